Source: an optimization exercise on an open RTL-to-GDS flow (aim: small area, a short achievable clock period and few clock cycles per item). Production flows keep margins and buffers that such runs may drop.
Only simulation tests tie the RTL to the original design; equivalence was not proved.
The runs stand in the order in which they began. Some may have run side by side, so a run need not build on the results above it, and the first need not be the original design.
Not every run is shown, and edits may drop behaviour that the tests do not exercise.
Power and IR drop assume default switching activity.

==> flow/design.v <==
`default_nettype none
package nn_cfg_pkg;
    localparam int CFG_WORD_W = 256;
    localparam int CFG_ADDR_W = 17;
    localparam int LCOUNT_W    = 11;
    localparam int NINPUTS_W   = 10;
    localparam int SHIFT_W     = 5;
    localparam int CHUNK_LANES = 8;
    localparam int CHUNK_IDX_W = 10;
    localparam int CHUNK_WGT_W = 16;
    typedef logic [CFG_ADDR_W-1:0] cfg_addr_t;
    typedef struct packed {
        logic [LCOUNT_W-1:0] count;
        cfg_addr_t           location;
        logic [3:0]          reserved;
    } layer_hdr_t;
    typedef struct packed {
        logic [NINPUTS_W-1:0] ninputs;
        cfg_addr_t            lbase;
        cfg_addr_t            oloc;
        cfg_addr_t            nimap;
        cfg_addr_t            wimap;
        cfg_addr_t            neuron_table;
        logic [SHIFT_W-1:0]   neuron_shift;
        logic [SHIFT_W-1:0]   post_shift;
        logic [22:0]          unused;
    } neuron_tbl_t;
    typedef struct packed {
        logic [31:0]                                   unused_hi;
        logic [CHUNK_LANES-1:0][CHUNK_WGT_W-1:0]       weight;
        logic [15:0]                                   unused_mid;
        logic [CHUNK_LANES-1:0][CHUNK_IDX_W-1:0]       index;
    } chunk_word_t;
endpackage
`default_nettype wire
`default_nettype none
package nn_operand_pkg;
    localparam int LANES       = 8;   
    localparam int IN_W        = 24;
    localparam int W_W         = 16;  
    localparam int DATA_ADDR_W = 17;
    localparam int INDEX_W     = 10;  
    localparam int QUEUE_DEPTH = 4;
    localparam int QUEUE_PTR_W = $clog2(QUEUE_DEPTH);
    localparam int QUEUE_CNT_W = $clog2(QUEUE_DEPTH + 1);
    typedef logic [DATA_ADDR_W-1:0]            data_addr_t;
    typedef logic [LANES-1:0][DATA_ADDR_W-1:0] lane_addr_t;
    typedef logic [LANES-1:0][IN_W-1:0]        lane_in_t;
    typedef logic [LANES-1:0][W_W-1:0]         lane_wgt_t;
    typedef struct packed {
        lane_addr_t                              addr;
        lane_wgt_t                               weight;
        logic [9:0]                      ninputs_left;
        logic [16:0]                             neuron_table;
        logic [4:0]                      neuron_shift;
        logic [4:0]                      post_shift;
        data_addr_t                              oloc;
        logic [10:0]                     neuron_number;
    } chunk_t;
    typedef struct packed {
        lane_in_t                                inputs;
        lane_wgt_t                               weights;
        logic [16:0]                             neuron_table;
        logic [4:0]                      neuron_shift;
        logic [4:0]                      post_shift;
        data_addr_t                              oloc;
        logic [9:0]                      ninputs;
        logic [10:0]                     neuron_number;
    } operand_t;
endpackage
`default_nettype wire
`default_nettype none
module fetch_sequencer (
    input  logic                              clk,
    input  logic                              reset,
    input  logic                              i_start,
    input  nn_cfg_pkg::cfg_addr_t             i_table_base,
    input  logic [nn_cfg_pkg::CFG_WORD_W-1:0] i_cfg_data,
    input  logic                              i_nearly_full,
    input  logic                              i_layer_done,
    output nn_cfg_pkg::cfg_addr_t             o_cfg_addr,
    output logic                              o_chunk_valid,
    output nn_operand_pkg::chunk_t            o_chunk,
    output logic                              o_finish
);
    typedef enum logic [2:0] {
        S_IDLE,
        S_HDR,
        S_LAYER,
        S_NEURON,
        S_CHUNK,
        S_NEXT,
        S_LWAIT
    } state_t;
    state_t state;
    state_t state_n;
    nn_cfg_pkg::layer_hdr_t  hdr_word;
    nn_cfg_pkg::neuron_tbl_t tbl_word;
    nn_cfg_pkg::chunk_word_t chunk_word;
    nn_cfg_pkg::neuron_tbl_t tbl_q;
    nn_cfg_pkg::cfg_addr_t layer_ptr;
    nn_cfg_pkg::cfg_addr_t neuron_ptr;
    nn_cfg_pkg::cfg_addr_t chunk_ptr;
    logic [nn_cfg_pkg::LCOUNT_W-1:0]  layer_left;
    logic [nn_cfg_pkg::LCOUNT_W-1:0]  neuron_left;
    logic [nn_cfg_pkg::LCOUNT_W-1:0]  neuron_idx;
    logic [nn_cfg_pkg::LCOUNT_W-1:0]  cur_number;
    logic [nn_cfg_pkg::NINPUTS_W-1:0] rem;
    logic [nn_cfg_pkg::NINPUTS_W-1:0] issue_left;
    logic                 issue;
    logic                 chunk_valid_q;
    logic                 finish_q;
    assign hdr_word   = i_cfg_data[31:0];
    assign tbl_word   = i_cfg_data[127:0];
    assign chunk_word = i_cfg_data;
    assign issue = (state == S_CHUNK) && (rem != '0) && !i_nearly_full;
    always_comb
    begin
        state_n    = state;
        o_cfg_addr = chunk_ptr;
        case (state)
            S_IDLE:
            begin
                o_cfg_addr = i_table_base;
                if (i_start)
                    state_n = S_HDR;
            end
            S_HDR:
            begin
                o_cfg_addr = hdr_word.location;
                state_n    = (hdr_word.count != '0) ? S_LAYER : S_IDLE;
            end
            S_LAYER:
            begin
                o_cfg_addr = hdr_word.location;
                state_n    = (hdr_word.count != '0) ? S_NEURON : S_LWAIT;
            end
            S_NEURON:
                state_n = S_CHUNK;
            S_CHUNK:
            begin
                if ((rem == '0) || (issue && (rem <= 10'd8)))
                    state_n = S_NEXT;
            end
            S_NEXT:
            begin
                o_cfg_addr = neuron_ptr;
                state_n    = (neuron_left != '0) ? S_NEURON : S_LWAIT;
            end
            S_LWAIT:
            begin
                o_cfg_addr = layer_ptr;
                if (i_layer_done)
                    state_n = (layer_left != '0) ? S_LAYER : S_IDLE;
            end
            default:
                state_n = S_IDLE;
        endcase
    end
    always_ff @(posedge clk or posedge reset)
    begin
        if (reset)
        begin
            state         <= S_IDLE;
            chunk_valid_q <= 1'b0;
            finish_q      <= 1'b0;
            layer_ptr     <= '0;
            neuron_ptr    <= '0;
            chunk_ptr     <= '0;
            layer_left    <= '0;
            neuron_left   <= '0;
            neuron_idx    <= '0;
            rem           <= '0;
        end
        else
        begin
            state         <= state_n;
            chunk_valid_q <= issue;
            case (state)
                S_IDLE:
                begin
                    if (i_start)
                        finish_q <= 1'b0;
                end
                S_HDR:
                begin
                    layer_ptr  <= hdr_word.location + 1'b1;
                    layer_left <= hdr_word.count - 1'b1;
                    if (hdr_word.count == '0)
                        finish_q <= 1'b1;
                end
                S_LAYER:
                begin
                    neuron_ptr  <= hdr_word.location + 1'b1;
                    neuron_left <= hdr_word.count - 1'b1;
                    neuron_idx  <= '0;
                end
                S_NEURON:
                begin
                    chunk_ptr  <= tbl_word.wimap;
                    rem        <= tbl_word.ninputs;
                    neuron_idx <= neuron_idx + 1'b1;
                end
                S_CHUNK:
                begin
                    if (issue)
                    begin
                        chunk_ptr <= chunk_ptr + 1'b1;
                        rem <= (rem > 10'd8) ? rem - 10'd8 : '0;
                    end
                end
                S_NEXT:
                begin
                    if (neuron_left != '0)
                    begin
                        neuron_ptr  <= neuron_ptr + 1'b1;
                        neuron_left <= neuron_left - 1'b1;
                    end
                end
                S_LWAIT:
                begin
                    if (i_layer_done)
                    begin
                        if (layer_left != '0)
                        begin
                            layer_ptr  <= layer_ptr + 1'b1;
                            layer_left <= layer_left - 1'b1;
                        end
                        else
                            finish_q <= 1'b1;
                    end
                end
                default:
                    finish_q <= finish_q;
            endcase
        end
    end
    always_ff @(posedge clk or posedge reset)
    begin
        if (reset)
            tbl_q <= '0;
        else if (state == S_NEURON)
            tbl_q <= tbl_word;
    end
    always_ff @(posedge clk)
    begin
        if (state == S_NEURON)
            cur_number <= neuron_idx;
        if (issue)
            issue_left <= rem;
    end
    logic [nn_operand_pkg::LANES*nn_operand_pkg::DATA_ADDR_W-1:0] lane_addr;
    always_comb
    begin
        for (int l = 0; l < nn_operand_pkg::LANES; l++)
            lane_addr[l*17 +: 17] = tbl_q.lbase + {7'b0, i_cfg_data[l*10 +: 10]};
    end
    always_comb
    begin
        o_chunk.addr          = lane_addr;
        o_chunk.weight        = chunk_word.weight;
        o_chunk.ninputs_left  = issue_left;
        o_chunk.neuron_table  = tbl_q.neuron_table;
        o_chunk.neuron_shift  = tbl_q.neuron_shift;
        o_chunk.post_shift    = tbl_q.post_shift;
        o_chunk.oloc          = tbl_q.oloc;
        o_chunk.neuron_number = cur_number;
    end
    assign o_chunk_valid = chunk_valid_q;
    assign o_finish      = finish_q;
endmodule
`default_nettype wire
`default_nettype none
module operand_gather (
    input  logic                       clk,
    input  logic                       reset,
    input  logic                       i_chunk_valid,
    input  nn_operand_pkg::chunk_t     i_chunk,
    input  nn_operand_pkg::lane_in_t   i_data,
    output nn_operand_pkg::lane_addr_t o_data_addr,
    output logic                       o_wr,
    output nn_operand_pkg::operand_t   o_wr_data
);
    nn_operand_pkg::chunk_t chunk_q;
    logic   valid_q;
    assign o_data_addr = i_chunk.addr;
    assign o_wr        = valid_q;
    always_ff @(posedge clk or posedge reset)
    begin
        if (reset)
            valid_q <= 1'b0;
        else
            valid_q <= i_chunk_valid;
    end
    always_ff @(posedge clk)
    begin
        if (i_chunk_valid)
            chunk_q <= i_chunk;
    end
    logic [nn_operand_pkg::LANES*nn_operand_pkg::IN_W-1:0] lane_in;
    logic [nn_operand_pkg::LANES*nn_operand_pkg::W_W-1:0]  lane_wgt;
    logic [nn_operand_pkg::LANES*nn_operand_pkg::IN_W-1:0] data_flat;
    logic [nn_operand_pkg::LANES*nn_operand_pkg::W_W-1:0]  wgt_flat;
    assign data_flat = i_data;
    assign wgt_flat  = chunk_q.weight;
    always_comb
    begin
        for (int l = 0; l < nn_operand_pkg::LANES; l++)
        begin
            if (l < chunk_q.ninputs_left)
            begin
                lane_in[l*24 +: 24]  = data_flat[l*24 +: 24];
                lane_wgt[l*16 +: 16] = wgt_flat[l*16 +: 16];
            end
            else
            begin
                lane_in[l*24 +: 24]  = '0;
                lane_wgt[l*16 +: 16] = '0;
            end
        end
    end
    always_comb
    begin
        o_wr_data.inputs        = lane_in;
        o_wr_data.weights       = lane_wgt;
        o_wr_data.neuron_table  = chunk_q.neuron_table;
        o_wr_data.neuron_shift  = chunk_q.neuron_shift;
        o_wr_data.post_shift    = chunk_q.post_shift;
        o_wr_data.oloc          = chunk_q.oloc;
        o_wr_data.ninputs       = chunk_q.ninputs_left;
        o_wr_data.neuron_number = chunk_q.neuron_number;
    end
endmodule
`default_nettype wire
`default_nettype none
module operand_queue (
    input  logic                     clk,
    input  logic                     reset,
    input  logic                     i_wr,
    input  nn_operand_pkg::operand_t i_wr_data,
    input  logic                     i_stopin,
    output logic                     o_nearly_full,
    output logic                     o_push,
    output nn_operand_pkg::operand_t o_operand
);
    logic [384:0]                           mem [0:nn_operand_pkg::QUEUE_DEPTH-1];
    logic [nn_operand_pkg::QUEUE_PTR_W-1:0] wr_ptr;
    logic [nn_operand_pkg::QUEUE_PTR_W-1:0] rd_ptr;
    logic [nn_operand_pkg::QUEUE_CNT_W-1:0] count;
    logic                   empty;
    logic                   pop;
    logic                   store;
    logic [384:0]                           head;
    assign empty = (count == '0);
    assign head  = empty ? i_wr_data : mem[rd_ptr];
    assign pop   = (!empty || i_wr) && !i_stopin;
    assign store = i_wr && !(empty && pop);
    assign o_nearly_full = (count > 3'd1);
    always_ff @(posedge clk or posedge reset)
    begin
        if (reset)
        begin
            wr_ptr <= '0;
            rd_ptr <= '0;
            count  <= '0;
            o_push <= 1'b0;
        end
        else
        begin
            o_push <= pop;
            count  <= count + {2'b0, i_wr} - {2'b0, pop};
            if (store)
                wr_ptr <= wr_ptr + 1'b1;
            if (pop && !empty)
                rd_ptr <= rd_ptr + 1'b1;
        end
    end
    always_ff @(posedge clk)
    begin
        if (store)
            mem[wr_ptr] <= i_wr_data;
        if (pop)
            o_operand <= head;
    end
endmodule
`default_nettype wire
`default_nettype none
module neuron_fetch_top (
    input  logic                              clk,
    input  logic                              reset,
    input  logic                              i_start,
    input  nn_cfg_pkg::cfg_addr_t             i_table_base,
    output nn_cfg_pkg::cfg_addr_t             o_cfg_addr,
    input  logic [nn_cfg_pkg::CFG_WORD_W-1:0] i_cfg_data,
    output nn_operand_pkg::lane_addr_t        o_data_addr,
    input  nn_operand_pkg::lane_in_t          i_data,
    input  logic                              i_stopin,
    input  logic                              i_layer_done,
    output logic                              o_push,
    output nn_operand_pkg::operand_t          o_operand,
    output logic                              o_finish
);
    logic     chunk_valid;
    nn_operand_pkg::chunk_t   chunk;
    logic     wr;
    nn_operand_pkg::operand_t wr_data;
    logic     nearly_full;
    fetch_sequencer u_sequencer (
        .clk           (clk),
        .reset         (reset),
        .i_start       (i_start),
        .i_table_base  (i_table_base),
        .i_cfg_data    (i_cfg_data),
        .i_nearly_full (nearly_full),
        .i_layer_done  (i_layer_done),
        .o_cfg_addr    (o_cfg_addr),
        .o_chunk_valid (chunk_valid),
        .o_chunk       (chunk),
        .o_finish      (o_finish)
    );
    operand_gather u_gather (
        .clk           (clk),
        .reset         (reset),
        .i_chunk_valid (chunk_valid),
        .i_chunk       (chunk),
        .i_data        (i_data),
        .o_data_addr   (o_data_addr),
        .o_wr          (wr),
        .o_wr_data     (wr_data)
    );
    operand_queue u_queue (
        .clk           (clk),
        .reset         (reset),
        .i_wr          (wr),
        .i_wr_data     (wr_data),
        .i_stopin      (i_stopin),
        .o_nearly_full (nearly_full),
        .o_push        (o_push),
        .o_operand     (o_operand)
    );
endmodule
`default_nettype wire
==> flow/run.sh <==
#!/bin/bash
# synth_recipe.tcl (not shown) runs the flow's synth.tcl, then flattens the netlist and writes it again
# the make line also repeats each setting of config.mk as NAME=value (left out here)
make -C /OpenROAD-flow-scripts/flow DESIGN_CONFIG=/design/flow/config.mk WORK_HOME=/design/flow/orfs CLKGATE_MAP_FILE= SYNTH_SCRIPT=/design/flow/synth_recipe.tcl finish
==> flow/config.mk <==
export PLATFORM = sky130hd
export DESIGN_NAME = neuron_fetch_top
export DESIGN_NICKNAME = neuron_fetch_top
export VERILOG_FILES = /design/flow/design.v
export SDC_FILE = /design/flow/constraint.sdc
export NUM_CORES = 4
export LEC_CHECK = 0
export CAP_MARGIN = 20
export CORE_MARGIN = 2
export CORE_UTILIZATION = 40
export SLEW_MARGIN = 20
==> flow/constraint.sdc <==
create_clock -name core_clock -period 6.5 [get_ports {clk}]
set_input_delay 1.3000 -clock core_clock [delete_from_list [all_inputs] [get_ports {clk}]]
set_output_delay 1.3000 -clock core_clock [all_outputs]
set_load 0.01 [all_outputs]
==> summary.md, run 1 <==
| Metric | Value |
|---|---|
| Status | no timing/DRC/antenna violations |
| Simple logic cell fraction of the synthesized area | 5.87% |
| Area of the multi-input gates | 25200 um2 |
| Largest area contributor in the netlist | edfxtp_1 |
| Synth Flop Type | edfxtp_1 |
| CP Capture Type | output port |
| Routed vias/inst | 5.44 |
| Setup Skew | 0.0904 ns |
| First-pass GRT wire length | 377000 um |
| Die H | 494 um |
| Initial drt markers | 4693 |
| Xor-xnor portion of the synthesized cell area | 1.14% |
| CTS tree | built |
| Routed WL per cell | 27.2 um |
| Vias in the first global route | 53.4k |
| Antenna violations before repair | 79 |
| Residual DRC count | 0 |
| Synthesized cell area | 95900 um2 |
| HPWL Detailed | 170000 um |
| Vias | 53.1k |
| Root Buffer | clkbuf_16 |
| IR drop worst, VDD | 0.408 mV |
| Yosys reg bits | 2308 |
| Mux contribution to synthesized area | 13.6% |
| Min-Delay Path Class | register to register |
| Cells after Synth | 5459 |
| Headroom to the max-slew limit | 22.0% |
| Final hold viol count | 0 |
| Startpoint Class | primary input |
| Cells after DPL | 9294 |
| Fill count | 19.8k |
| Lkg Pwr | 38.8 nW |
| Starting Density | 40.3% |
| CTS max path bufs | 3 |
| Std cell rows | 179 |
| Top cell type's share of synthesized area | 67.0% |
| Tightest Pin Transition | 1.17 ns |
| Ys async rst share | 7.32% |
| EDFF count, synth | 2139 |
| Ports | 1010 |
| Final core utilization | 49.0% |
| Net count, final | 6939 |
| Clock slew at reported path FFs | 0.06 ns |
| Port bufs | 973 |
| Max incr delay on CP | 0.68 ns |
| H-tree depth | 4 |
| Main combinational cell family by area after synthesis | multiplexers |
| Max-Cap Viols | 0 |
| Register area | 68500 um2 |
| Slew Limit Fails | 0 |
| Crit path DAT | 4.70 ns |
| Worst-skew pair later-pin latency | 0.88 ns |
| Quantity of gates resized following cts | 0 |
| Max Clock Freq | 0.167 GHz |
| PD cells | 444 nW/um2 |
| PnR Total Power | 51.7 mW |
| RePlAce Congestion | 0.885 |
| Top cells by area, synth | edfxtp_1 (67%), mux4_2 (9.0%), mux2_2 (4.5%) |
| Commonest non-fill, non-tap cell in the layout | edfxtp_1 |
| CP max-delay cell | clkdlybuf4s50_1 |
| Synth warn | 3 |
| Avg Inst Size Synth | 17.6 um2 |
| GRT Residual Overflow | 0 |
| CP max FO | 9 |
| CORE AREA | 238000 um2 |
| Fin crit share | 92.3% |
| Most frequent cells in the layout | edfxtp_1 (2139), clkdlybuf4s50_1 (973), mux2_2 (386) |
| Share of layout cells above drive strength 1 | 19.3% |
| Worst-path cell chain | clkdlybuf4s50_1 > ha_1 > o21ai_0 > o21ai_0 > a41oi_1 > buf_4 > nor2_1 > xor2_1 > clkdlybuf4s50_1 |
| Adder-cell share of the synthesized area | 1.45% |
| Worst Hold Depth | 0 |
| Sequential element share of the synthesized area | 71.4% |
| Final setup fails | 0 |
| Hold Slack | 0.415 ns |
| Setup Fix Bufs, Post-CTS | 0 |
| Die Area | 244000 um2 |
| Final Non-Filler Cells | 9758 |
| CP required | 5.20 ns |
| Syn Nets | 6035 |
| Final Critical Period | 6.00 ns |
| Hold buffers post-CTS | 0 |
| Crit path kind | primary input to output port |
| Number of buffers created by CTS | 233 |
| Sum Neg Setup Slack | 0 ns |
| Clk sinks | 2308 |
| Antenna viol nets, final | 0 |
| Register-to-Register Path Depth | 7 |
| Area Overhead vs Synth | 21.5% |
| Netlist cell types | 82 |
| Total Routing Usage GR | 21.2% |
| Pre-antenna DRT Iters | 6 |
| Post-synthesis compound-gate area fraction | 4.15% |
| RSZ-0062 raised after global routing | false |
| WL final | 266000 um |
| Die X | 494 um |
| Pin count of the biggest net entering global routing | 126 |
## cells by family after synthesis
logic type | count (synthesis)
flops | 2308
simple gates | 1093
mux | 777
compound gates | 600
buf+inv | 450
xor+xnor | 125
fa+ha+maj | 106
## routing by layer
layer	track usage (%)	vias to the layer above	wire [um]
met5	0	-	452
met4	9.19	68	11600
met3	5.94	529	20600
met2	33.4	1896	126000
met1	27.6	27400	107000
li1	-	23200	-
## worst max-delay path, delay by kind of cell
kind | cells | cell delay [ns]
xor gates and xnor gates | 1 | 0.20
AOI/OAI and AO/OA | 3 | 1.08
adders and majority gates | 1 | 0.50
and+or+nand+nor | 1 | 0.12
buffers and inverters | 3 | 1.48
## area by class of cell
cell class,instances,area share [%]
antenna,27,0.0580
clock buffer,305,5.42
clock inverter,131,1.26
inverter,47,0.159
multi-input combinational,2701,21.7
sequential,2308,58.7
tap,3167,3.40
timing repair buffer,1072,9.31
## per-stage QoR
stage                     setup WS [ns]  cell area, um2
after floorplan                   -2.10           95900
after global placement            0.567          109000
after detailed placement          0.541          109000
after CTS                         0.532          116000
after global routing              0.352          117000
final                             0.499          117000
## power by group
| group | leakage [nW] | internal (mW) | switching (mW) |
|---|---|---|---|
| combinational | 13.5 | 8.84 | 9.09 |
| sequential | 21.5 | 18.9 | 1.47 |
| clock | 3.78 | 7.62 | 5.82 |
## final timing paths
check / from / end / slack (ns)
min in group asynchronous: reset / u_sequencer.tbl_q[88]$_DFFE_PP0P_ / 0.88
worst max-delay path: i_cfg_data[14] / o_data_addr[33] / 0.50
worst min register to register: u_sequencer.cur_number[2]$_DFFE_PP_ / u_gather.chunk_q[2]$_DFFE_PP_ / 0.42
max in group asynchronous: reset / u_sequencer.finish_q$_DFFE_PP0P_ / 4.52
worst max register to register: u_sequencer.state[2]$_DFFE_PP0P_ / u_sequencer.neuron_ptr[12]$_DFFE_PP0P_ / 2.77
worst min-delay path: u_sequencer.cur_number[2]$_DFFE_PP_ / u_gather.chunk_q[2]$_DFFE_PP_ / 0.42
## sequential cells by signal (all words and copies together), names as in the netlist, 2 cells and up
signal / flops
u_queue.mem: 1540
u_queue.o_operand: 385
u_gather.chunk_q: 193
u_sequencer.tbl_q: 61
u_sequencer.chunk_ptr: 17
u_sequencer.layer_ptr: 17
u_sequencer.neuron_ptr: 17
u_sequencer.cur_number: 11
u_sequencer.layer_left: 11
u_sequencer.neuron_idx: 11
u_sequencer.neuron_left: 11
u_sequencer.issue_left: 10
u_sequencer.rem: 10
u_queue.count: 3
u_sequencer.state: 3
u_queue.rd_ptr: 2
u_queue.wr_ptr: 2
## cell usage after synthesis (13+ instances only)
cell type	number
o31ai_1	33
buf_1	44
buf_4	138
nand3_1	63
a31oi_1	18
buf_2	45
inv_1	44
o21a_1	18
ha_1	97
edfxtp_1	2139
a22o_1	13
dfrtp_1	169
a21oi_1	126
nor2_1	167
and3_1	14
mux2_2	386
o21ai_0	155
a21o_1	31
xnor2_1	61
nor3_1	49
nor2b_1	23
nand4_1	24
clkbuf_1	173
mux4_2	385
o31a_1	13
a211oi_1	32
o211ai_1	25
nand2_1	309
o22ai_1	19
nor4_1	21
and2_1	350
xor2_1	64
Testbench counts, summed over its fixed seeds: cycles 4,713, items 2,745.
==> inputs of run 2 (changes only) <==
==> flow/design.v (replaced) <==
`default_nettype none
package nn_cfg_pkg;
    localparam int CFG_WORD_W = 256;
    localparam int CFG_ADDR_W = 17;
    localparam int LCOUNT_W    = 11;
    localparam int NINPUTS_W   = 10;
    localparam int SHIFT_W     = 5;
    localparam int CHUNK_LANES = 8;
    localparam int CHUNK_IDX_W = 10;
    localparam int CHUNK_WGT_W = 16;
    typedef logic [CFG_ADDR_W-1:0] cfg_addr_t;
    typedef struct packed {
        logic [LCOUNT_W-1:0] count;
        cfg_addr_t           location;
        logic [3:0]          reserved;
    } layer_hdr_t;
    typedef struct packed {
        logic [NINPUTS_W-1:0] ninputs;
        cfg_addr_t            lbase;
        cfg_addr_t            oloc;
        cfg_addr_t            nimap;
        cfg_addr_t            wimap;
        cfg_addr_t            neuron_table;
        logic [SHIFT_W-1:0]   neuron_shift;
        logic [SHIFT_W-1:0]   post_shift;
        logic [22:0]          unused;
    } neuron_tbl_t;
    typedef struct packed {
        logic [31:0]                                   unused_hi;
        logic [CHUNK_LANES-1:0][CHUNK_WGT_W-1:0]       weight;
        logic [15:0]                                   unused_mid;
        logic [CHUNK_LANES-1:0][CHUNK_IDX_W-1:0]       index;
    } chunk_word_t;
endpackage
`default_nettype wire
`default_nettype none
package nn_operand_pkg;
    localparam int LANES       = 8;   
    localparam int IN_W        = 24;
    localparam int W_W         = 16;  
    localparam int DATA_ADDR_W = 17;
    localparam int INDEX_W     = 10;  
    localparam int QUEUE_DEPTH = 4;
    localparam int QUEUE_PTR_W = $clog2(QUEUE_DEPTH);
    localparam int QUEUE_CNT_W = $clog2(QUEUE_DEPTH + 1);
    typedef logic [DATA_ADDR_W-1:0]            data_addr_t;
    typedef logic [LANES-1:0][DATA_ADDR_W-1:0] lane_addr_t;
    typedef logic [LANES-1:0][IN_W-1:0]        lane_in_t;
    typedef logic [LANES-1:0][W_W-1:0]         lane_wgt_t;
    typedef struct packed {
        lane_addr_t                              addr;
        lane_wgt_t                               weight;
        logic [9:0]                      ninputs_left;
        logic [16:0]                             neuron_table;
        logic [4:0]                      neuron_shift;
        logic [4:0]                      post_shift;
        data_addr_t                              oloc;
        logic [10:0]                     neuron_number;
    } chunk_t;
    typedef struct packed {
        lane_in_t                                inputs;
        lane_wgt_t                               weights;
        logic [16:0]                             neuron_table;
        logic [4:0]                      neuron_shift;
        logic [4:0]                      post_shift;
        data_addr_t                              oloc;
        logic [9:0]                      ninputs;
        logic [10:0]                     neuron_number;
    } operand_t;
endpackage
`default_nettype wire
`default_nettype none
module fetch_sequencer (
    input  logic                              clk,
    input  logic                              reset,
    input  logic                              i_start,
    input  nn_cfg_pkg::cfg_addr_t             i_table_base,
    input  logic [nn_cfg_pkg::CFG_WORD_W-1:0] i_cfg_data,
    input  logic                              i_stopin,
    input  logic                              i_layer_done,
    output nn_cfg_pkg::cfg_addr_t             o_cfg_addr,
    output nn_operand_pkg::lane_addr_t        o_data_addr,
    output logic                              o_push,
    output logic [127:0]                      o_weights,
    output logic [9:0]                        o_left,
    output logic [43:0]                       o_fields,
    output logic [10:0]                       o_number,
    output logic                              o_finish
);
    typedef enum logic [2:0] {
        S_IDLE,
        S_HDR,
        S_LAYER,
        S_TABLE,
        S_CHUNK,
        S_LAST
    } state_t;
    state_t state;
    nn_cfg_pkg::layer_hdr_t  hdr_word;
    nn_cfg_pkg::neuron_tbl_t tbl_word;
    logic        data_ok;      
    logic        push_q;
    logic        finish_q;
    logic [16:0] layer_ptr;    
    logic [10:0] layer_left;
    logic [16:0] neuron_ptr;   
    logic [10:0] number;       
    logic [10:0] nlast;        
    logic [16:0] chunk_ptr;    
    logic [9:0]  rem;          
    logic [9:0]  left_q;       
    logic [127:0] wgt_q;       
    logic [43:0] fields_q;
    logic [9:0]  lbase_lo;
    logic [6:0]  lbase_hi;
    logic [6:0]  lbase_hi1;    
    logic        issue;
    logic        last_chunk;
    logic        last_neuron;
    logic        last_layer;
    logic [16:0] loc_inc;
    logic [16:0] chunk_inc;
    assign hdr_word = i_cfg_data[31:0];
    assign tbl_word = i_cfg_data[127:0];
    assign issue       = (state == S_CHUNK) && data_ok && !i_stopin;
    assign last_chunk  = (rem[9:4] == 6'd0) && (!rem[3] || (rem[2:0] == 3'd0));
    assign last_neuron = (number == nlast);
    assign last_layer  = (layer_left == 11'd0);
    assign loc_inc     = hdr_word.location + 1'b1;
    assign chunk_inc   = chunk_ptr + 1'b1;
    always_comb
    begin
        o_cfg_addr = chunk_ptr;
        case (state)
            S_IDLE:  o_cfg_addr = i_table_base;
            S_HDR:   o_cfg_addr = hdr_word.location;
            S_LAYER: o_cfg_addr = hdr_word.location;
            S_TABLE: o_cfg_addr = tbl_word.wimap;
            S_CHUNK:
            begin
                if (issue)
                begin
                    if (!last_chunk)
                        o_cfg_addr = chunk_inc;
                    else if (!last_neuron)
                        o_cfg_addr = neuron_ptr;
                    else
                        o_cfg_addr = layer_ptr;
                end
            end
            default: o_cfg_addr = chunk_ptr;
        endcase
    end
    always_ff @(posedge clk or posedge reset)
    begin
        if (reset)
        begin
            state    <= S_IDLE;
            data_ok  <= 1'b0;
            push_q   <= 1'b0;
            finish_q <= 1'b0;
        end
        else
        begin
            push_q <= issue;
            if (i_layer_done)
                data_ok <= 1'b1;
            case (state)
                S_IDLE:
                begin
                    if (i_start)
                    begin
                        state    <= S_HDR;
                        data_ok  <= 1'b1;
                        finish_q <= 1'b0;
                    end
                end
                S_HDR:
                begin
                    if (hdr_word.count == 11'd0)
                    begin
                        state    <= S_IDLE;
                        finish_q <= 1'b1;
                    end
                    else
                        state <= S_LAYER;
                end
                S_LAYER:
                    state <= S_TABLE;
                S_TABLE:
                    state <= S_CHUNK;
                S_CHUNK:
                begin
                    if (issue && last_chunk)
                    begin
                        if (!last_neuron)
                            state <= S_TABLE;
                        else
                        begin
                            data_ok <= 1'b0;
                            state   <= last_layer ? S_LAST : S_LAYER;
                        end
                    end
                end
                S_LAST:
                begin
                    if (i_layer_done)
                    begin
                        state    <= S_IDLE;
                        finish_q <= 1'b1;
                    end
                end
                default:
                    state <= S_IDLE;
            endcase
        end
    end
    always_ff @(posedge clk)
    begin
        wgt_q  <= i_cfg_data[223:96];
        left_q <= rem;
        case (state)
            S_HDR:
            begin
                layer_ptr  <= loc_inc;
                layer_left <= hdr_word.count - 1'b1;
            end
            S_LAYER:
            begin
                neuron_ptr <= loc_inc;
                nlast      <= hdr_word.count - 1'b1;
                number     <= 11'h7ff;
            end
            S_TABLE:
            begin
                chunk_ptr <= tbl_word.wimap;
                rem       <= tbl_word.ninputs;
                number    <= number + 1'b1;
                fields_q  <= {tbl_word.neuron_table, tbl_word.neuron_shift,
                              tbl_word.post_shift, tbl_word.oloc};
                lbase_lo  <= tbl_word.lbase[9:0];
                lbase_hi  <= tbl_word.lbase[16:10];
                lbase_hi1 <= tbl_word.lbase[16:10] + 1'b1;
            end
            S_CHUNK:
            begin
                if (issue)
                begin
                    chunk_ptr <= chunk_inc;
                    rem[9:3]  <= rem[9:3] - 1'b1;
                    if (last_chunk && !last_neuron)
                        neuron_ptr <= neuron_ptr + 1'b1;
                    if (last_chunk && last_neuron)
                    begin
                        layer_ptr  <= layer_ptr + 1'b1;
                        layer_left <= layer_left - 1'b1;
                    end
                end
            end
            default:
            begin
            end
        endcase
    end
    logic [135:0] lane_addr;
    always_comb
    begin
        for (int l = 0; l < 8; l++)
        begin
            logic [10:0] lo;
            lo = {1'b0, lbase_lo} + {1'b0, i_cfg_data[l*10 +: 10]};
            lane_addr[l*17 +: 17] = {lo[10] ? lbase_hi1 : lbase_hi, lo[9:0]};
        end
    end
    assign o_data_addr = lane_addr;
    assign o_push      = push_q;
    assign o_weights   = wgt_q;
    assign o_left      = left_q;
    assign o_fields    = fields_q;
    assign o_number    = number;
    assign o_finish    = finish_q;
endmodule
`default_nettype wire
`default_nettype none
module operand_gather (
    input  nn_operand_pkg::lane_in_t  i_data,
    input  logic [127:0]              i_weights,
    input  logic [9:0]                i_left,
    input  logic [43:0]               i_fields,    
    input  logic [10:0]               i_number,
    output nn_operand_pkg::operand_t  o_operand
);
    logic [191:0] lane_in;
    logic [127:0] lane_wgt;
    logic [191:0] data_flat;
    assign data_flat = i_data;
    always_comb
    begin
        for (int l = 0; l < 8; l++)
        begin
            if ((i_left[9:3] != 7'd0) || (i_left[2:0] > l[2:0]))
            begin
                lane_in[l*24 +: 24]  = data_flat[l*24 +: 24];
                lane_wgt[l*16 +: 16] = i_weights[l*16 +: 16];
            end
            else
            begin
                lane_in[l*24 +: 24]  = '0;
                lane_wgt[l*16 +: 16] = '0;
            end
        end
    end
    assign o_operand = {lane_in, lane_wgt, i_fields, i_left, i_number};
endmodule
`default_nettype wire
`default_nettype none
module neuron_fetch_top (
    input  logic                              clk,
    input  logic                              reset,
    input  logic                              i_start,
    input  nn_cfg_pkg::cfg_addr_t             i_table_base,
    output nn_cfg_pkg::cfg_addr_t             o_cfg_addr,
    input  logic [nn_cfg_pkg::CFG_WORD_W-1:0] i_cfg_data,
    output nn_operand_pkg::lane_addr_t        o_data_addr,
    input  nn_operand_pkg::lane_in_t          i_data,
    input  logic                              i_stopin,
    input  logic                              i_layer_done,
    output logic                              o_push,
    output nn_operand_pkg::operand_t          o_operand,
    output logic                              o_finish
);
    logic [127:0] wgt;
    logic [9:0]   left;
    logic [43:0]  fields;
    logic [10:0]  number;
    fetch_sequencer u_sequencer (
        .clk          (clk),
        .reset        (reset),
        .i_start      (i_start),
        .i_table_base (i_table_base),
        .i_cfg_data   (i_cfg_data),
        .i_stopin     (i_stopin),
        .i_layer_done (i_layer_done),
        .o_cfg_addr   (o_cfg_addr),
        .o_data_addr  (o_data_addr),
        .o_push       (o_push),
        .o_weights    (wgt),
        .o_left       (left),
        .o_fields     (fields),
        .o_number     (number),
        .o_finish     (o_finish)
    );
    operand_gather u_gather (
        .i_data    (i_data),
        .i_weights (wgt),
        .i_left    (left),
        .i_fields  (fields),
        .i_number  (number),
        .o_operand (o_operand)
    );
endmodule
`default_nettype wire
==> run 2 against run 1 <==
- the flow now stops in I/O pin placement (3_2_place_iop)
- synthesized area is 81% lower
- synthesized cell count down 67%
==> summary.md, run 2 <==
| Metric | Value |
|---|---|
| Top cell type's share of synthesized area | 27.1% |
| Ys async rst share | 1.96% |
| Syn Nets | 2380 |
| Most numerous cell in the Yosys netlist | and2_1 |
| Synth Flop Type | edfxtp_1 |
| Log Error | [ERROR PPL-0024] Number of IO pins (1010) exceeds maximum number of available positions (776). Increase the die perimeter from 863.16um to 1373.60um. |
| Yosys reg bits | 306 |
| Most frequent cells after synthesis | and2_1 (206), edfxtp_1 (162), nand2_1 (144), dfxtp_1 (138), nor2b_1 (126) |
| Die X | 216 um |
| Cells after Synth | 1812 |
| Avg Inst Size Synth | 9.90 um2 |
| Starting Density | 40.6% |
| Die H | 216 um |
| Status | aborted with a tool error |
| Top cells by area, synth | edfxtp_1 (27%), dfxtp_1 (15%), and2_1 (7.2%) |
| Fail Step | I/O pin placement (3_2_place_iop) |
| Netlist cell types | 77 |
| Synth warn | 2 |
| EDFF count, synth | 162 |
| Synthesized cell area | 17900 um2 |
| Std cell rows | 77 |
| Sequential element share of the synthesized area | 43.3% |
| Largest area contributor in the netlist | edfxtp_1 |
run 2: kinds of logic after synthesis:
| group | Yosys count | synth area share (%) |
|---|---|---|
| and+or+nand+nor | 725 | 21.8 |
| AOI/OAI and AO/OA | 323 | 12.1 |
| DFF | 306 | 43.3 |
| xor gates and xnor gates | 158 | 7.80 |
| buffers and inverters | 116 | 2.63 |
| adders and majority gates | 98 | 7.17 |
| muxes | 86 | 5.20 |
Testbench counts for the RTL of run 2, summed over its fixed seeds: cycles 4,284, items 2,745.
==> inputs of run 3 (changes only) <==
--- a/flow/config.mk
+++ b/flow/config.mk
@@ -6,6 +6,6 @@
 export NUM_CORES = 4
 export LEC_CHECK = 0
 export CAP_MARGIN = 20
-export CORE_MARGIN = 2
-export CORE_UTILIZATION = 40
+export CORE_AREA = 2 2 348 348
+export DIE_AREA = 0 0 350 350
 export SLEW_MARGIN = 20
==> run 3 against run 2 <==
- the run now finishes clean
- synthesized cell count unchanged
- synthesized area did not move
==> summary.md, run 3 <==
| Metric | Value |
|---|---|
| PnR Total Power | 8.20 mW |
| Fin crit share | 95.6% |
| H-tree depth | 2 |
| Synth warn | 2 |
| Initial drt markers | 1517 |
| Clock power share | 29.8% |
| Ports | 1010 |
| Top flop regs | u_sequencer.wgt_q (128), u_sequencer.fields_q (44) |
| Worst-skew pair later-pin latency | 0.61 ns |
| CTS tree | built |
| Slew Limit Fails | 0 |
| Internal Power | 5.19 mW |
| GRT Residual Overflow | 0 |
| Startpoint Class | primary input |
| Psw | 3.00 mW |
| Worst-path cell chain | clkdlybuf4s50_1 > ha_1 > fa_1 > a21o_1 > a21oi_1 > o21ai_1 > a311oi_1 > o21bai_2 > mux2_2 > clkdlybuf4s50_1 |
| IR drop worst, VDD | 0.287 mV |
| Number of buffers created by CTS | 42 |
| Residual DRC count | 0 |
| Final hold viol count | 0 |
| Most frequent cells after synthesis | and2_1 (206), edfxtp_1 (162), nand2_1 (144), dfxtp_1 (138), nor2b_1 (126) |
| Most frequent cells in the layout | clkdlybuf4s50_1 (972), and2_1 (206), edfxtp_1 (162) |
| Port bufs | 973 |
| Share of layout cells above drive strength 1 | 7.71% |
| First-pass GRT wire length | 179000 um |
| Tightest Pin Transition | 1.22 ns |
| Synth Flop Type | edfxtp_1 |
| Clock slew at reported path FFs | 0.06 ns |
| Status | no timing/DRC/antenna violations |
| Final core utilization | 26.3% |
| CTS max path bufs | 3 |
| Clk sinks | 306 |
| Synthesized cell area | 17900 um2 |
| Ys async rst share | 1.96% |
| Yosys reg bits | 306 |
| Pre-antenna DRT Iters | 5 |
| Vias | 18.6k |
| WL final | 145000 um |
| Std cell rows | 126 |
| Commonest non-fill, non-tap cell in the layout | clkdlybuf4s50_1 |
| Vias in the first global route | 17.7k |
| Area Overhead vs Synth | 73.9% |
| Worst Hold Depth | 0 |
| Max-Cap Viols | 0 |
| Met3 Wirelength | 17400 um |
| Root Buffer | clkbuf_16 |
| EDFF count, synth | 162 |
| Cells after DPL | 4352 |
| Final Non-Filler Cells | 4439 |
| PD cells | 263 nW/um2 |
| Netlist cell types | 77 |
| Largest area contributor in the netlist | edfxtp_1 |
| Pin count of the biggest net entering global routing | 69 |
| Starting Density | 15.2% |
| Most numerous cell in the Yosys netlist | and2_1 |
| Final Critical Period | 6.21 ns |
| Lkg Pwr | 11.3 nW |
| Top layer in use | met5 |
| M1 WL | 55500 um |
| Routed vias/inst | 4.19 |
| RSZ-0062 raised after global routing | false |
| Top reg by flops | u_sequencer.wgt_q |
| Max incr delay on CP | 0.58 ns |
| CP Capture Type | output port |
| Sw Ratio | 36.6% |
| HPWL Detailed | 126000 um |
| Sequential element share of the synthesized area | 43.3% |
| Setup Skew | 0.0375 ns |
| Largest delay contributor family on the critical path | compound AO/OA/AOI/OAI gates |
| Antenna viol nets, final | 0 |
| Die H | 350 um |
| Worst flop-to-flop path startpoint | u_sequencer.state[1]$_DFFE_PP0P_ |
| Die Area | 123000 um2 |
| Syn Nets | 2380 |
| Hold_sp | u_sequencer.rem[1]$_DFFE_PP_ |
| Register-to-Register Path Depth | 6 |
| CORE AREA | 118000 um2 |
| Comb power frac | 39.6% |
| Top cell type's share of synthesized area | 27.1% |
| CP max FO | 7 |
| Reg power frac | 30.6% |
| Most used cell, CP | clkdlybuf4s50_1 |
| Crit path DAT | 4.91 ns |
| Net count, final | 3364 |
| Final setup fails | 0 |
| Max Clock Freq | 0.161 GHz |
| Met2 routed WL | 62800 um |
| Crit path kind | primary input to output port |
| Avg Inst Size Synth | 9.90 um2 |
| Quantity of gates resized following cts | 0 |
| Antenna violations before repair | 55 |
| Routed WL per cell | 32.6 um |
| Headroom to the max-slew limit | 18.6% |
| Total Routing Usage GR | 22.5% |
| Min-Delay Path Class | register to register |
| Setup Fix Bufs, Post-CTS | 0 |
| Hold Slack | 0.380 ns |
| Worst Setup SP | i_cfg_data[10] |
| CP required | 5.20 ns |
| RePlAce Congestion | 0.946 |
| Max FFs per register | 128 |
| Top cells by area, synth | edfxtp_1 (27%), dfxtp_1 (15%), and2_1 (7.2%) |
| Crit. path cell count | 10 |
| CP max-delay cell | clkdlybuf4s50_1 |
| Hold buffers post-CTS | 0 |
| Buffer and inverter count on the worst path | 2 |
| Cells after Synth | 1812 |
| Die X | 350 um |
| Sum Neg Setup Slack | 0 ns |
==> run 3: cell counts after synthesis <==
Identical to the previous run, type by type.
==> run 3: final cells by class <==
type	count	area (um2)
fill	12600	87200
timing repair buffer	1016	10100
multi-input combinational	1390	9760
sequential	306	7780
tap	1600	2000
clock buffer	54	1170
clock inverter	23	244
inverter	40	153
antenna	10	25.0
==> run 3: cells by family after synthesis <==
logic type                 Yosys count  synth area share, %
and+or+nand+nor                    725                 21.8
muxes                               86                 5.20
AOI/OAI and AO/OA                  323                 12.1
xor gates and xnor gates           158                 7.80
DFF                                306                 43.3
buffers and inverters              116                 2.63
adders and majority gates           98                 7.17
==> run 3: power groups by stage <==
| stage | Sequential, mW | Combinational [mW] | Clock (mW) |
|---|---|---|---|
| floorplan | 2.50 | 1.46 | 0 |
| global placement | 2.54 | 3.22 | 0 |
| detailed placement | 2.55 | 3.24 | 0 |
| CTS | 2.51 | 3.26 | 2.52 |
| global route | 2.54 | 3.44 | 2.57 |
| finish | 2.51 | 3.24 | 2.44 |
==> run 3: path summary, 6_finish.rpt <==
check                                                endpoint  slack, ns
setup / recovery                              o_data_addr[33]       0.29
hold / removal                  u_sequencer.left_q[1]$_DFF_P_       0.38
setup reg to reg           u_sequencer.fields_q[13]$_DFFE_PP_       3.04
hold reg to reg                 u_sequencer.left_q[1]$_DFF_P_       0.38
max in group asynchronous    u_sequencer.state[0]$_DFFE_PP0P_       5.26
min in group asynchronous        u_sequencer.push_q$_DFF_PP0_       0.97
==> run 3: per-layer routing <==
metal | vias to the layer above | track usage (%)
li1 | 8379 | -
met1 | 8965 | 26.1
met2 | 989 | 34.4
met3 | 215 | 10.4
met4 | 52 | 12.1
met5 | - | 0
==> run 3: metrics by stage <==
step / cell area, um2 / setup slack [ns]
after floorplan: 17900 / 1.92
after global placement: 29700 / 0.275
after detailed placement: 29800 / 0.285
after CTS: 31200 / 0.265
after global routing: 31200 / 0.0862
final: 31200 / 0.287
==> inputs of run 4 (changes only) <==
--- a/flow/design.v
+++ b/flow/design.v
@@ -102,13 +102,12 @@
     logic        push_q;
     logic        finish_q;
     logic [16:0] layer_ptr;    
-    logic [10:0] layer_left;
+    logic [10:0] layer_left;   
     logic [16:0] neuron_ptr;   
     logic [10:0] number;       
-    logic [10:0] nlast;        
+    logic [10:0] ncount;       
     logic [16:0] chunk_ptr;    
     logic [9:0]  rem;          
-    logic [9:0]  left_q;       
     logic [127:0] wgt_q;       
     logic [43:0] fields_q;
     logic [9:0]  lbase_lo;
@@ -118,16 +117,20 @@
     logic        last_chunk;
     logic        last_neuron;
     logic        last_layer;
-    logic [16:0] loc_inc;
     logic [16:0] chunk_inc;
+    logic [10:0] number_inc;
+    logic [16:0] neuron_inc;
+    logic [16:0] layer_inc;
     assign hdr_word = i_cfg_data[31:0];
     assign tbl_word = i_cfg_data[127:0];
     assign issue       = (state == S_CHUNK) && data_ok && !i_stopin;
     assign last_chunk  = (rem[9:4] == 6'd0) && (!rem[3] || (rem[2:0] == 3'd0));
-    assign last_neuron = (number == nlast);
-    assign last_layer  = (layer_left == 11'd0);
-    assign loc_inc     = hdr_word.location + 1'b1;
+    assign number_inc  = number + 1'b1;
+    assign last_neuron = (number_inc == ncount);
+    assign last_layer  = (layer_left == 11'd1);
     assign chunk_inc   = chunk_ptr + 1'b1;
+    assign neuron_inc  = neuron_ptr + 1'b1;
+    assign layer_inc   = layer_ptr + 1'b1;
     always_comb
     begin
         o_cfg_addr = chunk_ptr;
@@ -143,9 +146,9 @@
                     if (!last_chunk)
                         o_cfg_addr = chunk_inc;
                     else if (!last_neuron)
-                        o_cfg_addr = neuron_ptr;
+                        o_cfg_addr = neuron_inc;
                     else
-                        o_cfg_addr = layer_ptr;
+                        o_cfg_addr = layer_inc;
                 end
             end
             default: o_cfg_addr = chunk_ptr;
@@ -217,25 +220,24 @@
     end
     always_ff @(posedge clk)
     begin
-        wgt_q  <= i_cfg_data[223:96];
-        left_q <= rem;
+        wgt_q <= i_cfg_data[223:96];
         case (state)
             S_HDR:
             begin
-                layer_ptr  <= loc_inc;
-                layer_left <= hdr_word.count - 1'b1;
+                layer_ptr  <= hdr_word.location;
+                layer_left <= hdr_word.count;
             end
             S_LAYER:
             begin
-                neuron_ptr <= loc_inc;
-                nlast      <= hdr_word.count - 1'b1;
+                neuron_ptr <= hdr_word.location;
+                ncount     <= hdr_word.count;
                 number     <= 11'h7ff;
             end
             S_TABLE:
             begin
                 chunk_ptr <= tbl_word.wimap;
                 rem       <= tbl_word.ninputs;
-                number    <= number + 1'b1;
+                number    <= number_inc;
                 fields_q  <= {tbl_word.neuron_table, tbl_word.neuron_shift,
                               tbl_word.post_shift, tbl_word.oloc};
                 lbase_lo  <= tbl_word.lbase[9:0];
@@ -249,10 +251,10 @@
                     chunk_ptr <= chunk_inc;
                     rem[9:3]  <= rem[9:3] - 1'b1;
                     if (last_chunk && !last_neuron)
-                        neuron_ptr <= neuron_ptr + 1'b1;
+                        neuron_ptr <= neuron_inc;
                     if (last_chunk && last_neuron)
                     begin
-                        layer_ptr  <= layer_ptr + 1'b1;
+                        layer_ptr  <= layer_inc;
                         layer_left <= layer_left - 1'b1;
                     end
                 end
@@ -275,7 +277,7 @@
     assign o_data_addr = lane_addr;
     assign o_push      = push_q;
     assign o_weights   = wgt_q;
-    assign o_left      = left_q;
+    assign o_left      = {rem[9:3] + 1'b1, rem[2:0]};
     assign o_fields    = fields_q;
     assign o_number    = number;
     assign o_finish    = finish_q;
==> flow/flow/run.sh (new file) <==
#!/bin/bash
# The standard layout, with the smallest buffer on every input and output
# port instead of the default port buffer.
set -euo pipefail
export BUFFER_PORTS_ARGS="-buffer_cell sky130_fd_sc_hd__buf_1"
bash standard.sh > standard_make.log 2>&1
==> flow/standard.sh (new file) <==
#!/bin/bash
# synth_recipe.tcl (not shown) runs the flow's synth.tcl, then flattens the netlist and writes it again
# the make line also repeats each setting of config.mk as NAME=value (left out here)
make -C /OpenROAD-flow-scripts/flow DESIGN_CONFIG=/design/flow/config.mk WORK_HOME=/design/flow/orfs CLKGATE_MAP_FILE= SYNTH_SCRIPT=/design/flow/synth_recipe.tcl "${@:-finish}"
removed: flow/run.sh
==> run 4 against run 3 <==
- combinational power increased by 8.6%
- sequential cell count decreased by 10
- clock skew decreased by 0.011 ns
- utilization decreased by 5.5 points
- sequential power increased by 8%
- first-iteration DRC count increased by 15%
- hold slack improved by 0.21 ns
- critical path type unchanged
- largest cell class is now multi-input combinational cells
==> summary.md, run 4 <==
| Metric | Value |
|---|---|
| Status | no timing/DRC/antenna violations |
| DP Area | 23000 um2 |
| Pin count of the biggest net entering global routing | 73 |
| Avg Inst Size Synth | 9.76 um2 |
| CP max FO | 7 |
| R2R Setup Slk | 2.20 ns |
| First-pass GRT wire length | 170000 um |
| CP Capture Type | output port |
| Top cells by area, synth | edfxtp_1 (28%), dfxtp_1 (15%), and2_1 (7.4%) |
| Dpl ws | 0.764 ns |
| Sequential element share of the synthesized area | 43.8% |
| Port bufs | 973 |
| Antenna viol nets, final | 0 |
| Final hold viol count | 0 |
| Sum Neg Setup Slack | 0 ns |
| Slew Limit Fails | 0 |
| Synthesized cell area | 17300 um2 |
| Residual DRC count | 0 |
| Number of buffers created by CTS | 44 |
| Final Non-Filler Cells | 4398 |
| Die Area | 123000 um2 |
| Top flop regs | u_sequencer.wgt_q (128), u_sequencer.fields_q (44) |
| Max FFs per register | 128 |
| Synth warn | 2 |
| Routed WL per cell | 31.3 um |
| Root Buffer | clkbuf_16 |
| Clock slew at reported path FFs | 0.07 ns |
| Setup Skew | 0.0261 ns |
| Startpoint Class | primary input |
| Final Worst Setup Slack | 0.671 ns |
| Starting Density | 14.6% |
| Most frequent cells after synthesis | and2_1 (205), edfxtp_1 (162), nor2b_1 (143), nand2_1 (134), dfxtp_1 (128) |
| Max Clock Freq | 0.172 GHz |
| IR drop worst, VDD | 0.192 mV |
| CORE AREA | 118000 um2 |
| Net count, final | 3316 |
| RePlAce Congestion | 0.896 |
| Final Critical Period | 5.83 ns |
| RSZ-0062 raised after global routing | false |
| Most numerous cell in the Yosys netlist | and2_1 |
| Antenna violations before repair | 78 |
| WL final | 138000 um |
| Cells after Synth | 1771 |
| Std cell rows | 126 |
| HPWL Detailed | 120000 um |
| Top cell type's share of synthesized area | 28.1% |
| Clk sinks | 296 |
| PD cells | 362 nW/um2 |
| Pre-antenna DRT Iters | 5 |
| Top reg by flops | u_sequencer.wgt_q |
| Ys async rst share | 2.03% |
| GRT Residual Overflow | 0 |
| Vias | 18.1k |
| Crit path DAT | 4.53 ns |
| Cells after DPL | 4302 |
| Routed vias/inst | 4.11 |
| Quantity of gates resized following cts | 0 |
| Fin area | 24700 um2 |
| Tightest Pin Transition | 1.10 ns |
| Setup Fix Bufs, Post-CTS | 0 |
| Vias in the first global route | 16.7k |
| Fin crit share | 89.7% |
| CTS max path bufs | 3 |
| Die X | 350 um |
| Most frequent cells in the layout | buf_1 (949), and2_1 (205), edfxtp_1 (162) |
| Total Routing Usage GR | 21.4% |
| Worst-skew pair later-pin latency | 0.63 ns |
| Yosys reg bits | 296 |
| Crit path kind | primary input to output port |
| Synth Flop Type | edfxtp_1 |
| CP required | 5.20 ns |
| Final setup fails | 0 |
| Largest area contributor in the netlist | edfxtp_1 |
| Die H | 350 um |
| EDFF count, synth | 162 |
| Headroom to the max-slew limit | 26.7% |
| Lkg Pwr | 8.90 nW |
| Syn Nets | 2338 |
| Fill count | 13.2k |
| Hold buffers post-CTS | 0 |
| Netlist cell types | 63 |
| Ports | 1010 |
| Share of layout cells above drive strength 1 | 8.01% |
| Min-Delay Path Class | primary input to async pin |
| Commonest non-fill, non-tap cell in the layout | buf_1 |
| H-tree depth | 2 |
| Initial drt markers | 1749 |
| Hold Slack | 0.595 ns |
| CTS tree | built |
| Area Overhead vs Synth | 42.7% |
| Max-Cap Viols | 0 |
run 4: changes by cell type after synthesis, moves of 10 or more:
cell | previous run | this run
inv_1 | 38 | 65
xnor2_1 | 106 | 76
nand3_1 | 44 | 32
nor2b_1 | 126 | 143
dfxtp_1 | 138 | 128
nor3_1 | 30 | 10
a31o_2 | 11 | 0
nand2_1 | 144 | 134
a21boi_0 | 0 | 10
xor2_1 | 50 | 63
o21ai_0 | 64 | 104
nand4_1 | 20 | 8
nor2_1 | 103 | 116
run 4: cell families after synthesis:
| logic type | share of synthesized area [%] |
|---|---|
| and+or+nand+nor | 21.3 |
| AOI/OAI and AO/OA | 10.4 |
| DFF | 43.8 |
| buffers and inverters | 3.56 |
| xor gates and xnor gates | 7.67 |
| adders and majority gates | 7.37 |
| muxes | 5.78 |
run 4: critical path, stage by stage:
cell and delay (ns):
buf_1 0.28, ha_1 0.23, inv_1 0.05, fa_1 0.41, nor2b_1 0.14, o21ai_0 0.10, a21boi_0 0.25, o21ai_0 0.15
a21oi_1 0.27, o21ai_0 0.17, a21oi_2 0.61, mux2_2 0.42, buf_1 0.13
run 4: layout make-up:
| class | instances | area (um2) | share of cell area [%] |
|---|---|---|---|
| diodes | 14 | 35.0 | 0.142 |
| clock buffers | 56 | 1270 | 5.15 |
| clock inverters | 25 | 344 | 1.40 |
| inverters | 65 | 244 | 0.989 |
| multi-input cells | 1329 | 9130 | 37.0 |
| flip-flops and latches | 296 | 7580 | 30.7 |
| well taps | 1600 | 2000 | 8.12 |
| repair buffers | 1013 | 4060 | 16.5 |
run 4: path summary, 6_finish.rpt:
path	startpoint	end	cells after the start
hold reg to reg	u_sequencer.finish_q$_DFFE_PP0P_	u_sequencer.finish_q$_DFFE_PP0P_	2
setup reg to reg	u_sequencer.number[0]$_SDFFCE_PN1P_	u_sequencer.layer_ptr[12]$_DFFE_PP_	10
max in group asynchronous	reset	u_sequencer.data_ok$_DFF_PP0_	2
setup / recovery	i_cfg_data[30]	o_data_addr[66]	13
hold / removal	reset	u_sequencer.push_q$_DFF_PP0_	2
min in group core_clock	u_sequencer.finish_q$_DFFE_PP0P_	u_sequencer.finish_q$_DFFE_PP0P_	2
run 4: report_power, final:
part	switching (mW)	internal (mW)	total (mW)
Clock	1.07	1.64	2.71
Combinational	2.36	1.16	3.52
Sequential	0.319	2.38	2.70
run 4: per-stage QoR:
stage	util (%)	total power, mW
after floorplan	-	4.57
after global placement	19.4	6.22
after detailed placement	19.4	6.26
after CTS	20.8	9.03
after global routing	20.8	9.36
final	20.8	8.93
run 4: metal layers:
metal	up-vias	global-route usage, %	wire length (um)	share of wire [%]
met5	-	1.49	783	0.57
met4	86	6.01	4100	3.0
met3	218	14.2	22000	16
met2	1039	30.6	56700	41
met1	8673	25.8	54300	39
li1	8049	-	-	-
Testbench counts for the RTL of run 4, summed over its fixed seeds: cycles 4,284, items 2,745.
==> inputs of run 5 (changes only) <==
--- a/flow/config.mk
+++ b/flow/config.mk
@@ -5,7 +5,9 @@
 export SDC_FILE = /design/flow/constraint.sdc
 export NUM_CORES = 4
 export LEC_CHECK = 0
+export ABC_CLOCK_PERIOD_IN_PS = 2500
 export CAP_MARGIN = 20
 export CORE_AREA = 2 2 348 348
 export DIE_AREA = 0 0 350 350
+export SETUP_SLACK_MARGIN = 2.0
 export SLEW_MARGIN = 20
==> run 5 against run 4 <==
- clock power is 14% lower
- first-iteration DRC count is 15% lower
- clock-buffer cell count is 5 lower
- final area is 11% higher
- cell count is 3.3% higher
- sequential power hardly changed
- non-clock buffer count is 138 higher
- critical path type unchanged
- largest cell class unchanged
- largest power group unchanged
- highest routed layer unchanged
==> summary.md, run 5 <==
| Metric | Value |
|---|---|
| Status | no timing/DRC/antenna violations |
| Max-Cap Viols | 0 |
| Commonest non-fill, non-tap cell in the layout | buf_1 |
| Met1 GRT Util | 27.0% |
| Final Worst Setup Slack | 1.56 ns |
| Die X | 350 um |
| Largest area contributor in the netlist | edfxtp_1 |
| HPWL Detailed | 122000 um |
| Pin count of the biggest net entering global routing | 72 |
| CTS tree | built |
| Netlist cell types | 63 |
| Residual DRC count | 0 |
| Clock slew at reported path FFs | 0.06 ns |
| Area of the multi-input gates | 10300 um2 |
| Port bufs | 973 |
| Headroom to the max-slew limit | 29.2% |
| RePlAce Congestion | 0.890 |
| Crit path DAT | 3.64 ns |
| Number of buffers created by CTS | 40 |
| Avg Inst Size Synth | 9.76 um2 |
| Sequential element share of the synthesized area | 43.8% |
| Startpoint Class | primary input |
| Lkg Pwr | 10.3 nW |
| PD cells | 342 nW/um2 |
| Routed WL per cell | 31.5 um |
| WHS Endpoint | u_sequencer.finish_q$_DFFE_PP0P_ |
| Hold Slack | 0.592 ns |
| Clk sinks | 296 |
| First-pass GRT wire length | 177000 um |
| Final hold viol count | 0 |
| Vias in the first global route | 17.8k |
| Syn Nets | 2338 |
| Fill count | 12.9k |
| Register area | 7580 um2 |
| Initial drt markers | 1480 |
| Top reg by flops | u_sequencer.wgt_q |
| Vias | 18.9k |
| Most frequent cells in the layout | buf_1 (845), and2_1 (204), buf_4 (164) |
| Net count, final | 3456 |
| Hold_sp | u_sequencer.finish_q$_DFFE_PP0P_ |
| Top cells by area, synth | edfxtp_1 (28%), dfxtp_1 (15%), and2_1 (7.4%) |
| Top flop regs | u_sequencer.wgt_q (128), u_sequencer.fields_q (44) |
| Sum Neg Setup Slack | 0 ns |
| Top cell type's share of synthesized area | 28.1% |
| Die H | 350 um |
| Min-Delay Path Class | register to register |
| EDFF count, synth | 162 |
| Cells after Synth | 1771 |
| Root Buffer | clkbuf_16 |
| Final core utilization | 23.2% |
| Most numerous cell in the Yosys netlist | and2_1 |
| Routed vias/inst | 4.16 |
| Final Critical Period | 4.94 ns |
| Most frequent cells after synthesis | and2_1 (205), edfxtp_1 (162), nor2b_1 (143), nand2_1 (134), dfxtp_1 (128) |
| Final setup fails | 0 |
| Max Clock Freq | 0.203 GHz |
| Share of layout cells above drive strength 1 | 21.5% |
| GRT Residual Overflow | 0 |
| Starting Density | 14.6% |
| Setup Skew | 0.0181 ns |
| Synthesized cell area | 17300 um2 |
| Yosys reg bits | 296 |
| H-tree depth | 2 |
| CP Capture Type | output port |
| Hold buffers post-CTS | 0 |
| Dpl ws | 0.847 ns |
| Slew Limit Fails | 0 |
| Worst flop-to-flop path startpoint | u_sequencer.number[2]$_SDFFCE_PN1P_ |
| Worst Hold Depth | 2 |
| Fin crit share | 76.0% |
| Std cell rows | 126 |
| Total Routing Usage GR | 22.2% |
| DP Area | 23300 um2 |
| CP max FO | 3 |
| Antenna violations before repair | 93 |
| Area Overhead vs Synth | 59.0% |
| IR drop worst, VDD | 0.186 mV |
| Ys async rst share | 2.03% |
| Register-to-Register Path Depth | 11 |
| Tightest Pin Transition | 1.06 ns |
| Worst-skew pair later-pin latency | 0.60 ns |
| GR Layer Usage met3 | 13.7% |
| RSZ-0062 raised after global routing | true |
| CTS max path bufs | 3 |
| Met2 Track Usage GR | 32.7% |
| Die Area | 123000 um2 |
| R2R Setup Slk | 3.09 ns |
| Max FFs per register | 128 |
| CORE AREA | 118000 um2 |
| CP required | 5.20 ns |
| Ports | 1010 |
| RR Endpoint | u_sequencer.layer_left[1]$_DFFE_PP_ |
| Pre-antenna DRT Iters | 5 |
| Antenna viol nets, final | 0 |
| Crit path kind | primary input to output port |
| Fin area | 27500 um2 |
| WL final | 143000 um |
| Layer with the highest usage | met2 |
| Synth warn | 2 |
| Synth Flop Type | edfxtp_1 |
[run 5: cells by family after synthesis]
family	synth area share, %
simple gates	21.3
mux	5.78
xor+xnor	7.67
buf+inv	3.56
compound gates	10.4
flops	43.8
fa+ha+maj	7.37
[run 5: worst max path at each step]
stage                        start                to  depth (start not counted)
floorplan           i_cfg_data[70]  o_data_addr[129]                         11
global placement    i_cfg_data[20]   o_data_addr[50]                         13
detailed placement  i_cfg_data[20]   o_data_addr[50]                         13
CTS                 i_cfg_data[70]  o_data_addr[135]                         14
global route        i_cfg_data[70]  o_data_addr[135]                         14
finish              i_cfg_data[70]  o_data_addr[135]                         14
[run 5: final cells by class]
class | instances | area share (%)
Clock inverter | 21 | 0.842
Tap cell | 1600 | 7.29
Antenna cell | 23 | 0.209
Timing Repair Buffer | 1151 | 21.5
Clock buffer | 51 | 4.09
Sequential cell | 296 | 27.6
Multi-Input combinational cell | 1335 | 37.6
Inverter | 65 | 0.902
[run 5: per-stage QoR]
| step | cells | power, mW |
|---|---|---|
| finish | 4542 | 9.40 |
| global route | 4534 | 9.84 |
| CTS | 4476 | 9.15 |
| detailed placement | 4301 | 6.34 |
| global placement | 4300 | 6.30 |
| floorplan | 1771 | 4.68 |
[run 5: report_power, final]
part           switching (mW)  leakage (nW)  internal, mW
logic                    2.65          7.05          1.74
registers               0.299          2.62          2.38
clock network           0.971         0.677          1.36
total                    3.92          10.3          5.48
[run 5: timing repair]
item,CTS,global route
setup buffers,98,42
pin swaps,81,101
endpoints found under the setup margin,343,251
gates resized for setup,264,203
cloned,5,1
[run 5: routing by layer]
| metal | share of wire [%] | vias up |
|---|---|---|
| li1 | - | 8343 |
| met1 | 40 | 9189 |
| met2 | 42 | 1041 |
| met3 | 15 | 229 |
| met4 | 2.7 | 98 |
| met5 | 0.43 | - |
[run 5: worst max-delay path: stages]
cell and delay [ns]:
buf_1 0.09, ha_2 0.20, inv_2 0.04, fa_2 0.44, nor2b_4 0.17, o21ai_4 0.09, a21boi_2 0.20, o21ai_2 0.09
a21oi_2 0.17, o21ai_2 0.09, a21oi_4 0.17, buf_12 0.13, mux2_4 0.33, buf_6 0.13
==> inputs of run 6 (changes only) <==
--- a/flow/design.v
+++ b/flow/design.v
@@ -82,6 +82,7 @@
     output nn_operand_pkg::lane_addr_t        o_data_addr,
     output logic                              o_push,
     output logic [127:0]                      o_weights,
+    output logic [7:0]                        o_lanes,
     output logic [9:0]                        o_left,
     output logic [43:0]                       o_fields,
     output logic [10:0]                       o_number,
@@ -105,55 +106,50 @@
     logic [10:0] layer_left;   
     logic [16:0] neuron_ptr;   
     logic [10:0] number;       
-    logic [10:0] ncount;       
+    logic [10:0] nlast;        
     logic [16:0] chunk_ptr;    
     logic [9:0]  rem;          
+    logic        last_chunk;   
+    logic        last_neuron;  
+    logic [7:0]  lanes_q;      
     logic [127:0] wgt_q;       
     logic [43:0] fields_q;
     logic [9:0]  lbase_lo;
     logic [6:0]  lbase_hi;
     logic [6:0]  lbase_hi1;    
     logic        issue;
-    logic        last_chunk;
-    logic        last_neuron;
-    logic        last_layer;
     logic [16:0] chunk_inc;
     logic [10:0] number_inc;
     logic [16:0] neuron_inc;
     logic [16:0] layer_inc;
+    logic [16:0] next_addr;
+    logic [16:0] hold_addr;
+    logic [7:0]  lanes;
+    logic [127:0] wgt_in;
     assign hdr_word = i_cfg_data[31:0];
     assign tbl_word = i_cfg_data[127:0];
-    assign issue       = (state == S_CHUNK) && data_ok && !i_stopin;
-    assign last_chunk  = (rem[9:4] == 6'd0) && (!rem[3] || (rem[2:0] == 3'd0));
-    assign number_inc  = number + 1'b1;
-    assign last_neuron = (number_inc == ncount);
-    assign last_layer  = (layer_left == 11'd1);
-    assign chunk_inc   = chunk_ptr + 1'b1;
-    assign neuron_inc  = neuron_ptr + 1'b1;
-    assign layer_inc   = layer_ptr + 1'b1;
+    assign issue      = (state == S_CHUNK) && data_ok && !i_stopin;
+    assign number_inc = number + 1'b1;
+    assign chunk_inc  = chunk_ptr + 1'b1;
+    assign neuron_inc = neuron_ptr + 1'b1;
+    assign layer_inc  = layer_ptr + 1'b1;
     always_comb
     begin
-        o_cfg_addr = chunk_ptr;
+        if (!last_chunk)
+            next_addr = chunk_inc;
+        else if (!last_neuron)
+            next_addr = neuron_inc;
+        else
+            next_addr = layer_inc;
         case (state)
-            S_IDLE:  o_cfg_addr = i_table_base;
-            S_HDR:   o_cfg_addr = hdr_word.location;
-            S_LAYER: o_cfg_addr = hdr_word.location;
-            S_TABLE: o_cfg_addr = tbl_word.wimap;
-            S_CHUNK:
-            begin
-                if (issue)
-                begin
-                    if (!last_chunk)
-                        o_cfg_addr = chunk_inc;
-                    else if (!last_neuron)
-                        o_cfg_addr = neuron_inc;
-                    else
-                        o_cfg_addr = layer_inc;
-                end
-            end
-            default: o_cfg_addr = chunk_ptr;
+            S_IDLE:  hold_addr = i_table_base;
+            S_HDR:   hold_addr = hdr_word.location;
+            S_LAYER: hold_addr = hdr_word.location;
+            S_TABLE: hold_addr = tbl_word.wimap;
+            default: hold_addr = chunk_ptr;
         endcase
     end
+    assign o_cfg_addr = issue ? next_addr : hold_addr;
     always_ff @(posedge clk or posedge reset)
     begin
         if (reset)
@@ -201,7 +197,7 @@
                         else
                         begin
                             data_ok <= 1'b0;
-                            state   <= last_layer ? S_LAST : S_LAYER;
+                            state   <= (layer_left == 11'd0) ? S_LAST : S_LAYER;
                         end
                     end
                 end
@@ -218,38 +214,50 @@
             endcase
         end
     end
+    always_comb
+    begin
+        for (int l = 0; l < 8; l++)
+        begin
+            lanes[l] = (rem[9:3] != 7'd0) || (rem[2:0] > l[2:0]);
+            wgt_in[l*16 +: 16] = lanes[l] ? i_cfg_data[96 + l*16 +: 16] : 16'd0;
+        end
+    end
     always_ff @(posedge clk)
     begin
-        wgt_q <= i_cfg_data[223:96];
+        wgt_q   <= wgt_in;
+        lanes_q <= lanes;
         case (state)
             S_HDR:
             begin
                 layer_ptr  <= hdr_word.location;
-                layer_left <= hdr_word.count;
+                layer_left <= hdr_word.count - 1'b1;
             end
             S_LAYER:
             begin
                 neuron_ptr <= hdr_word.location;
-                ncount     <= hdr_word.count;
+                nlast      <= hdr_word.count - 1'b1;
                 number     <= 11'h7ff;
             end
             S_TABLE:
             begin
-                chunk_ptr <= tbl_word.wimap;
-                rem       <= tbl_word.ninputs;
-                number    <= number_inc;
-                fields_q  <= {tbl_word.neuron_table, tbl_word.neuron_shift,
-                              tbl_word.post_shift, tbl_word.oloc};
-                lbase_lo  <= tbl_word.lbase[9:0];
-                lbase_hi  <= tbl_word.lbase[16:10];
-                lbase_hi1 <= tbl_word.lbase[16:10] + 1'b1;
+                chunk_ptr   <= tbl_word.wimap;
+                rem         <= tbl_word.ninputs;
+                last_chunk  <= (tbl_word.ninputs <= 10'd8);
+                number      <= number_inc;
+                last_neuron <= (number_inc == nlast);
+                fields_q    <= {tbl_word.neuron_table, tbl_word.neuron_shift,
+                                tbl_word.post_shift, tbl_word.oloc};
+                lbase_lo    <= tbl_word.lbase[9:0];
+                lbase_hi    <= tbl_word.lbase[16:10];
+                lbase_hi1   <= tbl_word.lbase[16:10] + 1'b1;
             end
             S_CHUNK:
             begin
                 if (issue)
                 begin
-                    chunk_ptr <= chunk_inc;
-                    rem[9:3]  <= rem[9:3] - 1'b1;
+                    chunk_ptr  <= chunk_inc;
+                    rem[9:3]   <= rem[9:3] - 1'b1;
+                    last_chunk <= (rem <= 10'd16);
                     if (last_chunk && !last_neuron)
                         neuron_ptr <= neuron_inc;
                     if (last_chunk && last_neuron)
@@ -277,6 +285,7 @@
     assign o_data_addr = lane_addr;
     assign o_push      = push_q;
     assign o_weights   = wgt_q;
+    assign o_lanes     = lanes_q;
     assign o_left      = {rem[9:3] + 1'b1, rem[2:0]};
     assign o_fields    = fields_q;
     assign o_number    = number;
@@ -287,32 +296,21 @@
 module operand_gather (
     input  nn_operand_pkg::lane_in_t  i_data,
     input  logic [127:0]              i_weights,
+    input  logic [7:0]                i_lanes,
     input  logic [9:0]                i_left,
     input  logic [43:0]               i_fields,    
     input  logic [10:0]               i_number,
     output nn_operand_pkg::operand_t  o_operand
 );
     logic [191:0] lane_in;
-    logic [127:0] lane_wgt;
     logic [191:0] data_flat;
     assign data_flat = i_data;
     always_comb
     begin
         for (int l = 0; l < 8; l++)
-        begin
-            if ((i_left[9:3] != 7'd0) || (i_left[2:0] > l[2:0]))
-            begin
-                lane_in[l*24 +: 24]  = data_flat[l*24 +: 24];
-                lane_wgt[l*16 +: 16] = i_weights[l*16 +: 16];
-            end
-            else
-            begin
-                lane_in[l*24 +: 24]  = '0;
-                lane_wgt[l*16 +: 16] = '0;
-            end
-        end
+            lane_in[l*24 +: 24] = i_lanes[l] ? data_flat[l*24 +: 24] : 24'd0;
     end
-    assign o_operand = {lane_in, lane_wgt, i_fields, i_left, i_number};
+    assign o_operand = {lane_in, i_weights, i_fields, i_left, i_number};
 endmodule
 `default_nettype wire
 `default_nettype none
@@ -332,6 +330,7 @@
     output logic                              o_finish
 );
     logic [127:0] wgt;
+    logic [7:0]   lanes;
     logic [9:0]   left;
     logic [43:0]  fields;
     logic [10:0]  number;
@@ -347,6 +346,7 @@
         .o_data_addr  (o_data_addr),
         .o_push       (o_push),
         .o_weights    (wgt),
+        .o_lanes      (lanes),
         .o_left       (left),
         .o_fields     (fields),
         .o_number     (number),
@@ -355,6 +355,7 @@
     operand_gather u_gather (
         .i_data    (i_data),
         .i_weights (wgt),
+        .i_lanes   (lanes),
         .i_left    (left),
         .i_fields  (fields),
         .i_number  (number),
==> flow/flow/run.sh (replaced) <==
#!/bin/bash
# The standard layout, except:
#  - the smallest buffer on every input and output port instead of the
#    default port buffer;
#  - synthesis leaves adders to abc as plain gates (no full/half-adder cells).
set -euo pipefail
export BUFFER_PORTS_ARGS="-buffer_cell sky130_fd_sc_hd__buf_1"
export ADDER_MAP_FILE=
bash standard.sh > standard_make.log 2>&1
==> flow/config.mk (replaced) <==
export PLATFORM = sky130hd
export DESIGN_NAME = neuron_fetch_top
export DESIGN_NICKNAME = neuron_fetch_top
export VERILOG_FILES = /design/flow/design.v
export SDC_FILE = /design/flow/constraint.sdc
export NUM_CORES = 4
export LEC_CHECK = 0
export CAP_MARGIN = 20
export CORE_AREA = 75 75 275 275
export DIE_AREA = 0 0 350 350
export SLEW_MARGIN = 20
==> run 6 against run 5 <==
- still clean on timing, DRC and antenna
- synthesized area up 2.0%
- maximum frequency down 11%
- utilization increased by 35 points
- critical endpoint is now o_data_addr[29]
- largest power group unchanged
==> summary.md, run 6 <==
| Metric | Value |
|---|---|
| Std cell rows | 73 |
| PnR Total Power | 8.86 mW |
| Netlist cell types | 70 |
| Fin crit share | 85.8% |
| Initial drt markers | 1707 |
| CP Capture Type | output port |
| Top flop regs | u_sequencer.wgt_q (128), u_sequencer.fields_q (44) |
| Yosys reg bits | 306 |
| Worst-path cell chain | buf_1 > a31oi_1 > o32ai_1 > nor3b_1 > a41o_1 > maj3_1 > maj3_2 > mux2_2 > buf_1 |
| Final setup fails | 0 |
| CP max FO | 7 |
| Buffer and inverter count on the worst path | 2 |
| Final core utilization | 58.1% |
| Synthesized cell area | 17600 um2 |
| Hold buffers post-CTS | 0 |
| First-pass GRT wire length | 203000 um |
| Area Overhead vs Synth | 30.3% |
| Vias | 18.9k |
| Commonest non-fill, non-tap cell in the layout | buf_1 |
| Cells after Synth | 1861 |
| Max Clock Freq | 0.179 GHz |
| Crit path DAT | 4.28 ns |
| Clock slew at reported path FFs | 0.06 ns |
| Synth warn | 2 |
| Share of layout cells above drive strength 1 | 5.31% |
| Most frequent cells in the layout | buf_1 (973), and2_1 (291), xnor2_1 (165) |
| Antenna viol nets, final | 0 |
| Residual DRC count | 0 |
| CTS max path bufs | 3 |
| CP required | 5.20 ns |
| Top reg by flops | u_sequencer.wgt_q |
| Startpoint Class | primary input |
| Routed WL per cell | 50.4 um |
| Largest area contributor in the netlist | edfxtp_1 |
| Die H | 350 um |
| Pin count of the biggest net entering global routing | 77 |
| Clk sinks | 306 |
| Tightest Pin Transition | 1.12 ns |
| Port bufs | 973 |
| Slew Limit Fails | 0 |
| PD cells | 386 nW/um2 |
| Min-Delay Path Class | register to register |
| Net count, final | 3228 |
| Fill count | 3761 |
| Routed vias/inst | 5.64 |
| Pre-antenna DRT Iters | 7 |
| Vias in the first global route | 16.8k |
| IR drop worst, VDD | 0.224 mV |
| Sum Neg Setup Slack | 0 ns |
| Ports | 1010 |
| H-tree depth | 2 |
| Headroom to the max-slew limit | 25.2% |
| Syn Nets | 2331 |
| EDFF count, synth | 164 |
| Number of buffers created by CTS | 37 |
| Synth Flop Type | edfxtp_1 |
| Lkg Pwr | 7.86 nW |
| Die X | 350 um |
| Setup Fix Bufs, Post-CTS | 0 |
| Most used cell, CP | buf_1 |
| RePlAce Congestion | 0.955 |
| Crit path kind | primary input to output port |
| Root Buffer | clkbuf_16 |
| GRT Residual Overflow | 0 |
| Antenna violations before repair | 132 |
| Final hold viol count | 0 |
| WL final | 168000 um |
| Total Routing Usage GR | 23.2% |
| Max incr delay on CP | 0.44 ns |
| Sequential element share of the synthesized area | 44.2% |
| Most numerous cell in the Yosys netlist | and2_1 |
| Worst-skew pair later-pin latency | 0.54 ns |
| Top cell type's share of synthesized area | 27.9% |
| Setup Skew | 0.00997 ns |
| Quantity of gates resized following cts | 0 |
| Ys async rst share | 1.96% |
| CORE AREA | 39500 um2 |
| Die Area | 123000 um2 |
| Most frequent cells after synthesis | and2_1 (291), xnor2_1 (165), edfxtp_1 (164), dfxtp_1 (136), nand2_1 (127) |
| Hold Slack | 0.552 ns |
| Final Critical Period | 5.58 ns |
| CTS tree | built |
| Avg Inst Size Synth | 9.48 um2 |
| CP max-delay cell | buf_1 |
| Status | no timing/DRC/antenna violations |
| Starting Density | 44.6% |
| Largest delay contributor family on the critical path | compound AO/OA/AOI/OAI gates |
| Max FFs per register | 128 |
| HPWL Detailed | 153000 um |
| RSZ-0062 raised after global routing | false |
| Max-Cap Viols | 0 |
| Top cells by area, synth | edfxtp_1 (28%), dfxtp_1 (15%), and2_1 (10%) |
## run 6: final cells by class
cell class	instances	area, um2	area share (%)
inverter	28	105	0.458
timing repair buffer	1002	3870	16.8
clock buffer	50	1080	4.72
multi-input combinational	1383	9190	40.0
antenna	29	72.6	0.316
tap	525	657	2.86
clock inverter	17	198	0.861
sequential	306	7800	34.0
## run 6: power breakdown
part           switching, mW  total (mW)  internal, mW
sequential             0.321        2.81          2.49
combinational           2.72        3.86          1.15
clock                  0.848        2.18          1.33
total                   3.89        8.86          4.97
## run 6: routing by layer
layer,routed length [um],track usage [%],vias up,share of wire [%]
met4,3980,4.78,102,2.4
li1,-,-,8286,-
met5,680,0,-,0.40
met3,28200,18.2,349,17
met2,84800,41.1,1196,50
met1,50700,20.4,8921,30
## run 6: cells by family after synthesis
logic type                 synth area share (%)
muxes                                      3.34
AOI/OAI and AO/OA                          12.7
xor gates and xnor gates                   12.0
buffers and inverters                      3.89
adders and majority gates                  2.47
and+or+nand+nor                            21.4
DFF                                        44.2
## run 6: stage by stage
| step | instance area, um2 | setup slack [ns] | std cells |
|---|---|---|---|
| 3_3_place_gp | 21600 | 0.985 | 3244 |
| 2_1_floorplan | 17600 | 1.81 | 1861 |
| 6_report | 23000 | 0.924 | 3340 |
| 4_1_cts | 22900 | 0.977 | 3311 |
| 5_1_grt | 22900 | 0.751 | 3325 |
| 3_5_place_dp | 21600 | 0.992 | 3244 |
## run 6: final timing paths
kind                                               endpoint  depth (start not counted)  slack, ns                     startpoint
min reg2reg                   u_sequencer.data_ok$_DFF_PP0_                          1       0.55  u_sequencer.data_ok$_DFF_PP0_
max reg2reg                u_sequencer.wgt_q[22]$_SDFF_PN0_                          8       3.01   u_sequencer.rem[3]$_DFFE_PP_
max                                         o_data_addr[29]                          9       0.92                 i_cfg_data[11]
min in group asynchronous      u_sequencer.push_q$_DFF_PP0_                          2       0.66                          reset
max in group asynchronous  u_sequencer.state[0]$_DFFE_PP0P_                          2       5.62                          reset
min                           u_sequencer.data_ok$_DFF_PP0_                          1       0.55  u_sequencer.data_ok$_DFF_PP0_
Testbench counts for the RTL of run 6, summed over its fixed seeds: cycles 4,284, items 2,745.
==> inputs of run 7 (changes only) <==
--- a/flow/config.mk
+++ b/flow/config.mk
@@ -8,4 +8,5 @@
 export CAP_MARGIN = 20
 export CORE_AREA = 75 75 275 275
 export DIE_AREA = 0 0 350 350
+export SETUP_SLACK_MARGIN = 2.0
 export SLEW_MARGIN = 20
==> run 7 against run 6 <==
- maximum frequency rose by 15%
- clock skew rose by 0.0092 ns
- die area did not move
- first-iteration DRC count rose by 3.4%
- sequential cell count did not move
- synthesized area did not move
- utilization rose by 5.4 points
- routed wire length rose by 0.85%
- via count rose by 3.9%
- register-to-register slack improved by 0.03 ns
- worst setup slack improved by 0.73 ns
- highest routed layer unchanged
==> summary.md, run 7 <==
| Metric | Value |
|---|---|
| Status | no timing/DRC/antenna violations |
| Pin count of the biggest net entering global routing | 77 |
| Max FFs per register | 128 |
| Top cell type's share of synthesized area | 27.9% |
| Tightest Pin Transition | 1.00 ns |
| Worst flop-to-flop path startpoint | u_sequencer.rem[3]$_DFFE_PP_ |
| Vias | 19.6k |
| Area of the multi-input gates | 9990 um2 |
| Share of layout cells above drive strength 1 | 16.2% |
| Antenna viol nets, final | 0 |
| Dpl ws | 0.979 ns |
| Worst Setup SP | i_cfg_data[13] |
| First-pass GRT wire length | 204000 um |
| Number of buffers created by CTS | 36 |
| Netlist cell types | 70 |
| Die Area | 123000 um2 |
| Cells after Synth | 1861 |
| Lkg Pwr | 9.05 nW |
| Register-to-Register Path Depth | 8 |
| DP Area | 21600 um2 |
| CP max FO | 7 |
| Final hold viol count | 0 |
| PD cells | 373 nW/um2 |
| Top flop regs | u_sequencer.wgt_q (128), u_sequencer.fields_q (44) |
| Total Routing Usage GR | 23.3% |
| Startpoint Class | primary input |
| Worst-skew pair later-pin latency | 0.55 ns |
| Met2 Track Usage GR | 40.6% |
| IR drop worst, VDD | 0.260 mV |
| Max-Cap Viols | 0 |
| Setup Skew | 0.0192 ns |
| GR Layer Usage met3 | 18.7% |
| Net count, final | 3313 |
| WL final | 170000 um |
| Yosys reg bits | 306 |
| Top cells by area, synth | edfxtp_1 (28%), dfxtp_1 (15%), and2_1 (10%) |
| Crit path kind | primary input to output port |
| Sum Neg Setup Slack | 0 ns |
| Routed WL per cell | 49.5 um |
| RePlAce Congestion | 0.949 |
| Starting Density | 44.6% |
| Port bufs | 973 |
| Final Non-Filler Cells | 3429 |
| Min-Delay Path Class | register to register |
| Layer with the highest usage | met2 |
| RR Endpoint | u_sequencer.wgt_q[20]$_SDFF_PN0_ |
| Hold buffers post-CTS | 0 |
| Final Worst Setup Slack | 1.66 ns |
| Register area | 7800 um2 |
| Fill count | 3475 |
| Routed vias/inst | 5.71 |
| Slew Limit Fails | 0 |
| Most numerous cell in the Yosys netlist | and2_1 |
| Final Critical Period | 4.84 ns |
| CTS tree | built |
| EDFF count, synth | 164 |
| CTS max path bufs | 3 |
| Sequential element share of the synthesized area | 44.2% |
| Most frequent cells after synthesis | and2_1 (291), xnor2_1 (165), edfxtp_1 (164), dfxtp_1 (136), nand2_1 (127) |
| Synthesized cell area | 17600 um2 |
| Synth Flop Type | edfxtp_1 |
| Ports | 1010 |
| Ys async rst share | 1.96% |
| Largest area contributor in the netlist | edfxtp_1 |
| GRT Residual Overflow | 0 |
| Residual DRC count | 0 |
| Root Buffer | clkbuf_16 |
| Crit path to | o_data_addr[30] |
| Avg Inst Size Synth | 9.48 um2 |
| Synth warn | 2 |
| Vias in the first global route | 17.6k |
| Area Overhead vs Synth | 42.4% |
| Top reg by flops | u_sequencer.wgt_q |
| Initial drt markers | 1765 |
| Fin area | 25100 um2 |
| R2R Setup Slk | 3.04 ns |
| H-tree depth | 2 |
| Fin crit share | 74.5% |
| RSZ-0062 raised after global routing | true |
| Most frequent cells in the layout | buf_1 (849), and2_1 (291), edfxtp_1 (164) |
| Pre-antenna DRT Iters | 5 |
| Syn Nets | 2331 |
| Cells after DPL | 3238 |
| Met1 GRT Util | 20.4% |
| Headroom to the max-slew limit | 33.3% |
| Die H | 350 um |
| CP Capture Type | output port |
| Final setup fails | 0 |
| CORE AREA | 39500 um2 |
| Clk sinks | 306 |
| Hold Slack | 0.558 ns |
| Std cell rows | 73 |
| Antenna violations before repair | 152 |
| HPWL Detailed | 151000 um |
| Clock slew at reported path FFs | 0.06 ns |
| Commonest non-fill, non-tap cell in the layout | buf_1 |
| Max Clock Freq | 0.207 GHz |
| Crit path DAT | 3.54 ns |
| CP required | 5.20 ns |
| Die X | 350 um |
-- run 7: cell counts after synthesis --
Identical to the previous run, type by type.
-- run 7: area by class of cell --
cell class / instances / area share (%)
timing repair buffer: 1088 / 20.9
inverter: 28 / 0.419
sequential: 306 / 31.1
clock buffer: 52 / 4.24
multi-input combinational: 1383 / 39.8
tap: 525 / 2.62
antenna: 35 / 0.349
clock inverter: 12 / 0.573
-- run 7: report_power, final --
group	switching (mW)	internal, mW	total (mW)
combinational	2.95	1.55	4.51
sequential	0.279	2.49	2.77
clock	0.838	1.26	2.10
total	4.07	5.31	9.38
-- run 7: per-stage QoR --
stage / util (%) / power [mW]
6_report: 63.5 / 9.38
5_1_grt: 63.4 / 9.84
4_1_cts: 61.2 / 9.25
3_5_place_dp: 54.7 / 6.78
3_3_place_gp: 54.7 / 6.74
2_1_floorplan: - / 4.84
-- run 7: repair_timing --
action                                  in CTS  in global routing
resized for setup                          306                168
setup buffers                               60                 32
pin swaps                                   76                 72
endpoints found under the setup margin      96                 84
-- run 7: critical path: stages --
cell and delay (ns):
buf_6 0.09, buf_6 0.12, a221oi_2 0.19, o32ai_2 0.15
nor3b_4 0.19, a41o_1 0.24, maj3_2 0.33, maj3_4 0.43
mux2_4 0.34, buf_8 0.14
-- run 7: cells by family (layout without fill, tap and decap cells) --
family / Yosys count / in the layout / synth area share [%]
adder cells (fa/ha/maj): 43 / 43 / 2.47
buffers and inverters: 172 / 1180 / 3.89
AND/OR/NAND/NOR: 693 / 693 / 21.4
other: 0 / 35 / 0
XOR/XNOR: 242 / 242 / 12.0
AO/OA/AOI/OAI: 350 / 350 / 12.7
flip-flops: 306 / 306 / 44.2
multiplexers: 55 / 55 / 3.34
-- run 7: worst min path at each step --
stage                                      from                                to  slack, ns  depth (start not counted)
2_1_floorplan     u_sequencer.data_ok$_DFF_PP0_     u_sequencer.data_ok$_DFF_PP0_       0.50                          1
3_3_place_gp      u_sequencer.data_ok$_DFF_PP0_     u_sequencer.data_ok$_DFF_PP0_       0.52                          1
3_5_place_dp   u_sequencer.finish_q$_DFFE_PP0P_  u_sequencer.finish_q$_DFFE_PP0P_       0.54                          2
4_1_cts        u_sequencer.finish_q$_DFFE_PP0P_  u_sequencer.finish_q$_DFFE_PP0P_       0.55                          2
5_1_grt           u_sequencer.data_ok$_DFF_PP0_     u_sequencer.data_ok$_DFF_PP0_       0.57                          1
6_report       u_sequencer.finish_q$_DFFE_PP0P_  u_sequencer.finish_q$_DFFE_PP0P_       0.56                          2
-- run 7: metal layers --
layer | part of all wire [%] | vias up
met5 | 0.47 | -
met3 | 17 | 374
met1 | 30 | 9360
met2 | 50 | 1273
met4 | 2.7 | 126
li1 | - | 8455
==> inputs of run 8 (changes only) <==
--- a/flow/config.mk
+++ b/flow/config.mk
@@ -8,5 +8,5 @@
 export CAP_MARGIN = 20
 export CORE_AREA = 75 75 275 275
 export DIE_AREA = 0 0 350 350
-export SETUP_SLACK_MARGIN = 2.0
+export SETUP_SLACK_MARGIN = 3.0
 export SLEW_MARGIN = 20
==> run 8 against run 7 <==
- synthesized cell count is the same
- sequential power is essentially flat
- worst setup slack gained 0.025 ns
- register-to-register slack gained 0.22 ns
- critical endpoint is now o_data_addr[32]
- critical path depth shrank 1
- utilization grew 8.4 points
- largest cell class unchanged
- hold slack lost 0.0015 ns
- clock power shrank 3%
- synthesized area is the same
- combinational power grew 29%
==> summary.md, run 8 <==
| Metric | Value |
|---|---|
| Root Buffer | clkbuf_16 |
| CP required | 5.20 ns |
| EDFF count, synth | 164 |
| Die Area | 123000 um2 |
| Hold buffers post-CTS | 0 |
| Sw Ratio | 42.9% |
| Share of layout cells above drive strength 1 | 27.4% |
| Routed WL per cell | 50.5 um |
| GRT Residual Overflow | 0 |
| CORE AREA | 39500 um2 |
| Starting Density | 44.6% |
| H-tree depth | 2 |
| Status | no timing/DRC/antenna violations |
| Netlist cell types | 70 |
| Antenna violations before repair | 169 |
| Met2 routed WL | 89100 um |
| Max Clock Freq | 0.208 GHz |
| RePlAce Congestion | 0.953 |
| Vias in the first global route | 18.6k |
| Crit path DAT | 3.52 ns |
| Met3 Wirelength | 32400 um |
| Most frequent cells in the layout | buf_1 (773), and2_1 (291), buf_6 (187) |
| Min-Delay Path Class | register to register |
| Initial drt markers | 1840 |
| CTS max path bufs | 3 |
| Vias | 20.5k |
| Comb power frac | 54.7% |
| Final setup fails | 0 |
| M1 WL | 50800 um |
| Top layer in use | met5 |
| Cells after Synth | 1861 |
| Final Non-Filler Cells | 3542 |
| Synthesized cell area | 17600 um2 |
| Fin area | 28400 um2 |
| DP Area | 22500 um2 |
| Startpoint Class | primary input |
| Yosys reg bits | 306 |
| Avg Inst Size Synth | 9.48 um2 |
| Top cell type's share of synthesized area | 27.9% |
| Crit path kind | primary input to output port |
| Std cell rows | 73 |
| Headroom to the max-slew limit | 27.6% |
| Ys async rst share | 1.96% |
| Clock slew at reported path FFs | 0.06 ns |
| PnR Total Power | 10.6 mW |
| Final Worst Setup Slack | 1.68 ns |
| Worst Setup SP | i_cfg_data[11] |
| Die H | 350 um |
| Pin count of the biggest net entering global routing | 62 |
| Sequential element share of the synthesized area | 44.2% |
| Fill count | 2947 |
| CP Capture Type | output port |
| CP max FO | 7 |
| Most numerous cell in the Yosys netlist | and2_1 |
| Reg power frac | 26.2% |
| Final hold viol count | 0 |
| Worst flop-to-flop path startpoint | u_sequencer.rem[3]$_DFFE_PP_ |
| RSZ-0062 raised after global routing | true |
| Commonest non-fill, non-tap cell in the layout | buf_1 |
| Top reg by flops | u_sequencer.wgt_q |
| Sum Neg Setup Slack | 0 ns |
| Dpl ws | 1.10 ns |
| HPWL Detailed | 154000 um |
| Port bufs | 973 |
| Worst-skew pair later-pin latency | 0.55 ns |
| Max FFs per register | 128 |
| Max-Cap Viols | 0 |
| Internal Power | 6.06 mW |
| Cells after DPL | 3244 |
| Final Critical Period | 4.82 ns |
| CP max-delay cell | nor3b_4 |
| Clock power share | 19.2% |
| Hold Slack | 0.557 ns |
| Syn Nets | 2331 |
| Die X | 350 um |
| Area Overhead vs Synth | 61.2% |
| Tightest Pin Transition | 1.08 ns |
| Max incr delay on CP | 0.36 ns |
| Fin crit share | 74.1% |
| Psw | 4.55 mW |
| IR drop worst, VDD | 0.254 mV |
| WL final | 179000 um |
| Slew Limit Fails | 0 |
| PD cells | 373 nW/um2 |
| Clk sinks | 306 |
| First-pass GRT wire length | 215000 um |
| Worst-path cell chain | clkbuf_4 > a31oi_4 > o32ai_2 > nor3b_4 > a41o_1 > maj3_2 > maj3_4 > mux2_4 > buf_8 |
| Net count, final | 3431 |
| CTS tree | built |
| Register-to-Register Path Depth | 7 |
| Pre-antenna DRT Iters | 5 |
| Hold_sp | u_sequencer.finish_q$_DFFE_PP0P_ |
| Residual DRC count | 0 |
| Ports | 1010 |
| Most frequent cells after synthesis | and2_1 (291), xnor2_1 (165), edfxtp_1 (164), dfxtp_1 (136), nand2_1 (127) |
| Top cells by area, synth | edfxtp_1 (28%), dfxtp_1 (15%), and2_1 (10%) |
| Largest area contributor in the netlist | edfxtp_1 |
| Top flop regs | u_sequencer.wgt_q (128), u_sequencer.fields_q (44) |
| Routed vias/inst | 5.79 |
| Antenna viol nets, final | 0 |
| Synth Flop Type | edfxtp_1 |
| Synth warn | 2 |
| Setup Skew | 0.0171 ns |
| Final core utilization | 71.9% |
| Worst Hold Depth | 2 |
| Number of buffers created by CTS | 35 |
| Lkg Pwr | 10.7 nW |
| Total Routing Usage GR | 24.4% |
[run 8: changes by cell type in the layout (fill, tap and decap cells not counted), moves of 19 or more]
cell / delta
buf_4: +45
buf_1: -76
o21ai_0: -19
xnor2_1: -50
buf_6: +132
xnor2_2: +39
[run 8: routing by layer]
metal  GRT usage, %  up-vias
met4           5.86      136
met2           42.6     1406
met5              0        -
met1           20.2     9796
li1               -     8704
met3           21.5      477
[run 8: cell type report]
type	count	area, um2	area share [%]
Inverter	28	118	0.414
Sequential cell	306	7800	27.4
Timing Repair Buffer	1206	7320	25.7
Tap cell	525	657	2.31
Antenna cell	31	77.6	0.273
Multi-Input combinational cell	1384	11300	39.8
Clock inverter	19	216	0.761
Clock buffer	43	936	3.29
[run 8: cells by family (layout without fill, tap and decap cells)]
logic type | count (synthesis) | after routing | share of synthesized area, %
AO/OA/AOI/OAI | 350 | 351 | 12.7
XOR/XNOR | 242 | 242 | 12.0
adder cells (fa/ha/maj) | 43 | 43 | 2.47
buffers and inverters | 172 | 1296 | 3.89
flip-flops | 306 | 306 | 44.2
multiplexers | 55 | 55 | 3.34
other | 0 | 31 | 0
AND/OR/NAND/NOR | 693 | 693 | 21.4
[run 8: worst paths after layout]
kind / endpoint / slack [ns]
worst max-delay path: o_data_addr[32] / 1.68
worst min-delay path: u_sequencer.finish_q$_DFFE_PP0P_ / 0.56
worst max register to register: u_sequencer.wgt_q[14]$_SDFF_PN0_ / 3.26
worst min register to register: u_sequencer.finish_q$_DFFE_PP0P_ / 0.56
max in group asynchronous: u_sequencer.state[0]$_DFFE_PP0P_ / 5.64
min in group asynchronous: u_sequencer.data_ok$_DFF_PP0_ / 0.64
[run 8: timing repair]
item | 4_1_cts | 5_1_grt
cloned | 6 | 1
endpoints found under the setup margin | 164 | 147
setup buffers | 139 | 59
gates resized for setup | 690 | 190
hold endpoints to repair | 0 | 0
pin swaps | 135 | 111
[run 8: worst max-delay path, delay by kind of cell]
family / cells / cell delay (ns)
mux: 1 / 0.33
simple gates: 1 / 0.36
fa+ha+maj: 2 / 0.52
buf+inv: 2 / 0.31
compound gates: 3 / 0.67
[run 8: power groups by stage]
stage	Clock [mW]	Sequential (mW)	Combinational [mW]
after floorplan	0	2.75	2.37
after global placement	0	2.83	4.21
after detailed placement	0	2.84	4.23
after CTS	2.06	2.75	5.42
after global routing	2.14	2.80	6.13
final	2.03	2.77	5.80
==> inputs of run 9 (changes only) <==
--- a/flow/design.v
+++ b/flow/design.v
@@ -277,9 +277,15 @@
     begin
         for (int l = 0; l < 8; l++)
         begin
-            logic [10:0] lo;
-            lo = {1'b0, lbase_lo} + {1'b0, i_cfg_data[l*10 +: 10]};
-            lane_addr[l*17 +: 17] = {lo[10] ? lbase_hi1 : lbase_hi, lo[9:0]};
+            logic [5:0] s0;
+            logic [5:0] s1a;
+            logic [5:0] s1b;
+            logic [5:0] s1;
+            s0  = {1'b0, lbase_lo[4:0]} + {1'b0, i_cfg_data[l*10 +: 5]};
+            s1a = {1'b0, lbase_lo[9:5]} + {1'b0, i_cfg_data[l*10 + 5 +: 5]};
+            s1b = {1'b0, lbase_lo[9:5]} + {1'b0, i_cfg_data[l*10 + 5 +: 5]} + 6'd1;
+            s1  = s0[5] ? s1b : s1a;
+            lane_addr[l*17 +: 17] = {s1[5] ? lbase_hi1 : lbase_hi, s1[4:0], s0[4:0]};
         end
     end
     assign o_data_addr = lane_addr;
--- a/flow/config.mk
+++ b/flow/config.mk
@@ -8,5 +8,5 @@
 export CAP_MARGIN = 20
 export CORE_AREA = 75 75 275 275
 export DIE_AREA = 0 0 350 350
-export SETUP_SLACK_MARGIN = 3.0
+export SETUP_SLACK_MARGIN = 2.0
 export SLEW_MARGIN = 20
==> run 9 against run 8 <==
- synthesized cell count increased by 1.1%
- combinational power down 19%
- largest cell class unchanged
- highest routed layer unchanged
- non-clock buffer count is 119 lower
- die area did not move
- synthesized area grew 1.1%
- register-to-register slack lost 0.16 ns
- still clean on timing, DRC and antenna
- global-route usage shrank 0.38 points
- first-iteration DRC count increased by 11%
- clock power increased by 7%
- power is 9.3% lower
- hold slack worse by 0.026 ns
==> summary.md, run 9 <==
| Metric | Value |
|---|---|
| Headroom to the max-slew limit | 34.3% |
| Final Critical Period | 4.97 ns |
| Top reg by flops | u_sequencer.wgt_q |
| Most used cell, CP | maj3_2 |
| Crit path kind | primary input to output port |
| Commonest non-fill, non-tap cell in the layout | buf_1 |
| Ys async rst share | 1.96% |
| Tightest Pin Transition | 0.984 ns |
| Largest delay contributor family on the critical path | adder cells |
| CTS max path bufs | 3 |
| Ports | 1010 |
| Top cells by area, synth | edfxtp_1 (28%), dfxtp_1 (15%), and2_1 (9.5%) |
| HPWL Detailed | 154000 um |
| R2R Setup Slk | 3.10 ns |
| Buffer and inverter count on the worst path | 2 |
| Worst Setup SP | i_cfg_data[60] |
| RR Endpoint | u_sequencer.wgt_q[16]$_SDFF_PN0_ |
| Vias | 19.8k |
| Initial drt markers | 2051 |
| DP Area | 21900 um2 |
| Main combinational cell family by area after synthesis | simple AND/OR/NAND/NOR gates |
| WL final | 174000 um |
| Pin count of the biggest net entering global routing | 80 |
| Std cell rows | 73 |
| Max incr delay on CP | 0.40 ns |
| Xor-xnor portion of the synthesized cell area | 12.3% |
| Die X | 350 um |
| RSZ-0062 raised after global routing | true |
| Synthesized cell area | 17800 um2 |
| Residual DRC count | 0 |
| Final Non-Filler Cells | 3468 |
| Max Clock Freq | 0.201 GHz |
| Fill count | 3409 |
| Net count, final | 3349 |
| CP Capture Type | output port |
| Slew Limit Fails | 0 |
| RePlAce Congestion | 1.01 |
| Setup Skew | 0.0185 ns |
| Root Buffer | clkbuf_16 |
| CP required | 5.20 ns |
| Starting Density | 45.1% |
| Final Worst Setup Slack | 1.53 ns |
| Top flop regs | u_sequencer.wgt_q (128), u_sequencer.fields_q (44) |
| Antenna viol nets, final | 0 |
| GRT Residual Overflow | 0 |
| Pre-antenna DRT Iters | 6 |
| Max FFs per register | 128 |
| Netlist cell types | 72 |
| Clock slew at reported path FFs | 0.06 ns |
| Syn Nets | 2351 |
| Lkg Pwr | 9.29 nW |
| Cells after Synth | 1881 |
| Synth warn | 2 |
| Most frequent cells after synthesis | and2_1 (270), xnor2_1 (166), nand2_1 (165), edfxtp_1 (164), dfxtp_1 (136) |
| Routed WL per cell | 50.3 um |
| Hold buffers post-CTS | 0 |
| Synth Flop Type | edfxtp_1 |
| CTS tree | built |
| Final hold viol count | 0 |
| Cells after DPL | 3278 |
| Max-Cap Viols | 0 |
| Sum Neg Setup Slack | 0 ns |
| CP max FO | 4 |
| Antenna violations before repair | 169 |
| Status | no timing/DRC/antenna violations |
| Fin area | 25400 um2 |
| Vias in the first global route | 17.9k |
| Worst flop-to-flop path startpoint | u_sequencer.rem[7]$_DFFE_PP_ |
| Yosys reg bits | 306 |
| Startpoint Class | primary input |
| Share of layout cells above drive strength 1 | 16.1% |
| Post-synthesis compound-gate area fraction | 11.9% |
| CORE AREA | 39500 um2 |
| Largest area contributor in the netlist | edfxtp_1 |
| Port bufs | 973 |
| Fin crit share | 76.5% |
| Total Routing Usage GR | 24.0% |
| Die Area | 123000 um2 |
| EDFF count, synth | 164 |
| Adder-cell share of the synthesized area | 1.71% |
| Register-to-Register Path Depth | 8 |
| Crit path DAT | 3.67 ns |
| Routed vias/inst | 5.71 |
| Final setup fails | 0 |
| CP max-delay cell | maj3_2 |
| Area Overhead vs Synth | 42.8% |
| Clk sinks | 306 |
| Most frequent cells in the layout | buf_1 (852), and2_1 (270), edfxtp_1 (164) |
| Worst-path cell chain | buf_8 > a222oi_1 > nor3_2 > maj3_2 > maj3_2 > maj3_2 > maj3_2 > xnor2_2 > buf_6 |
| PD cells | 378 nW/um2 |
| Mux contribution to synthesized area | 4.63% |
| H-tree depth | 2 |
| Top cell type's share of synthesized area | 27.6% |
| First-pass GRT wire length | 210000 um |
| Most numerous cell in the Yosys netlist | and2_1 |
| Worst-skew pair later-pin latency | 0.56 ns |
| Number of buffers created by CTS | 37 |
| Simple logic cell fraction of the synthesized area | 22.2% |
| Avg Inst Size Synth | 9.47 um2 |
| Die H | 350 um |
| Crit. path cell count | 9 |
| Crit path to | o_data_addr[109] |
| Min-Delay Path Class | register to register |
| IR drop worst, VDD | 0.267 mV |
| Sequential element share of the synthesized area | 43.8% |
| Dpl ws | 0.946 ns |
==> run 9: layout make-up <==
type,count,area (um2),share of cell area [%]
diodes,36,90.1,0.354
inverters,34,128,0.501
repair buffers,1087,5330,20.9
clock inverters,17,161,0.634
well taps,525,657,2.58
multi-input cells,1413,10200,39.9
flip-flops and latches,306,7800,30.6
clock buffers,50,1120,4.41
==> run 9: per-stage QoR <==
step | util (%) | hold WS [ns] | power [mW]
6_report | 64.3 | 0.530 | 9.62
2_1_floorplan | - | 0.469 | 4.86
3_3_place_gp | 55.3 | 0.501 | 6.79
3_5_place_dp | 55.3 | 0.509 | 6.83
4_1_cts | 62.0 | 0.523 | 9.38
5_1_grt | 64.2 | 0.560 | 10.1
==> run 9: routing by layer <==
layer | vias up | track usage, % | wire length (um)
li1 | 8525 | - | -
met1 | 9422 | 20.7 | 52400
met2 | 1369 | 40.9 | 84900
met3 | 405 | 20.7 | 31100
met4 | 94 | 6.27 | 5150
met5 | - | 0 | 615
==> run 9: repair_timing <==
item                       in CTS  in global routing
setup endpoints to repair      99                 97
gates resized for setup       270                232
setup buffers                  59                 28
pin swaps                      59                 64
==> run 9: kinds of logic after synthesis <==
group,after synthesis
AO/OA/AOI/OAI,317
XOR/XNOR,250
adder cells (fa/ha/maj),30
buffers and inverters,162
flip-flops,306
multiplexers,76
AND/OR/NAND/NOR,740
==> run 9: where the power goes <==
| group | switching, mW | leakage (nW) | internal, mW |
|---|---|---|---|
| Sequential | 0.292 | 2.71 | 2.48 |
| Clock | 0.873 | 0.632 | 1.30 |
| Combinational | 3.03 | 5.95 | 1.64 |
==> run 9: worst reg2reg max path, delay by kind of cell (launching register included) <==
family	cells	cell delay, ns
simple gates	6	2.23
buf+inv	2	0.53
flops	1	0.49
==> run 9: how the worst min path moves through the flow <==
stage                                              from                            end  slack (ns)  cells after the start
after floorplan           u_sequencer.data_ok$_DFF_PP0_  u_sequencer.data_ok$_DFF_PP0_        0.47                      2
after global placement    u_sequencer.data_ok$_DFF_PP0_  u_sequencer.data_ok$_DFF_PP0_        0.50                      2
after detailed placement  u_sequencer.data_ok$_DFF_PP0_  u_sequencer.data_ok$_DFF_PP0_        0.51                      2
after CTS                 u_sequencer.data_ok$_DFF_PP0_  u_sequencer.data_ok$_DFF_PP0_        0.52                      2
after global routing      u_sequencer.data_ok$_DFF_PP0_  u_sequencer.data_ok$_DFF_PP0_        0.56                      2
final                     u_sequencer.data_ok$_DFF_PP0_  u_sequencer.data_ok$_DFF_PP0_        0.53                      2
Testbench counts for the RTL of run 9, summed over its fixed seeds: cycles 4,284, items 2,745.
==> inputs of run 10 (changes only) <==
--- a/flow/design.v
+++ b/flow/design.v
@@ -277,15 +277,9 @@
     begin
         for (int l = 0; l < 8; l++)
         begin
-            logic [5:0] s0;
-            logic [5:0] s1a;
-            logic [5:0] s1b;
-            logic [5:0] s1;
-            s0  = {1'b0, lbase_lo[4:0]} + {1'b0, i_cfg_data[l*10 +: 5]};
-            s1a = {1'b0, lbase_lo[9:5]} + {1'b0, i_cfg_data[l*10 + 5 +: 5]};
-            s1b = {1'b0, lbase_lo[9:5]} + {1'b0, i_cfg_data[l*10 + 5 +: 5]} + 6'd1;
-            s1  = s0[5] ? s1b : s1a;
-            lane_addr[l*17 +: 17] = {s1[5] ? lbase_hi1 : lbase_hi, s1[4:0], s0[4:0]};
+            logic [10:0] lo;
+            lo = {1'b0, lbase_lo} + {1'b0, i_cfg_data[l*10 +: 10]};
+            lane_addr[l*17 +: 17] = {lo[10] ? lbase_hi1 : lbase_hi, lo[9:0]};
         end
     end
     assign o_data_addr = lane_addr;
--- a/flow/config.mk
+++ b/flow/config.mk
@@ -5,6 +5,7 @@
 export SDC_FILE = /design/flow/constraint.sdc
 export NUM_CORES = 4
 export LEC_CHECK = 0
+export ABC_AREA = 1
 export CAP_MARGIN = 20
 export CORE_AREA = 75 75 275 275
 export DIE_AREA = 0 0 350 350
==> run 10 against run 9 <==
- critical path type unchanged
- clock-buffer cell count is 5 higher
- die area stayed put
- worst setup slack better by 0.53 ns
- sequential share of layout area is 0.95 points higher
- non-clock buffer count is 74 lower
- critical endpoint is now o_data_addr[112]
- hold slack worse by 0.039 ns
==> summary.md, run 10 <==
| Metric | Value |
|---|---|
| Register-to-Register Path Depth | 5 |
| CTS max path bufs | 3 |
| Internal Power | 4.77 mW |
| Top cells by area, synth | edfxtp_1 (26%), nand2_1 (15%), dfxtp_1 (14%) |
| Die H | 350 um |
| Setup Skew | 0.0255 ns |
| Fin crit share | 68.3% |
| Antenna violations before repair | 216 |
| Worst Hold Depth | 2 |
| Avg Inst Size Synth | 6.92 um2 |
| Final setup fails | 0 |
| Total Routing Usage GR | 26.1% |
| CTS tree | built |
| Root Buffer | clkbuf_16 |
| Final Critical Period | 4.44 ns |
| CP max-delay cell | buf_1 |
| Synth warn | 2 |
| Max incr delay on CP | 0.37 ns |
| Starting Density | 48.4% |
| CP max FO | 14 |
| Largest delay contributor family on the critical path | simple AND/OR/NAND/NOR gates |
| Tightest Pin Transition | 1.12 ns |
| Std cell rows | 73 |
| Commonest non-fill, non-tap cell in the layout | buf_1 |
| IR drop worst, VDD | 0.266 mV |
| HPWL Detailed | 172000 um |
| Dpl ws | 1.55 ns |
| Psw | 4.41 mW |
| Hold Slack | 0.492 ns |
| RR Endpoint | u_sequencer.fields_q[26]$_DFFE_PN_ |
| CP required | 5.20 ns |
| Syn Nets | 3236 |
| Max-Cap Viols | 0 |
| Sequential element share of the synthesized area | 40.8% |
| WL final | 189000 um |
| EDFF count, synth | 164 |
| Fill count | 3909 |
| Clock power share | 21.8% |
| CP Capture Type | output port |
| Worst-skew pair later-pin latency | 0.55 ns |
| PD cells | 372 nW/um2 |
| Pre-antenna DRT Iters | 7 |
| Synthesized cell area | 19100 um2 |
| Largest area contributor in the netlist | edfxtp_1 |
| Ys async rst share | 1.96% |
| Lkg Pwr | 12.1 nW |
| Share of layout cells above drive strength 1 | 6.65% |
| R2R Setup Slk | 3.95 ns |
| Area Overhead vs Synth | 29.0% |
| Final hold viol count | 0 |
| Pin count of the biggest net entering global routing | 66 |
| Vias | 23.8k |
| Port bufs | 973 |
| Residual DRC count | 0 |
| Ports | 1010 |
| Vias in the first global route | 21.3k |
| Clock slew at reported path FFs | 0.06 ns |
| Min-Delay Path Class | register to register |
| Most frequent cells after synthesis | nand2_1 (780), inv_1 (533), nor2_1 (372), edfxtp_1 (164), dfxtp_1 (136) |
| DP Area | 22900 um2 |
| Most frequent cells in the layout | buf_1 (949), nand2_1 (780), inv_1 (530) |
| Most numerous cell in the Yosys netlist | nand2_1 |
| Buffer and inverter count on the worst path | 2 |
| Antenna viol nets, final | 0 |
| Routed WL per cell | 43.3 um |
| Number of buffers created by CTS | 36 |
| Worst flop-to-flop path startpoint | u_sequencer.state[1]$_DFFE_PP0P_ |
| Max Clock Freq | 0.225 GHz |
| GRT Residual Overflow | 0 |
| Netlist cell types | 50 |
| WHS Endpoint | u_sequencer.finish_q$_DFFE_PP0P_ |
| Top flop regs | u_sequencer.wgt_q (128), u_sequencer.fields_q (44) |
| Fin area | 24700 um2 |
| RePlAce Congestion | 1.03 |
| Net count, final | 4202 |
| Headroom to the max-slew limit | 25.4% |
| Crit path DAT | 3.14 ns |
| Clk sinks | 306 |
| Crit. path cell count | 10 |
| Hold_sp | u_sequencer.finish_q$_DFFE_PP0P_ |
| Sum Neg Setup Slack | 0 ns |
| RSZ-0062 raised after global routing | false |
| Reg power frac | 29.9% |
| Top reg by flops | u_sequencer.wgt_q |
| Cells after Synth | 2766 |
| Top cell type's share of synthesized area | 25.7% |
| Status | no timing/DRC/antenna violations |
| Synth Flop Type | edfxtp_1 |
| Hold buffers post-CTS | 0 |
| Final Worst Setup Slack | 2.06 ns |
| Sw Ratio | 48.0% |
| First-pass GRT wire length | 231000 um |
| Max FFs per register | 128 |
| Startpoint Class | primary input |
| Initial drt markers | 2866 |
| CORE AREA | 39500 um2 |
| H-tree depth | 2 |
| Die X | 350 um |
| Comb power frac | 48.3% |
| Crit path kind | primary input to output port |
| Yosys reg bits | 306 |
| Die Area | 123000 um2 |
| Slew Limit Fails | 0 |
| Routed vias/inst | 5.46 |
| PnR Total Power | 9.18 mW |
| Worst-path cell chain | buf_1 > nor2_1 > nor2_2 > nand2_1 > nor2_2 > nand3_1 > nand3_2 > nand2_1 > o21ai_1 > buf_1 |
run 10: cell count changes in the layout (fill, tap and decap cells not counted), sizes merged, moves of 45 or more:
cell / delta
mux2: -51
nor2: +330
o21ai: +113
inv: +510
buf: -63
xnor2: -130
nand3: +80
a211oi: -45
nand2: +637
nor2b: -84
and2: -269
run 10: cell families after synthesis:
| logic type | after synthesis | synth area share (%) |
|---|---|---|
| compound gates | 326 | 9.63 |
| xor+xnor | 117 | 5.69 |
| fa+ha+maj | 2 | 0.105 |
| buf+inv | 637 | 13.9 |
| flops | 306 | 40.8 |
| simple gates | 1378 | 29.9 |
run 10: per-stage QoR:
step / utilization (%) / cells
after floorplan: - / 2766
after global placement: 58.0 / 4189
after detailed placement: 58.0 / 4189
after CTS: 61.4 / 4267
after global routing: 62.2 / 4333
final: 62.4 / 4359
run 10: worst max-delay path by stage:
stage / end / start
finish: o_data_addr[112] / i_cfg_data[62]
global route: o_data_addr[7] / i_cfg_data[1]
floorplan: o_data_addr[30] / i_cfg_data[16]
global placement: o_data_addr[27] / i_cfg_data[10]
CTS: o_cfg_addr[4] / i_stopin
detailed placement: o_data_addr[27] / i_cfg_data[10]
run 10: metal layers:
layer	GRT usage [%]	up-vias	part of all wire, %
li1	-	10500	-
met1	20.5	10800	27
met2	42.6	1730	47
met3	25.9	588	21
met4	12.1	186	5.1
met5	0	-	0.65
run 10: timing repair:
item	CTS	global route
endpoints found under the setup margin	35	45
pin swaps	1	0
hold endpoints to repair	0	0
cloned	0	1
gates resized for setup	15	12
setup buffers	14	15
run 10: worst register-to-register path, cell delays in order, from the launching register on:
cell     delay, ns
dfrtp_1       0.46
inv_1         0.07
nor2_1        0.17
nand2_2       0.21
inv_4         0.62
buf_4         0.61
run 10: final cells by class:
cell class | count | area (um2) | area share, %
Timing Repair Buffer | 1013 | 4100 | 16.6
Tap cell | 525 | 657 | 2.66
Clock inverter | 9 | 81.3 | 0.330
Timing Repair inverter | 1 | 5.00 | 0.0203
Multi-Input combinational cell | 1823 | 8690 | 35.2
Clock buffer | 55 | 1080 | 4.40
Inverter | 551 | 2080 | 8.43
Antenna cell | 76 | 190 | 0.771
Sequential cell | 306 | 7800 | 31.6
run 10: power by group through the flow:
stage,logic [mW],registers [mW],clock network [mW]
finish,4.43,2.74,2.00
global route,4.79,2.78,2.10
global placement,4.22,2.82,0
detailed placement,4.28,2.84,0
floorplan,2.23,2.76,0
CTS,4.38,2.77,2.01
Testbench counts for the RTL of run 10, summed over its fixed seeds: cycles 4,284, items 2,745.
==> inputs of run 11 (changes only) <==
==> flow/flow/run.sh (replaced) <==
#!/bin/bash
# The standard layout, except for the smallest buffer on every input and
# output port instead of the default port buffer.
set -euo pipefail
export BUFFER_PORTS_ARGS="-buffer_cell sky130_fd_sc_hd__buf_1"
bash standard.sh > standard_make.log 2>&1
==> run 11 against run 10 <==
- clock-buffer cell count fell by 7
- first-iteration DRC count fell by 13%
- largest cell class unchanged
- clock power rose by 7%
- synthesized cell count fell by 13%
- synthesized area fell by 4.4%
- clock skew fell by 0.0055 ns
- still clean
- power fell by 3.7%
- non-clock buffer count fell by 16
- via count fell by 7.3%
- sequential power barely moved
- largest power group unchanged
- cell count fell by 8.1%
==> summary.md, run 11 <==
| Metric | Value |
|---|---|
| Port bufs | 973 |
| Worst-skew pair later-pin latency | 0.56 ns |
| Dpl ws | 1.60 ns |
| Netlist cell types | 50 |
| Starting Density | 46.2% |
| Die Area | 123000 um2 |
| Max-Cap Viols | 0 |
| Net count, final | 3950 |
| Pin count of the biggest net entering global routing | 66 |
| Commonest non-fill, non-tap cell in the layout | buf_1 |
| IR drop worst, VDD | 0.243 mV |
| Final Non-Filler Cells | 4008 |
| Top cells by area, synth | edfxtp_1 (27%), dfxtp_1 (15%), nand2_1 (13%) |
| PD cells | 364 nW/um2 |
| Residual DRC count | 0 |
| Top reg by flops | u_sequencer.wgt_q |
| Largest area contributor in the netlist | edfxtp_1 |
| Die X | 350 um |
| Synthesized cell area | 18300 um2 |
| Startpoint Class | primary input |
| CTS tree | built |
| Sum Neg Setup Slack | 0 ns |
| Final Worst Setup Slack | 1.99 ns |
| Max FFs per register | 128 |
| Fin crit share | 69.4% |
| Setup Skew | 0.0201 ns |
| H-tree depth | 2 |
| Synth warn | 2 |
| EDFF count, synth | 164 |
| Headroom to the max-slew limit | 36.3% |
| Initial drt markers | 2498 |
| Most numerous cell in the Yosys netlist | nand2_1 |
| First-pass GRT wire length | 226000 um |
| Ys async rst share | 1.96% |
| Status | no timing/DRC/antenna violations |
| Crit path kind | primary input to output port |
| Pre-antenna DRT Iters | 5 |
| Final hold viol count | 0 |
| Number of buffers created by CTS | 36 |
| RSZ-0062 raised after global routing | true |
| CP required | 5.20 ns |
| Slew Limit Fails | 0 |
| Synth Flop Type | edfxtp_1 |
| Crit path DAT | 3.21 ns |
| Most frequent cells after synthesis | nand2_1 (651), inv_1 (461), nor2_1 (231), edfxtp_1 (164), o21ai_0 (141) |
| Top cell type's share of synthesized area | 26.9% |
| CP Capture Type | output port |
| Die H | 350 um |
| Final Critical Period | 4.51 ns |
| Cells after Synth | 2409 |
| Total Routing Usage GR | 25.9% |
| Final setup fails | 0 |
| Sequential element share of the synthesized area | 42.6% |
| Avg Inst Size Synth | 7.59 um2 |
| Vias in the first global route | 19.7k |
| Clk sinks | 306 |
| Most frequent cells in the layout | buf_1 (902), nand2_1 (650), inv_1 (460) |
| Routed vias/inst | 5.51 |
| Antenna viol nets, final | 0 |
| Top flop regs | u_sequencer.wgt_q (128), u_sequencer.fields_q (44) |
| CTS max path bufs | 3 |
| CP max FO | 4 |
| Clock slew at reported path FFs | 0.06 ns |
| Max Clock Freq | 0.222 GHz |
| Syn Nets | 2978 |
| Vias | 22.1k |
| Hold buffers post-CTS | 0 |
| Antenna violations before repair | 186 |
| Root Buffer | clkbuf_16 |
| Routed WL per cell | 46.9 um |
| Std cell rows | 73 |
| Share of layout cells above drive strength 1 | 6.60% |
| Lkg Pwr | 11.6 nW |
| Yosys reg bits | 306 |
| CORE AREA | 39500 um2 |
| Min-Delay Path Class | register to register |
| Tightest Pin Transition | 0.955 ns |
| Final core utilization | 61.4% |
| Hold Slack | 0.502 ns |
| Area Overhead vs Synth | 32.8% |
| GRT Residual Overflow | 0 |
| Cells after DPL | 3845 |
| WL final | 188000 um |
| RePlAce Congestion | 1.01 |
| HPWL Detailed | 170000 um |
| Ports | 1010 |
## run 11: cell types whose count changed after synthesis, moves of 20 or more
cell     before  now
nor2_2       46    6
nand2_1     780  651
inv_1       533  461
nor2_1      372  231
buf_6        24    4
nand3_1     100   73
o21ai_1      51   11
o21ai_0     115  141
ha_1          0   91
## run 11: what timing repair did
action                                  in CTS  in global routing
setup buffers                               16                  3
endpoints found under the setup margin      82                 80
cloned                                       2                  2
resized for setup                           69                 60
pin swaps                                    7                  9
## run 11: area by class of cell
class	instances	area, um2
timing repair inverter	1	8.76
timing repair buffer	997	3970
clock inverter	18	229
antenna	74	185
fill	3885	15300
clock buffer	48	1010
tap	525	657
inverter	469	1790
sequential	306	7800
multi-input combinational	1570	8640
## run 11: final timing paths
path	from	to	slack [ns]	cells after the start
worst max register to register	u_sequencer.state[2]$_DFFE_PP0P_	u_sequencer.neuron_ptr[0]$_DFFE_PP_	3.85	6
worst min-delay path	u_sequencer.finish_q$_DFFE_PP0P_	u_sequencer.finish_q$_DFFE_PP0P_	0.50	2
min in group asynchronous	reset	u_sequencer.finish_q$_DFFE_PP0P_	0.64	2
max in group asynchronous	reset	u_sequencer.state[2]$_DFFE_PP0P_	5.62	2
worst max-delay path	i_cfg_data[60]	o_data_addr[108]	1.99	6
worst min register to register	u_sequencer.finish_q$_DFFE_PP0P_	u_sequencer.finish_q$_DFFE_PP0P_	0.50	2
## run 11: worst max-delay path: stages
cell     delay (ns)
buf_1          0.22
ha_1           0.33
fa_1           0.49
a21oi_1        0.25
xnor2_1        0.15
buf_1          0.46
## run 11: where the power goes
part	switching (mW)	internal (mW)
sequential	0.262	2.46
clock	0.871	1.27
combinational	2.91	1.06
total	4.05	4.79
## run 11: metal layers
layer  part of all wire, %  global-route usage [%]  wire (um)  vias up
met2                    47                    41.9      87600     1695
met3                    21                    26.4      39800      464
met4                   4.0                    9.84       7460      100
met5                  0.43                   0.857        804        -
met1                    28                    20.9      52100    10200
li1                      -                       -          -     9602
## run 11: stage by stage
stage | cell area, um2 | power [mW]
2_1_floorplan | 18300 | 4.63
3_3_place_gp | 22300 | 6.50
3_5_place_dp | 22300 | 6.57
4_1_cts | 23900 | 8.80
5_1_grt | 24200 | 9.33
6_report | 24300 | 8.84
## run 11: kinds of logic (layout without fill, tap and decap cells)
group	Yosys count	in the layout	share of synthesized area [%]
compound gates	302	303	9.21
xor+xnor	127	127	6.08
fa+ha+maj	99	99	7.10
buf+inv	536	1533	11.5
flops	306	306	42.6
other cells	0	74	0
simple gates	1039	1041	23.5
==> inputs of run 12 (changes only) <==
--- a/flow/config.mk
+++ b/flow/config.mk
@@ -9,5 +9,5 @@
 export CAP_MARGIN = 20
 export CORE_AREA = 75 75 275 275
 export DIE_AREA = 0 0 350 350
-export SETUP_SLACK_MARGIN = 2.0
+export SETUP_SLACK_MARGIN = 2.5
 export SLEW_MARGIN = 20
==> run 12 against run 11 <==
- non-clock buffer count is 103 higher
- sequential power barely moved
- synthesized cell count unchanged
- hold slack lost 0.011 ns
- combinational power is 29% higher
- power up 12%
- critical endpoint is now o_data_addr[132]
- still clean on timing, DRC and antenna
- synthesized area stayed put
==> summary.md, run 12 <==
| Metric | Value |
|---|---|
| Max-Cap Viols | 0 |
| Die X | 350 um |
| Register-to-Register Path Depth | 8 |
| Slew Limit Fails | 0 |
| Share of layout cells above drive strength 1 | 19.7% |
| Crit path kind | primary input to output port |
| Met1 GRT Util | 22.0% |
| Crit path DAT | 3.03 ns |
| Top reg by flops | u_sequencer.wgt_q |
| CTS tree | built |
| Clk sinks | 306 |
| RR Endpoint | u_sequencer.neuron_ptr[0]$_DFFE_PP_ |
| Routed vias/inst | 5.82 |
| Largest area contributor in the netlist | edfxtp_1 |
| Final setup fails | 0 |
| Most frequent cells in the layout | buf_1 (796), nand2_1 (606), inv_1 (441) |
| CTS max path bufs | 3 |
| CP max FO | 7 |
| Adder-cell share of the synthesized area | 7.10% |
| Post-synthesis compound-gate area fraction | 9.21% |
| Std cell rows | 73 |
| First-pass GRT wire length | 235000 um |
| Fill count | 3198 |
| R2R Setup Slk | 3.92 ns |
| Worst Setup SP | i_cfg_data[75] |
| Xor-xnor portion of the synthesized cell area | 6.08% |
| Met2 Track Usage GR | 42.6% |
| Layer with the highest usage | met2 |
| Synthesized cell area | 18300 um2 |
| Starting Density | 46.2% |
| Most numerous cell in the Yosys netlist | nand2_1 |
| Initial drt markers | 3261 |
| Lkg Pwr | 12.9 nW |
| Worst-path cell chain | buf_1 > ha_2 > a21oi_1 > o21ai_1 > nor2_4 > o21ai_4 > buf_12 > buf_16 > o21ai_4 > buf_6 |
| CP max-delay cell | ha_2 |
| Routed WL per cell | 49.4 um |
| Sequential element share of the synthesized area | 42.6% |
| Port bufs | 973 |
| Max Clock Freq | 0.231 GHz |
| Max incr delay on CP | 0.34 ns |
| Fin crit share | 66.6% |
| Die Area | 123000 um2 |
| Synth warn | 2 |
| Final Critical Period | 4.33 ns |
| HPWL Detailed | 172000 um |
| Pre-antenna DRT Iters | 6 |
| Min-Delay Path Class | register to register |
| Clock slew at reported path FFs | 0.06 ns |
| Netlist cell types | 50 |
| Antenna viol nets, final | 0 |
| CP required | 5.20 ns |
| Headroom to the max-slew limit | 23.3% |
| Final core utilization | 70.6% |
| PD cells | 356 nW/um2 |
| Simple logic cell fraction of the synthesized area | 23.5% |
| Hold buffers post-CTS | 0 |
| WL final | 203000 um |
| Ys async rst share | 1.96% |
| CORE AREA | 39500 um2 |
| Cells after Synth | 2409 |
| Startpoint Class | primary input |
| Commonest non-fill, non-tap cell in the layout | buf_1 |
| Syn Nets | 2978 |
| Status | no timing/DRC/antenna violations |
| Avg Inst Size Synth | 7.59 um2 |
| Yosys reg bits | 306 |
| GR Layer Usage met3 | 26.3% |
| Vias in the first global route | 20.6k |
| Setup Skew | 0.0334 ns |
| Root Buffer | clkbuf_16 |
| Main combinational cell family by area after synthesis | simple AND/OR/NAND/NOR gates |
| H-tree depth | 2 |
| Sum Neg Setup Slack | 0 ns |
| Pin count of the biggest net entering global routing | 60 |
| Most frequent cells after synthesis | nand2_1 (651), inv_1 (461), nor2_1 (231), edfxtp_1 (164), o21ai_0 (141) |
| Number of buffers created by CTS | 37 |
| Antenna violations before repair | 167 |
| Max FFs per register | 128 |
| Die H | 350 um |
| Total Routing Usage GR | 26.7% |
| Most used cell, CP | o21ai_4 |
| Residual DRC count | 0 |
| Vias | 23.9k |
| Worst flop-to-flop path startpoint | u_sequencer.state[0]$_DFFE_PP0P_ |
| CP Capture Type | output port |
| RePlAce Congestion | 1.01 |
| Area Overhead vs Synth | 52.6% |
| Synth Flop Type | edfxtp_1 |
| RSZ-0062 raised after global routing | true |
| Hold_sp | u_sequencer.finish_q$_DFFE_PP0P_ |
| Ports | 1010 |
| Final hold viol count | 0 |
| Crit path to | o_data_addr[132] |
| GRT Residual Overflow | 0 |
| Top flop regs | u_sequencer.wgt_q (128), u_sequencer.fields_q (44) |
| Top cell type's share of synthesized area | 26.9% |
| Net count, final | 4057 |
| IR drop worst, VDD | 0.232 mV |
| Mux contribution to synthesized area | 0% |
| EDFF count, synth | 164 |
| Worst-skew pair later-pin latency | 0.57 ns |
| Top cells by area, synth | edfxtp_1 (27%), dfxtp_1 (15%), nand2_1 (13%) |
| Tightest Pin Transition | 1.15 ns |
## run 12: worst min-delay path by stage
stage / to / slack (ns) / depth (start not counted)
final: u_sequencer.finish_q$_DFFE_PP0P_ / 0.49 / 2
after global routing: u_sequencer.finish_q$_DFFE_PP0P_ / 0.55 / 2
after CTS: u_sequencer.finish_q$_DFFE_PP0P_ / 0.49 / 2
after detailed placement: u_sequencer.finish_q$_DFFE_PP0P_ / 0.47 / 2
after global placement: u_sequencer.finish_q$_DFFE_PP0P_ / 0.46 / 2
after floorplan: u_sequencer.data_ok$_DFF_PP0_ / 0.50 / 2
## run 12: what timing repair did
action	in CTS	in global routing
setup endpoints to repair	134	120
cloned	9	1
setup buffers	43	76
pin swaps	54	114
resized for setup	527	364
## run 12: kinds of logic after synthesis
logic type               Yosys count
buffers and inverters            536
XOR/XNOR                         127
AND/OR/NAND/NOR                 1039
AO/OA/AOI/OAI                    302
adder cells (fa/ha/maj)           99
flip-flops                       306
## run 12: power breakdown
group          internal [mW]  total [mW]  switching [mW]
sequential              2.47        2.69           0.228
clock                   1.22        2.12           0.899
combinational           1.67        5.13            3.46
total                   5.36        9.94            4.59
## run 12: layout make-up
class                           instances  area (um2)  area share (%)
Antenna cell                           68         170           0.610
Clock buffer                           50        1090            3.90
Clock inverter                         16         134           0.480
Inverter                              469        1840            6.58
Multi-Input combinational cell       1573       10600            37.9
Sequential cell                       306        7800            28.0
Tap cell                              525         657            2.35
Timing Repair Buffer                 1100        5630            20.2
Timing Repair inverter                  1        8.76          0.0314
## run 12: routing by layer
metal	routed length, um	share of wire, %
met1	54600	27
met2	92000	45
met3	43800	22
met4	11800	5.8
met5	620	0.31
## run 12: through the flow
stage,std cells,power [mW],setup WS (ns),area [um2],hold WS [ns]
2_1_floorplan,2409,4.63,2.48,18300,0.498
3_5_place_dp,3845,6.58,1.64,22300,0.471
4_1_cts,3963,9.27,2.28,25700,0.488
6_report,4108,9.94,2.17,27900,0.491
5_1_grt,4080,10.3,2.07,27800,0.548
3_3_place_gp,3845,6.51,1.64,22300,0.464
## run 12: critical path, delay by kind of cell
family          cells  cell delay (ns)
fa+ha+maj           1             0.34
simple gates        1             0.18
compound gates      4             0.69
buf+inv             4             0.51
==> inputs of run 13 (changes only) <==
--- a/flow/config.mk
+++ b/flow/config.mk
@@ -8,6 +8,8 @@
 export ABC_AREA = 1
 export CAP_MARGIN = 20
 export CORE_AREA = 75 75 275 275
+export CTS_BUF_LIST = sky130_fd_sc_hd__clkbuf_4 sky130_fd_sc_hd__clkbuf_8
+export CTS_CLUSTER_SIZE = 20
 export DIE_AREA = 0 0 350 350
-export SETUP_SLACK_MARGIN = 2.5
+export SETUP_SLACK_MARGIN = 2.0
 export SLEW_MARGIN = 20
==> run 13 against run 12 <==
- final area is 13% lower
- sequential power hardly changed
- critical path type unchanged
- clock-buffer cell count is 28 higher
- synthesized area stayed put
- cell count is 1.8% lower
- critical path depth is 4 lower
- highest routed layer unchanged
- still clean on timing, DRC and antenna
==> summary.md, run 13 <==
| Metric | Value |
|---|---|
| Status | no timing/DRC/antenna violations |
| First-pass GRT wire length | 227000 um |
| Top cell type's share of synthesized area | 26.9% |
| Most numerous cell in the Yosys netlist | nand2_1 |
| Vias | 22.1k |
| PD cells | 360 nW/um2 |
| H-tree depth | 2 |
| Startpoint Class | primary input |
| Routed vias/inst | 5.48 |
| Clock slew at reported path FFs | 0.06 ns |
| Syn Nets | 2978 |
| Max FFs per register | 128 |
| Tightest Pin Transition | 0.955 ns |
| EDFF count, synth | 164 |
| Yosys reg bits | 306 |
| IR drop worst, VDD | 0.173 mV |
| Most used cell, CP | buf_1 |
| Commonest non-fill, non-tap cell in the layout | buf_1 |
| Max-Cap Viols | 0 |
| Share of layout cells above drive strength 1 | 7.75% |
| Buffer and inverter count on the worst path | 2 |
| Final Worst Setup Slack | 1.98 ns |
| Top reg by flops | u_sequencer.wgt_q |
| Synth Flop Type | edfxtp_1 |
| Most frequent cells in the layout | buf_1 (898), nand2_1 (650), inv_1 (459) |
| Hold buffers post-CTS | 0 |
| Final Non-Filler Cells | 4033 |
| Cells after DPL | 3845 |
| Starting Density | 46.2% |
| CP Capture Type | output port |
| Area Overhead vs Synth | 32.5% |
| Final hold viol count | 0 |
| Die X | 350 um |
| CP max FO | 4 |
| Fin crit share | 69.5% |
| Synthesized cell area | 18300 um2 |
| RSZ-0062 raised after global routing | true |
| Std cell rows | 73 |
| Clk sinks | 306 |
| Total Routing Usage GR | 26.0% |
| PnR Total Power | 8.73 mW |
| Die Area | 123000 um2 |
| Final Critical Period | 4.52 ns |
| Max Clock Freq | 0.221 GHz |
| CTS max path bufs | 3 |
| Headroom to the max-slew limit | 36.3% |
| Antenna violations before repair | 178 |
| Routed WL per cell | 46.5 um |
| Lkg Pwr | 11.6 nW |
| CP required | 5.20 ns |
| RePlAce Congestion | 1.01 |
| Pre-antenna DRT Iters | 7 |
| Vias in the first global route | 19.9k |
| Number of buffers created by CTS | 54 |
| CORE AREA | 39500 um2 |
| GRT Residual Overflow | 0 |
| Ports | 1010 |
| Top cells by area, synth | edfxtp_1 (27%), dfxtp_1 (15%), nand2_1 (13%) |
| Top flop regs | u_sequencer.wgt_q (128), u_sequencer.fields_q (44) |
| Slew Limit Fails | 0 |
| Cells after Synth | 2409 |
| Initial drt markers | 2386 |
| Largest area contributor in the netlist | edfxtp_1 |
| Port bufs | 973 |
| WL final | 188000 um |
| Final setup fails | 0 |
| Max incr delay on CP | 0.48 ns |
| Ys async rst share | 1.96% |
| HPWL Detailed | 170000 um |
| Sequential element share of the synthesized area | 42.6% |
| Residual DRC count | 0 |
| Fill count | 3915 |
| Worst-path cell chain | buf_1 > ha_1 > fa_1 > a21oi_1 > xnor2_1 > buf_1 |
| Fin area | 24200 um2 |
| Crit path kind | primary input to output port |
| Netlist cell types | 50 |
| Worst-skew pair later-pin latency | 0.64 ns |
| Dpl ws | 1.60 ns |
| Crit path DAT | 3.22 ns |
| Setup Skew | 0.0378 ns |
| CTS tree | built |
| Avg Inst Size Synth | 7.59 um2 |
| Synth warn | 2 |
| DP Area | 22300 um2 |
| Most frequent cells after synthesis | nand2_1 (651), inv_1 (461), nor2_1 (231), edfxtp_1 (164), o21ai_0 (141) |
| Antenna viol nets, final | 0 |
| Sum Neg Setup Slack | 0 ns |
| CP max-delay cell | fa_1 |
| Largest delay contributor family on the critical path | adder cells |
| Net count, final | 3971 |
| Pin count of the biggest net entering global routing | 66 |
| Min-Delay Path Class | register to register |
| Root Buffer | clkbuf_8 |
| Die H | 350 um |
run 13: cell counts after synthesis:
No cell type changed its count.
run 13: worst paths after layout:
path | start | endpoint | slack [ns] | cells after the start
min in group asynchronous | reset | u_sequencer.finish_q$_DFFE_PP0P_ | 0.57 | 2
worst min register to register | u_sequencer.finish_q$_DFFE_PP0P_ | u_sequencer.finish_q$_DFFE_PP0P_ | 0.51 | 2
worst min-delay path | u_sequencer.finish_q$_DFFE_PP0P_ | u_sequencer.finish_q$_DFFE_PP0P_ | 0.51 | 2
worst max-delay path | i_cfg_data[60] | o_data_addr[108] | 1.98 | 6
max in group asynchronous | reset | u_sequencer.state[2]$_DFFE_PP0P_ | 5.69 | 2
worst max register to register | u_sequencer.state[2]$_DFFE_PP0P_ | u_sequencer.neuron_ptr[1]$_DFFE_PP_ | 3.86 | 6
run 13: worst register-to-register path, stage by stage, from the launching register on:
cell and delay [ns]:
dfrtp_4 0.59, nand2_2 0.25, inv_12 0.22, nand2_4 0.21
nor2_2 0.31, inv_2 0.09, nand2_1 0.56
run 13: timing repair:
item | in CTS | in global routing
endpoints found under the setup margin | 87 | 78
resized for setup | 70 | 62
setup buffers | 18 | 4
endpoints found under the hold margin | 0 | 0
pin swaps | 8 | 7
cloned | 3 | 1
run 13: layer usage:
metal | vias to the layer above | part of all wire, % | track usage (%)
met5 | - | 0.37 | 0.545
met4 | 94 | 4.1 | 9.60
met3 | 501 | 22 | 26.8
met2 | 1628 | 46 | 42.1
met1 | 10200 | 27 | 20.7
li1 | 9635 | - | -
run 13: cell type report:
cell class | instances | area, um2 | share of cell area [%]
diodes | 63 | 158 | 0.650
clock buffers | 78 | 967 | 3.99
clock inverters | 21 | 229 | 0.945
inverters | 469 | 1800 | 7.41
multi-input cells | 1570 | 8620 | 35.6
flip-flops and latches | 306 | 7800 | 32.2
well taps | 525 | 657 | 2.71
repair buffers | 1000 | 4000 | 16.5
repair inverters | 1 | 8.76 | 0.0361
run 13: stage by stage:
stage,utilization [%],hold WS (ns)
3_3_place_gp,56.4,0.467
2_1_floorplan,-,0.498
3_5_place_dp,56.4,0.482
4_1_cts,60.4,0.499
5_1_grt,61.1,0.538
6_report,61.3,0.514
run 13: cell families (layout without fill, tap and decap cells):
kind of cell | count (synthesis) | count (layout) | synth area share [%]
simple gates | 1039 | 1041 | 23.5
compound gates | 302 | 303 | 9.21
fa+ha+maj | 99 | 99 | 7.10
xor+xnor | 127 | 127 | 6.08
other cells | 0 | 63 | 0
buf+inv | 536 | 1569 | 11.5
flops | 306 | 306 | 42.6
run 13: where the power goes:
part	leakage [nW]	internal [mW]	total [mW]	switching (mW)
clock network	0.631	1.15	1.99	0.838
registers	2.70	2.47	2.72	0.258
logic	8.30	1.07	4.01	2.94
==> inputs of run 14 (changes only) <==
--- a/flow/design.v
+++ b/flow/design.v
@@ -88,15 +88,14 @@
     output logic [10:0]                       o_number,
     output logic                              o_finish
 );
-    typedef enum logic [2:0] {
-        S_IDLE,
-        S_HDR,
-        S_LAYER,
-        S_TABLE,
-        S_CHUNK,
-        S_LAST
-    } state_t;
-    state_t state;
+    localparam int S_IDLE  = 0;
+    localparam int S_HDR   = 1;
+    localparam int S_LAYER = 2;
+    localparam int S_TABLE = 3;
+    localparam int S_CHUNK = 4;
+    localparam int S_LAST  = 5;
+    logic [5:0] state;
+    logic [5:0] state_n;
     nn_cfg_pkg::layer_hdr_t  hdr_word;
     nn_cfg_pkg::neuron_tbl_t tbl_word;
     logic        data_ok;      
@@ -128,7 +127,7 @@
     logic [127:0] wgt_in;
     assign hdr_word = i_cfg_data[31:0];
     assign tbl_word = i_cfg_data[127:0];
-    assign issue      = (state == S_CHUNK) && data_ok && !i_stopin;
+    assign issue      = state[S_CHUNK] && data_ok && !i_stopin;
     assign number_inc = number + 1'b1;
     assign chunk_inc  = chunk_ptr + 1'b1;
     assign neuron_inc = neuron_ptr + 1'b1;
@@ -141,77 +140,58 @@
             next_addr = neuron_inc;
         else
             next_addr = layer_inc;
-        case (state)
-            S_IDLE:  hold_addr = i_table_base;
-            S_HDR:   hold_addr = hdr_word.location;
-            S_LAYER: hold_addr = hdr_word.location;
-            S_TABLE: hold_addr = tbl_word.wimap;
-            default: hold_addr = chunk_ptr;
-        endcase
+        if (state[S_IDLE])
+            hold_addr = i_table_base;
+        else if (state[S_HDR] || state[S_LAYER])
+            hold_addr = hdr_word.location;
+        else if (state[S_TABLE])
+            hold_addr = tbl_word.wimap;
+        else
+            hold_addr = chunk_ptr;
     end
     assign o_cfg_addr = issue ? next_addr : hold_addr;
+    always_comb
+    begin
+        state_n = state;
+        if (state[S_IDLE] && i_start)
+            state_n = 6'd1 << S_HDR;
+        if (state[S_HDR])
+            state_n = (hdr_word.count == 11'd0) ? 6'd1 << S_IDLE : 6'd1 << S_LAYER;
+        if (state[S_LAYER])
+            state_n = 6'd1 << S_TABLE;
+        if (state[S_TABLE])
+            state_n = 6'd1 << S_CHUNK;
+        if (issue && last_chunk)
+            state_n = !last_neuron ? 6'd1 << S_TABLE :
+                      (layer_left == 11'd0) ? 6'd1 << S_LAST : 6'd1 << S_LAYER;
+        if (state[S_LAST] && i_layer_done)
+            state_n = 6'd1 << S_IDLE;
+    end
     always_ff @(posedge clk or posedge reset)
     begin
         if (reset)
         begin
-            state    <= S_IDLE;
+            state    <= 6'd1 << S_IDLE;
             data_ok  <= 1'b0;
             push_q   <= 1'b0;
             finish_q <= 1'b0;
         end
         else
         begin
+            state  <= state_n;
             push_q <= issue;
             if (i_layer_done)
                 data_ok <= 1'b1;
-            case (state)
-                S_IDLE:
-                begin
-                    if (i_start)
-                    begin
-                        state    <= S_HDR;
-                        data_ok  <= 1'b1;
-                        finish_q <= 1'b0;
-                    end
-                end
-                S_HDR:
-                begin
-                    if (hdr_word.count == 11'd0)
-                    begin
-                        state    <= S_IDLE;
-                        finish_q <= 1'b1;
-                    end
-                    else
-                        state <= S_LAYER;
-                end
-                S_LAYER:
-                    state <= S_TABLE;
-                S_TABLE:
-                    state <= S_CHUNK;
-                S_CHUNK:
-                begin
-                    if (issue && last_chunk)
-                    begin
-                        if (!last_neuron)
-                            state <= S_TABLE;
-                        else
-                        begin
-                            data_ok <= 1'b0;
-                            state   <= (layer_left == 11'd0) ? S_LAST : S_LAYER;
-                        end
-                    end
-                end
-                S_LAST:
-                begin
-                    if (i_layer_done)
-                    begin
-                        state    <= S_IDLE;
-                        finish_q <= 1'b1;
-                    end
-                end
-                default:
-                    state <= S_IDLE;
-            endcase
+            if (state[S_IDLE] && i_start)
+            begin
+                data_ok  <= 1'b1;
+                finish_q <= 1'b0;
+            end
+            if ((state[S_HDR] && (hdr_word.count == 11'd0)) ||
+                (state[S_LAST] && i_layer_done))
+                finish_q <= 1'b1;
+            if (issue && last_chunk && last_neuron)
+                data_ok <= 1'b0;
         end
     end
     always_comb
@@ -226,51 +206,43 @@
     begin
         wgt_q   <= wgt_in;
         lanes_q <= lanes;
-        case (state)
-            S_HDR:
-            begin
-                layer_ptr  <= hdr_word.location;
-                layer_left <= hdr_word.count - 1'b1;
-            end
-            S_LAYER:
-            begin
-                neuron_ptr <= hdr_word.location;
-                nlast      <= hdr_word.count - 1'b1;
-                number     <= 11'h7ff;
-            end
-            S_TABLE:
-            begin
-                chunk_ptr   <= tbl_word.wimap;
-                rem         <= tbl_word.ninputs;
-                last_chunk  <= (tbl_word.ninputs <= 10'd8);
-                number      <= number_inc;
-                last_neuron <= (number_inc == nlast);
-                fields_q    <= {tbl_word.neuron_table, tbl_word.neuron_shift,
-                                tbl_word.post_shift, tbl_word.oloc};
-                lbase_lo    <= tbl_word.lbase[9:0];
-                lbase_hi    <= tbl_word.lbase[16:10];
-                lbase_hi1   <= tbl_word.lbase[16:10] + 1'b1;
-            end
-            S_CHUNK:
-            begin
-                if (issue)
-                begin
-                    chunk_ptr  <= chunk_inc;
-                    rem[9:3]   <= rem[9:3] - 1'b1;
-                    last_chunk <= (rem <= 10'd16);
-                    if (last_chunk && !last_neuron)
-                        neuron_ptr <= neuron_inc;
-                    if (last_chunk && last_neuron)
-                    begin
-                        layer_ptr  <= layer_inc;
-                        layer_left <= layer_left - 1'b1;
-                    end
-                end
-            end
-            default:
+        if (state[S_HDR])
+        begin
+            layer_ptr  <= hdr_word.location;
+            layer_left <= hdr_word.count - 1'b1;
+        end
+        if (state[S_LAYER])
+        begin
+            neuron_ptr <= hdr_word.location;
+            nlast      <= hdr_word.count - 1'b1;
+            number     <= 11'h7ff;
+        end
+        if (state[S_TABLE])
+        begin
+            chunk_ptr   <= tbl_word.wimap;
+            rem         <= tbl_word.ninputs;
+            last_chunk  <= (tbl_word.ninputs <= 10'd8);
+            number      <= number_inc;
+            last_neuron <= (number_inc == nlast);
+            fields_q    <= {tbl_word.neuron_table, tbl_word.neuron_shift,
+                            tbl_word.post_shift, tbl_word.oloc};
+            lbase_lo    <= tbl_word.lbase[9:0];
+            lbase_hi    <= tbl_word.lbase[16:10];
+            lbase_hi1   <= tbl_word.lbase[16:10] + 1'b1;
+        end
+        if (issue)
+        begin
+            chunk_ptr  <= chunk_inc;
+            rem[9:3]   <= rem[9:3] - 1'b1;
+            last_chunk <= (rem <= 10'd16);
+            if (last_chunk && !last_neuron)
+                neuron_ptr <= neuron_inc;
+            if (last_chunk && last_neuron)
             begin
+                layer_ptr  <= layer_inc;
+                layer_left <= layer_left - 1'b1;
             end
-        endcase
+        end
     end
     logic [135:0] lane_addr;
     always_comb
--- a/flow/config.mk
+++ b/flow/config.mk
@@ -8,8 +8,6 @@
 export ABC_AREA = 1
 export CAP_MARGIN = 20
 export CORE_AREA = 75 75 275 275
-export CTS_BUF_LIST = sky130_fd_sc_hd__clkbuf_4 sky130_fd_sc_hd__clkbuf_8
-export CTS_CLUSTER_SIZE = 20
 export DIE_AREA = 0 0 350 350
 export SETUP_SLACK_MARGIN = 2.0
 export SLEW_MARGIN = 20
==> run 14 against run 13 <==
- still clean
- first-iteration DRC count rose by 4.6%
- hold slack worse by 0.032 ns
- register-to-register slack better by 0.32 ns
- clock power rose by 13%
- maximum frequency rose by 1.7%
- critical path type unchanged
==> summary.md, run 14 <==
| Metric | Value |
|---|---|
| CTS tree | built |
| Yosys reg bits | 309 |
| Top reg by flops | u_sequencer.wgt_q |
| Vias in the first global route | 20.3k |
| Dpl ws | 1.50 ns |
| Final hold viol count | 0 |
| Worst-skew pair later-pin latency | 0.56 ns |
| Top flop regs | u_sequencer.wgt_q (128), u_sequencer.fields_q (44) |
| Met2 routed WL | 89700 um |
| Final Critical Period | 4.44 ns |
| M1 WL | 54000 um |
| Residual DRC count | 0 |
| Synth Flop Type | dfxtp_1 |
| Ports | 1010 |
| Met3 Wirelength | 33300 um |
| CORE AREA | 39500 um2 |
| Max FFs per register | 128 |
| CP required | 5.20 ns |
| Fill count | 3902 |
| R2R Setup Slk | 4.18 ns |
| Die H | 350 um |
| Post-synthesis compound-gate area fraction | 10.9% |
| Ys async rst share | 2.91% |
| Pre-antenna DRT Iters | 8 |
| Main combinational cell family by area after synthesis | simple AND/OR/NAND/NOR gates |
| Status | no timing/DRC/antenna violations |
| CP max FO | 14 |
| Top layer in use | met5 |
| Routed vias/inst | 5.51 |
| Avg Inst Size Synth | 7.24 um2 |
| Sum Neg Setup Slack | 0 ns |
| CTS max path bufs | 3 |
| Netlist cell types | 55 |
| Simple logic cell fraction of the synthesized area | 23.9% |
| Hold_sp | u_sequencer.neuron_ptr[15]$_DFF_P_ |
| Crit path kind | primary input to output port |
| Cells after DPL | 3942 |
| Vias | 22.5k |
| Worst Hold Depth | 2 |
| Antenna viol nets, final | 0 |
| Area Overhead vs Synth | 31.9% |
| Tightest Pin Transition | 0.957 ns |
| Total Routing Usage GR | 25.6% |
| Most frequent cells after synthesis | nand2_1 (624), inv_1 (467), nor2_1 (265), dfxtp_1 (198), o21ai_0 (167) |
| Clock slew at reported path FFs | 0.06 ns |
| DP Area | 22200 um2 |
| Die X | 350 um |
| GRT Residual Overflow | 0 |
| Synthesized cell area | 18200 um2 |
| Fin crit share | 68.3% |
| Std cell rows | 73 |
| Root Buffer | clkbuf_16 |
| Worst flop-to-flop path startpoint | u_sequencer.state[3]$_DFF_PP0_ |
| Setup Skew | 0.0105 ns |
| RR Endpoint | u_sequencer.number[10]$_SDFFCE_PN1P_ |
| Top cell type's share of synthesized area | 21.8% |
| Clk sinks | 309 |
| Max Clock Freq | 0.225 GHz |
| PD cells | 319 nW/um2 |
| Register-to-Register Path Depth | 3 |
| EDFF count, synth | 102 |
| RSZ-0062 raised after global routing | true |
| Share of layout cells above drive strength 1 | 5.98% |
| Top cells by area, synth | dfxtp_1 (22%), edfxtp_1 (17%), nand2_1 (13%) |
| Routed WL per cell | 45.4 um |
| PnR Total Power | 7.67 mW |
| Max-Cap Viols | 0 |
| HPWL Detailed | 168000 um |
| Cells after Synth | 2515 |
| Most frequent cells in the layout | buf_1 (904), nand2_1 (623), inv_1 (466) |
| WL final | 186000 um |
| Fin area | 24000 um2 |
| H-tree depth | 2 |
| Antenna violations before repair | 201 |
| Initial drt markers | 2495 |
| Slew Limit Fails | 0 |
| IR drop worst, VDD | 0.238 mV |
| Pin count of the biggest net entering global routing | 50 |
| Syn Nets | 3085 |
| Final setup fails | 0 |
| First-pass GRT wire length | 226000 um |
| Final Worst Setup Slack | 2.06 ns |
| Number of buffers created by CTS | 37 |
| Commonest non-fill, non-tap cell in the layout | buf_1 |
| Xor-xnor portion of the synthesized cell area | 5.87% |
| Most numerous cell in the Yosys netlist | nand2_1 |
| Startpoint Class | primary input |
| RePlAce Congestion | 1.09 |
| Synth warn | 2 |
| Hold buffers post-CTS | 0 |
| Sequential element share of the synthesized area | 39.8% |
| Headroom to the max-slew limit | 36.1% |
| Lkg Pwr | 11.5 nW |
| Crit path DAT | 3.14 ns |
| Min-Delay Path Class | register to register |
| Largest area contributor in the netlist | dfxtp_1 |
| Final Non-Filler Cells | 4089 |
| Mux contribution to synthesized area | 0.385% |
| Starting Density | 46.0% |
| Adder-cell share of the synthesized area | 7.20% |
| Net count, final | 4038 |
| Port bufs | 973 |
| Die Area | 123000 um2 |
| WHS Endpoint | u_sequencer.neuron_ptr[15]$_DFF_P_ |
| Final core utilization | 60.7% |
| CP Capture Type | output port |
| Hold Slack | 0.482 ns |
run 14: cell types whose count changed after synthesis, moves of 10 or more:
| cell | previous run | this run |
|---|---|---|
| nand2_1 | 651 | 624 |
| o21ai_1 | 11 | 1 |
| nand3_1 | 73 | 87 |
| dfxtp_1 | 136 | 198 |
| nor2_1 | 231 | 265 |
| a21oi_1 | 84 | 113 |
| o21ai_0 | 141 | 167 |
| edfxtp_1 | 164 | 102 |
run 14: final cells by class:
class | instances | area [um2] | area share [%]
flip-flops and latches | 309 | 7260 | 30.2
repair buffers | 991 | 3910 | 16.3
clock buffers | 49 | 1100 | 4.60
inverters | 480 | 1810 | 7.55
repair inverters | 1 | 5.00 | 0.0208
diodes | 67 | 168 | 0.698
multi-input cells | 1648 | 8900 | 37.1
clock inverters | 19 | 208 | 0.864
well taps | 525 | 657 | 2.73
run 14: cell families after synthesis:
logic type | after synthesis
and+or+nand+nor | 1061
buffers and inverters | 559
AOI/OAI and AO/OA | 357
DFF | 309
xor gates and xnor gates | 122
adders and majority gates | 100
muxes | 7
run 14: report_power, final:
group          leakage (nW)  switching [mW]  internal, mW  total, mW
Combinational          8.19            2.02         0.803       2.83
Sequential             2.68           0.273          2.34       2.61
Clock                 0.646           0.879          1.36       2.24
Total                  11.5            3.18          4.50       7.67
run 14: timing repair:
item	in CTS	in global routing
setup buffers	8	2
pin swaps	2	2
resized for setup	39	61
cloned	1	1
endpoints found under the setup margin	72	65
run 14: routing by layer:
layer | up-vias | track usage [%]
met5 | - | 0.623
met4 | 102 | 10.3
met3 | 513 | 21.5
met2 | 1712 | 43.4
met1 | 10300 | 21.4
li1 | 9880 | -
run 14: worst max-delay path: stages:
cell	delay (ns)
buf_1	0.46
ha_1	0.41
nand2_1	0.11
nor2_1	0.05
nand3_1	0.07
nand4_1	0.15
buf_12	0.19
o21ai_0	0.18
buf_2	0.20
run 14: worst max path at each step:
stage / endpoint / cells after the start / start / slack [ns]
global placement: o_data_addr[13] / 9 / i_cfg_data[7] / 1.53
detailed placement: o_data_addr[13] / 9 / i_cfg_data[7] / 1.50
floorplan: o_cfg_addr[2] / 8 / u_sequencer.state[3]$_DFF_PP0_ / 2.18
global route: o_data_addr[83] / 7 / i_cfg_data[40] / 1.96
finish: o_data_addr[31] / 9 / i_cfg_data[18] / 2.06
CTS: o_data_addr[13] / 8 / i_cfg_data[9] / 1.91
Testbench counts for the RTL of run 14, summed over its fixed seeds: cycles 4,284, items 2,745.
==> inputs of run 15 (changes only) <==
==> flow/design.v: back to that of run 6 <==
--- a/flow/config.mk
+++ b/flow/config.mk
@@ -9,5 +9,5 @@
 export CAP_MARGIN = 20
 export CORE_AREA = 75 75 275 275
 export DIE_AREA = 0 0 350 350
-export SETUP_SLACK_MARGIN = 2.0
+export SETUP_SLACK_MARGIN = 1.5
 export SLEW_MARGIN = 20
==> run 15 against run 14 <==
- still clean on timing, DRC and antenna
- hold slack gained 0.025 ns
- synthesized area grew 0.44%
- first-iteration DRC count shrank 4.4%
- synthesized cell count shrank 4.2%
- combinational power grew 36%
- critical path type is now register to output port
- highest routed layer unchanged
==> summary.md, run 15 <==
| Metric | Value |
|---|---|
| Status | no timing/DRC/antenna violations |
| Die Area | 123000 um2 |
| Worst Setup SP | u_sequencer.state[2]$_DFFE_PP0P_ |
| Residual DRC count | 0 |
| Lkg Pwr | 11.3 nW |
| Largest delay contributor family on the critical path | buffers and inverters |
| Max Clock Freq | 0.200 GHz |
| Min-Delay Path Class | register to register |
| Netlist cell types | 50 |
| Final core utilization | 60.4% |
| RR Endpoint | u_sequencer.neuron_ptr[0]$_DFFE_PP_ |
| Worst-skew pair later-pin latency | 0.56 ns |
| Commonest non-fill, non-tap cell in the layout | buf_1 |
| Dpl ws | 1.60 ns |
| Cells after DPL | 3845 |
| Pre-antenna DRT Iters | 5 |
| Antenna violations before repair | 181 |
| CORE AREA | 39500 um2 |
| First-pass GRT wire length | 225000 um |
| CTS max path bufs | 3 |
| EDFF count, synth | 164 |
| Die H | 350 um |
| Vias | 21.8k |
| Fin crit share | 76.9% |
| Headroom to the max-slew limit | 23.0% |
| Setup Skew | 0.0211 ns |
| RePlAce Congestion | 1.01 |
| CTS tree | built |
| Ports | 1010 |
| Buffer and inverter count on the worst path | 4 |
| Yosys reg bits | 306 |
| Routed vias/inst | 5.47 |
| R2R Setup Slk | 3.41 ns |
| Die X | 350 um |
| H-tree depth | 2 |
| Final setup fails | 0 |
| Vias in the first global route | 19.5k |
| Most used cell, CP | nand2_1 |
| Area of the multi-input gates | 8430 um2 |
| PD cells | 364 nW/um2 |
| Initial drt markers | 2386 |
| Starting Density | 46.2% |
| Pin count of the biggest net entering global routing | 66 |
| Clock slew at reported path FFs | 0.06 ns |
| Worst Hold Depth | 2 |
| Synth warn | 2 |
| Top reg by flops | u_sequencer.wgt_q |
| Clk sinks | 306 |
| Share of layout cells above drive strength 1 | 3.68% |
| Worst flop-to-flop path startpoint | u_sequencer.state[2]$_DFFE_PP0P_ |
| IR drop worst, VDD | 0.243 mV |
| Register-to-Register Path Depth | 6 |
| Sequential element share of the synthesized area | 42.6% |
| Crit path to | o_cfg_addr[1] |
| Synth Flop Type | edfxtp_1 |
| WL final | 186000 um |
| Cells after Synth | 2409 |
| Final Critical Period | 5.00 ns |
| Avg Inst Size Synth | 7.59 um2 |
| CP Capture Type | output port |
| Crit. path cell count | 9 |
| Top flop regs | u_sequencer.wgt_q (128), u_sequencer.fields_q (44) |
| Worst-path cell chain | nand2_2 > inv_6 > nand2_4 > clkinv_2 > nand2_1 > inv_2 > nand2_1 > o221ai_1 > buf_1 |
| Register area | 7800 um2 |
| Std cell rows | 73 |
| Most frequent cells in the layout | buf_1 (973), nand2_1 (651), inv_1 (460) |
| Final Worst Setup Slack | 1.50 ns |
| Number of buffers created by CTS | 36 |
| Tightest Pin Transition | 1.15 ns |
| Port bufs | 973 |
| DP Area | 22300 um2 |
| Final hold viol count | 0 |
| Startpoint Class | register |
| Sum Neg Setup Slack | 0 ns |
| Largest area contributor in the netlist | edfxtp_1 |
| RSZ-0062 raised after global routing | true |
| Most numerous cell in the Yosys netlist | nand2_1 |
| Crit path DAT | 3.70 ns |
| Area Overhead vs Synth | 30.5% |
| Max-Cap Viols | 0 |
| Ys async rst share | 1.96% |
| Syn Nets | 2978 |
| Crit path kind | register to output port |
| Total Routing Usage GR | 25.8% |
| CP max-delay cell | dfrtp_1 |
| Antenna viol nets, final | 0 |
| CP max FO | 63 |
| Max incr delay on CP | 0.81 ns |
| Top cell type's share of synthesized area | 26.9% |
| Most frequent cells after synthesis | nand2_1 (651), inv_1 (461), nor2_1 (231), edfxtp_1 (164), o21ai_0 (141) |
| Net count, final | 3940 |
| Max FFs per register | 128 |
| CP required | 5.20 ns |
| GRT Residual Overflow | 0 |
| Final Non-Filler Cells | 3990 |
| Routed WL per cell | 46.7 um |
| Fill count | 3932 |
| Synthesized cell area | 18300 um2 |
| Fin area | 23900 um2 |
| HPWL Detailed | 170000 um |
| Root Buffer | clkbuf_16 |
| Top cells by area, synth | edfxtp_1 (27%), dfxtp_1 (15%), nand2_1 (13%) |
| Slew Limit Fails | 0 |
-- run 15: cell count changes after synthesis, moves of 7 or more --
cell / previous run / this run
clkbuf_1: 34 / 27
edfxtp_1: 102 / 164
nand3_1: 87 / 73
nor2_1: 265 / 231
dfxtp_1: 198 / 136
o21ai_0: 167 / 141
a21oi_1: 113 / 84
xnor2_1: 31 / 39
inv_2: 12 / 4
nand2_1: 624 / 651
o21ai_1: 1 / 11
mux2i_1: 7 / 0
nor3_1: 26 / 19
-- run 15: cell type report --
class / instances / area share [%]
Multi-Input combinational cell: 1567 / 35.3
Sequential cell: 306 / 32.7
Timing Repair Buffer: 991 / 15.9
Inverter: 469 / 7.45
Clock buffer: 48 / 4.22
Tap cell: 525 / 2.75
Clock inverter: 18 / 0.959
Antenna cell: 66 / 0.692
-- run 15: layer usage --
layer  vias up  part of all wire, %  global-route usage [%]
met5         -                 0.32                       0
met4        88                  3.9                    9.41
met3       460                   21                    26.5
met2      1527                   47                    41.9
met1     10200                   28                    20.7
li1       9566                    -                       -
-- run 15: how the worst min path moves through the flow --
stage,from,endpoint,slack (ns)
final,u_sequencer.finish_q$_DFFE_PP0P_,u_sequencer.finish_q$_DFFE_PP0P_,0.51
after global routing,u_sequencer.finish_q$_DFFE_PP0P_,u_sequencer.finish_q$_DFFE_PP0P_,0.52
after CTS,u_sequencer.finish_q$_DFFE_PP0P_,u_sequencer.finish_q$_DFFE_PP0P_,0.50
after detailed placement,u_sequencer.finish_q$_DFFE_PP0P_,u_sequencer.finish_q$_DFFE_PP0P_,0.48
after global placement,u_sequencer.finish_q$_DFFE_PP0P_,u_sequencer.finish_q$_DFFE_PP0P_,0.47
after floorplan,u_sequencer.data_ok$_DFF_PP0_,u_sequencer.data_ok$_DFF_PP0_,0.50
-- run 15: timing repair --
item	4_1_cts	5_1_grt
endpoints found under the setup margin	6	34
hold endpoints to repair	0	0
pin swaps	0	0
gates resized for setup	2	6
gates cloned	0	0
setup buffers	8	5
hold buffers	0	0
-- run 15: through the flow --
stage | hold WS [ns] | total power [mW]
after global placement | 0.467 | 6.50
after detailed placement | 0.482 | 6.57
after CTS | 0.499 | 8.72
after global routing | 0.525 | 9.19
after floorplan | 0.498 | 4.63
final | 0.507 | 8.70
-- run 15: power breakdown --
part           leakage (nW)  switching, mW  internal, mW  total, mW
logic                  7.98           2.87         0.979       3.85
clock network         0.616          0.867          1.27       2.13
registers              2.70          0.257          2.46       2.72
total                  11.3           3.99          4.71       8.70
-- run 15: worst min-delay path: stages (launching register included) --
cell,delay (ns)
dfrtp_1,0.35
nand2_1,0.06
nand2_1,0.06
-- run 15: cell families (layout without fill, tap and decap cells) --
group / after synthesis / in the layout / share of synthesized area (%)
and+or+nand+nor: 1039 / 1039 / 23.5
xor gates and xnor gates: 127 / 127 / 6.08
AOI/OAI and AO/OA: 302 / 302 / 9.21
adders and majority gates: 99 / 99 / 7.10
DFF: 306 / 306 / 42.6
buffers and inverters: 536 / 1526 / 11.5
other: 0 / 66 / 0
Testbench counts for the RTL of run 15, summed over its fixed seeds: cycles 4,284, items 2,745.
==> inputs of run 16 (changes only) <==
==> flow/design.v: back to that of run 14 <==
==> flow/flow/run.sh (replaced) <==
#!/bin/bash
# The standard layout, except:
#  - the smallest buffer on every input and output port instead of the
#    default port buffer;
#  - pins may sit on adjacent routing tracks, so the die can be small and
#    the core reach close to every pin.
set -euo pipefail
export BUFFER_PORTS_ARGS="-buffer_cell sky130_fd_sc_hd__buf_1"
export PLACE_PINS_ARGS="-min_distance 1 -min_distance_in_tracks"
bash standard.sh > standard_make.log 2>&1
--- a/flow/config.mk
+++ b/flow/config.mk
@@ -7,7 +7,7 @@
 export LEC_CHECK = 0
 export ABC_AREA = 1
 export CAP_MARGIN = 20
-export CORE_AREA = 75 75 275 275
-export DIE_AREA = 0 0 350 350
-export SETUP_SLACK_MARGIN = 1.5
+export CORE_AREA = 2 2 208 208
+export DIE_AREA = 0 0 210 210
+export SETUP_SLACK_MARGIN = 2.0
 export SLEW_MARGIN = 20
==> run 16 against run 15 <==
- the flow now stops in global routing (5_1_grt)
- synthesized area down 0.44%
- synthesized cell count up 4.4%
==> summary.md, run 16 <==
| Metric | Value |
|---|---|
| Root Buffer | clkbuf_16 |
| Most numerous cell in the Yosys netlist | nand2_1 |
| Most frequent cells after synthesis | nand2_1 (624), inv_1 (467), nor2_1 (265), dfxtp_1 (198), o21ai_0 (167) |
| Die H | 210 um |
| Fail Step | global routing (5_1_grt) |
| Largest area contributor in the netlist | dfxtp_1 |
| Log Error | [ERROR GRT-0116] Global routing finished with congestion. Check the congestion regions in the DRC Viewer. |
| GRT Residual Overflow | 11 |
| Sequential element share of the synthesized area | 39.8% |
| Avg Inst Size Synth | 7.24 um2 |
| Ports | 1010 |
| H-tree depth | 2 |
| Top cell type's share of synthesized area | 21.8% |
| DP Area | 22200 um2 |
| Total Routing Usage GR | 36.5% |
| Number of buffers created by CTS | 37 |
| Hold buffers post-CTS | 0 |
| EDFF count, synth | 102 |
| Yosys reg bits | 309 |
| Dpl ws | 1.61 ns |
| Synth Flop Type | dfxtp_1 |
| Clk sinks | 309 |
| Syn Nets | 3085 |
| Top cells by area, synth | dfxtp_1 (22%), edfxtp_1 (17%), nand2_1 (13%) |
| Pin count of the biggest net entering global routing | 58 |
| Die X | 210 um |
| Starting Density | 43.4% |
| Ys async rst share | 2.91% |
| HPWL Detailed | 65900 um |
| Std cell rows | 75 |
| Status | aborted with a tool error |
| Vias in the first global route | 20.1k |
| Synthesized cell area | 18200 um2 |
| Port bufs | 973 |
| First-pass GRT wire length | 119000 um |
| RePlAce Congestion | 1.08 |
| CTS max path bufs | 3 |
| Netlist cell types | 55 |
| Synth warn | 2 |
| Cells after Synth | 2515 |
## run 16: power by group through the flow
stage	clock, mW	sequential, mW	combinational (mW)
4_1_cts	2.12	2.61	2.31
3_5_place_dp	0	2.65	2.27
3_3_place_gp	0	2.64	2.23
2_1_floorplan	0	2.61	1.41
## run 16: metrics by stage
stage,std cells,hold WS (ns),utilization (%)
after floorplan,2515,0.453,-
after global placement,3955,0.463,53.0
after detailed placement,3955,0.473,53.0
after CTS,4037,0.482,56.3
## run 16: kinds of logic after synthesis
kind of cell / synth area share [%]
buffers and inverters: 11.9
adder cells (fa/ha/maj): 7.20
XOR/XNOR: 5.87
AO/OA/AOI/OAI: 10.9
flip-flops: 39.8
AND/OR/NAND/NOR: 23.9
multiplexers: 0.385
## run 16: routing by layer
| metal | global-route usage (%) | GRT overflow |
|---|---|---|
| met1 | 39.9 | 0 |
| met2 | 55.2 | 8 |
| met3 | 14.3 | 0 |
| met4 | 31.8 | 3 |
| met5 | 1.00 | 0 |
## run 16: how the worst max path moves through the flow
stage               slack (ns)                           start               to  cells past startpoint
floorplan                 2.18  u_sequencer.state[3]$_DFF_PP0_    o_cfg_addr[2]                      8
detailed placement        1.61                  i_cfg_data[20]  o_data_addr[48]                      7
global placement          1.63                  i_cfg_data[20]  o_data_addr[49]                      7
CTS                       1.97                        i_stopin    o_cfg_addr[5]                      9
## run 16: what timing repair did
action,in CTS
pin swaps,3
setup endpoints to repair,70
setup buffers,13
endpoints found under the hold margin,0
resized for setup,10
cloned,1
Testbench counts for the RTL of run 16, summed over its fixed seeds: cycles 4,284, items 2,745.
==> inputs of run 17 (changes only) <==
==> flow/flow/run.sh (replaced) <==
#!/bin/bash
# The standard layout, except for the smallest buffer on every input and
# output port instead of the default port buffer.
set -euo pipefail
export BUFFER_PORTS_ARGS="-buffer_cell sky130_fd_sc_hd__buf_1"
bash standard.sh > standard_make.log 2>&1
--- a/flow/config.mk
+++ b/flow/config.mk
@@ -7,7 +7,7 @@
 export LEC_CHECK = 0
 export ABC_AREA = 1
 export CAP_MARGIN = 20
-export CORE_AREA = 2 2 208 208
-export DIE_AREA = 0 0 210 210
-export SETUP_SLACK_MARGIN = 2.0
+export CORE_AREA = 75 75 275 275
+export DIE_AREA = 0 0 350 350
+export SETUP_SLACK_MARGIN = 2.2
 export SLEW_MARGIN = 20
==> run 17 against run 16 <==
- the run now finishes clean
- synthesized area unchanged
- synthesized cell count unchanged
==> summary.md, run 17 <==
| Metric | Value |
|---|---|
| Port bufs | 973 |
| HPWL Detailed | 168000 um |
| Die Area | 123000 um2 |
| Die H | 350 um |
| Status | no timing/DRC/antenna violations |
| Ys async rst share | 2.91% |
| Dpl ws | 1.42 ns |
| Routed WL per cell | 45.7 um |
| Max incr delay on CP | 0.36 ns |
| Yosys reg bits | 309 |
| Worst-skew pair later-pin latency | 0.55 ns |
| Number of buffers created by CTS | 37 |
| Top flop regs | u_sequencer.wgt_q (128), u_sequencer.fields_q (44) |
| Max Clock Freq | 0.229 GHz |
| Synthesized cell area | 18200 um2 |
| Crit path kind | primary input to output port |
| Final setup fails | 0 |
| CP required | 5.20 ns |
| Sequential element share of the synthesized area | 39.8% |
| Setup Skew | 0.0125 ns |
| PD cells | 312 nW/um2 |
| Lkg Pwr | 11.7 nW |
| Largest area contributor in the netlist | dfxtp_1 |
| Max FFs per register | 128 |
| Vias in the first global route | 20.4k |
| EDFF count, synth | 102 |
| Clock slew at reported path FFs | 0.07 ns |
| Worst-path cell chain | buf_2 > ha_1 > inv_1 > nor3_2 > nand3_1 > nand4_1 > buf_12 > buf_4 > nand2_1 > o21ai_0 > buf_4 |
| Final hold viol count | 0 |
| H-tree depth | 2 |
| Sum Neg Setup Slack | 0 ns |
| Initial drt markers | 2580 |
| Starting Density | 46.0% |
| Antenna violations before repair | 201 |
| CP Capture Type | output port |
| R2R Setup Slk | 4.20 ns |
| Tightest Pin Transition | 0.942 ns |
| Clk sinks | 309 |
| Fin crit share | 67.0% |
| Root Buffer | clkbuf_16 |
| Net count, final | 4053 |
| Synth Flop Type | dfxtp_1 |
| Netlist cell types | 55 |
| GRT Residual Overflow | 0 |
| Residual DRC count | 0 |
| Syn Nets | 3085 |
| Max-Cap Viols | 0 |
| Routed vias/inst | 5.65 |
| Ports | 1010 |
| Crit path DAT | 3.06 ns |
| Area Overhead vs Synth | 35.9% |
| Top cell type's share of synthesized area | 21.8% |
| CP max-delay cell | ha_1 |
| Synth warn | 2 |
| First-pass GRT wire length | 226000 um |
| Most frequent cells after synthesis | nand2_1 (624), inv_1 (467), nor2_1 (265), dfxtp_1 (198), o21ai_0 (167) |
| CTS tree | built |
| Headroom to the max-slew limit | 37.1% |
| Most used cell, CP | buf_4 |
| CP max FO | 10 |
| CTS max path bufs | 3 |
| Pre-antenna DRT Iters | 6 |
| WL final | 187000 um |
| Cells after Synth | 2515 |
| RePlAce Congestion | 1.10 |
| Die X | 350 um |
| Total Routing Usage GR | 25.5% |
| Top cells by area, synth | dfxtp_1 (22%), edfxtp_1 (17%), nand2_1 (13%) |
| Std cell rows | 73 |
| CORE AREA | 39500 um2 |
| Antenna viol nets, final | 0 |
| IR drop worst, VDD | 0.202 mV |
| Min-Delay Path Class | register to register |
| Share of layout cells above drive strength 1 | 9.54% |
| Top reg by flops | u_sequencer.wgt_q |
| Most numerous cell in the Yosys netlist | nand2_1 |
| Final Critical Period | 4.36 ns |
| Pin count of the biggest net entering global routing | 46 |
| Most frequent cells in the layout | buf_1 (863), nand2_1 (617), inv_1 (464) |
| Avg Inst Size Synth | 7.24 um2 |
| Final Worst Setup Slack | 2.14 ns |
| Slew Limit Fails | 0 |
| Startpoint Class | primary input |
| Vias | 23.1k |
| Commonest non-fill, non-tap cell in the layout | buf_1 |
| RSZ-0062 raised after global routing | true |
[run 17: cell counts after synthesis]
No cell type changed its count.
[run 17: routing by layer]
layer | wire length (um) | global-route usage (%) | vias up
met1 | 54400 | 21.7 | 10700
li1 | - | - | 9894
met5 | 823 | 0 | -
met3 | 33400 | 20.9 | 536
met4 | 7720 | 9.47 | 130
met2 | 90300 | 43.4 | 1782
[run 17: logic make-up after synthesis]
logic type,count (synthesis),synth area share [%]
fa+ha+maj,100,7.20
mux,7,0.385
compound gates,357,10.9
xor+xnor,122,5.87
flops,309,39.8
buf+inv,559,11.9
simple gates,1061,23.9
[run 17: layout make-up]
class                      instances  area (um2)
fill                            3797       14800
sequential                       309        7260
multi-input combinational       1651        9390
inverter                         480        1820
timing repair buffer            1003        4210
clock buffer                      52        1090
tap                              525         657
timing repair inverter             1        5.00
antenna                           46         115
clock inverter                    16         204
[run 17: metrics by stage]
step	utilization (%)	area, um2	hold slack, ns	instances	total power, mW
6_report	62.6	24700	0.481	4083	7.73
5_1_grt	62.5	24700	0.505	4064	8.13
4_1_cts	60.7	24000	0.481	4024	7.66
3_5_place_dp	56.2	22200	0.472	3941	5.37
3_3_place_gp	56.2	22200	0.464	3941	5.31
2_1_floorplan	-	18200	0.453	2515	4.01
[run 17: critical path: cells and delay by family]
family,cells,cell delay (ns)
buffers and inverters,5,0.75
AND/OR/NAND/NOR,4,0.55
adder cells (fa/ha/maj),1,0.36
AO/OA/AOI/OAI,1,0.09
[run 17: worst paths after layout]
check	start	to	depth (start not counted)
setup reg to reg	u_sequencer.rem[3]$_DFFE_PP_	u_sequencer.wgt_q[5]$_SDFF_PN0_	7
hold / removal	u_sequencer.neuron_ptr[15]$_DFF_P_	u_sequencer.neuron_ptr[15]$_DFF_P_	2
max in group asynchronous	reset	u_sequencer.state[3]$_DFF_PP0_	2
min in group asynchronous	reset	u_sequencer.state[3]$_DFF_PP0_	2
hold reg to reg	u_sequencer.neuron_ptr[15]$_DFF_P_	u_sequencer.neuron_ptr[15]$_DFF_P_	2
setup / recovery	i_cfg_data[12]	o_data_addr[29]	11
[run 17: repair_timing]
| item | CTS | global route |
|---|---|---|
| setup buffers | 12 | 9 |
| gates resized for setup | 137 | 158 |
| gates cloned | 3 | 4 |
| setup endpoints to repair | 96 | 94 |
| hold buffers | 0 | 0 |
| pin swaps | 9 | 8 |
| hold endpoints to repair | 0 | 0 |
[run 17: power by group]
| part | leakage [nW] | switching, mW | internal, mW |
|---|---|---|---|
| Clock | 0.633 | 0.864 | 1.34 |
| Sequential | 2.68 | 0.274 | 2.34 |
| Combinational | 8.42 | 2.05 | 0.866 |
| Total | 11.7 | 3.19 | 4.55 |
==> inputs of run 18 (changes only) <==
==> flow/flow/run.sh (replaced) <==
#!/bin/bash
# The standard layout, except:
#  - the smallest buffer on every input and output port instead of the
#    default port buffer;
#  - pins may sit on adjacent routing tracks, so the die can be small and
#    the core reach close to every pin.
set -euo pipefail
export BUFFER_PORTS_ARGS="-buffer_cell sky130_fd_sc_hd__buf_1"
export PLACE_PINS_ARGS="-min_distance 1 -min_distance_in_tracks"
bash standard.sh > standard_make.log 2>&1
--- a/flow/config.mk
+++ b/flow/config.mk
@@ -7,7 +7,7 @@
 export LEC_CHECK = 0
 export ABC_AREA = 1
 export CAP_MARGIN = 20
-export CORE_AREA = 75 75 275 275
-export DIE_AREA = 0 0 350 350
-export SETUP_SLACK_MARGIN = 2.2
+export CORE_AREA = 2 2 238 238
+export DIE_AREA = 0 0 240 240
+export SETUP_SLACK_MARGIN = 2.0
 export SLEW_MARGIN = 20
==> run 18 against run 17 <==
- the run now fails in global routing (5_1_grt)
- synthesized area stayed put
- synthesized cell count unchanged
==> summary.md, run 18 <==
| Metric | Value |
|---|---|
| Status | aborted with a tool error |
| Fail Step | global routing (5_1_grt) |
| Log Error | [ERROR GRT-0116] Global routing finished with congestion. Check the congestion regions in the DRC Viewer. |
| Avg Inst Size Synth | 7.24 um2 |
| Clk sinks | 309 |
| HPWL Detailed | 75600 um |
| Starting Density | 33.1% |
| Ports | 1010 |
| GRT Residual Overflow | 5 |
| Synth Flop Type | dfxtp_1 |
| Top cells by area, synth | dfxtp_1 (22%), edfxtp_1 (17%), nand2_1 (13%) |
| Pin count of the biggest net entering global routing | 57 |
| Most frequent cells after synthesis | nand2_1 (624), inv_1 (467), nor2_1 (265), dfxtp_1 (198), o21ai_0 (167) |
| Largest area contributor in the netlist | dfxtp_1 |
| CTS max path bufs | 3 |
| Ys async rst share | 2.91% |
| Syn Nets | 3085 |
| Synth warn | 2 |
| Root Buffer | clkbuf_16 |
| Port bufs | 973 |
| Std cell rows | 86 |
| Vias in the first global route | 19.5k |
| Synthesized cell area | 18200 um2 |
| H-tree depth | 2 |
| Total Routing Usage GR | 30.7% |
| Yosys reg bits | 309 |
| Most numerous cell in the Yosys netlist | nand2_1 |
| Cells after Synth | 2515 |
| EDFF count, synth | 102 |
| RePlAce Congestion | 1.05 |
| Number of buffers created by CTS | 37 |
| First-pass GRT wire length | 127000 um |
| Top cell type's share of synthesized area | 21.8% |
| Netlist cell types | 55 |
| Die H | 240 um |
| Sequential element share of the synthesized area | 39.8% |
| Die X | 240 um |
| Hold buffers post-CTS | 0 |
==> run 18: routing by layer <==
metal  GRT overflow  global-route usage, %
met1              0                   35.0
met2              5                   44.5
met3              0                   13.2
met4              0                   24.8
met5              0                   1.21
==> run 18: metrics by stage <==
stage	power (mW)	area, um2	std cells	hold slack, ns	setup WS, ns
2_1_floorplan	4.02	18200	2515	0.453	2.18
4_1_cts	6.98	23700	4240	0.482	2.00
3_5_place_dp	4.96	22500	4167	0.472	1.69
3_3_place_gp	4.96	22500	4167	0.468	1.66
==> run 18: repair_timing <==
| action | in CTS |
|---|---|
| resized for setup | 9 |
| setup buffers | 6 |
| pin swaps | 2 |
| endpoints found under the setup margin | 56 |
==> run 18: worst max path at each step <==
| stage | start | slack, ns | endpoint |
|---|---|---|---|
| after floorplan | u_sequencer.state[3]$_DFF_PP0_ | 2.18 | o_cfg_addr[2] |
| after detailed placement | i_cfg_data[13] | 1.69 | o_data_addr[31] |
| after global placement | i_cfg_data[13] | 1.66 | o_data_addr[30] |
| after CTS | i_cfg_data[14] | 2.00 | o_data_addr[24] |
==> run 18: cells by family after synthesis <==
logic type / synth area share, %
simple gates: 23.9
mux: 0.385
xor+xnor: 5.87
buf+inv: 11.9
flops: 39.8
fa+ha+maj: 7.20
compound gates: 10.9
==> run 18: power groups by stage <==
stage               logic, mW  registers [mW]  clock network, mW
CTS                      2.34            2.61               2.04
detailed placement       2.32            2.64                  0
global placement         2.32            2.64                  0
floorplan                1.41            2.61                  0
==> inputs of run 19 (changes only) <==
--- a/flow/design.v
+++ b/flow/design.v
@@ -123,6 +123,7 @@
     logic [16:0] layer_inc;
     logic [16:0] next_addr;
     logic [16:0] hold_addr;
+    logic [16:0] go_addr;
     logic [7:0]  lanes;
     logic [127:0] wgt_in;
     assign hdr_word = i_cfg_data[31:0];
@@ -149,7 +150,8 @@
         else
             hold_addr = chunk_ptr;
     end
-    assign o_cfg_addr = issue ? next_addr : hold_addr;
+    assign go_addr    = (state[S_CHUNK] && data_ok) ? next_addr : hold_addr;
+    assign o_cfg_addr = i_stopin ? hold_addr : go_addr;
     always_comb
     begin
         state_n = state;
==> flow/flow/run.sh (replaced) <==
#!/bin/bash
# The standard layout, except:
#  - the smallest buffer on every input and output port instead of the
#    default port buffer;
#  - pins may sit on adjacent routing tracks, so the die can be small and
#    the core reach close to every pin;
#  - global routing gets more congestion iterations.
set -euo pipefail
export BUFFER_PORTS_ARGS="-buffer_cell sky130_fd_sc_hd__buf_1"
export PLACE_PINS_ARGS="-min_distance 1 -min_distance_in_tracks"
export GLOBAL_ROUTE_ARGS="-congestion_iterations 100 -congestion_report_iter_step 5 -verbose"
bash standard.sh > standard_make.log 2>&1
--- a/flow/config.mk
+++ b/flow/config.mk
@@ -7,7 +7,7 @@
 export LEC_CHECK = 0
 export ABC_AREA = 1
 export CAP_MARGIN = 20
-export CORE_AREA = 2 2 238 238
-export DIE_AREA = 0 0 240 240
+export CORE_AREA = 2 2 248 248
+export DIE_AREA = 0 0 250 250
 export SETUP_SLACK_MARGIN = 2.0
 export SLEW_MARGIN = 20
==> run 19 against run 18 <==
- now clean on timing, DRC and antenna
- synthesized area up 0.87%
- synthesized cell count grew 1.9%
==> summary.md, run 19 <==
| Metric | Value |
|---|---|
| Clk sinks | 309 |
| Total Routing Usage GR | 29.3% |
| Area Overhead vs Synth | 32.9% |
| First-pass GRT wire length | 133000 um |
| Final Critical Period | 4.42 ns |
| Max-Cap Viols | 0 |
| Startpoint Class | primary input |
| Hold Slack | 0.504 ns |
| RePlAce Congestion | 1.05 |
| Ys async rst share | 2.91% |
| Root Buffer | clkbuf_16 |
| CP max FO | 14 |
| Top cells by area, synth | dfxtp_1 (22%), edfxtp_1 (17%), nand2_1 (13%) |
| Vias in the first global route | 19.2k |
| Top cell type's share of synthesized area | 21.6% |
| Routed WL per cell | 22.0 um |
| Sum Neg Setup Slack | 0 ns |
| Crit path DAT | 3.12 ns |
| Fill count | 6632 |
| Antenna viol nets, final | 0 |
| CP max-delay cell | fa_1 |
| Tightest Pin Transition | 1.02 ns |
| Status | no timing/DRC/antenna violations |
| Most numerous cell in the Yosys netlist | nand2_1 |
| PD cells | 327 nW/um2 |
| Worst-skew pair later-pin latency | 0.57 ns |
| Fin crit share | 68.0% |
| Largest delay contributor family on the critical path | buffers and inverters |
| Synthesized cell area | 18400 um2 |
| Synth Flop Type | dfxtp_1 |
| Vias | 21.1k |
| GRT Residual Overflow | 0 |
| Std cell rows | 90 |
| CTS max path bufs | 3 |
| Slew Limit Fails | 0 |
| Port bufs | 973 |
| EDFF count, synth | 102 |
| Die Area | 62500 um2 |
| Yosys reg bits | 309 |
| H-tree depth | 2 |
| CP required | 5.20 ns |
| Most used cell, CP | inv_1 |
| Clock slew at reported path FFs | 0.06 ns |
| Register area | 7260 um2 |
| Crit path kind | primary input to output port |
| Headroom to the max-slew limit | 31.9% |
| Final setup fails | 0 |
| Share of layout cells above drive strength 1 | 4.33% |
| Synth warn | 2 |
| Hold buffers post-CTS | 0 |
| Cells after Synth | 2564 |
| WL final | 96200 um |
| Die X | 250 um |
| CTS tree | built |
| Final hold viol count | 0 |
| Antenna violations before repair | 48 |
| Residual DRC count | 0 |
| Sequential element share of the synthesized area | 39.5% |
| Number of buffers created by CTS | 39 |
| CP Capture Type | output port |
| CORE AREA | 60100 um2 |
| Avg Inst Size Synth | 7.16 um2 |
| Top flop regs | u_sequencer.wgt_q (128), u_sequencer.fields_q (44) |
| Lkg Pwr | 11.6 nW |
| Die H | 250 um |
| Dpl ws | 1.64 ns |
| Setup Skew | 0.0255 ns |
| RSZ-0062 raised after global routing | true |
| Most frequent cells after synthesis | nand2_1 (654), inv_1 (466), nor2_1 (286), dfxtp_1 (198), o21ai_0 (172) |
| Top reg by flops | u_sequencer.wgt_q |
| HPWL Detailed | 78100 um |
| Starting Density | 30.5% |
| Net count, final | 4093 |
| IR drop worst, VDD | 0.224 mV |
| Netlist cell types | 55 |
| Buffer and inverter count on the worst path | 5 |
| Max FFs per register | 128 |
| Max Clock Freq | 0.226 GHz |
| Final core utilization | 40.6% |
| Pin count of the biggest net entering global routing | 53 |
| Cells after DPL | 4250 |
| Syn Nets | 3134 |
| Worst-path cell chain | buf_2 > ha_2 > inv_1 > fa_1 > inv_1 > a21oi_2 > o21ai_4 > buf_12 > nand2_1 > o21ai_0 > buf_1 |
| Area of the multi-input gates | 9010 um2 |
| Largest area contributor in the netlist | dfxtp_1 |
| Commonest non-fill, non-tap cell in the layout | buf_1 |
| Final Non-Filler Cells | 4381 |
| Initial drt markers | 2033 |
| Final Worst Setup Slack | 2.08 ns |
| Ports | 1010 |
| Routed vias/inst | 4.82 |
| Max incr delay on CP | 0.41 ns |
| Min-Delay Path Class | register to register |
| Pre-antenna DRT Iters | 22 |
| Most frequent cells in the layout | buf_1 (953), nand2_1 (653), inv_1 (466) |
## run 19: changes by cell type after synthesis, moves of 11 or more
cell / delta
a21oi_1: -11
nand2_1: +30
nor2_1: +21
nor3_1: -16
a211oi_1: +14
xor2_1: -16
nand3_1: +13
## run 19: kinds of logic after synthesis
kind of cell	share of synthesized area, %
DFF	39.5
muxes	0.0545
xor gates and xnor gates	5.08
and+or+nand+nor	24.5
AOI/OAI and AO/OA	11.9
buffers and inverters	11.8
adders and majority gates	7.14
## run 19: worst paths after layout
path	from	end	slack, ns	cells after the start
setup / recovery	i_cfg_data[10]	o_data_addr[27]	2.08	11
hold / removal	u_sequencer.chunk_ptr[15]$_DFF_P_	u_sequencer.chunk_ptr[15]$_DFF_P_	0.50	2
setup reg to reg	u_sequencer.state[4]$_DFFE_PP0P_	u_sequencer.layer_ptr[9]$_DFF_P_	4.02	8
hold reg to reg	u_sequencer.chunk_ptr[15]$_DFF_P_	u_sequencer.chunk_ptr[15]$_DFF_P_	0.50	2
max in group asynchronous	reset	u_sequencer.state[0]$_DFFE_PP1P_	5.50	2
min in group asynchronous	reset	u_sequencer.data_ok$_DFFE_PP0P_	0.70	2
## run 19: worst reg2reg max path: stages (launching register included)
cell	delay (ns)
dfrtp_1	0.35
nand2_1	0.09
nor2_4	0.37
nand2_2	0.34
nor2_2	0.16
buf_4	0.42
inv_1	0.36
a31oi_1	0.23
inv_1	0.05
## run 19: layer usage
layer  up-vias  global-route usage, %  part of all wire (%)
met3       444                   10.2                    11
met4         8                   24.0                   9.0
met5         -                      0                 0.058
met2      1362                   39.5                    39
met1      9264                   37.5                    41
li1      10000                      -                     -
## run 19: per-stage QoR
stage,power [mW],cell area [um2]
floorplan,4.41,18400
global placement,5.61,22700
detailed placement,5.61,22700
CTS,7.96,24200
global route,8.42,24400
finish,7.98,24400
## run 19: area by class of cell
type / instances / share of cell area (%)
Clock buffer: 48 / 4.18
Sequential cell: 309 / 29.7
Clock inverter: 23 / 1.23
Multi-Input combinational cell: 1696 / 36.9
Antenna cell: 46 / 0.472
Inverter: 477 / 7.35
Timing Repair Buffer: 1000 / 16.1
Tap cell: 782 / 4.01
## run 19: power by group
part           internal (mW)  total, mW  switching (mW)  leakage [nW]
clock                   1.36       2.28           0.921         0.642
sequential              2.35       2.64           0.289          2.69
combinational          0.986       3.06            2.07          8.30
## run 19: repair_timing
item                                    in CTS  in global routing
gates cloned                                 0                  0
pin swaps                                    1                  1
setup buffers                               12                  2
endpoints found under the setup margin      45                 42
gates resized for setup                     11                 28
Testbench counts for the RTL of run 19, summed over its fixed seeds: cycles 4,284, items 2,745.
==> inputs of run 20 (changes only) <==
--- a/flow/config.mk
+++ b/flow/config.mk
@@ -9,5 +9,5 @@
 export CAP_MARGIN = 20
 export CORE_AREA = 2 2 248 248
 export DIE_AREA = 0 0 250 250
-export SETUP_SLACK_MARGIN = 2.0
+export SETUP_SLACK_MARGIN = 2.4
 export SLEW_MARGIN = 20
==> run 20 against run 19 <==
- hold slack got worse by 0.0020 ns
- clock power barely moved
- synthesized cell count did not move
- non-clock buffer count rose by 82
- via count rose by 4.1%
- combinational power rose by 19%
- clock-buffer cell count did not move
- first-iteration DRC count rose by 24%
- critical path depth fell by 4
- worst setup slack improved by 0.32 ns
- routed wire length rose by 5.8%
- utilization rose by 4.4 points
- critical path type unchanged
- largest power group unchanged
==> summary.md, run 20 <==
| Metric | Value |
|---|---|
| HPWL Detailed | 78100 um |
| Buffer and inverter count on the worst path | 2 |
| Reg power frac | 30.6% |
| Die H | 250 um |
| Max Clock Freq | 0.244 GHz |
| Pre-antenna DRT Iters | 26 |
| Hold buffers post-CTS | 0 |
| Total Routing Usage GR | 30.5% |
| Routed vias/inst | 4.93 |
| Residual DRC count | 0 |
| Most frequent cells after synthesis | nand2_1 (654), inv_1 (466), nor2_1 (286), dfxtp_1 (198), o21ai_0 (172) |
| Clk sinks | 309 |
| Fin crit share | 63.0% |
| CTS tree | built |
| IR drop worst, VDD | 0.243 mV |
| WL final | 102000 um |
| Fill count | 6336 |
| Die Area | 62500 um2 |
| Final Critical Period | 4.10 ns |
| Most frequent cells in the layout | buf_1 (861), nand2_1 (616), inv_1 (461) |
| Worst-path cell chain | buf_6 > ha_4 > fa_2 > nand3_4 > o2111ai_4 > o21ai_2 > buf_2 |
| Psw | 3.52 mW |
| CORE AREA | 60100 um2 |
| Antenna violations before repair | 41 |
| Root Buffer | clkbuf_16 |
| Commonest non-fill, non-tap cell in the layout | buf_1 |
| Register-to-Register Path Depth | 8 |
| Setup Skew | 0.0267 ns |
| CP required | 5.20 ns |
| Max FFs per register | 128 |
| PD cells | 316 nW/um2 |
| Starting Density | 30.5% |
| Crit. path cell count | 7 |
| Vias | 22.0k |
| Top cell type's share of synthesized area | 21.6% |
| Startpoint Class | primary input |
| Yosys reg bits | 309 |
| Routed WL per cell | 22.8 um |
| Net count, final | 4179 |
| Sequential element share of the synthesized area | 39.5% |
| H-tree depth | 2 |
| GRT Residual Overflow | 0 |
| Syn Nets | 3134 |
| Clock power share | 26.7% |
| Synth warn | 2 |
| Largest delay contributor family on the critical path | adder cells |
| Crit path kind | primary input to output port |
| Netlist cell types | 55 |
| Top flop regs | u_sequencer.wgt_q (128), u_sequencer.fields_q (44) |
| Most numerous cell in the Yosys netlist | nand2_1 |
| Top cells by area, synth | dfxtp_1 (22%), edfxtp_1 (17%), nand2_1 (13%) |
| Antenna viol nets, final | 0 |
| Worst-skew pair later-pin latency | 0.58 ns |
| Tightest Pin Transition | 1.03 ns |
| Final setup fails | 0 |
| Top reg by flops | u_sequencer.wgt_q |
| Vias in the first global route | 19.9k |
| Avg Inst Size Synth | 7.16 um2 |
| Clock slew at reported path FFs | 0.06 ns |
| Std cell rows | 90 |
| Worst Hold Depth | 2 |
| Ys async rst share | 2.91% |
| Hold_sp | u_sequencer.chunk_ptr[16]$_DFF_P_ |
| Synthesized cell area | 18400 um2 |
| Ports | 1010 |
| Largest area contributor in the netlist | dfxtp_1 |
| CP Capture Type | output port |
| RePlAce Congestion | 1.05 |
| Worst flop-to-flop path startpoint | u_sequencer.state[4]$_DFFE_PP0P_ |
| Final hold viol count | 0 |
| RSZ-0062 raised after global routing | true |
| Synth Flop Type | dfxtp_1 |
| Pin count of the biggest net entering global routing | 53 |
| Sum Neg Setup Slack | 0 ns |
| Internal Power | 5.04 mW |
| Status | no timing/DRC/antenna violations |
| Crit path DAT | 2.80 ns |
| Min-Delay Path Class | register to register |
| Comb power frac | 42.6% |
| CP max FO | 7 |
| CP max-delay cell | fa_2 |
| Initial drt markers | 2526 |
| Worst Setup SP | i_cfg_data[60] |
| Number of buffers created by CTS | 39 |
| EDFF count, synth | 102 |
| Headroom to the max-slew limit | 31.2% |
| Die X | 250 um |
| Port bufs | 973 |
| Area Overhead vs Synth | 47.3% |
| CTS max path bufs | 3 |
| Slew Limit Fails | 0 |
| Lkg Pwr | 12.6 nW |
| Share of layout cells above drive strength 1 | 14.6% |
| First-pass GRT wire length | 139000 um |
| Final core utilization | 45.0% |
| Max-Cap Viols | 0 |
| Sw Ratio | 41.1% |
| Max incr delay on CP | 0.42 ns |
| Cells after Synth | 2564 |
run 20: cell counts after synthesis:
No cell type changed its count.
run 20: logic make-up (layout without fill, tap and decap cells):
group | after synthesis | in the layout | synth area share (%)
xor+xnor | 105 | 105 | 5.08
fa+ha+maj | 100 | 100 | 7.14
buf+inv | 559 | 1630 | 11.8
compound gates | 385 | 386 | 11.9
flops | 309 | 309 | 39.5
simple gates | 1105 | 1108 | 24.5
mux | 1 | 1 | 0.0545
other cells | 0 | 39 | 0
run 20: layout make-up:
| type | count | area (um2) | share of cell area [%] |
|---|---|---|---|
| Clock inverter | 23 | 299 | 1.11 |
| Multi-Input combinational cell | 1700 | 10500 | 39.0 |
| Inverter | 477 | 1800 | 6.64 |
| Clock buffer | 48 | 1020 | 3.77 |
| Timing Repair Buffer | 1082 | 5060 | 18.7 |
| Sequential cell | 309 | 7260 | 26.8 |
| Antenna cell | 39 | 97.6 | 0.361 |
| Tap cell | 782 | 978 | 3.62 |
run 20: power by group through the flow:
stage	logic [mW]	registers, mW	clock network, mW
floorplan	1.77	2.64	0
global placement	2.90	2.70	0
detailed placement	2.90	2.71	0
CTS	3.33	2.62	2.33
global route	3.93	2.66	2.40
finish	3.65	2.62	2.29
run 20: worst paths after layout:
| kind | to | slack (ns) |
|---|---|---|
| worst max-delay path | o_data_addr[118] | 2.40 |
| worst min-delay path | u_sequencer.chunk_ptr[16]$_DFF_P_ | 0.50 |
| worst max register to register | u_sequencer.layer_ptr[9]$_DFF_P_ | 4.24 |
| worst min register to register | u_sequencer.chunk_ptr[16]$_DFF_P_ | 0.50 |
| max in group asynchronous | u_sequencer.state[0]$_DFFE_PP1P_ | 5.51 |
| min in group asynchronous | u_sequencer.data_ok$_DFFE_PP0P_ | 0.69 |
run 20: through the flow:
stage	cell area, um2	setup slack [ns]	instances	power (mW)	hold slack [ns]
2_1_floorplan	18400	2.49	2564	4.41	0.468
3_3_place_gp	22700	1.65	4250	5.61	0.486
3_5_place_dp	22700	1.64	4250	5.61	0.493
4_1_cts	25800	2.34	4377	8.28	0.500
5_1_grt	27100	2.33	4458	8.99	0.523
6_report	27100	2.40	4460	8.56	0.502
run 20: worst reg2reg max path, stage by stage (launching register included):
cell and delay (ns):
dfrtp_1 0.36, nand2_1 0.09, nor2_4 0.22, nand2_2 0.27, nor2_2 0.16, buf_4 0.42, inv_1 0.38, a31oi_1 0.23
inv_1 0.05
run 20: repair_timing:
item,CTS,global route
gates resized for setup,318,231
pin swaps,53,89
endpoints found under the setup margin,118,87
setup buffers,48,44
cloned,8,0
run 20: metal layers:
metal | global-route usage, % | part of all wire, % | vias to the layer above | wire (um)
met5 | 0 | 0.011 | - | 11
met4 | 24.6 | 9.0 | 2 | 9160
met3 | 10.4 | 11 | 444 | 11100
met2 | 41.7 | 40 | 1482 | 40400
met1 | 38.5 | 40 | 9831 | 41100
li1 | - | - | 10200 | -
==> inputs of run 21 (changes only) <==
--- a/flow/config.mk
+++ b/flow/config.mk
@@ -9,5 +9,6 @@
 export CAP_MARGIN = 20
 export CORE_AREA = 2 2 248 248
 export DIE_AREA = 0 0 250 250
-export SETUP_SLACK_MARGIN = 2.4
+export SETUP_SLACK_MARGIN = 2.0
 export SLEW_MARGIN = 20
+export TNS_END_PERCENT = 10
==> run 21 against run 20 <==
- synthesized cell count unchanged
- global-route usage decreased by 1.3 points
- sequential power about the same
- combinational power decreased by 17%
- maximum frequency decreased by 10%
- hold slack improved by 0.0025 ns
- critical path depth increased by 1
- clock skew decreased by 0.00065 ns
- synthesized area unchanged
- via count decreased by 4.0%
==> summary.md, run 21 <==
| Metric | Value |
|---|---|
| CTS tree | built |
| Port bufs | 973 |
| Pre-antenna DRT Iters | 19 |
| HPWL Detailed | 78100 um |
| Worst-skew pair later-pin latency | 0.57 ns |
| Reg power frac | 33.3% |
| Headroom to the max-slew limit | 35.0% |
| Comb power frac | 38.0% |
| CP required | 5.20 ns |
| Worst Setup SP | u_sequencer.state[1]$_DFF_PP0_ |
| Hold Slack | 0.505 ns |
| Max Clock Freq | 0.219 GHz |
| Setup Skew | 0.0261 ns |
| Sw Ratio | 41.2% |
| Clock slew at reported path FFs | 0.06 ns |
| Slew Limit Fails | 0 |
| Vias in the first global route | 19.2k |
| WL final | 95800 um |
| Antenna violations before repair | 42 |
| Top reg by flops | u_sequencer.wgt_q |
| Netlist cell types | 55 |
| IR drop worst, VDD | 0.223 mV |
| Total Routing Usage GR | 29.1% |
| Net count, final | 4086 |
| Tightest Pin Transition | 0.973 ns |
| Cells after Synth | 2564 |
| Top flop regs | u_sequencer.wgt_q (128), u_sequencer.fields_q (44) |
| Die H | 250 um |
| Avg Inst Size Synth | 7.16 um2 |
| Top cell type's share of synthesized area | 21.6% |
| Hold_sp | u_sequencer.chunk_ptr[16]$_DFF_P_ |
| Top cells by area, synth | dfxtp_1 (22%), edfxtp_1 (17%), nand2_1 (13%) |
| Synthesized cell area | 18400 um2 |
| Main combinational cell family by area after synthesis | simple AND/OR/NAND/NOR gates |
| PD cells | 328 nW/um2 |
| Final Non-Filler Cells | 4367 |
| Synth Flop Type | dfxtp_1 |
| Clk sinks | 309 |
| Largest area contributor in the netlist | dfxtp_1 |
| Vias | 21.1k |
| RePlAce Congestion | 1.05 |
| First-pass GRT wire length | 133000 um |
| CORE AREA | 60100 um2 |
| Sequential element share of the synthesized area | 39.5% |
| Number of buffers created by CTS | 39 |
| Most frequent cells after synthesis | nand2_1 (654), inv_1 (466), nor2_1 (286), dfxtp_1 (198), o21ai_0 (172) |
| CTS max path bufs | 3 |
| Final core utilization | 40.3% |
| Final setup fails | 0 |
| Final Critical Period | 4.56 ns |
| Internal Power | 4.68 mW |
| Synth warn | 2 |
| Mux contribution to synthesized area | 0.0545% |
| Lkg Pwr | 11.5 nW |
| Status | no timing/DRC/antenna violations |
| Routed WL per cell | 21.9 um |
| Clock power share | 28.7% |
| Area Overhead vs Synth | 32.0% |
| Commonest non-fill, non-tap cell in the layout | buf_1 |
| Post-synthesis compound-gate area fraction | 11.9% |
| RSZ-0062 raised after global routing | true |
| Root Buffer | clkbuf_16 |
| Register-to-Register Path Depth | 8 |
| Residual DRC count | 0 |
| Crit path DAT | 3.26 ns |
| Initial drt markers | 2096 |
| Final hold viol count | 0 |
| GRT Residual Overflow | 0 |
| Yosys reg bits | 309 |
| Die Area | 62500 um2 |
| CP max FO | 26 |
| Cells after DPL | 4250 |
| Fill count | 6645 |
| Antenna viol nets, final | 0 |
| Most numerous cell in the Yosys netlist | nand2_1 |
| Most frequent cells in the layout | buf_1 (964), nand2_1 (654), inv_1 (466) |
| Die X | 250 um |
| Worst flop-to-flop path startpoint | u_sequencer.state[4]$_DFFE_PP0P_ |
| Starting Density | 30.5% |
| Simple logic cell fraction of the synthesized area | 24.5% |
| CP Capture Type | output port |
| Fin crit share | 70.2% |
| Ys async rst share | 2.91% |
| Crit path kind | register to output port |
| Xor-xnor portion of the synthesized cell area | 5.08% |
| Pin count of the biggest net entering global routing | 63 |
| Std cell rows | 90 |
| H-tree depth | 2 |
| Hold buffers post-CTS | 0 |
| EDFF count, synth | 102 |
| Routed vias/inst | 4.83 |
| Ports | 1010 |
| Max FFs per register | 128 |
| Share of layout cells above drive strength 1 | 3.67% |
| Min-Delay Path Class | register to register |
| Sum Neg Setup Slack | 0 ns |
| Adder-cell share of the synthesized area | 7.14% |
| Max-Cap Viols | 0 |
| Worst Hold Depth | 2 |
| Startpoint Class | register |
| Psw | 3.28 mW |
| Syn Nets | 3134 |
-- run 21: cell count changes in the layout (fill, tap and decap cells not counted), sizes merged --
| cell | delta |
|---|---|
| buf | -76 |
| clkbuf | -13 |
| nand3 | -2 |
| nor2 | -1 |
| o2111ai | -1 |
-- run 21: layer usage --
layer	global-route usage, %	wire length [um]	vias to the layer above	part of all wire (%)
li1	-	-	10000	-
met1	37.3	39600	9256	41
met2	39.5	37400	1381	39
met3	9.87	10200	437	11
met4	23.3	8490	6	8.9
met5	0	37	-	0.039
-- run 21: through the flow --
stage / area [um2] / setup WS (ns) / power (mW)
2_1_floorplan: 18400 / 2.49 / 4.41
3_3_place_gp: 22700 / 1.65 / 5.61
3_5_place_dp: 22700 / 1.64 / 5.61
4_1_cts: 24100 / 1.79 / 7.94
5_1_grt: 24200 / 1.79 / 8.40
6_report: 24200 / 1.94 / 7.96
-- run 21: kinds of logic (layout without fill, tap and decap cells) --
kind of cell	Yosys count	in the layout
compound gates	385	385
simple gates	1105	1105
other cells	0	39
xor+xnor	105	105
mux	1	1
flops	309	309
fa+ha+maj	100	100
buf+inv	559	1541
-- run 21: what timing repair did --
| action | 4_1_cts | 5_1_grt |
|---|---|---|
| pin swaps | 1 | 0 |
| hold endpoints to repair | 0 | 0 |
| resized for setup | 5 | 11 |
| endpoints found under the setup margin | 45 | 59 |
| setup buffers | 6 | 1 |
-- run 21: power groups by stage --
stage | Sequential (mW) | Clock, mW | Combinational [mW]
after detailed placement | 2.71 | 0 | 2.90
after CTS | 2.66 | 2.33 | 2.95
after global routing | 2.69 | 2.40 | 3.31
final | 2.65 | 2.28 | 3.02
after floorplan | 2.64 | 0 | 1.77
after global placement | 2.70 | 0 | 2.90
-- run 21: critical path, stage by stage (launching register included) --
cell and delay [ns]:
dfrtp_1 0.36, buf_4 0.24, nor2_2 0.71, inv_1 0.45, a21oi_1 0.23, o21a_1 0.14, a211oi_1 0.04, nor2_1 0.31
buf_1 0.19
-- run 21: area by class of cell --
class	instances	area (um2)	share of cell area [%]
inverters	477	1790	7.39
diodes	39	97.6	0.402
flip-flops and latches	309	7260	29.9
clock inverters	23	299	1.23
repair buffers	993	3840	15.8
clock buffers	48	1020	4.21
well taps	782	978	4.04
multi-input cells	1696	8970	37.0
-- run 21: path summary, 6_finish.rpt --
kind	to	slack [ns]
min in group asynchronous	u_sequencer.data_ok$_DFFE_PP0P_	0.69
worst max register to register	u_sequencer.layer_ptr[9]$_DFF_P_	3.84
max in group asynchronous	u_sequencer.state[0]$_DFFE_PP1P_	5.51
worst min-delay path	u_sequencer.chunk_ptr[16]$_DFF_P_	0.50
worst max-delay path	o_cfg_addr[7]	1.94
worst min register to register	u_sequencer.chunk_ptr[16]$_DFF_P_	0.50
==> inputs of run 22 (changes only) <==
--- a/flow/config.mk
+++ b/flow/config.mk
@@ -8,7 +8,9 @@
 export ABC_AREA = 1
 export CAP_MARGIN = 20
 export CORE_AREA = 2 2 248 248
+export CTS_BUF_LIST = sky130_fd_sc_hd__clkbuf_8 sky130_fd_sc_hd__clkbuf_16
+export CTS_CLUSTER_DIAMETER = 45
+export CTS_CLUSTER_SIZE = 15
 export DIE_AREA = 0 0 250 250
 export SETUP_SLACK_MARGIN = 2.0
 export SLEW_MARGIN = 20
-export TNS_END_PERCENT = 10
==> run 22 against run 21 <==
- via count up 0.79%
- largest power group unchanged
- critical path type is now primary input to output port
- final area up 3.0%
- still clean on timing, DRC and antenna
- sequential share of layout area decreased by 0.87 points
==> summary.md, run 22 <==
| Metric | Value |
|---|---|
| WL final | 96500 um |
| EDFF count, synth | 102 |
| Share of layout cells above drive strength 1 | 5.38% |
| Avg Inst Size Synth | 7.16 um2 |
| Die Area | 62500 um2 |
| Most numerous cell in the Yosys netlist | nand2_1 |
| Max Clock Freq | 0.224 GHz |
| Most frequent cells after synthesis | nand2_1 (654), inv_1 (466), nor2_1 (286), dfxtp_1 (198), o21ai_0 (172) |
| Residual DRC count | 0 |
| Fin crit share | 68.6% |
| Crit. path cell count | 9 |
| CTS max path bufs | 3 |
| Clk sinks | 309 |
| Simple logic cell fraction of the synthesized area | 24.5% |
| Commonest non-fill, non-tap cell in the layout | buf_1 |
| Setup Skew | 0.0159 ns |
| GRT Residual Overflow | 0 |
| Worst Hold Depth | 2 |
| Number of buffers created by CTS | 52 |
| Top cells by area, synth | dfxtp_1 (22%), edfxtp_1 (17%), nand2_1 (13%) |
| IR drop worst, VDD | 0.233 mV |
| Crit path DAT | 3.16 ns |
| Pre-antenna DRT Iters | 20 |
| Largest area contributor in the netlist | dfxtp_1 |
| Final setup fails | 0 |
| Top flop regs | u_sequencer.wgt_q (128), u_sequencer.fields_q (44) |
| Hold Slack | 0.502 ns |
| Net count, final | 4111 |
| Vias in the first global route | 19.3k |
| CP Capture Type | output port |
| Final hold viol count | 0 |
| Antenna violations before repair | 42 |
| Fill count | 6556 |
| Xor-xnor portion of the synthesized cell area | 5.08% |
| RSZ-0062 raised after global routing | true |
| Max incr delay on CP | 0.46 ns |
| Headroom to the max-slew limit | 33.5% |
| Ports | 1010 |
| Main combinational cell family by area after synthesis | simple AND/OR/NAND/NOR gates |
| Min-Delay Path Class | register to register |
| Die X | 250 um |
| Die H | 250 um |
| Root Buffer | clkbuf_16 |
| PD cells | 346 nW/um2 |
| Area Overhead vs Synth | 36.0% |
| Sequential element share of the synthesized area | 39.5% |
| Port bufs | 973 |
| Top reg by flops | u_sequencer.wgt_q |
| CP max FO | 3 |
| HPWL Detailed | 78100 um |
| PnR Total Power | 8.63 mW |
| First-pass GRT wire length | 134000 um |
| Routed WL per cell | 21.9 um |
| Sum Neg Setup Slack | 0 ns |
| Buffer and inverter count on the worst path | 2 |
| Register-to-Register Path Depth | 8 |
| Total Routing Usage GR | 29.4% |
| Adder-cell share of the synthesized area | 7.14% |
| Final Worst Setup Slack | 2.04 ns |
| Yosys reg bits | 309 |
| Vias | 21.3k |
| Slew Limit Fails | 0 |
| Antenna viol nets, final | 0 |
| Pin count of the biggest net entering global routing | 53 |
| Synth Flop Type | dfxtp_1 |
| Ys async rst share | 2.91% |
| Max-Cap Viols | 0 |
| Starting Density | 30.5% |
| Worst-path cell chain | buf_1 > ha_1 > fa_1 > a31oi_1 > o21ai_0 > nand2_1 > nand3_1 > nand2_1 > buf_1 |
| Mux contribution to synthesized area | 0.0545% |
| Dpl ws | 1.64 ns |
| Syn Nets | 3134 |
| Lkg Pwr | 11.9 nW |
| Synth warn | 2 |
| Std cell rows | 90 |
| Max FFs per register | 128 |
| Tightest Pin Transition | 0.996 ns |
| Netlist cell types | 55 |
| Post-synthesis compound-gate area fraction | 11.9% |
| Routed vias/inst | 4.83 |
| Worst-skew pair later-pin latency | 0.61 ns |
| CORE AREA | 60100 um2 |
| CP max-delay cell | fa_1 |
| Crit path kind | primary input to output port |
| Initial drt markers | 2414 |
| Largest delay contributor family on the critical path | adder cells |
| RePlAce Congestion | 1.05 |
| Synthesized cell area | 18400 um2 |
| Startpoint Class | primary input |
| Final core utilization | 41.5% |
| Clock slew at reported path FFs | 0.05 ns |
| Top cell type's share of synthesized area | 21.6% |
| Cells after Synth | 2564 |
| CP required | 5.20 ns |
| CTS tree | built |
| H-tree depth | 2 |
| Most frequent cells in the layout | buf_1 (952), nand2_1 (653), inv_1 (467) |
| Status | no timing/DRC/antenna violations |
| Final Critical Period | 4.46 ns |
run 22: logic make-up (layout without fill, tap and decap cells):
| family | Yosys count | count (layout) |
|---|---|---|
| xor gates and xnor gates | 105 | 105 |
| muxes | 1 | 1 |
| and+or+nand+nor | 1105 | 1105 |
| other | 0 | 38 |
| DFF | 309 | 309 |
| buffers and inverters | 559 | 1580 |
| AOI/OAI and AO/OA | 385 | 385 |
| adders and majority gates | 100 | 100 |
run 22: layout make-up:
| cell class | instances | area [um2] | share of cell area [%] |
|---|---|---|---|
| Clock inverter | 43 | 526 | 2.10 |
| Multi-Input combinational cell | 1696 | 9000 | 36.1 |
| Clock buffer | 55 | 1370 | 5.47 |
| Sequential cell | 309 | 7260 | 29.1 |
| Antenna cell | 38 | 95.1 | 0.381 |
| Timing Repair Buffer | 1005 | 3960 | 15.8 |
| Tap cell | 782 | 978 | 3.92 |
| Inverter | 477 | 1790 | 7.18 |
run 22: report_power, final:
part / switching [mW] / total (mW) / internal (mW)
registers: 0.283 / 2.63 / 2.35
clock network: 1.18 / 2.93 / 1.75
logic: 2.08 / 3.07 / 0.989
total: 3.54 / 8.63 / 5.09
run 22: worst reg2reg max path, cell delays in order (launching register included):
cell     delay [ns]
dfrtp_1        0.36
nand2_1        0.09
nor2_4         0.37
nand2_2        0.34
nor2_2         0.16
buf_4          0.42
inv_1          0.38
nor2_1         0.18
a22oi_1        0.09
run 22: layer usage:
layer,vias up,GRT usage (%),routed length [um]
met5,-,0,49
met4,8,23.7,8970
met3,439,10.4,10500
met2,1360,39.3,37200
met1,9375,37.8,39800
li1,10100,-,-
run 22: worst paths after layout:
kind / slack, ns / to / start
max: 2.04 / o_data_addr[42] / i_cfg_data[20]
min reg2reg: 0.50 / u_sequencer.chunk_ptr[16]$_DFF_P_ / u_sequencer.chunk_ptr[16]$_DFF_P_
min in group asynchronous: 0.66 / u_sequencer.finish_q$_DFFE_PP0P_ / reset
max in group asynchronous: 5.54 / u_sequencer.state[0]$_DFFE_PP1P_ / reset
min: 0.50 / u_sequencer.chunk_ptr[16]$_DFF_P_ / u_sequencer.chunk_ptr[16]$_DFF_P_
max reg2reg: 3.98 / u_sequencer.layer_left[6]$_DFF_P_ / u_sequencer.state[4]$_DFFE_PP0P_
run 22: metrics by stage:
| stage | cells | area (um2) |
|---|---|---|
| global route | 4403 | 25000 |
| finish | 4405 | 25000 |
| detailed placement | 4250 | 22700 |
| CTS | 4365 | 24800 |
| global placement | 4250 | 22700 |
| floorplan | 2564 | 18400 |
run 22: timing repair:
item                                    4_1_cts  5_1_grt
hold buffers                                  0        0
endpoints found under the setup margin       46       43
hold endpoints to repair                      0        0
pin swaps                                     1        1
setup buffers                                17        2
resized for setup                            11       27
==> inputs of run 23 (changes only) <==
--- a/flow/config.mk
+++ b/flow/config.mk
@@ -8,9 +8,7 @@
 export ABC_AREA = 1
 export CAP_MARGIN = 20
 export CORE_AREA = 2 2 248 248
-export CTS_BUF_LIST = sky130_fd_sc_hd__clkbuf_8 sky130_fd_sc_hd__clkbuf_16
-export CTS_CLUSTER_DIAMETER = 45
-export CTS_CLUSTER_SIZE = 15
+export CTS_BUF_LIST = sky130_fd_sc_hd__clkbuf_4
 export DIE_AREA = 0 0 250 250
 export SETUP_SLACK_MARGIN = 2.0
 export SLEW_MARGIN = 20
==> run 23 against run 22 <==
- die area unchanged
- first-iteration DRC count up 1.7%
- worst setup slack better by 0.016 ns
- critical endpoint is now o_data_addr[8]
- critical path type unchanged
- largest cell class unchanged
- synthesized cell count unchanged
- clock-buffer cell count up 82
- still clean
- routed wire length up 3.3%
- sequential cell count unchanged
- register-to-register slack better by 0.02 ns
- largest power group unchanged
==> summary.md, run 23 <==
| Metric | Value |
|---|---|
| Top cells by area, synth | dfxtp_1 (22%), edfxtp_1 (17%), nand2_1 (13%) |
| Setup Skew | 0.0502 ns |
| Simple logic cell fraction of the synthesized area | 24.5% |
| Sum Neg Setup Slack | 0 ns |
| CP max FO | 3 |
| Buffer and inverter count on the worst path | 3 |
| Residual DRC count | 0 |
| Tightest Pin Transition | 0.993 ns |
| Final hold viol count | 0 |
| Status | no timing/DRC/antenna violations |
| Internal Power | 4.41 mW |
| Comb power frac | 41.7% |
| CTS max path bufs | 3 |
| Vias | 21.9k |
| Commonest non-fill, non-tap cell in the layout | buf_1 |
| Ys async rst share | 2.91% |
| Fin crit share | 68.4% |
| Top reg by flops | u_sequencer.wgt_q |
| Clock power share | 24.8% |
| Pre-antenna DRT Iters | 26 |
| Sequential element share of the synthesized area | 39.5% |
| Min-Delay Path Class | primary input to async pin |
| Top cell type's share of synthesized area | 21.6% |
| Largest delay contributor family on the critical path | adder cells |
| Register area | 7260 um2 |
| CTS tree | built |
| Most used cell, CP | nand2_1 |
| CP Capture Type | output port |
| Most numerous cell in the Yosys netlist | nand2_1 |
| Fill count | 6646 |
| Worst-skew pair later-pin latency | 0.85 ns |
| Avg Inst Size Synth | 7.16 um2 |
| Initial drt markers | 2455 |
| Starting Density | 30.5% |
| Yosys reg bits | 309 |
| Post-synthesis compound-gate area fraction | 11.9% |
| RSZ-0062 raised after global routing | true |
| Top flop regs | u_sequencer.wgt_q (128), u_sequencer.fields_q (44) |
| Mux contribution to synthesized area | 0.0545% |
| Antenna viol nets, final | 0 |
| Routed vias/inst | 4.86 |
| Xor-xnor portion of the synthesized cell area | 5.08% |
| EDFF count, synth | 102 |
| Crit path DAT | 3.14 ns |
| Share of layout cells above drive strength 1 | 9.35% |
| Startpoint Class | primary input |
| Main combinational cell family by area after synthesis | simple AND/OR/NAND/NOR gates |
| R2R Setup Slk | 4.00 ns |
| Headroom to the max-slew limit | 33.7% |
| Psw | 3.40 mW |
| HPWL Detailed | 78100 um |
| Synth warn | 2 |
| DP Area | 22700 um2 |
| Clock slew at reported path FFs | 0.06 ns |
| Die X | 250 um |
| Vias in the first global route | 19.8k |
| Final Critical Period | 4.44 ns |
| Fin area | 24900 um2 |
| Netlist cell types | 55 |
| Worst-path cell chain | buf_1 > ha_1 > inv_1 > fa_1 > o21a_1 > o21ai_1 > nand3_1 > nand2_1 > nand2_1 > nand2_1 > buf_1 |
| Crit path kind | primary input to output port |
| Die H | 250 um |
| Most frequent cells after synthesis | nand2_1 (654), inv_1 (466), nor2_1 (286), dfxtp_1 (198), o21ai_0 (172) |
| Die Area | 62500 um2 |
| H-tree depth | 3 |
| Root Buffer | clkbuf_4 |
| Most frequent cells in the layout | buf_1 (930), nand2_1 (652), inv_1 (466) |
| Area Overhead vs Synth | 35.8% |
| Syn Nets | 3134 |
| CORE AREA | 60100 um2 |
| Clk sinks | 309 |
| IR drop worst, VDD | 0.153 mV |
| CP required | 5.20 ns |
| Port bufs | 973 |
| Max Clock Freq | 0.225 GHz |
| PD cells | 313 nW/um2 |
| Reg power frac | 33.5% |
| Pin count of the biggest net entering global routing | 53 |
| PnR Total Power | 7.81 mW |
| RePlAce Congestion | 1.05 |
| Final setup fails | 0 |
| Max incr delay on CP | 0.44 ns |
| Final Worst Setup Slack | 2.06 ns |
| Cells after Synth | 2564 |
| Hold Slack | 0.396 ns |
| Number of buffers created by CTS | 91 |
| First-pass GRT wire length | 135000 um |
| CP max-delay cell | fa_1 |
| Largest area contributor in the netlist | dfxtp_1 |
| Total Routing Usage GR | 29.9% |
| Max-Cap Viols | 0 |
| Std cell rows | 90 |
| Synthesized cell area | 18400 um2 |
| Sw Ratio | 43.5% |
| Area of the multi-input gates | 9350 um2 |
| Adder-cell share of the synthesized area | 7.14% |
| Net count, final | 4177 |
| Final core utilization | 41.5% |
| Ports | 1010 |
| Cells after DPL | 4250 |
| GRT Residual Overflow | 0 |
| Slew Limit Fails | 0 |
| Final Non-Filler Cells | 4502 |
| Synth Flop Type | dfxtp_1 |
| WL final | 99600 um |
| Max FFs per register | 128 |
| Routed WL per cell | 22.1 um |
| Dpl ws | 1.64 ns |
| Antenna violations before repair | 45 |
| Lkg Pwr | 12.0 nW |
run 23: cell counts after synthesis:
No cell type changed its count.
run 23: cell families after synthesis:
group / count (synthesis)
xor gates and xnor gates: 105
DFF: 309
adders and majority gates: 100
muxes: 1
and+or+nand+nor: 1105
buffers and inverters: 559
AOI/OAI and AO/OA: 385
run 23: worst register-to-register path, delay by kind of cell (launching register included):
family,cells,cell delay [ns]
AO/OA/AOI/OAI,1,0.23
buffers and inverters,3,0.83
flip-flops,1,0.36
AND/OR/NAND/NOR,4,0.97
run 23: final timing paths:
kind	endpoint	startpoint	cells after the start
max in group asynchronous	u_sequencer.state[3]$_DFF_PP0_	reset	2
max reg2reg	u_sequencer.layer_ptr[9]$_DFF_P_	u_sequencer.state[4]$_DFFE_PP0P_	8
min	u_sequencer.finish_q$_DFFE_PP0P_	reset	2
min in group core_clock	u_sequencer.chunk_ptr[16]$_DFF_P_	u_sequencer.chunk_ptr[16]$_DFF_P_	2
max	o_data_addr[8]	i_cfg_data[0]	11
min reg2reg	u_sequencer.chunk_ptr[16]$_DFF_P_	u_sequencer.chunk_ptr[16]$_DFF_P_	2
run 23: cell type report:
cell class	instances	share of cell area [%]
well taps	782	3.92
clock inverters	27	0.607
clock buffers	137	4.12
inverters	477	7.20
repair buffers	1029	17.1
flip-flops and latches	309	29.1
diodes	42	0.421
multi-input cells	1699	37.5
run 23: repair_timing:
action / in CTS / in global routing
hold endpoints to repair: 0 / 0
setup buffers: 38 / 2
pin swaps: 5 / 9
hold buffers: 0 / 0
resized for setup: 38 / 134
endpoints found under the setup margin: 103 / 81
gates cloned: 1 / 5
run 23: power by group through the flow:
| stage | logic (mW) | clock network, mW | registers [mW] |
|---|---|---|---|
| 3_3_place_gp | 2.90 | 0 | 2.70 |
| 5_1_grt | 3.54 | 2.08 | 2.65 |
| 4_1_cts | 3.08 | 1.99 | 2.62 |
| 3_5_place_dp | 2.90 | 0 | 2.71 |
| 6_report | 3.25 | 1.94 | 2.62 |
| 2_1_floorplan | 1.77 | 0 | 2.64 |
run 23: metal layers:
| layer | part of all wire [%] | wire length (um) | track usage (%) | up-vias |
|---|---|---|---|---|
| met1 | 41 | 40500 | 37.7 | 9648 |
| met5 | 0.045 | 45 | 0 | - |
| met4 | 8.9 | 8910 | 23.6 | 8 |
| li1 | - | - | - | 10300 |
| met2 | 39 | 39200 | 40.3 | 1453 |
| met3 | 11 | 11000 | 11.5 | 483 |
==> inputs of run 24 (changes only) <==
==> flow/flow/run.sh (replaced) <==
#!/bin/bash
# The standard layout, except:
#  - the smallest buffer on every input and output port instead of the
#    default port buffer;
#  - pins may sit on adjacent routing tracks, so the die can be small and
#    the core reach close to every pin;
#  - global routing gets more congestion iterations;
#  - synthesis leaves adders to abc as plain gates (no full/half-adder cells).
set -euo pipefail
export BUFFER_PORTS_ARGS="-buffer_cell sky130_fd_sc_hd__buf_1"
export PLACE_PINS_ARGS="-min_distance 1 -min_distance_in_tracks"
export GLOBAL_ROUTE_ARGS="-congestion_iterations 100 -congestion_report_iter_step 5 -verbose"
export ADDER_MAP_FILE=
bash standard.sh > standard_make.log 2>&1
--- a/flow/config.mk
+++ b/flow/config.mk
@@ -8,7 +8,6 @@
 export ABC_AREA = 1
 export CAP_MARGIN = 20
 export CORE_AREA = 2 2 248 248
-export CTS_BUF_LIST = sky130_fd_sc_hd__clkbuf_4
 export DIE_AREA = 0 0 250 250
 export SETUP_SLACK_MARGIN = 2.0
 export SLEW_MARGIN = 20
==> run 24 against run 23 <==
- clock power increased by 11%
- critical endpoint is now o_data_addr[14]
- non-clock buffer count down 13
- sequential power up 14%
- critical path depth is 1 lower
- sequential share of layout area increased by 0.39 points
==> summary.md, run 24 <==
| Metric | Value |
|---|---|
| Ys async rst share | 2.91% |
| IR drop worst, VDD | 0.185 mV |
| Share of layout cells above drive strength 1 | 3.83% |
| Routed WL per cell | 21.5 um |
| Most frequent cells in the layout | buf_1 (969), nand2_1 (808), inv_1 (575) |
| Register area | 7260 um2 |
| HPWL Detailed | 83100 um |
| Max FFs per register | 128 |
| CP required | 5.20 ns |
| Max incr delay on CP | 0.31 ns |
| CP max-delay cell | buf_1 |
| Top reg by flops | u_sequencer.wgt_q |
| Largest area contributor in the netlist | dfxtp_1 |
| Dpl ws | 1.67 ns |
| Worst-skew pair later-pin latency | 0.58 ns |
| Register-to-Register Path Depth | 9 |
| GR Layer Usage met3 | 14.9% |
| First-pass GRT wire length | 140000 um |
| R2R Setup Slk | 3.79 ns |
| Commonest non-fill, non-tap cell in the layout | buf_1 |
| H-tree depth | 2 |
| Yosys reg bits | 309 |
| EDFF count, synth | 102 |
| CP max FO | 14 |
| Headroom to the max-slew limit | 35.0% |
| Tightest Pin Transition | 0.975 ns |
| Setup Skew | 0.0227 ns |
| Largest delay contributor family on the critical path | simple AND/OR/NAND/NOR gates |
| Final setup fails | 0 |
| GRT Residual Overflow | 0 |
| Total Routing Usage GR | 30.8% |
| Lkg Pwr | 12.2 nW |
| Buffer and inverter count on the worst path | 2 |
| Top flop regs | u_sequencer.wgt_q (128), u_sequencer.fields_q (44) |
| Root Buffer | clkbuf_16 |
| Vias in the first global route | 20.6k |
| Crit path kind | primary input to output port |
| Clock slew at reported path FFs | 0.06 ns |
| Crit. path cell count | 10 |
| Status | no timing/DRC/antenna violations |
| Worst-path cell chain | buf_1 > nor2_1 > nor2_1 > nand2_1 > nor3_1 > nand3_1 > nand2_4 > nand2_1 > o21ai_0 > buf_1 |
| Pin count of the biggest net entering global routing | 81 |
| Net count, final | 4333 |
| CORE AREA | 60100 um2 |
| Pre-antenna DRT Iters | 11 |
| Fill count | 6802 |
| PD cells | 389 nW/um2 |
| Crit path to | o_data_addr[14] |
| Routed vias/inst | 4.81 |
| Area Overhead vs Synth | 32.2% |
| Std cell rows | 90 |
| Top cell type's share of synthesized area | 21.3% |
| Layer with the highest usage | met2 |
| Ports | 1010 |
| RePlAce Congestion | 1.05 |
| Initial drt markers | 1783 |
| Hold buffers post-CTS | 0 |
| Number of buffers created by CTS | 39 |
| Cells after Synth | 2903 |
| Most numerous cell in the Yosys netlist | nand2_1 |
| Sequential element share of the synthesized area | 38.9% |
| Met2 Track Usage GR | 44.6% |
| Crit path DAT | 3.03 ns |
| Clk sinks | 309 |
| Slew Limit Fails | 0 |
| Antenna viol nets, final | 0 |
| Max-Cap Viols | 0 |
| Port bufs | 973 |
| Most frequent cells after synthesis | nand2_1 (811), inv_1 (576), nor2_1 (429), dfxtp_1 (198), o21ai_0 (195) |
| Top cells by area, synth | dfxtp_1 (21%), edfxtp_1 (16%), nand2_1 (16%) |
| Synthesized cell area | 18600 um2 |
| Synth warn | 2 |
| Netlist cell types | 52 |
| RR Endpoint | u_sequencer.wgt_q[35]$_SDFF_PN0_ |
| Fin crit share | 66.7% |
| Met1 GRT Util | 34.0% |
| Die X | 250 um |
| Die H | 250 um |
| Avg Inst Size Synth | 6.42 um2 |
| CP Capture Type | output port |
| Max Clock Freq | 0.231 GHz |
| WL final | 101000 um |
| Worst Setup SP | i_cfg_data[7] |
| Final hold viol count | 0 |
| Startpoint Class | primary input |
| Final Critical Period | 4.33 ns |
| Starting Density | 31.0% |
| Vias | 22.7k |
| CTS max path bufs | 3 |
| RSZ-0062 raised after global routing | false |
| Min-Delay Path Class | register to register |
| Syn Nets | 3373 |
| Worst flop-to-flop path startpoint | u_sequencer.rem[3]$_DFFE_PP_ |
| Antenna violations before repair | 48 |
| Synth Flop Type | dfxtp_1 |
| Final Worst Setup Slack | 2.17 ns |
| Residual DRC count | 0 |
| Area of the multi-input gates | 8830 um2 |
| Die Area | 62500 um2 |
| Sum Neg Setup Slack | 0 ns |
| CTS tree | built |
## run 24: changes by cell type after synthesis, sizes merged, moves of 13 or more
cell and change:
nand2 +155, nor2 +138, inv +107, ha -92
clkbuf +20, o21ai +20, a21oi +13
## run 24: per-stage QoR
| stage | instances | hold slack [ns] | instance area, um2 | utilization, % | power (mW) |
|---|---|---|---|---|---|
| after global routing | 4700 | 0.517 | 24600 | 40.9 | 10.2 |
| after CTS | 4649 | 0.492 | 24300 | 40.3 | 9.44 |
| after global placement | 4575 | 0.478 | 22900 | 38.1 | 7.22 |
| after detailed placement | 4575 | 0.483 | 22900 | 38.1 | 7.24 |
| final | 4706 | 0.489 | 24600 | 40.9 | 9.57 |
| after floorplan | 2903 | 0.449 | 18600 | - | 5.59 |
## run 24: metal layers
layer  share of wire, %  up-vias  wire [um]
met1                 37     9820      37300
met5               0.31        -        312
li1                   -    10900          -
met3                 13      460      13600
met2                 40     1480      40400
met4                9.3       28       9440
## run 24: layout make-up
type                    count  area share [%]
inverters                 580            8.86
clock buffers              56            4.51
repair buffers           1016            16.4
diodes                     33           0.335
clock inverters            13           0.554
flip-flops and latches    309            29.5
well taps                 782            3.97
repair inverters            1          0.0203
multi-input cells        1916            35.9
## run 24: worst reg2reg max path: cells and delay by family (launching register included)
family | cells | cell delay, ns
compound gates | 1 | 0.69
simple gates | 7 | 1.28
buf+inv | 1 | 0.13
flops | 1 | 0.44
## run 24: worst min path at each step
stage,cells after the start,slack [ns],to,start
6_report,1,0.49,u_sequencer.chunk_ptr[0]$_DFF_P_,u_sequencer.chunk_ptr[0]$_DFF_P_
5_1_grt,1,0.52,u_sequencer.chunk_ptr[0]$_DFF_P_,u_sequencer.chunk_ptr[0]$_DFF_P_
4_1_cts,1,0.49,u_sequencer.chunk_ptr[0]$_DFF_P_,u_sequencer.chunk_ptr[0]$_DFF_P_
3_5_place_dp,1,0.48,u_sequencer.chunk_ptr[0]$_DFF_P_,u_sequencer.chunk_ptr[0]$_DFF_P_
3_3_place_gp,1,0.48,u_sequencer.chunk_ptr[0]$_DFF_P_,u_sequencer.chunk_ptr[0]$_DFF_P_
2_1_floorplan,1,0.45,u_sequencer.chunk_ptr[0]$_DFF_P_,u_sequencer.chunk_ptr[0]$_DFF_P_
## run 24: where the power goes
part	switching [mW]	internal [mW]
Clock	0.917	1.24
Combinational	3.05	1.38
Sequential	0.459	2.52
Total	4.42	5.14
## run 24: cell families after synthesis
group           count (synthesis)  synth area share, %
mux                             2                0.107
xor+xnor                       92                 4.40
fa+ha+maj                       1               0.0537
buf+inv                       678                 14.1
simple gates                 1410                 30.1
compound gates                411                 12.2
flops                         309                 38.9
## run 24: repair_timing
item                       in CTS  in global routing
setup buffers                   5                 23
cloned                          0                  1
pin swaps                       0                  2
setup endpoints to repair      58                 73
gates resized for setup         9                 21
==> inputs of run 25 (changes only) <==
==> flow/flow/run.sh (replaced) <==
#!/bin/bash
# The standard layout, except:
#  - the smallest buffer on every input and output port instead of the
#    default port buffer;
#  - pins may sit on adjacent routing tracks, so the die can be small and
#    the core reach close to every pin;
#  - global routing gets more congestion iterations.
set -euo pipefail
export BUFFER_PORTS_ARGS="-buffer_cell sky130_fd_sc_hd__buf_1"
export PLACE_PINS_ARGS="-min_distance 1 -min_distance_in_tracks"
export GLOBAL_ROUTE_ARGS="-congestion_iterations 100 -congestion_report_iter_step 5 -verbose"
bash standard.sh > standard_make.log 2>&1
--- a/flow/config.mk
+++ b/flow/config.mk
@@ -9,5 +9,6 @@
 export CAP_MARGIN = 20
 export CORE_AREA = 2 2 248 248
 export DIE_AREA = 0 0 250 250
+export GPL_TIMING_DRIVEN = 0
 export SETUP_SLACK_MARGIN = 2.0
 export SLEW_MARGIN = 20
==> run 25 against run 24 <==
- combinational power is 26% lower
- global-route usage decreased by 0.29 points
- utilization is 0.60 points higher
- largest cell class unchanged
- sequential share of layout area shrank 0.43 points
- clock skew is 0.0018 ns higher
- critical path depth shrank 3
- non-clock buffer count increased by 68
- power fell by 16%
- routed wire length down 0.47%
==> summary.md, run 25 <==
| Metric | Value |
|---|---|
| Routed WL per cell | 22.5 um |
| Antenna viol nets, final | 0 |
| Std cell rows | 90 |
| PnR Total Power | 8.08 mW |
| Tightest Pin Transition | 0.749 ns |
| Synthesized cell area | 18400 um2 |
| Most frequent cells in the layout | buf_1 (943), nand2_1 (654), inv_1 (466) |
| Startpoint Class | primary input |
| Ys async rst share | 2.91% |
| Final Worst Setup Slack | 2.04 ns |
| Slew Limit Fails | 0 |
| Die X | 250 um |
| Top flop regs | u_sequencer.wgt_q (128), u_sequencer.fields_q (44) |
| Top cells by area, synth | dfxtp_1 (22%), edfxtp_1 (17%), nand2_1 (13%) |
| EDFF count, synth | 102 |
| Total Routing Usage GR | 30.5% |
| CP Capture Type | output port |
| Crit path kind | primary input to output port |
| First-pass GRT wire length | 138000 um |
| Yosys reg bits | 309 |
| Syn Nets | 3134 |
| CTS max path bufs | 3 |
| Fin crit share | 68.7% |
| Setup Skew | 0.0245 ns |
| Clock power share | 27.3% |
| H-tree depth | 2 |
| Clk sinks | 309 |
| Sequential element share of the synthesized area | 39.5% |
| Final hold viol count | 0 |
| Reg power frac | 32.4% |
| Die H | 250 um |
| Clock slew at reported path FFs | 0.06 ns |
| Worst-skew pair later-pin latency | 0.58 ns |
| Cells after Synth | 2564 |
| IR drop worst, VDD | 0.257 mV |
| Net count, final | 4177 |
| Max Clock Freq | 0.224 GHz |
| CTS tree | built |
| Top cell type's share of synthesized area | 21.6% |
| Initial drt markers | 2102 |
| Die Area | 62500 um2 |
| Largest area contributor in the netlist | dfxtp_1 |
| Max FFs per register | 128 |
| Residual DRC count | 0 |
| Synth Flop Type | dfxtp_1 |
| RePlAce Congestion | 1.07 |
| Share of layout cells above drive strength 1 | 6.16% |
| Number of buffers created by CTS | 39 |
| Pin count of the biggest net entering global routing | 43 |
| Sum Neg Setup Slack | 0 ns |
| Hold Slack | 0.513 ns |
| Internal Power | 4.70 mW |
| Routed vias/inst | 4.89 |
| Comb power frac | 40.3% |
| Most numerous cell in the Yosys netlist | nand2_1 |
| HPWL Detailed | 81800 um |
| Avg Inst Size Synth | 7.16 um2 |
| Final setup fails | 0 |
| CP required | 5.20 ns |
| Synth warn | 2 |
| Starting Density | 30.5% |
| Port bufs | 973 |
| Max-Cap Viols | 0 |
| Commonest non-fill, non-tap cell in the layout | buf_1 |
| PD cells | 324 nW/um2 |
| Min-Delay Path Class | register to register |
| RSZ-0062 raised after global routing | true |
| Hold buffers post-CTS | 0 |
| CP max FO | 10 |
| WL final | 101000 um |
| Vias | 21.8k |
| Crit path DAT | 3.16 ns |
| Netlist cell types | 55 |
| Root Buffer | clkbuf_16 |
| Pre-antenna DRT Iters | 21 |
| CORE AREA | 60100 um2 |
| Final Critical Period | 4.46 ns |
| Psw | 3.38 mW |
| Lkg Pwr | 11.9 nW |
| Headroom to the max-slew limit | 50.1% |
| Area Overhead vs Synth | 36.0% |
| Status | no timing/DRC/antenna violations |
| Antenna violations before repair | 49 |
| Dpl ws | 1.49 ns |
| Most frequent cells after synthesis | nand2_1 (654), inv_1 (466), nor2_1 (286), dfxtp_1 (198), o21ai_0 (172) |
| Sw Ratio | 41.9% |
| Ports | 1010 |
| GRT Residual Overflow | 0 |
| Top reg by flops | u_sequencer.wgt_q |
| Vias in the first global route | 20.0k |
==> run 25: path summary, 6_finish.rpt <==
kind                                              startpoint                           endpoint  slack [ns]  cells after the start
hold / removal             u_sequencer.neuron_ptr[1]$_DFF_P_  u_sequencer.neuron_ptr[1]$_DFF_P_        0.51                      2
min in group asynchronous                              reset       u_sequencer.push_q$_DFF_PP0_        0.69                      2
setup / recovery                                    i_stopin                      o_cfg_addr[6]        2.04                      7
setup reg to reg              u_sequencer.state[3]$_DFF_PP0_   u_sequencer.state[0]$_DFFE_PP1P_        4.12                      8
max in group asynchronous                              reset     u_sequencer.state[3]$_DFF_PP0_        5.45                      2
hold reg to reg            u_sequencer.neuron_ptr[1]$_DFF_P_  u_sequencer.neuron_ptr[1]$_DFF_P_        0.51                      2
==> run 25: repair_timing <==
action | 4_1_cts | 5_1_grt
setup endpoints to repair | 66 | 61
gates cloned | 1 | 0
hold endpoints to repair | 0 | 0
gates resized for setup | 38 | 60
pin swaps | 3 | 3
setup buffers | 11 | 16
==> run 25: cell type report <==
class                   count  area [um2]
clock inverters            11        98.8
fillers                  6638       35200
clock buffers              60        1180
well taps                 782         978
repair buffers           1002        4040
multi-input cells        1696        9120
inverters                 477        1800
diodes                     42         105
plain buffers              82         408
flip-flops and latches    309        7260
==> run 25: metrics by stage <==
step           instance area (um2)  std cells  utilization (%)
4_1_cts                      24600       4403             40.8
5_1_grt                      25000       4460             41.5
2_1_floorplan                18400       2564                -
3_5_place_dp                 23000       4320             38.3
6_report                     25000       4461             41.5
3_3_place_gp                 23000       4319             38.3
==> run 25: worst max-delay path: stages <==
cell and delay [ns]:
buf_1 0.16, nor2_4 0.09, inv_2 0.16, clkbuf_1 0.60, o21ai_0 0.31, a31oi_1 0.32, buf_1 0.21
==> run 25: power groups by stage <==
stage | clock network, mW | logic, mW | registers (mW)
floorplan | 0 | 1.77 | 2.64
global placement | 0 | 2.98 | 2.71
detailed placement | 0 | 3.01 | 2.68
CTS | 2.25 | 3.11 | 2.63
global route | 2.32 | 3.53 | 2.65
finish | 2.21 | 3.26 | 2.61
==> run 25: logic make-up (layout without fill, tap and decap cells) <==
kind of cell             count (synthesis)  count (layout)  synth area share, %
AO/OA/AOI/OAI                          385             385                 11.9
XOR/XNOR                               105             105                 5.08
adder cells (fa/ha/maj)                100             100                 7.14
buffers and inverters                  559            1632                 11.8
flip-flops                             309             309                 39.5
multiplexers                             1               1               0.0545
other                                    0              42                    0
AND/OR/NAND/NOR                       1105            1105                 24.5
==> run 25: metal layers <==
layer / share of wire, % / GRT usage (%) / up-vias
li1: - / - / 10200
met1: 41 / 39.3 / 9629
met2: 39 / 41.6 / 1496
met3: 11 / 10.1 / 460
met4: 8.9 / 23.5 / 14
met5: 0.15 / 0.386 / -
==> inputs of run 26 (changes only) <==
--- a/flow/config.mk
+++ b/flow/config.mk
@@ -6,9 +6,8 @@
 export NUM_CORES = 4
 export LEC_CHECK = 0
 export ABC_AREA = 1
-export CAP_MARGIN = 20
+export CAP_MARGIN = 0
 export CORE_AREA = 2 2 248 248
 export DIE_AREA = 0 0 250 250
-export GPL_TIMING_DRIVEN = 0
 export SETUP_SLACK_MARGIN = 2.0
-export SLEW_MARGIN = 20
+export SLEW_MARGIN = 0
==> run 26 against run 25 <==
- critical endpoint is now o_data_addr[27]
- final area shrank 2.3%
- largest power group unchanged
- sequential share of layout area grew 0.67 points
- clock skew grew 0.0011 ns
==> summary.md, run 26 <==
| Metric | Value |
|---|---|
| Status | no timing/DRC/antenna violations |
| Slew Limit Fails | 0 |
| Sequential element share of the synthesized area | 39.5% |
| CP Capture Type | output port |
| CP max FO | 14 |
| Dpl ws | 1.64 ns |
| RSZ-0062 raised after global routing | true |
| Net count, final | 4093 |
| Pre-antenna DRT Iters | 22 |
| Hold buffers post-CTS | 0 |
| CP required | 5.20 ns |
| Max Clock Freq | 0.226 GHz |
| Post-synthesis compound-gate area fraction | 11.9% |
| Mux contribution to synthesized area | 0.0545% |
| CORE AREA | 60100 um2 |
| Die H | 250 um |
| Antenna viol nets, final | 0 |
| Sum Neg Setup Slack | 0 ns |
| Final Critical Period | 4.42 ns |
| Worst flop-to-flop path startpoint | u_sequencer.state[4]$_DFFE_PP0P_ |
| Hold Slack | 0.504 ns |
| First-pass GRT wire length | 133000 um |
| PD cells | 327 nW/um2 |
| Tightest Pin Transition | 1.02 ns |
| Netlist cell types | 55 |
| Area Overhead vs Synth | 32.9% |
| Crit path DAT | 3.12 ns |
| Top cells by area, synth | dfxtp_1 (22%), edfxtp_1 (17%), nand2_1 (13%) |
| Lkg Pwr | 11.6 nW |
| Commonest non-fill, non-tap cell in the layout | buf_1 |
| Final setup fails | 0 |
| Synthesized cell area | 18400 um2 |
| Adder-cell share of the synthesized area | 7.14% |
| WHS Endpoint | u_sequencer.chunk_ptr[15]$_DFF_P_ |
| Top cell type's share of synthesized area | 21.6% |
| R2R Setup Slk | 4.02 ns |
| Ys async rst share | 2.91% |
| Total Routing Usage GR | 29.3% |
| Synth warn | 2 |
| Clock slew at reported path FFs | 0.06 ns |
| Residual DRC count | 0 |
| Most numerous cell in the Yosys netlist | nand2_1 |
| Worst Hold Depth | 2 |
| Max FFs per register | 128 |
| Synth Flop Type | dfxtp_1 |
| Max-Cap Viols | 0 |
| Die Area | 62500 um2 |
| CTS tree | built |
| Syn Nets | 3134 |
| Main combinational cell family by area after synthesis | simple AND/OR/NAND/NOR gates |
| Std cell rows | 90 |
| Headroom to the max-slew limit | 31.9% |
| GRT Residual Overflow | 0 |
| Worst-path cell chain | buf_2 > ha_2 > inv_1 > fa_1 > inv_1 > a21oi_2 > o21ai_4 > buf_12 > nand2_1 > o21ai_0 > buf_1 |
| Final Worst Setup Slack | 2.08 ns |
| Largest area contributor in the netlist | dfxtp_1 |
| WL final | 96200 um |
| Die X | 250 um |
| Fin crit share | 68.0% |
| Cells after Synth | 2564 |
| Starting Density | 30.5% |
| CTS max path bufs | 3 |
| Most frequent cells after synthesis | nand2_1 (654), inv_1 (466), nor2_1 (286), dfxtp_1 (198), o21ai_0 (172) |
| EDFF count, synth | 102 |
| Vias in the first global route | 19.2k |
| Clk sinks | 309 |
| Routed vias/inst | 4.82 |
| Ports | 1010 |
| Pin count of the biggest net entering global routing | 53 |
| Most used cell, CP | inv_1 |
| RR Endpoint | u_sequencer.layer_ptr[9]$_DFF_P_ |
| Setup Skew | 0.0255 ns |
| HPWL Detailed | 78100 um |
| Most frequent cells in the layout | buf_1 (953), nand2_1 (653), inv_1 (466) |
| Antenna violations before repair | 48 |
| Final hold viol count | 0 |
| Xor-xnor portion of the synthesized cell area | 5.08% |
| Number of buffers created by CTS | 39 |
| Worst-skew pair later-pin latency | 0.57 ns |
| Vias | 21.1k |
| H-tree depth | 2 |
| Share of layout cells above drive strength 1 | 4.33% |
| Max incr delay on CP | 0.41 ns |
| Crit path kind | primary input to output port |
| Initial drt markers | 2033 |
| Startpoint Class | primary input |
| Simple logic cell fraction of the synthesized area | 24.5% |
| Top reg by flops | u_sequencer.wgt_q |
| Port bufs | 973 |
| IR drop worst, VDD | 0.224 mV |
| Register-to-Register Path Depth | 8 |
| Root Buffer | clkbuf_16 |
| Yosys reg bits | 309 |
| Top flop regs | u_sequencer.wgt_q (128), u_sequencer.fields_q (44) |
| RePlAce Congestion | 1.05 |
| CP max-delay cell | fa_1 |
| Hold_sp | u_sequencer.chunk_ptr[15]$_DFF_P_ |
| Routed WL per cell | 22.0 um |
| Min-Delay Path Class | register to register |
| Avg Inst Size Synth | 7.16 um2 |
## run 26: cell counts after synthesis
No cell type changed its count.
## run 26: how the worst max path moves through the flow
stage / startpoint / to / slack (ns) / cells after the start
2_1_floorplan: i_cfg_data[50] / o_data_addr[100] / 2.49 / 6
3_3_place_gp: i_cfg_data[10] / o_data_addr[29] / 1.65 / 10
6_report: i_cfg_data[10] / o_data_addr[27] / 2.08 / 11
4_1_cts: u_sequencer.lbase_lo[5]$_DFFE_PP_ / o_data_addr[133] / 2.00 / 7
3_5_place_dp: i_cfg_data[10] / o_data_addr[29] / 1.64 / 10
5_1_grt: i_cfg_data[4] / o_data_addr[16] / 1.96 / 10
## run 26: metal layers
metal	track usage [%]	vias to the layer above	routed length, um
met5	0	-	56
met4	24.0	8	8610
met3	10.2	444	10400
met2	39.5	1362	37400
met1	37.5	9264	39700
li1	-	10000	-
## run 26: worst max-delay path, delay by kind of cell
family / cells / cell delay, ns
buffers and inverters: 5 / 0.75
adders and majority gates: 2 / 0.64
AOI/OAI and AO/OA: 3 / 0.36
and+or+nand+nor: 1 / 0.05
## run 26: cells by family after synthesis
logic type,count (synthesis)
mux,1
simple gates,1105
flops,309
compound gates,385
buf+inv,559
fa+ha+maj,100
xor+xnor,105
## run 26: timing repair
item / 4_1_cts / 5_1_grt
setup buffers: 12 / 2
endpoints found under the setup margin: 45 / 42
pin swaps: 1 / 1
resized for setup: 11 / 28
## run 26: report_power, final
group	switching [mW]	internal (mW)	leakage [nW]
Clock	0.921	1.36	0.642
Combinational	2.07	0.986	8.30
Sequential	0.289	2.35	2.69
Total	3.28	4.70	11.6
## run 26: metrics by stage
step                std cells  power [mW]  instance area, um2  util, %
floorplan                2564        4.41               18400        -
global placement         4250        5.61               22700     37.8
detailed placement       4250        5.61               22700     37.8
CTS                      4333        7.96               24200     40.2
global route             4378        8.42               24400     40.6
finish                   4381        7.98               24400     40.6
## run 26: cell type report
class | count | area [um2]
flip-flops and latches | 309 | 7260
multi-input cells | 1696 | 9010
clock buffers | 48 | 1020
well taps | 782 | 978
inverters | 477 | 1790
fillers | 6632 | 35700
repair buffers | 1000 | 3930
clock inverters | 23 | 299
diodes | 46 | 115

[re-timing with driven ports]
The flow's constraints put no driver on any port. The routed layouts listed below were extracted and timed again, unchanged, in two steps. Step 1 assumes that a clkbuf_16 drives the clock port and a buf_2 every other input. Step 2 also shifts input and output timing later by t, the mid clock arrival at the registers, as if the neighbouring blocks saw the same clock. Slacks: ideal / step 1 / step 2; pairs: ideal / step 1.
| run | t, ns | setup WS [ns] | worst slew at a driven data input, ns |
|---|---|---|---|
| run 1 | 0.936 | 0.499 / 0.454 / 0.454 | 0.19 |
| run 3 | 0.668 | 0.287 / 0.219 / 0.219 | 0.29 |
| run 4 | 0.681 | 0.671 / 0.647 / 0.647 | 0.36 |
| run 5 | 0.658 | 1.562 / 1.538 / 1.538 | 0.29 |
| run 6 | 0.582 | 0.924 / 0.743 / 0.743 | 0.26 |
| run 7 | 0.613 | 1.658 / 1.566 / 1.566 | 0.23 |
| run 8 | 0.610 | 1.683 / 1.586 / 1.586 | 0.31 |
| run 9 | 0.616 | 1.528 / 1.458 / 1.458 | 0.30 |
| run 10 | 0.609 | 2.057 / 1.950 / 1.950 | 0.28 |
| run 11 | 0.629 | 1.992 / 1.875 / 1.875 | 0.28 |
| run 12 | 0.607 | 2.169 / 2.027 / 2.027 | 0.32 |
| run 13 | 0.698 | 1.984 / 1.901 / 1.901 | 0.27 |
| run 14 | 0.624 | 2.058 / 1.936 / 1.936 | 0.30 |
| run 15 | 0.629 | 1.502 / 1.424 / 1.502 | 0.31 |
| run 17 | 0.615 | 2.142 / 2.029 / 2.029 | 0.28 |
| run 19 | 0.625 | 2.080 / 2.058 / 2.058 | 0.27 |
| run 20 | 0.627 | 2.403 / 2.304 / 2.304 | 0.24 |
| run 21 | 0.625 | 1.935 / 1.870 / 1.931 | 0.15 |
| run 22 | 0.670 | 2.041 / 2.020 / 2.020 | 0.22 |
| run 23 | 0.895 | 2.057 / 2.034 / 2.034 | 0.25 |
| run 24 | 0.627 | 2.166 / 2.118 / 2.118 | 0.22 |
| run 25 | 0.633 | 2.037 / 1.996 / 1.996 | 0.23 |
| run 26 | 0.625 | 2.080 / 2.058 / 2.058 | 0.27 |
After both steps setup and hold are still met in every run listed. For run 6, which loses most, drivers alone change the setup slack by -0.181 ns; drivers and shift together by -0.181 ns.
